This is an optimization exercise on Yosys and OpenROAD, whose aim is a short achievable clock period and few clock cycles per item, not a production implementation. In this exercise RTL edits were held to simulation tests only and were not proved equivalent to the original. Order is by start time. A run may have started before the one above it ended, and the first run may already hold edits. Some runs may be left out. An edit can pass the tests and still lose a function that they never use. Power and IR drop assume default switching activity.

<file path="flow/design.v">
package mul_arith_pkg;
    localparam int XLEN   = 32;
    localparam int PROD_W = 2 * XLEN;
    localparam int NUM_PP = XLEN;
    typedef logic [XLEN-1:0]   word_t;
    typedef logic [PROD_W-1:0] product_t;
    localparam int TREE_LEVELS = $clog2(NUM_PP) - 1;
    localparam int TREE_ROWS = 2 * NUM_PP - 2;
endpackage
package mul_op_pkg;
    localparam int FUNC3_W = 3;
    typedef logic [FUNC3_W-1:0] func3_t;
    localparam func3_t MUL_F3    = 3'd0;
    localparam func3_t MULH_F3   = 3'd1;
    localparam func3_t MULHSU_F3 = 3'd2;
    localparam func3_t MULHU_F3  = 3'd3;
endpackage
`timescale 1ns/1ps
module mul_pp_gen (
    input  mul_arith_pkg::word_t                    op_a_i,
    input  mul_arith_pkg::word_t                    op_b_i,
    input  mul_op_pkg::func3_t                      func3_i,
    output mul_arith_pkg::product_t [mul_arith_pkg::NUM_PP-1:0] rows_o
);
    logic  signed_a;
    logic  signed_b;
    logic  a_sign;
    mul_arith_pkg::word_t neg_a;
    mul_arith_pkg::word_t top_mult;
    always_comb begin
        case (func3_i)
            mul_op_pkg::MUL_F3, mul_op_pkg::MULH_F3: begin
                signed_a = 1'b1;
                signed_b = 1'b1;
            end
            mul_op_pkg::MULHSU_F3: begin
                signed_a = 1'b1;
                signed_b = 1'b0;
            end
            mul_op_pkg::MULHU_F3: begin
                signed_a = 1'b0;
                signed_b = 1'b0;
            end
            default: begin
                signed_a = 1'b1;
                signed_b = 1'b1;
            end
        endcase
    end
    assign a_sign = signed_a & op_a_i[mul_arith_pkg::XLEN-1];
    assign neg_a  = ~op_a_i + 1'b1;
    always_comb begin
        for (int i = 0; i < mul_arith_pkg::NUM_PP - 1; i++) begin
            rows_o[i] = ({{mul_arith_pkg::XLEN{a_sign}}, op_a_i} & {mul_arith_pkg::PROD_W{op_b_i[i]}}) << i;
        end
        top_mult = (signed_b ? neg_a : op_a_i) & {mul_arith_pkg::XLEN{op_b_i[mul_arith_pkg::XLEN-1]}};
        rows_o[mul_arith_pkg::NUM_PP-1] = '0;
        rows_o[mul_arith_pkg::NUM_PP-1][mul_arith_pkg::PROD_W-2 -: mul_arith_pkg::XLEN] = top_mult;
        rows_o[mul_arith_pkg::NUM_PP-1][mul_arith_pkg::PROD_W-1] = (a_sign ^ (signed_b & op_b_i[mul_arith_pkg::XLEN-1]))
                                     & op_b_i[mul_arith_pkg::XLEN-1] & top_mult[mul_arith_pkg::XLEN-1];
    end
endmodule
`timescale 1ns/1ps
module mul_xor2 (input logic a, input logic b, output logic y);
    assign y = a ^ b;
endmodule
module mul_xnor2 (input logic a, input logic b, output logic y);
    assign y = ~(a ^ b);
endmodule
module mul_and2 (input logic a, input logic b, output logic y);
    assign y = a & b;
endmodule
module mul_or2 (input logic a, input logic b, output logic y);
    assign y = a | b;
endmodule
module mul_inv (input logic a, output logic y);
    assign y = ~a;
endmodule
module mul_maj3 (input logic a, input logic b, input logic c, output logic y);
    assign y = (a & b) | (c & (a | b));
endmodule
module mul_pfx_aoi (
    input  logic g_hi,
    input  logic p_hi,
    input  logic g_lo,
    input  logic p_lo,
    output logic g_o,
    output logic p_o
);
    assign g_o = ~(g_hi | (p_hi & g_lo));
    assign p_o = ~(p_hi & p_lo);
endmodule
module mul_pfx_aoi_g (
    input  logic g_hi,
    input  logic p_hi,
    input  logic g_lo,
    output logic g_o
);
    assign g_o = ~(g_hi | (p_hi & g_lo));
endmodule
module mul_pfx_oai (
    input  logic g_hi,
    input  logic p_hi,
    input  logic g_lo,
    input  logic p_lo,
    output logic g_o,
    output logic p_o
);
    assign g_o = ~(g_hi & (p_hi | g_lo));
    assign p_o = ~(p_hi | p_lo);
endmodule
module mul_pfx_oai_g (
    input  logic g_hi,
    input  logic p_hi,
    input  logic g_lo,
    output logic g_o
);
    assign g_o = ~(g_hi & (p_hi | g_lo));
endmodule
`timescale 1ns/1ps
module mul_req_ack_ctrl (
    input  logic                 clk_i,
    input  logic                 rst_i,
    input  logic                 req_i,
    input  mul_arith_pkg::word_t op_a_i,
    input  mul_arith_pkg::word_t op_b_i,
    input  mul_op_pkg::func3_t   func3_i,
    output logic                 ack_o,
    output mul_arith_pkg::word_t result_o,
    output mul_arith_pkg::word_t op_a_q_o,
    output mul_arith_pkg::word_t op_b_q_o,
    output mul_op_pkg::func3_t   func3_q_o,
    input  mul_arith_pkg::product_t sum_row_i,
    input  mul_arith_pkg::product_t carry_row_i
);
    typedef enum logic [1:0] {
        IDLE,
        BUSY,
        DONE
    } state_t;
    state_t   state;
    mul_arith_pkg::product_t product;
    mul_arith_pkg::word_t    result_sel;
    assign product = sum_row_i + carry_row_i;
    always_comb begin
        case (func3_q_o)
            mul_op_pkg::MULH_F3, mul_op_pkg::MULHSU_F3, mul_op_pkg::MULHU_F3: result_sel = product[mul_arith_pkg::PROD_W-1:mul_arith_pkg::XLEN];
            default:                      result_sel = product[mul_arith_pkg::XLEN-1:0];
        endcase
    end
    always_ff @(posedge clk_i) begin
        if (rst_i) begin
            state    <= IDLE;
            ack_o    <= 1'b0;
            result_o <= '0;
        end else begin
            case (state)
                IDLE: begin
                    if (req_i) begin
                        state <= BUSY;
                    end
                end
                BUSY: begin
                    state    <= DONE;
                    ack_o    <= 1'b1;
                    result_o <= result_sel;
                end
                DONE: begin
                    if (!req_i) begin
                        state <= IDLE;
                        ack_o <= 1'b0;
                    end
                end
                default: state <= IDLE;
            endcase
        end
    end
    always_ff @(posedge clk_i) begin
        if (state == IDLE && req_i) begin
            op_a_q_o  <= op_a_i;
            op_b_q_o  <= op_b_i;
            func3_q_o <= func3_i;
        end
    end
endmodule
`timescale 1ns/1ps
module mul_top (
    input  logic                 clk_i,
    input  logic                 rst_i,
    input  logic                 req_i,
    input  mul_arith_pkg::word_t op_a_i,
    input  mul_arith_pkg::word_t op_b_i,
    input  mul_op_pkg::func3_t   func3_i,
    output logic                 ack_o,
    output mul_arith_pkg::word_t result_o
);
    logic        signed_a;
    logic        signed_b;
    logic        hi_d;
    logic        hi_q;
    logic [32:0] A;
    logic [33:0] B;
    logic [16:0] neg;
    logic [16:0] one;
    logic [16:0] two;
    logic [16:0] ppn;
    logic [16:0][32:0] pp;
    logic [63:0] carry;
    logic [63:0] psum;
    logic [63:0] product;
    logic s1;
    logic c3;
    logic s5;
    logic c7;
    logic s9;
    logic c11;
    logic x13;
    logic s15;
    logic c17;
    logic s19;
    logic c21;
    logic x23;
    logic s25;
    logic c27;
    logic s29;
    logic c31;
    logic x33;
    logic s35;
    logic c37;
    logic x39;
    logic s41;
    logic c43;
    logic s45;
    logic c47;
    logic x49;
    logic s51;
    logic c53;
    logic x55;
    logic s57;
    logic c59;
    logic s61;
    logic c63;
    logic x65;
    logic s67;
    logic c69;
    logic x71;
    logic s73;
    logic c75;
    logic x77;
    logic s79;
    logic c81;
    logic s83;
    logic c85;
    logic x87;
    logic s89;
    logic c91;
    logic x93;
    logic s95;
    logic c97;
    logic x99;
    logic s101;
    logic c103;
    logic s105;
    logic c107;
    logic x109;
    logic s111;
    logic c113;
    logic x115;
    logic s117;
    logic c119;
    logic x121;
    logic s123;
    logic c125;
    logic x127;
    logic s129;
    logic c131;
    logic s133;
    logic c135;
    logic x137;
    logic s139;
    logic c141;
    logic x143;
    logic s145;
    logic c147;
    logic x149;
    logic s151;
    logic c153;
    logic x155;
    logic s157;
    logic c159;
    logic s161;
    logic x163;
    logic s165;
    logic c167;
    logic x169;
    logic s171;
    logic c173;
    logic x175;
    logic s177;
    logic c179;
    logic x181;
    logic s183;
    logic c185;
    logic x187;
    logic s189;
    logic c191;
    logic x193;
    logic s195;
    logic c197;
    logic x199;
    logic s201;
    logic c203;
    logic x205;
    logic s207;
    logic c209;
    logic s211;
    logic x213;
    logic s215;
    logic c217;
    logic x219;
    logic s221;
    logic c223;
    logic x225;
    logic s227;
    logic c229;
    logic x231;
    logic s233;
    logic c235;
    logic x237;
    logic s239;
    logic c241;
    logic x243;
    logic s245;
    logic c247;
    logic s249;
    logic x251;
    logic s253;
    logic c255;
    logic x257;
    logic s259;
    logic c261;
    logic x263;
    logic s265;
    logic c267;
    logic x269;
    logic s271;
    logic c273;
    logic s275;
    logic x277;
    logic s279;
    logic c281;
    logic x283;
    logic s285;
    logic c287;
    logic s289;
    logic s291;
    logic c293;
    logic s295;
    logic c297;
    logic s299;
    logic c301;
    logic x303;
    logic s305;
    logic c307;
    logic s309;
    logic c311;
    logic x313;
    logic s315;
    logic c317;
    logic s319;
    logic c321;
    logic x323;
    logic s325;
    logic c327;
    logic x329;
    logic s331;
    logic c333;
    logic s335;
    logic c337;
    logic x339;
    logic s341;
    logic c343;
    logic x345;
    logic s347;
    logic c349;
    logic s351;
    logic c353;
    logic x355;
    logic s357;
    logic c359;
    logic x361;
    logic s363;
    logic c365;
    logic x367;
    logic s369;
    logic c371;
    logic s373;
    logic c375;
    logic x377;
    logic s379;
    logic c381;
    logic x383;
    logic s385;
    logic c387;
    logic x389;
    logic s391;
    logic c393;
    logic x395;
    logic s397;
    logic c399;
    logic x401;
    logic s403;
    logic c405;
    logic x407;
    logic s409;
    logic c411;
    logic x413;
    logic s415;
    logic c417;
    logic x419;
    logic s421;
    logic c423;
    logic x425;
    logic s427;
    logic c429;
    logic x431;
    logic s433;
    logic c435;
    logic x437;
    logic s439;
    logic c441;
    logic x443;
    logic s445;
    logic c447;
    logic x449;
    logic s451;
    logic c453;
    logic x455;
    logic s457;
    logic c459;
    logic x461;
    logic s463;
    logic c465;
    logic x467;
    logic s469;
    logic c471;
    logic x473;
    logic s475;
    logic c477;
    logic x479;
    logic s481;
    logic c483;
    logic x485;
    logic s487;
    logic c489;
    logic x491;
    logic s493;
    logic c495;
    logic x497;
    logic s499;
    logic c501;
    logic x503;
    logic s505;
    logic c507;
    logic x509;
    logic s511;
    logic c513;
    logic x515;
    logic s517;
    logic c519;
    logic x521;
    logic s523;
    logic c525;
    logic x527;
    logic s529;
    logic c531;
    logic x533;
    logic s535;
    logic c537;
    logic x539;
    logic s541;
    logic c543;
    logic x545;
    logic s547;
    logic c549;
    logic x551;
    logic s553;
    logic c555;
    logic x557;
    logic s559;
    logic c561;
    logic x563;
    logic s565;
    logic c567;
    logic x569;
    logic s571;
    logic c573;
    logic x575;
    logic s577;
    logic c579;
    logic x581;
    logic s583;
    logic c585;
    logic x587;
    logic s589;
    logic c591;
    logic x593;
    logic s595;
    logic c597;
    logic x599;
    logic s601;
    logic c603;
    logic x605;
    logic s607;
    logic c609;
    logic x611;
    logic s613;
    logic c615;
    logic x617;
    logic s619;
    logic c621;
    logic x623;
    logic s625;
    logic c627;
    logic x629;
    logic s631;
    logic c633;
    logic x635;
    logic s637;
    logic c639;
    logic x641;
    logic s643;
    logic c645;
    logic x647;
    logic s649;
    logic c651;
    logic x653;
    logic s655;
    logic c657;
    logic x659;
    logic s661;
    logic c663;
    logic x665;
    logic s667;
    logic c669;
    logic x671;
    logic s673;
    logic c675;
    logic x677;
    logic s679;
    logic c681;
    logic x683;
    logic s685;
    logic c687;
    logic x689;
    logic s691;
    logic c693;
    logic x695;
    logic s697;
    logic c699;
    logic x701;
    logic s703;
    logic c705;
    logic x707;
    logic s709;
    logic c711;
    logic x713;
    logic s715;
    logic c717;
    logic x719;
    logic s721;
    logic c723;
    logic x725;
    logic s727;
    logic c729;
    logic x731;
    logic s733;
    logic c735;
    logic x737;
    logic s739;
    logic c741;
    logic x743;
    logic s745;
    logic c747;
    logic x749;
    logic s751;
    logic c753;
    logic x755;
    logic s757;
    logic c759;
    logic x761;
    logic s763;
    logic c765;
    logic x767;
    logic s769;
    logic c771;
    logic x773;
    logic s775;
    logic c777;
    logic x779;
    logic s781;
    logic c783;
    logic x785;
    logic s787;
    logic c789;
    logic x791;
    logic s793;
    logic c795;
    logic x797;
    logic s799;
    logic c801;
    logic x803;
    logic s805;
    logic c807;
    logic x809;
    logic s811;
    logic c813;
    logic x815;
    logic s817;
    logic c819;
    logic x821;
    logic s823;
    logic c825;
    logic x827;
    logic s829;
    logic c831;
    logic x833;
    logic s835;
    logic c837;
    logic x839;
    logic s841;
    logic c843;
    logic x845;
    logic s847;
    logic c849;
    logic x851;
    logic s853;
    logic c855;
    logic x857;
    logic s859;
    logic c861;
    logic x863;
    logic s865;
    logic c867;
    logic x869;
    logic s871;
    logic c873;
    logic s875;
    logic x877;
    logic s879;
    logic c881;
    logic x883;
    logic s885;
    logic c887;
    logic x889;
    logic s891;
    logic c893;
    logic x895;
    logic s897;
    logic c899;
    logic x901;
    logic s903;
    logic c905;
    logic x907;
    logic s909;
    logic c911;
    logic s913;
    logic x915;
    logic s917;
    logic c919;
    logic x921;
    logic s923;
    logic c925;
    logic x927;
    logic s929;
    logic c931;
    logic x933;
    logic s935;
    logic c937;
    logic s939;
    logic x941;
    logic s943;
    logic c945;
    logic x947;
    logic s949;
    logic c951;
    logic s953;
    logic s955;
    logic c957;
    logic s959;
    logic c961;
    logic s963;
    logic c965;
    logic x967;
    logic s969;
    logic c971;
    logic s973;
    logic c975;
    logic x977;
    logic s979;
    logic c981;
    logic s983;
    logic c985;
    logic x987;
    logic s989;
    logic c991;
    logic x993;
    logic s995;
    logic c997;
    logic s999;
    logic c1001;
    logic x1003;
    logic s1005;
    logic c1007;
    logic x1009;
    logic s1011;
    logic c1013;
    logic x1015;
    logic s1017;
    logic c1019;
    logic x1021;
    logic s1023;
    logic c1025;
    logic x1027;
    logic s1029;
    logic c1031;
    logic x1033;
    logic s1035;
    logic c1037;
    logic x1039;
    logic s1041;
    logic c1043;
    logic x1045;
    logic s1047;
    logic c1049;
    logic x1051;
    logic s1053;
    logic c1055;
    logic x1057;
    logic s1059;
    logic c1061;
    logic x1063;
    logic s1065;
    logic c1067;
    logic x1069;
    logic s1071;
    logic c1073;
    logic x1075;
    logic s1077;
    logic c1079;
    logic x1081;
    logic s1083;
    logic c1085;
    logic x1087;
    logic s1089;
    logic c1091;
    logic x1093;
    logic s1095;
    logic c1097;
    logic x1099;
    logic s1101;
    logic c1103;
    logic x1105;
    logic s1107;
    logic c1109;
    logic x1111;
    logic s1113;
    logic c1115;
    logic x1117;
    logic s1119;
    logic c1121;
    logic x1123;
    logic s1125;
    logic c1127;
    logic x1129;
    logic s1131;
    logic c1133;
    logic x1135;
    logic s1137;
    logic c1139;
    logic x1141;
    logic s1143;
    logic c1145;
    logic x1147;
    logic s1149;
    logic c1151;
    logic x1153;
    logic s1155;
    logic c1157;
    logic x1159;
    logic s1161;
    logic c1163;
    logic x1165;
    logic s1167;
    logic c1169;
    logic x1171;
    logic s1173;
    logic c1175;
    logic x1177;
    logic s1179;
    logic c1181;
    logic x1183;
    logic s1185;
    logic c1187;
    logic x1189;
    logic s1191;
    logic c1193;
    logic x1195;
    logic s1197;
    logic c1199;
    logic x1201;
    logic s1203;
    logic c1205;
    logic x1207;
    logic s1209;
    logic c1211;
    logic x1213;
    logic s1215;
    logic c1217;
    logic x1219;
    logic s1221;
    logic c1223;
    logic x1225;
    logic s1227;
    logic c1229;
    logic x1231;
    logic s1233;
    logic c1235;
    logic x1237;
    logic s1239;
    logic c1241;
    logic x1243;
    logic s1245;
    logic c1247;
    logic x1249;
    logic s1251;
    logic c1253;
    logic x1255;
    logic s1257;
    logic c1259;
    logic x1261;
    logic s1263;
    logic c1265;
    logic x1267;
    logic s1269;
    logic c1271;
    logic x1273;
    logic s1275;
    logic c1277;
    logic x1279;
    logic s1281;
    logic c1283;
    logic x1285;
    logic s1287;
    logic c1289;
    logic x1291;
    logic s1293;
    logic c1295;
    logic x1297;
    logic s1299;
    logic c1301;
    logic x1303;
    logic s1305;
    logic c1307;
    logic x1309;
    logic s1311;
    logic c1313;
    logic x1315;
    logic s1317;
    logic c1319;
    logic x1321;
    logic s1323;
    logic c1325;
    logic x1327;
    logic s1329;
    logic c1331;
    logic x1333;
    logic s1335;
    logic c1337;
    logic x1339;
    logic s1341;
    logic c1343;
    logic x1345;
    logic s1347;
    logic c1349;
    logic x1351;
    logic s1353;
    logic c1355;
    logic x1357;
    logic s1359;
    logic c1361;
    logic x1363;
    logic s1365;
    logic c1367;
    logic x1369;
    logic s1371;
    logic c1373;
    logic x1375;
    logic s1377;
    logic c1379;
    logic x1381;
    logic s1383;
    logic c1385;
    logic x1387;
    logic s1389;
    logic c1391;
    logic x1393;
    logic s1395;
    logic c1397;
    logic x1399;
    logic s1401;
    logic c1403;
    logic x1405;
    logic s1407;
    logic c1409;
    logic x1411;
    logic s1413;
    logic c1415;
    logic x1417;
    logic s1419;
    logic c1421;
    logic x1423;
    logic s1425;
    logic c1427;
    logic x1429;
    logic s1431;
    logic c1433;
    logic x1435;
    logic s1437;
    logic c1439;
    logic x1441;
    logic s1443;
    logic c1445;
    logic x1447;
    logic s1449;
    logic c1451;
    logic x1453;
    logic s1455;
    logic c1457;
    logic x1459;
    logic s1461;
    logic c1463;
    logic x1465;
    logic s1467;
    logic c1469;
    logic x1471;
    logic s1473;
    logic c1475;
    logic x1477;
    logic s1479;
    logic c1481;
    logic x1483;
    logic s1485;
    logic c1487;
    logic x1489;
    logic s1491;
    logic c1493;
    logic x1495;
    logic s1497;
    logic c1499;
    logic x1501;
    logic s1503;
    logic c1505;
    logic x1507;
    logic s1509;
    logic c1511;
    logic x1513;
    logic s1515;
    logic c1517;
    logic x1519;
    logic s1521;
    logic c1523;
    logic x1525;
    logic s1527;
    logic c1529;
    logic x1531;
    logic s1533;
    logic c1535;
    logic x1537;
    logic s1539;
    logic c1541;
    logic x1543;
    logic s1545;
    logic c1547;
    logic x1549;
    logic s1551;
    logic c1553;
    logic x1555;
    logic s1557;
    logic c1559;
    logic x1561;
    logic s1563;
    logic c1565;
    logic x1567;
    logic s1569;
    logic c1571;
    logic x1573;
    logic s1575;
    logic c1577;
    logic x1579;
    logic s1581;
    logic c1583;
    logic x1585;
    logic s1587;
    logic c1589;
    logic x1591;
    logic s1593;
    logic c1595;
    logic x1597;
    logic s1599;
    logic c1601;
    logic x1603;
    logic s1605;
    logic c1607;
    logic x1609;
    logic s1611;
    logic c1613;
    logic x1615;
    logic s1617;
    logic c1619;
    logic x1621;
    logic s1623;
    logic c1625;
    logic x1627;
    logic s1629;
    logic c1631;
    logic x1633;
    logic s1635;
    logic c1637;
    logic x1639;
    logic s1641;
    logic c1643;
    logic x1645;
    logic s1647;
    logic c1649;
    logic x1651;
    logic s1653;
    logic c1655;
    logic x1657;
    logic s1659;
    logic c1661;
    logic s1663;
    logic x1665;
    logic s1667;
    logic c1669;
    logic x1671;
    logic s1673;
    logic c1675;
    logic x1677;
    logic s1679;
    logic c1681;
    logic x1683;
    logic s1685;
    logic c1687;
    logic s1689;
    logic x1691;
    logic s1693;
    logic c1695;
    logic x1697;
    logic s1699;
    logic c1701;
    logic s1703;
    logic s1705;
    logic c1707;
    logic s1709;
    logic c1711;
    logic s1713;
    logic c1715;
    logic x1717;
    logic s1719;
    logic c1721;
    logic s1723;
    logic c1725;
    logic x1727;
    logic s1729;
    logic c1731;
    logic x1733;
    logic s1735;
    logic c1737;
    logic x1739;
    logic s1741;
    logic c1743;
    logic x1745;
    logic s1747;
    logic c1749;
    logic x1751;
    logic s1753;
    logic c1755;
    logic x1757;
    logic s1759;
    logic c1761;
    logic x1763;
    logic s1765;
    logic c1767;
    logic x1769;
    logic s1771;
    logic c1773;
    logic x1775;
    logic s1777;
    logic c1779;
    logic x1781;
    logic s1783;
    logic c1785;
    logic x1787;
    logic s1789;
    logic c1791;
    logic x1793;
    logic s1795;
    logic c1797;
    logic x1799;
    logic s1801;
    logic c1803;
    logic x1805;
    logic s1807;
    logic c1809;
    logic x1811;
    logic s1813;
    logic c1815;
    logic x1817;
    logic s1819;
    logic c1821;
    logic x1823;
    logic s1825;
    logic c1827;
    logic x1829;
    logic s1831;
    logic c1833;
    logic x1835;
    logic s1837;
    logic c1839;
    logic x1841;
    logic s1843;
    logic c1845;
    logic x1847;
    logic s1849;
    logic c1851;
    logic x1853;
    logic s1855;
    logic c1857;
    logic x1859;
    logic s1861;
    logic c1863;
    logic x1865;
    logic s1867;
    logic c1869;
    logic x1871;
    logic s1873;
    logic c1875;
    logic x1877;
    logic s1879;
    logic c1881;
    logic x1883;
    logic s1885;
    logic c1887;
    logic x1889;
    logic s1891;
    logic c1893;
    logic x1895;
    logic s1897;
    logic c1899;
    logic x1901;
    logic s1903;
    logic c1905;
    logic x1907;
    logic s1909;
    logic c1911;
    logic x1913;
    logic s1915;
    logic c1917;
    logic x1919;
    logic s1921;
    logic c1923;
    logic x1925;
    logic s1927;
    logic c1929;
    logic x1931;
    logic s1933;
    logic c1935;
    logic x1937;
    logic s1939;
    logic c1941;
    logic x1943;
    logic s1945;
    logic c1947;
    logic x1949;
    logic s1951;
    logic c1953;
    logic x1955;
    logic s1957;
    logic c1959;
    logic x1961;
    logic s1963;
    logic c1965;
    logic x1967;
    logic s1969;
    logic c1971;
    logic x1973;
    logic s1975;
    logic c1977;
    logic x1979;
    logic s1981;
    logic c1983;
    logic x1985;
    logic s1987;
    logic c1989;
    logic x1991;
    logic s1993;
    logic c1995;
    logic x1997;
    logic s1999;
    logic c2001;
    logic x2003;
    logic s2005;
    logic c2007;
    logic x2009;
    logic s2011;
    logic c2013;
    logic x2015;
    logic s2017;
    logic c2019;
    logic x2021;
    logic s2023;
    logic c2025;
    logic x2027;
    logic s2029;
    logic c2031;
    logic x2033;
    logic s2035;
    logic c2037;
    logic x2039;
    logic s2041;
    logic c2043;
    logic x2045;
    logic s2047;
    logic c2049;
    logic x2051;
    logic s2053;
    logic c2055;
    logic x2057;
    logic s2059;
    logic c2061;
    logic x2063;
    logic s2065;
    logic c2067;
    logic x2069;
    logic s2071;
    logic c2073;
    logic x2075;
    logic s2077;
    logic c2079;
    logic x2081;
    logic s2083;
    logic c2085;
    logic x2087;
    logic s2089;
    logic c2091;
    logic x2093;
    logic s2095;
    logic c2097;
    logic x2099;
    logic s2101;
    logic c2103;
    logic x2105;
    logic s2107;
    logic c2109;
    logic x2111;
    logic s2113;
    logic c2115;
    logic x2117;
    logic s2119;
    logic c2121;
    logic x2123;
    logic s2125;
    logic c2127;
    logic x2129;
    logic s2131;
    logic c2133;
    logic x2135;
    logic s2137;
    logic c2139;
    logic x2141;
    logic s2143;
    logic c2145;
    logic x2147;
    logic s2149;
    logic c2151;
    logic x2153;
    logic s2155;
    logic c2157;
    logic x2159;
    logic s2161;
    logic c2163;
    logic x2165;
    logic s2167;
    logic c2169;
    logic x2171;
    logic s2173;
    logic c2175;
    logic x2177;
    logic s2179;
    logic c2181;
    logic x2183;
    logic s2185;
    logic c2187;
    logic x2189;
    logic s2191;
    logic c2193;
    logic x2195;
    logic s2197;
    logic c2199;
    logic x2201;
    logic s2203;
    logic c2205;
    logic x2207;
    logic s2209;
    logic c2211;
    logic x2213;
    logic s2215;
    logic c2217;
    logic x2219;
    logic s2221;
    logic c2223;
    logic x2225;
    logic s2227;
    logic c2229;
    logic x2231;
    logic s2233;
    logic c2235;
    logic x2237;
    logic s2239;
    logic c2241;
    logic x2243;
    logic s2245;
    logic c2247;
    logic x2249;
    logic s2251;
    logic c2253;
    logic x2255;
    logic s2257;
    logic c2259;
    logic x2261;
    logic s2263;
    logic c2265;
    logic x2267;
    logic s2269;
    logic c2271;
    logic x2273;
    logic s2275;
    logic c2277;
    logic x2279;
    logic s2281;
    logic c2283;
    logic x2285;
    logic s2287;
    logic c2289;
    logic x2291;
    logic s2293;
    logic c2295;
    logic x2297;
    logic s2299;
    logic c2301;
    logic x2303;
    logic s2305;
    logic c2307;
    logic s2309;
    logic x2311;
    logic s2313;
    logic c2315;
    logic x2317;
    logic s2319;
    logic c2321;
    logic s2323;
    logic s2325;
    logic c2327;
    logic s2329;
    logic c2331;
    logic x2333;
    logic s2335;
    logic c2337;
    logic x2339;
    logic s2341;
    logic c2343;
    logic x2345;
    logic s2347;
    logic c2349;
    logic x2351;
    logic s2353;
    logic c2355;
    logic x2357;
    logic s2359;
    logic c2361;
    logic x2363;
    logic s2365;
    logic c2367;
    logic x2369;
    logic s2371;
    logic c2373;
    logic x2375;
    logic s2377;
    logic c2379;
    logic x2381;
    logic s2383;
    logic c2385;
    logic x2387;
    logic s2389;
    logic c2391;
    logic x2393;
    logic s2395;
    logic c2397;
    logic x2399;
    logic s2401;
    logic c2403;
    logic x2405;
    logic s2407;
    logic c2409;
    logic x2411;
    logic s2413;
    logic c2415;
    logic x2417;
    logic s2419;
    logic c2421;
    logic x2423;
    logic s2425;
    logic c2427;
    logic x2429;
    logic s2431;
    logic c2433;
    logic x2435;
    logic s2437;
    logic c2439;
    logic x2441;
    logic s2443;
    logic c2445;
    logic x2447;
    logic s2449;
    logic c2451;
    logic x2453;
    logic s2455;
    logic c2457;
    logic x2459;
    logic s2461;
    logic c2463;
    logic x2465;
    logic s2467;
    logic c2469;
    logic x2471;
    logic s2473;
    logic c2475;
    logic x2477;
    logic s2479;
    logic c2481;
    logic x2483;
    logic s2485;
    logic c2487;
    logic x2489;
    logic s2491;
    logic c2493;
    logic x2495;
    logic s2497;
    logic c2499;
    logic x2501;
    logic s2503;
    logic c2505;
    logic x2507;
    logic s2509;
    logic c2511;
    logic x2513;
    logic s2515;
    logic c2517;
    logic x2519;
    logic s2521;
    logic c2523;
    logic x2525;
    logic s2527;
    logic c2529;
    logic x2531;
    logic s2533;
    logic c2535;
    logic x2537;
    logic s2539;
    logic c2541;
    logic x2543;
    logic s2545;
    logic c2547;
    logic x2549;
    logic s2551;
    logic c2553;
    logic x2555;
    logic s2557;
    logic c2559;
    logic x2561;
    logic s2563;
    logic c2565;
    logic x2567;
    logic s2569;
    logic c2571;
    logic x2573;
    logic s2575;
    logic c2577;
    logic x2579;
    logic s2581;
    logic c2583;
    logic x2585;
    logic s2587;
    logic c2589;
    logic x2591;
    logic s2593;
    logic c2595;
    logic x2597;
    logic s2599;
    logic c2601;
    logic x2603;
    logic s2605;
    logic c2607;
    logic x2609;
    logic s2611;
    logic c2613;
    logic x2615;
    logic s2617;
    logic c2619;
    logic x2621;
    logic s2623;
    logic c2625;
    logic x2627;
    logic s2629;
    logic c2631;
    logic x2633;
    logic s2635;
    logic c2637;
    logic x2639;
    logic s2641;
    logic c2643;
    logic x2645;
    logic s2647;
    logic c2649;
    logic x2651;
    logic s2653;
    logic c2655;
    logic x2657;
    logic s2659;
    logic c2661;
    logic x2663;
    logic s2665;
    logic c2667;
    logic s2669;
    logic s2671;
    logic c2673;
    logic s2675;
    logic c2677;
    logic x2679;
    logic s2681;
    logic c2683;
    logic x2685;
    logic s2687;
    logic c2689;
    logic x2691;
    logic s2693;
    logic c2695;
    logic x2697;
    logic s2699;
    logic c2701;
    logic x2703;
    logic s2705;
    logic c2707;
    logic x2709;
    logic s2711;
    logic c2713;
    logic x2715;
    logic s2717;
    logic c2719;
    logic x2721;
    logic s2723;
    logic c2725;
    logic x2727;
    logic s2729;
    logic c2731;
    logic x2733;
    logic s2735;
    logic c2737;
    logic x2739;
    logic s2741;
    logic c2743;
    logic x2745;
    logic s2747;
    logic c2749;
    logic x2751;
    logic s2753;
    logic c2755;
    logic x2757;
    logic s2759;
    logic c2761;
    logic x2763;
    logic s2765;
    logic c2767;
    logic x2769;
    logic s2771;
    logic c2773;
    logic x2775;
    logic s2777;
    logic c2779;
    logic x2781;
    logic s2783;
    logic c2785;
    logic x2787;
    logic s2789;
    logic c2791;
    logic x2793;
    logic s2795;
    logic c2797;
    logic x2799;
    logic s2801;
    logic c2803;
    logic x2805;
    logic s2807;
    logic c2809;
    logic x2811;
    logic s2813;
    logic c2815;
    logic x2817;
    logic s2819;
    logic c2821;
    logic x2823;
    logic s2825;
    logic c2827;
    logic x2829;
    logic s2831;
    logic c2833;
    logic x2835;
    logic s2837;
    logic c2839;
    logic x2841;
    logic s2843;
    logic c2845;
    logic x2847;
    logic s2849;
    logic c2851;
    logic x2853;
    logic s2855;
    logic c2857;
    logic x2859;
    logic s2861;
    logic c2863;
    logic x2865;
    logic s2867;
    logic c2869;
    logic x2871;
    logic s2873;
    logic c2875;
    logic x2877;
    logic s2879;
    logic c2881;
    logic x2883;
    logic s2885;
    logic c2887;
    logic x2889;
    logic s2891;
    logic c2893;
    logic x2895;
    logic s2897;
    logic c2899;
    logic x2901;
    logic s2903;
    logic c2905;
    logic x2907;
    logic s2909;
    logic c2911;
    logic x2913;
    logic s2915;
    logic c2917;
    logic x2919;
    logic s2921;
    logic c2923;
    logic x2925;
    logic s2927;
    logic c2929;
    logic x2931;
    logic s2933;
    logic c2935;
    logic x2937;
    logic s2939;
    logic c2941;
    logic x2943;
    logic s2945;
    logic c2947;
    logic x2949;
    logic s2951;
    logic c2953;
    logic x2955;
    logic s2957;
    logic c2959;
    logic x2961;
    logic s2963;
    logic c2965;
    logic x2967;
    logic s2969;
    logic c2971;
    logic x2973;
    logic s2975;
    logic c2977;
    logic x2979;
    logic s2981;
    logic c2983;
    logic x2985;
    logic s2987;
    logic c2989;
    logic x2991;
    logic s2993;
    logic c2995;
    logic x2997;
    logic s2999;
    logic c3001;
    logic x3003;
    logic s3005;
    logic c3007;
    logic x3009;
    logic s3011;
    logic c3013;
    logic x3015;
    logic s3017;
    logic c3019;
    logic x3021;
    logic s3023;
    logic c3025;
    logic x3027;
    logic s3029;
    logic c3031;
    logic x3033;
    logic s3035;
    logic c3037;
    logic p0_3039;
    logic g0_3040;
    logic p0_3043;
    logic g0_3044;
    logic p0_3047;
    logic g0_3048;
    logic p0_3051;
    logic g0_3052;
    logic p0_3055;
    logic g0_3056;
    logic p0_3059;
    logic g0_3060;
    logic p0_3063;
    logic g0_3064;
    logic p0_3067;
    logic g0_3068;
    logic p0_3071;
    logic g0_3072;
    logic p0_3075;
    logic g0_3076;
    logic p0_3079;
    logic g0_3080;
    logic p0_3083;
    logic g0_3084;
    logic p0_3087;
    logic g0_3088;
    logic p0_3091;
    logic g0_3092;
    logic p0_3095;
    logic g0_3096;
    logic p0_3099;
    logic g0_3100;
    logic p0_3103;
    logic g0_3104;
    logic p0_3107;
    logic g0_3108;
    logic p0_3111;
    logic g0_3112;
    logic p0_3115;
    logic g0_3116;
    logic p0_3119;
    logic g0_3120;
    logic p0_3123;
    logic g0_3124;
    logic p0_3127;
    logic g0_3128;
    logic p0_3131;
    logic g0_3132;
    logic p0_3135;
    logic g0_3136;
    logic p0_3139;
    logic g0_3140;
    logic p0_3143;
    logic g0_3144;
    logic p0_3147;
    logic g0_3148;
    logic p0_3151;
    logic g0_3152;
    logic p0_3155;
    logic g0_3156;
    logic p0_3159;
    logic g0_3160;
    logic p0_3163;
    logic g0_3164;
    logic p0_3167;
    logic g0_3168;
    logic p0_3171;
    logic g0_3172;
    logic p0_3175;
    logic g0_3176;
    logic p0_3179;
    logic g0_3180;
    logic p0_3183;
    logic g0_3184;
    logic p0_3187;
    logic g0_3188;
    logic p0_3191;
    logic g0_3192;
    logic p0_3195;
    logic g0_3196;
    logic p0_3199;
    logic g0_3200;
    logic p0_3203;
    logic g0_3204;
    logic p0_3207;
    logic g0_3208;
    logic p0_3211;
    logic g0_3212;
    logic p0_3215;
    logic g0_3216;
    logic p0_3219;
    logic g0_3220;
    logic p0_3223;
    logic g0_3224;
    logic p0_3227;
    logic g0_3228;
    logic p0_3231;
    logic g0_3232;
    logic p0_3235;
    logic g0_3236;
    logic p0_3239;
    logic g0_3240;
    logic p0_3243;
    logic g0_3244;
    logic p0_3247;
    logic g0_3248;
    logic p0_3251;
    logic g0_3252;
    logic p0_3255;
    logic g0_3256;
    logic p0_3259;
    logic g0_3260;
    logic p0_3263;
    logic g0_3264;
    logic p0_3267;
    logic g0_3268;
    logic p0_3271;
    logic g0_3272;
    logic p0_3275;
    logic g0_3276;
    logic p0_3279;
    logic g0_3280;
    logic p0_3283;
    logic g0_3284;
    logic p0_3287;
    logic g0_3288;
    logic G1_3291;
    logic G1_3293;
    logic G1_3295;
    logic P1_3296;
    logic G1_3298;
    logic P1_3299;
    logic G1_3301;
    logic P1_3302;
    logic G1_3304;
    logic P1_3305;
    logic G1_3307;
    logic P1_3308;
    logic G1_3310;
    logic P1_3311;
    logic G1_3313;
    logic P1_3314;
    logic G1_3316;
    logic P1_3317;
    logic G1_3319;
    logic P1_3320;
    logic G1_3322;
    logic P1_3323;
    logic G1_3325;
    logic P1_3326;
    logic G1_3328;
    logic P1_3329;
    logic G1_3331;
    logic P1_3332;
    logic G1_3334;
    logic P1_3335;
    logic G1_3337;
    logic P1_3338;
    logic G1_3340;
    logic P1_3341;
    logic G1_3343;
    logic P1_3344;
    logic G1_3346;
    logic P1_3347;
    logic G1_3349;
    logic P1_3350;
    logic G1_3352;
    logic P1_3353;
    logic G1_3355;
    logic P1_3356;
    logic G1_3358;
    logic P1_3359;
    logic G1_3361;
    logic P1_3362;
    logic G1_3364;
    logic P1_3365;
    logic G1_3367;
    logic P1_3368;
    logic G1_3370;
    logic P1_3371;
    logic G1_3373;
    logic P1_3374;
    logic G1_3376;
    logic P1_3377;
    logic G1_3379;
    logic P1_3380;
    logic G1_3382;
    logic P1_3383;
    logic G1_3385;
    logic P1_3386;
    logic G1_3388;
    logic P1_3389;
    logic G1_3391;
    logic P1_3392;
    logic G1_3394;
    logic P1_3395;
    logic G1_3397;
    logic P1_3398;
    logic G1_3400;
    logic P1_3401;
    logic G1_3403;
    logic P1_3404;
    logic G1_3406;
    logic P1_3407;
    logic G1_3409;
    logic P1_3410;
    logic G1_3412;
    logic P1_3413;
    logic G1_3415;
    logic P1_3416;
    logic G1_3418;
    logic P1_3419;
    logic G1_3421;
    logic P1_3422;
    logic G1_3424;
    logic P1_3425;
    logic G1_3427;
    logic P1_3428;
    logic G1_3430;
    logic P1_3431;
    logic G1_3433;
    logic P1_3434;
    logic G1_3436;
    logic P1_3437;
    logic G1_3439;
    logic P1_3440;
    logic G1_3442;
    logic P1_3443;
    logic G1_3445;
    logic P1_3446;
    logic G1_3448;
    logic P1_3449;
    logic G1_3451;
    logic P1_3452;
    logic G1_3454;
    logic P1_3455;
    logic G1_3457;
    logic P1_3458;
    logic G1_3460;
    logic P1_3461;
    logic G1_3463;
    logic P1_3464;
    logic G1_3466;
    logic P1_3467;
    logic G1_3469;
    logic P1_3470;
    logic G1_3472;
    logic P1_3473;
    logic G1_3475;
    logic P1_3476;
    logic G1_3478;
    logic P1_3479;
    logic G2_3481;
    logic G2_3483;
    logic G2_3485;
    logic G2_3487;
    logic G2_3489;
    logic P2_3490;
    logic G2_3492;
    logic P2_3493;
    logic G2_3495;
    logic P2_3496;
    logic G2_3498;
    logic P2_3499;
    logic G2_3501;
    logic P2_3502;
    logic G2_3504;
    logic P2_3505;
    logic G2_3507;
    logic P2_3508;
    logic G2_3510;
    logic P2_3511;
    logic G2_3513;
    logic P2_3514;
    logic G2_3516;
    logic P2_3517;
    logic G2_3519;
    logic P2_3520;
    logic G2_3522;
    logic P2_3523;
    logic G2_3525;
    logic P2_3526;
    logic G2_3528;
    logic P2_3529;
    logic G2_3531;
    logic P2_3532;
    logic G2_3534;
    logic P2_3535;
    logic G2_3537;
    logic P2_3538;
    logic G2_3540;
    logic P2_3541;
    logic G2_3543;
    logic P2_3544;
    logic G2_3546;
    logic P2_3547;
    logic G2_3549;
    logic P2_3550;
    logic G2_3552;
    logic P2_3553;
    logic G2_3555;
    logic P2_3556;
    logic G2_3558;
    logic P2_3559;
    logic G2_3561;
    logic P2_3562;
    logic G2_3564;
    logic P2_3565;
    logic G2_3567;
    logic P2_3568;
    logic G2_3570;
    logic P2_3571;
    logic G2_3573;
    logic P2_3574;
    logic G2_3576;
    logic P2_3577;
    logic G2_3579;
    logic P2_3580;
    logic G2_3582;
    logic P2_3583;
    logic G2_3585;
    logic P2_3586;
    logic G2_3588;
    logic P2_3589;
    logic G2_3591;
    logic P2_3592;
    logic G2_3594;
    logic P2_3595;
    logic G2_3597;
    logic P2_3598;
    logic G2_3600;
    logic P2_3601;
    logic G2_3603;
    logic P2_3604;
    logic G2_3606;
    logic P2_3607;
    logic G2_3609;
    logic P2_3610;
    logic G2_3612;
    logic P2_3613;
    logic G2_3615;
    logic P2_3616;
    logic G2_3618;
    logic P2_3619;
    logic G2_3621;
    logic P2_3622;
    logic G2_3624;
    logic P2_3625;
    logic G2_3627;
    logic P2_3628;
    logic G2_3630;
    logic P2_3631;
    logic G2_3633;
    logic P2_3634;
    logic G2_3636;
    logic P2_3637;
    logic G2_3639;
    logic P2_3640;
    logic G2_3642;
    logic P2_3643;
    logic G2_3645;
    logic P2_3646;
    logic G2_3648;
    logic P2_3649;
    logic G2_3651;
    logic P2_3652;
    logic G2_3654;
    logic P2_3655;
    logic G2_3657;
    logic P2_3658;
    logic G2_3660;
    logic P2_3661;
    logic G2_3663;
    logic P2_3664;
    logic G2_3666;
    logic P2_3667;
    logic G3_3669;
    logic G3_3671;
    logic G3_3673;
    logic G3_3675;
    logic G3_3677;
    logic G3_3679;
    logic G3_3681;
    logic G3_3683;
    logic G3_3685;
    logic P3_3686;
    logic G3_3688;
    logic P3_3689;
    logic G3_3691;
    logic P3_3692;
    logic G3_3694;
    logic P3_3695;
    logic G3_3697;
    logic P3_3698;
    logic G3_3700;
    logic P3_3701;
    logic G3_3703;
    logic P3_3704;
    logic G3_3706;
    logic P3_3707;
    logic G3_3709;
    logic P3_3710;
    logic G3_3712;
    logic P3_3713;
    logic G3_3715;
    logic P3_3716;
    logic G3_3718;
    logic P3_3719;
    logic G3_3721;
    logic P3_3722;
    logic G3_3724;
    logic P3_3725;
    logic G3_3727;
    logic P3_3728;
    logic G3_3730;
    logic P3_3731;
    logic G3_3733;
    logic P3_3734;
    logic G3_3736;
    logic P3_3737;
    logic G3_3739;
    logic P3_3740;
    logic G3_3742;
    logic P3_3743;
    logic G3_3745;
    logic P3_3746;
    logic G3_3748;
    logic P3_3749;
    logic G3_3751;
    logic P3_3752;
    logic G3_3754;
    logic P3_3755;
    logic G3_3757;
    logic P3_3758;
    logic G3_3760;
    logic P3_3761;
    logic G3_3763;
    logic P3_3764;
    logic G3_3766;
    logic P3_3767;
    logic G3_3769;
    logic P3_3770;
    logic G3_3772;
    logic P3_3773;
    logic G3_3775;
    logic P3_3776;
    logic G3_3778;
    logic P3_3779;
    logic G3_3781;
    logic P3_3782;
    logic G3_3784;
    logic P3_3785;
    logic G3_3787;
    logic P3_3788;
    logic G3_3790;
    logic P3_3791;
    logic G3_3793;
    logic P3_3794;
    logic G3_3796;
    logic P3_3797;
    logic G3_3799;
    logic P3_3800;
    logic G3_3802;
    logic P3_3803;
    logic G3_3805;
    logic P3_3806;
    logic G3_3808;
    logic P3_3809;
    logic G3_3811;
    logic P3_3812;
    logic G3_3814;
    logic P3_3815;
    logic G3_3817;
    logic P3_3818;
    logic G3_3820;
    logic P3_3821;
    logic G3_3823;
    logic P3_3824;
    logic G3_3826;
    logic P3_3827;
    logic G3_3829;
    logic P3_3830;
    logic G3_3832;
    logic P3_3833;
    logic G3_3835;
    logic P3_3836;
    logic G3_3838;
    logic P3_3839;
    logic G3_3841;
    logic P3_3842;
    logic G3_3844;
    logic P3_3845;
    logic G3_3847;
    logic P3_3848;
    logic G3_3850;
    logic P3_3851;
    logic G4_3853;
    logic G4_3855;
    logic G4_3857;
    logic G4_3859;
    logic G4_3861;
    logic G4_3863;
    logic G4_3865;
    logic G4_3867;
    logic G4_3869;
    logic G4_3871;
    logic G4_3873;
    logic G4_3875;
    logic G4_3877;
    logic G4_3879;
    logic G4_3881;
    logic G4_3883;
    logic G4_3885;
    logic P4_3886;
    logic G4_3888;
    logic P4_3889;
    logic G4_3891;
    logic P4_3892;
    logic G4_3894;
    logic P4_3895;
    logic G4_3897;
    logic P4_3898;
    logic G4_3900;
    logic P4_3901;
    logic G4_3903;
    logic P4_3904;
    logic G4_3906;
    logic P4_3907;
    logic G4_3909;
    logic P4_3910;
    logic G4_3912;
    logic P4_3913;
    logic G4_3915;
    logic P4_3916;
    logic G4_3918;
    logic P4_3919;
    logic G4_3921;
    logic P4_3922;
    logic G4_3924;
    logic P4_3925;
    logic G4_3927;
    logic P4_3928;
    logic G4_3930;
    logic P4_3931;
    logic G4_3933;
    logic P4_3934;
    logic G4_3936;
    logic P4_3937;
    logic G4_3939;
    logic P4_3940;
    logic G4_3942;
    logic P4_3943;
    logic G4_3945;
    logic P4_3946;
    logic G4_3948;
    logic P4_3949;
    logic G4_3951;
    logic P4_3952;
    logic G4_3954;
    logic P4_3955;
    logic G4_3957;
    logic P4_3958;
    logic G4_3960;
    logic P4_3961;
    logic G4_3963;
    logic P4_3964;
    logic G4_3966;
    logic P4_3967;
    logic G4_3969;
    logic P4_3970;
    logic G4_3972;
    logic P4_3973;
    logic G4_3975;
    logic P4_3976;
    logic G4_3978;
    logic P4_3979;
    logic G4_3981;
    logic P4_3982;
    logic G4_3984;
    logic P4_3985;
    logic G4_3987;
    logic P4_3988;
    logic G4_3990;
    logic P4_3991;
    logic G4_3993;
    logic P4_3994;
    logic G4_3996;
    logic P4_3997;
    logic G4_3999;
    logic P4_4000;
    logic G4_4002;
    logic P4_4003;
    logic G4_4005;
    logic P4_4006;
    logic G4_4008;
    logic P4_4009;
    logic G4_4011;
    logic P4_4012;
    logic G4_4014;
    logic P4_4015;
    logic G4_4017;
    logic P4_4018;
    logic G4_4020;
    logic P4_4021;
    logic G4_4023;
    logic P4_4024;
    logic G4_4026;
    logic P4_4027;
    logic G5_4029;
    logic G5_4031;
    logic G5_4033;
    logic G5_4035;
    logic G5_4037;
    logic G5_4039;
    logic G5_4041;
    logic G5_4043;
    logic G5_4045;
    logic G5_4047;
    logic G5_4049;
    logic G5_4051;
    logic G5_4053;
    logic G5_4055;
    logic G5_4057;
    logic G5_4059;
    logic G5_4061;
    logic G5_4063;
    logic G5_4065;
    logic G5_4067;
    logic G5_4069;
    logic G5_4071;
    logic G5_4073;
    logic G5_4075;
    logic G5_4077;
    logic G5_4079;
    logic G5_4081;
    logic G5_4083;
    logic G5_4085;
    logic G5_4087;
    logic G5_4089;
    logic G5_4091;
    logic G5_4093;
    logic P5_4094;
    logic G5_4096;
    logic P5_4097;
    logic G5_4099;
    logic P5_4100;
    logic G5_4102;
    logic P5_4103;
    logic G5_4105;
    logic P5_4106;
    logic G5_4108;
    logic P5_4109;
    logic G5_4111;
    logic P5_4112;
    logic G5_4114;
    logic P5_4115;
    logic G5_4117;
    logic P5_4118;
    logic G5_4120;
    logic P5_4121;
    logic G5_4123;
    logic P5_4124;
    logic G5_4126;
    logic P5_4127;
    logic G5_4129;
    logic P5_4130;
    logic G5_4132;
    logic P5_4133;
    logic G5_4135;
    logic P5_4136;
    logic G5_4138;
    logic P5_4139;
    logic G5_4141;
    logic P5_4142;
    logic G5_4144;
    logic P5_4145;
    logic G5_4147;
    logic P5_4148;
    logic G5_4150;
    logic P5_4151;
    logic G5_4153;
    logic P5_4154;
    logic G5_4156;
    logic P5_4157;
    logic G5_4159;
    logic P5_4160;
    logic G5_4162;
    logic P5_4163;
    logic G5_4165;
    logic P5_4166;
    logic G5_4168;
    logic P5_4169;
    logic G5_4171;
    logic P5_4172;
    logic G5_4174;
    logic P5_4175;
    logic G5_4177;
    logic P5_4178;
    logic G5_4180;
    logic P5_4181;
    logic G5_4183;
    logic P5_4184;
    logic G5_4186;
    logic P5_4187;
    logic G6_4189;
    logic G6_4191;
    logic G6_4193;
    logic G6_4195;
    logic G6_4197;
    logic G6_4199;
    logic G6_4201;
    logic G6_4203;
    logic G6_4205;
    logic G6_4207;
    logic G6_4209;
    logic G6_4211;
    logic G6_4213;
    logic G6_4215;
    logic G6_4217;
    logic G6_4219;
    logic G6_4221;
    logic G6_4223;
    logic G6_4225;
    logic G6_4227;
    logic G6_4229;
    logic G6_4231;
    logic G6_4233;
    logic G6_4235;
    logic G6_4237;
    logic G6_4239;
    logic G6_4241;
    logic G6_4243;
    logic G6_4245;
    logic G6_4247;
    logic G6_4249;
    logic G6_4251;
    logic G6_4253;
    logic G6_4255;
    logic G6_4257;
    logic G6_4259;
    logic G6_4261;
    logic G6_4263;
    logic G6_4265;
    logic G6_4267;
    logic G6_4269;
    logic G6_4271;
    logic G6_4273;
    logic G6_4275;
    logic G6_4277;
    logic G6_4279;
    logic G6_4281;
    logic G6_4283;
    logic G6_4285;
    logic G6_4287;
    logic G6_4289;
    logic G6_4291;
    logic G6_4293;
    logic G6_4295;
    logic G6_4297;
    logic G6_4299;
    logic G6_4301;
    logic G6_4303;
    logic G6_4305;
    logic G6_4307;
    logic G6_4309;
    logic G6_4311;
    logic G6_4313;
    logic G6_4315;
    logic r_0_0;
    logic r_0_1;
    logic r_1_0;
    logic r_2_0;
    logic r_2_1;
    logic r_3_0;
    logic r_3_1;
    logic r_4_0;
    logic r_4_1;
    logic r_5_0;
    logic r_5_1;
    logic r_6_0;
    logic r_6_1;
    logic r_7_0;
    logic r_7_1;
    logic r_8_0;
    logic r_8_1;
    logic r_9_0;
    logic r_9_1;
    logic r_10_0;
    logic r_10_1;
    logic r_11_0;
    logic r_11_1;
    logic r_12_0;
    logic r_12_1;
    logic r_13_0;
    logic r_13_1;
    logic r_14_0;
    logic r_14_1;
    logic r_15_0;
    logic r_15_1;
    logic r_16_0;
    logic r_16_1;
    logic r_17_0;
    logic r_17_1;
    logic r_18_0;
    logic r_18_1;
    logic r_19_0;
    logic r_19_1;
    logic r_20_0;
    logic r_20_1;
    logic r_21_0;
    logic r_21_1;
    logic r_22_0;
    logic r_22_1;
    logic r_23_0;
    logic r_23_1;
    logic r_24_0;
    logic r_24_1;
    logic r_25_0;
    logic r_25_1;
    logic r_26_0;
    logic r_26_1;
    logic r_27_0;
    logic r_27_1;
    logic r_28_0;
    logic r_28_1;
    logic r_29_0;
    logic r_29_1;
    logic r_30_0;
    logic r_30_1;
    logic r_31_0;
    logic r_31_1;
    logic r_32_0;
    logic r_32_1;
    logic r_33_0;
    logic r_33_1;
    logic r_34_0;
    logic r_34_1;
    logic r_35_0;
    logic r_35_1;
    logic r_36_0;
    logic r_36_1;
    logic r_37_0;
    logic r_37_1;
    logic r_38_0;
    logic r_38_1;
    logic r_39_0;
    logic r_39_1;
    logic r_40_0;
    logic r_40_1;
    logic r_41_0;
    logic r_41_1;
    logic r_42_0;
    logic r_42_1;
    logic r_43_0;
    logic r_43_1;
    logic r_44_0;
    logic r_44_1;
    logic r_45_0;
    logic r_45_1;
    logic r_46_0;
    logic r_46_1;
    logic r_47_0;
    logic r_47_1;
    logic r_48_0;
    logic r_48_1;
    logic r_49_0;
    logic r_49_1;
    logic r_50_0;
    logic r_50_1;
    logic r_51_0;
    logic r_51_1;
    logic r_52_0;
    logic r_52_1;
    logic r_53_0;
    logic r_53_1;
    logic r_54_0;
    logic r_54_1;
    logic r_55_0;
    logic r_55_1;
    logic r_56_0;
    logic r_56_1;
    logic r_57_0;
    logic r_57_1;
    logic r_58_0;
    logic r_58_1;
    logic r_59_0;
    logic r_59_1;
    logic r_60_0;
    logic r_60_1;
    logic r_61_0;
    logic r_61_1;
    logic r_62_0;
    logic r_62_1;
    logic r_63_0;
    logic r_63_1;
    assign signed_a = (func3_i != mul_op_pkg::MULHU_F3);
    assign signed_b = (func3_i != mul_op_pkg::MULHU_F3) && (func3_i != mul_op_pkg::MULHSU_F3);
    assign hi_d     = (func3_i == mul_op_pkg::MULH_F3) || (func3_i == mul_op_pkg::MULHSU_F3)
                   || (func3_i == mul_op_pkg::MULHU_F3);
    assign A = {signed_a & op_a_i[31], op_a_i};
    assign B = {{2{signed_b & op_b_i[31]}}, op_b_i};
    for (genvar i = 0; i < 17; i++) begin : g_booth
        logic x2, x1, x0;
        assign x2 = B[2*i+1];
        assign x1 = B[2*i];
        if (i == 0) begin : g_lsb
            assign x0 = 1'b0;
        end else begin : g_mid
            assign x0 = B[2*i-1];
        end
        assign neg[i] = x2;
        assign one[i] = x1 ^ x0;
        assign two[i] = (x2 & ~x1 & ~x0) | (~x2 & x1 & x0);
        assign pp[i][0] = (one[i] & A[0]) ^ x2;
        for (genvar j = 1; j < 33; j++) begin : g_bit
            assign pp[i][j] = ((one[i] & A[j]) | (two[i] & A[j-1])) ^ x2;
        end
        assign ppn[i] = ~(((one[i] | two[i]) & A[32]) ^ x2);
    end
    mul_xor2 u2 (.a(neg[12]), .b(pp[0][24]), .y(s1));
    mul_and2 u4 (.a(neg[12]), .b(pp[0][24]), .y(c3));
    mul_xor2 u6 (.a(pp[0][25]), .b(pp[1][23]), .y(s5));
    mul_and2 u8 (.a(pp[0][25]), .b(pp[1][23]), .y(c7));
    mul_xor2 u10 (.a(neg[13]), .b(pp[0][26]), .y(s9));
    mul_and2 u12 (.a(neg[13]), .b(pp[0][26]), .y(c11));
    mul_xor2 u14 (.a(pp[1][24]), .b(pp[2][22]), .y(x13));
    mul_xor2 u16 (.a(x13), .b(pp[3][20]), .y(s15));
    mul_maj3 u18 (.a(pp[1][24]), .b(pp[2][22]), .c(pp[3][20]), .y(c17));
    mul_xor2 u20 (.a(pp[0][27]), .b(pp[1][25]), .y(s19));
    mul_and2 u22 (.a(pp[0][27]), .b(pp[1][25]), .y(c21));
    mul_xor2 u24 (.a(pp[2][23]), .b(pp[3][21]), .y(x23));
    mul_xor2 u26 (.a(x23), .b(pp[4][19]), .y(s25));
    mul_maj3 u28 (.a(pp[2][23]), .b(pp[3][21]), .c(pp[4][19]), .y(c27));
    mul_xor2 u30 (.a(neg[14]), .b(pp[0][28]), .y(s29));
    mul_and2 u32 (.a(neg[14]), .b(pp[0][28]), .y(c31));
    mul_xor2 u34 (.a(pp[1][26]), .b(pp[2][24]), .y(x33));
    mul_xor2 u36 (.a(x33), .b(pp[5][18]), .y(s35));
    mul_maj3 u38 (.a(pp[1][26]), .b(pp[2][24]), .c(pp[5][18]), .y(c37));
    mul_xor2 u40 (.a(pp[3][22]), .b(pp[4][20]), .y(x39));
    mul_xor2 u42 (.a(x39), .b(pp[6][16]), .y(s41));
    mul_maj3 u44 (.a(pp[3][22]), .b(pp[4][20]), .c(pp[6][16]), .y(c43));
    mul_xor2 u46 (.a(pp[0][29]), .b(pp[1][27]), .y(s45));
    mul_and2 u48 (.a(pp[0][29]), .b(pp[1][27]), .y(c47));
    mul_xor2 u50 (.a(pp[2][25]), .b(pp[3][23]), .y(x49));
    mul_xor2 u52 (.a(x49), .b(pp[6][17]), .y(s51));
    mul_maj3 u54 (.a(pp[2][25]), .b(pp[3][23]), .c(pp[6][17]), .y(c53));
    mul_xor2 u56 (.a(pp[4][21]), .b(pp[5][19]), .y(x55));
    mul_xor2 u58 (.a(x55), .b(pp[7][15]), .y(s57));
    mul_maj3 u60 (.a(pp[4][21]), .b(pp[5][19]), .c(pp[7][15]), .y(c59));
    mul_xor2 u62 (.a(neg[15]), .b(pp[0][30]), .y(s61));
    mul_and2 u64 (.a(neg[15]), .b(pp[0][30]), .y(c63));
    mul_xor2 u66 (.a(pp[1][28]), .b(pp[2][26]), .y(x65));
    mul_xor2 u68 (.a(x65), .b(pp[7][16]), .y(s67));
    mul_maj3 u70 (.a(pp[1][28]), .b(pp[2][26]), .c(pp[7][16]), .y(c69));
    mul_xor2 u72 (.a(pp[3][24]), .b(pp[4][22]), .y(x71));
    mul_xor2 u74 (.a(x71), .b(pp[8][14]), .y(s73));
    mul_maj3 u76 (.a(pp[3][24]), .b(pp[4][22]), .c(pp[8][14]), .y(c75));
    mul_xor2 u78 (.a(pp[5][20]), .b(pp[6][18]), .y(x77));
    mul_xor2 u80 (.a(x77), .b(pp[9][12]), .y(s79));
    mul_maj3 u82 (.a(pp[5][20]), .b(pp[6][18]), .c(pp[9][12]), .y(c81));
    mul_xor2 u84 (.a(pp[0][31]), .b(pp[1][29]), .y(s83));
    mul_and2 u86 (.a(pp[0][31]), .b(pp[1][29]), .y(c85));
    mul_xor2 u88 (.a(pp[2][27]), .b(pp[3][25]), .y(x87));
    mul_xor2 u90 (.a(x87), .b(pp[8][15]), .y(s89));
    mul_maj3 u92 (.a(pp[2][27]), .b(pp[3][25]), .c(pp[8][15]), .y(c91));
    mul_xor2 u94 (.a(pp[4][23]), .b(pp[5][21]), .y(x93));
    mul_xor2 u96 (.a(x93), .b(pp[9][13]), .y(s95));
    mul_maj3 u98 (.a(pp[4][23]), .b(pp[5][21]), .c(pp[9][13]), .y(c97));
    mul_xor2 u100 (.a(pp[6][19]), .b(pp[7][17]), .y(x99));
    mul_xor2 u102 (.a(x99), .b(pp[10][11]), .y(s101));
    mul_maj3 u104 (.a(pp[6][19]), .b(pp[7][17]), .c(pp[10][11]), .y(c103));
    mul_xor2 u106 (.a(neg[16]), .b(pp[0][32]), .y(s105));
    mul_and2 u108 (.a(neg[16]), .b(pp[0][32]), .y(c107));
    mul_xor2 u110 (.a(pp[1][30]), .b(pp[2][28]), .y(x109));
    mul_xor2 u112 (.a(x109), .b(pp[9][14]), .y(s111));
    mul_maj3 u114 (.a(pp[1][30]), .b(pp[2][28]), .c(pp[9][14]), .y(c113));
    mul_xor2 u116 (.a(pp[3][26]), .b(pp[4][24]), .y(x115));
    mul_xor2 u118 (.a(x115), .b(pp[10][12]), .y(s117));
    mul_maj3 u120 (.a(pp[3][26]), .b(pp[4][24]), .c(pp[10][12]), .y(c119));
    mul_xor2 u122 (.a(pp[5][22]), .b(pp[6][20]), .y(x121));
    mul_xor2 u124 (.a(x121), .b(pp[11][10]), .y(s123));
    mul_maj3 u126 (.a(pp[5][22]), .b(pp[6][20]), .c(pp[11][10]), .y(c125));
    mul_xor2 u128 (.a(pp[7][18]), .b(pp[8][16]), .y(x127));
    mul_xor2 u130 (.a(x127), .b(pp[12][8]), .y(s129));
    mul_maj3 u132 (.a(pp[7][18]), .b(pp[8][16]), .c(pp[12][8]), .y(c131));
    mul_xnor2 u134 (.a(ppn[0]), .b(pp[9][15]), .y(s133));
    mul_or2 u136 (.a(ppn[0]), .b(pp[9][15]), .y(c135));
    mul_xor2 u138 (.a(pp[1][31]), .b(pp[2][29]), .y(x137));
    mul_xor2 u140 (.a(x137), .b(pp[10][13]), .y(s139));
    mul_maj3 u142 (.a(pp[1][31]), .b(pp[2][29]), .c(pp[10][13]), .y(c141));
    mul_xor2 u144 (.a(pp[3][27]), .b(pp[4][25]), .y(x143));
    mul_xor2 u146 (.a(x143), .b(pp[11][11]), .y(s145));
    mul_maj3 u148 (.a(pp[3][27]), .b(pp[4][25]), .c(pp[11][11]), .y(c147));
    mul_xor2 u150 (.a(pp[5][23]), .b(pp[6][21]), .y(x149));
    mul_xor2 u152 (.a(x149), .b(pp[12][9]), .y(s151));
    mul_maj3 u154 (.a(pp[5][23]), .b(pp[6][21]), .c(pp[12][9]), .y(c153));
    mul_xor2 u156 (.a(pp[7][19]), .b(pp[8][17]), .y(x155));
    mul_xor2 u158 (.a(x155), .b(pp[13][7]), .y(s157));
    mul_maj3 u160 (.a(pp[7][19]), .b(pp[8][17]), .c(pp[13][7]), .y(c159));
    mul_inv u162 (.a(pp[1][32]), .y(s161));
    mul_xor2 u164 (.a(pp[2][30]), .b(pp[3][28]), .y(x163));
    mul_xor2 u166 (.a(x163), .b(pp[10][14]), .y(s165));
    mul_maj3 u168 (.a(pp[2][30]), .b(pp[3][28]), .c(pp[10][14]), .y(c167));
    mul_xor2 u170 (.a(pp[4][26]), .b(pp[5][24]), .y(x169));
    mul_xor2 u172 (.a(x169), .b(pp[11][12]), .y(s171));
    mul_maj3 u174 (.a(pp[4][26]), .b(pp[5][24]), .c(pp[11][12]), .y(c173));
    mul_xor2 u176 (.a(pp[6][22]), .b(pp[7][20]), .y(x175));
    mul_xor2 u178 (.a(x175), .b(pp[12][10]), .y(s177));
    mul_maj3 u180 (.a(pp[6][22]), .b(pp[7][20]), .c(pp[12][10]), .y(c179));
    mul_xor2 u182 (.a(pp[8][18]), .b(pp[9][16]), .y(x181));
    mul_xor2 u184 (.a(x181), .b(pp[13][8]), .y(s183));
    mul_maj3 u186 (.a(pp[8][18]), .b(pp[9][16]), .c(pp[13][8]), .y(c185));
    mul_xor2 u188 (.a(ppn[1]), .b(pp[2][31]), .y(x187));
    mul_xor2 u190 (.a(x187), .b(pp[9][17]), .y(s189));
    mul_maj3 u192 (.a(ppn[1]), .b(pp[2][31]), .c(pp[9][17]), .y(c191));
    mul_xor2 u194 (.a(pp[3][29]), .b(pp[4][27]), .y(x193));
    mul_xor2 u196 (.a(x193), .b(pp[10][15]), .y(s195));
    mul_maj3 u198 (.a(pp[3][29]), .b(pp[4][27]), .c(pp[10][15]), .y(c197));
    mul_xor2 u200 (.a(pp[5][25]), .b(pp[6][23]), .y(x199));
    mul_xor2 u202 (.a(x199), .b(pp[11][13]), .y(s201));
    mul_maj3 u204 (.a(pp[5][25]), .b(pp[6][23]), .c(pp[11][13]), .y(c203));
    mul_xor2 u206 (.a(pp[7][21]), .b(pp[8][19]), .y(x205));
    mul_xor2 u208 (.a(x205), .b(pp[12][11]), .y(s207));
    mul_maj3 u210 (.a(pp[7][21]), .b(pp[8][19]), .c(pp[12][11]), .y(c209));
    mul_inv u212 (.a(pp[2][32]), .y(s211));
    mul_xor2 u214 (.a(pp[3][30]), .b(pp[4][28]), .y(x213));
    mul_xor2 u216 (.a(x213), .b(pp[9][18]), .y(s215));
    mul_maj3 u218 (.a(pp[3][30]), .b(pp[4][28]), .c(pp[9][18]), .y(c217));
    mul_xor2 u220 (.a(pp[5][26]), .b(pp[6][24]), .y(x219));
    mul_xor2 u222 (.a(x219), .b(pp[10][16]), .y(s221));
    mul_maj3 u224 (.a(pp[5][26]), .b(pp[6][24]), .c(pp[10][16]), .y(c223));
    mul_xor2 u226 (.a(pp[7][22]), .b(pp[8][20]), .y(x225));
    mul_xor2 u228 (.a(x225), .b(pp[11][14]), .y(s227));
    mul_maj3 u230 (.a(pp[7][22]), .b(pp[8][20]), .c(pp[11][14]), .y(c229));
    mul_xor2 u232 (.a(ppn[2]), .b(pp[3][31]), .y(x231));
    mul_xor2 u234 (.a(x231), .b(pp[8][21]), .y(s233));
    mul_maj3 u236 (.a(ppn[2]), .b(pp[3][31]), .c(pp[8][21]), .y(c235));
    mul_xor2 u238 (.a(pp[4][29]), .b(pp[5][27]), .y(x237));
    mul_xor2 u240 (.a(x237), .b(pp[9][19]), .y(s239));
    mul_maj3 u242 (.a(pp[4][29]), .b(pp[5][27]), .c(pp[9][19]), .y(c241));
    mul_xor2 u244 (.a(pp[6][25]), .b(pp[7][23]), .y(x243));
    mul_xor2 u246 (.a(x243), .b(pp[10][17]), .y(s245));
    mul_maj3 u248 (.a(pp[6][25]), .b(pp[7][23]), .c(pp[10][17]), .y(c247));
    mul_inv u250 (.a(pp[3][32]), .y(s249));
    mul_xor2 u252 (.a(pp[4][30]), .b(pp[5][28]), .y(x251));
    mul_xor2 u254 (.a(x251), .b(pp[8][22]), .y(s253));
    mul_maj3 u256 (.a(pp[4][30]), .b(pp[5][28]), .c(pp[8][22]), .y(c255));
    mul_xor2 u258 (.a(pp[6][26]), .b(pp[7][24]), .y(x257));
    mul_xor2 u260 (.a(x257), .b(pp[9][20]), .y(s259));
    mul_maj3 u262 (.a(pp[6][26]), .b(pp[7][24]), .c(pp[9][20]), .y(c261));
    mul_xor2 u264 (.a(ppn[3]), .b(pp[4][31]), .y(x263));
    mul_xor2 u266 (.a(x263), .b(pp[7][25]), .y(s265));
    mul_maj3 u268 (.a(ppn[3]), .b(pp[4][31]), .c(pp[7][25]), .y(c267));
    mul_xor2 u270 (.a(pp[5][29]), .b(pp[6][27]), .y(x269));
    mul_xor2 u272 (.a(x269), .b(pp[8][23]), .y(s271));
    mul_maj3 u274 (.a(pp[5][29]), .b(pp[6][27]), .c(pp[8][23]), .y(c273));
    mul_inv u276 (.a(pp[4][32]), .y(s275));
    mul_xor2 u278 (.a(pp[5][30]), .b(pp[6][28]), .y(x277));
    mul_xor2 u280 (.a(x277), .b(pp[7][26]), .y(s279));
    mul_maj3 u282 (.a(pp[5][30]), .b(pp[6][28]), .c(pp[7][26]), .y(c281));
    mul_xor2 u284 (.a(ppn[4]), .b(pp[5][31]), .y(x283));
    mul_xor2 u286 (.a(x283), .b(pp[6][29]), .y(s285));
    mul_maj3 u288 (.a(ppn[4]), .b(pp[5][31]), .c(pp[6][29]), .y(c287));
    mul_inv u290 (.a(pp[5][32]), .y(s289));
    mul_xor2 u292 (.a(neg[8]), .b(pp[0][16]), .y(s291));
    mul_and2 u294 (.a(neg[8]), .b(pp[0][16]), .y(c293));
    mul_xor2 u296 (.a(pp[0][17]), .b(pp[1][15]), .y(s295));
    mul_and2 u298 (.a(pp[0][17]), .b(pp[1][15]), .y(c297));
    mul_xor2 u300 (.a(neg[9]), .b(pp[0][18]), .y(s299));
    mul_and2 u302 (.a(neg[9]), .b(pp[0][18]), .y(c301));
    mul_xor2 u304 (.a(pp[1][16]), .b(pp[2][14]), .y(x303));
    mul_xor2 u306 (.a(x303), .b(pp[3][12]), .y(s305));
    mul_maj3 u308 (.a(pp[1][16]), .b(pp[2][14]), .c(pp[3][12]), .y(c307));
    mul_xor2 u310 (.a(pp[0][19]), .b(pp[1][17]), .y(s309));
    mul_and2 u312 (.a(pp[0][19]), .b(pp[1][17]), .y(c311));
    mul_xor2 u314 (.a(pp[2][15]), .b(pp[3][13]), .y(x313));
    mul_xor2 u316 (.a(x313), .b(pp[4][11]), .y(s315));
    mul_maj3 u318 (.a(pp[2][15]), .b(pp[3][13]), .c(pp[4][11]), .y(c317));
    mul_xor2 u320 (.a(neg[10]), .b(pp[0][20]), .y(s319));
    mul_and2 u322 (.a(neg[10]), .b(pp[0][20]), .y(c321));
    mul_xor2 u324 (.a(pp[1][18]), .b(pp[2][16]), .y(x323));
    mul_xor2 u326 (.a(x323), .b(pp[5][10]), .y(s325));
    mul_maj3 u328 (.a(pp[1][18]), .b(pp[2][16]), .c(pp[5][10]), .y(c327));
    mul_xor2 u330 (.a(pp[3][14]), .b(pp[4][12]), .y(x329));
    mul_xor2 u332 (.a(x329), .b(pp[6][8]), .y(s331));
    mul_maj3 u334 (.a(pp[3][14]), .b(pp[4][12]), .c(pp[6][8]), .y(c333));
    mul_xor2 u336 (.a(pp[0][21]), .b(pp[1][19]), .y(s335));
    mul_and2 u338 (.a(pp[0][21]), .b(pp[1][19]), .y(c337));
    mul_xor2 u340 (.a(pp[2][17]), .b(pp[3][15]), .y(x339));
    mul_xor2 u342 (.a(x339), .b(pp[6][9]), .y(s341));
    mul_maj3 u344 (.a(pp[2][17]), .b(pp[3][15]), .c(pp[6][9]), .y(c343));
    mul_xor2 u346 (.a(pp[4][13]), .b(pp[5][11]), .y(x345));
    mul_xor2 u348 (.a(x345), .b(pp[7][7]), .y(s347));
    mul_maj3 u350 (.a(pp[4][13]), .b(pp[5][11]), .c(pp[7][7]), .y(c349));
    mul_xor2 u352 (.a(neg[11]), .b(pp[0][22]), .y(s351));
    mul_and2 u354 (.a(neg[11]), .b(pp[0][22]), .y(c353));
    mul_xor2 u356 (.a(pp[1][20]), .b(pp[2][18]), .y(x355));
    mul_xor2 u358 (.a(x355), .b(pp[7][8]), .y(s357));
    mul_maj3 u360 (.a(pp[1][20]), .b(pp[2][18]), .c(pp[7][8]), .y(c359));
    mul_xor2 u362 (.a(pp[3][16]), .b(pp[4][14]), .y(x361));
    mul_xor2 u364 (.a(x361), .b(pp[8][6]), .y(s363));
    mul_maj3 u366 (.a(pp[3][16]), .b(pp[4][14]), .c(pp[8][6]), .y(c365));
    mul_xor2 u368 (.a(pp[5][12]), .b(pp[6][10]), .y(x367));
    mul_xor2 u370 (.a(x367), .b(pp[9][4]), .y(s369));
    mul_maj3 u372 (.a(pp[5][12]), .b(pp[6][10]), .c(pp[9][4]), .y(c371));
    mul_xor2 u374 (.a(pp[0][23]), .b(pp[1][21]), .y(s373));
    mul_and2 u376 (.a(pp[0][23]), .b(pp[1][21]), .y(c375));
    mul_xor2 u378 (.a(pp[2][19]), .b(pp[3][17]), .y(x377));
    mul_xor2 u380 (.a(x377), .b(pp[8][7]), .y(s379));
    mul_maj3 u382 (.a(pp[2][19]), .b(pp[3][17]), .c(pp[8][7]), .y(c381));
    mul_xor2 u384 (.a(pp[4][15]), .b(pp[5][13]), .y(x383));
    mul_xor2 u386 (.a(x383), .b(pp[9][5]), .y(s385));
    mul_maj3 u388 (.a(pp[4][15]), .b(pp[5][13]), .c(pp[9][5]), .y(c387));
    mul_xor2 u390 (.a(pp[6][11]), .b(pp[7][9]), .y(x389));
    mul_xor2 u392 (.a(x389), .b(pp[10][3]), .y(s391));
    mul_maj3 u394 (.a(pp[6][11]), .b(pp[7][9]), .c(pp[10][3]), .y(c393));
    mul_xor2 u396 (.a(pp[1][22]), .b(pp[2][20]), .y(x395));
    mul_xor2 u398 (.a(x395), .b(pp[9][6]), .y(s397));
    mul_maj3 u400 (.a(pp[1][22]), .b(pp[2][20]), .c(pp[9][6]), .y(c399));
    mul_xor2 u402 (.a(pp[3][18]), .b(pp[4][16]), .y(x401));
    mul_xor2 u404 (.a(x401), .b(pp[10][4]), .y(s403));
    mul_maj3 u406 (.a(pp[3][18]), .b(pp[4][16]), .c(pp[10][4]), .y(c405));
    mul_xor2 u408 (.a(pp[5][14]), .b(pp[6][12]), .y(x407));
    mul_xor2 u410 (.a(x407), .b(pp[11][2]), .y(s409));
    mul_maj3 u412 (.a(pp[5][14]), .b(pp[6][12]), .c(pp[11][2]), .y(c411));
    mul_xor2 u414 (.a(pp[7][10]), .b(pp[8][8]), .y(x413));
    mul_xor2 u416 (.a(x413), .b(pp[12][0]), .y(s415));
    mul_maj3 u418 (.a(pp[7][10]), .b(pp[8][8]), .c(pp[12][0]), .y(c417));
    mul_xor2 u420 (.a(pp[2][21]), .b(pp[3][19]), .y(x419));
    mul_xor2 u422 (.a(x419), .b(pp[10][5]), .y(s421));
    mul_maj3 u424 (.a(pp[2][21]), .b(pp[3][19]), .c(pp[10][5]), .y(c423));
    mul_xor2 u426 (.a(pp[4][17]), .b(pp[5][15]), .y(x425));
    mul_xor2 u428 (.a(x425), .b(pp[11][3]), .y(s427));
    mul_maj3 u430 (.a(pp[4][17]), .b(pp[5][15]), .c(pp[11][3]), .y(c429));
    mul_xor2 u432 (.a(pp[6][13]), .b(pp[7][11]), .y(x431));
    mul_xor2 u434 (.a(x431), .b(pp[12][1]), .y(s433));
    mul_maj3 u436 (.a(pp[6][13]), .b(pp[7][11]), .c(pp[12][1]), .y(c435));
    mul_xor2 u438 (.a(pp[8][9]), .b(pp[9][7]), .y(x437));
    mul_xor2 u440 (.a(x437), .b(c3), .y(s439));
    mul_maj3 u442 (.a(pp[8][9]), .b(pp[9][7]), .c(c3), .y(c441));
    mul_xor2 u444 (.a(pp[4][18]), .b(pp[5][16]), .y(x443));
    mul_xor2 u446 (.a(x443), .b(pp[12][2]), .y(s445));
    mul_maj3 u448 (.a(pp[4][18]), .b(pp[5][16]), .c(pp[12][2]), .y(c447));
    mul_xor2 u450 (.a(pp[6][14]), .b(pp[7][12]), .y(x449));
    mul_xor2 u452 (.a(x449), .b(pp[13][0]), .y(s451));
    mul_maj3 u454 (.a(pp[6][14]), .b(pp[7][12]), .c(pp[13][0]), .y(c453));
    mul_xor2 u456 (.a(pp[8][10]), .b(pp[9][8]), .y(x455));
    mul_xor2 u458 (.a(x455), .b(c7), .y(s457));
    mul_maj3 u460 (.a(pp[8][10]), .b(pp[9][8]), .c(c7), .y(c459));
    mul_xor2 u462 (.a(pp[10][6]), .b(pp[11][4]), .y(x461));
    mul_xor2 u464 (.a(x461), .b(s9), .y(s463));
    mul_maj3 u466 (.a(pp[10][6]), .b(pp[11][4]), .c(s9), .y(c465));
    mul_xor2 u468 (.a(pp[5][17]), .b(pp[6][15]), .y(x467));
    mul_xor2 u470 (.a(x467), .b(pp[13][1]), .y(s469));
    mul_maj3 u472 (.a(pp[5][17]), .b(pp[6][15]), .c(pp[13][1]), .y(c471));
    mul_xor2 u474 (.a(pp[7][13]), .b(pp[8][11]), .y(x473));
    mul_xor2 u476 (.a(x473), .b(c11), .y(s475));
    mul_maj3 u478 (.a(pp[7][13]), .b(pp[8][11]), .c(c11), .y(c477));
    mul_xor2 u480 (.a(pp[9][9]), .b(pp[10][7]), .y(x479));
    mul_xor2 u482 (.a(x479), .b(s19), .y(s481));
    mul_maj3 u484 (.a(pp[9][9]), .b(pp[10][7]), .c(s19), .y(c483));
    mul_xor2 u486 (.a(pp[11][5]), .b(pp[12][3]), .y(x485));
    mul_xor2 u488 (.a(x485), .b(c17), .y(s487));
    mul_maj3 u490 (.a(pp[11][5]), .b(pp[12][3]), .c(c17), .y(c489));
    mul_xor2 u492 (.a(pp[7][14]), .b(pp[8][12]), .y(x491));
    mul_xor2 u494 (.a(x491), .b(c21), .y(s493));
    mul_maj3 u496 (.a(pp[7][14]), .b(pp[8][12]), .c(c21), .y(c495));
    mul_xor2 u498 (.a(pp[9][10]), .b(pp[10][8]), .y(x497));
    mul_xor2 u500 (.a(x497), .b(s29), .y(s499));
    mul_maj3 u502 (.a(pp[9][10]), .b(pp[10][8]), .c(s29), .y(c501));
    mul_xor2 u504 (.a(pp[11][6]), .b(pp[12][4]), .y(x503));
    mul_xor2 u506 (.a(x503), .b(c27), .y(s505));
    mul_maj3 u508 (.a(pp[11][6]), .b(pp[12][4]), .c(c27), .y(c507));
    mul_xor2 u510 (.a(pp[13][2]), .b(pp[14][0]), .y(x509));
    mul_xor2 u512 (.a(x509), .b(s35), .y(s511));
    mul_maj3 u514 (.a(pp[13][2]), .b(pp[14][0]), .c(s35), .y(c513));
    mul_xor2 u516 (.a(pp[8][13]), .b(pp[9][11]), .y(x515));
    mul_xor2 u518 (.a(x515), .b(s45), .y(s517));
    mul_maj3 u520 (.a(pp[8][13]), .b(pp[9][11]), .c(s45), .y(c519));
    mul_xor2 u522 (.a(pp[10][9]), .b(pp[11][7]), .y(x521));
    mul_xor2 u524 (.a(x521), .b(c37), .y(s523));
    mul_maj3 u526 (.a(pp[10][9]), .b(pp[11][7]), .c(c37), .y(c525));
    mul_xor2 u528 (.a(pp[12][5]), .b(pp[13][3]), .y(x527));
    mul_xor2 u530 (.a(x527), .b(c43), .y(s529));
    mul_maj3 u532 (.a(pp[12][5]), .b(pp[13][3]), .c(c43), .y(c531));
    mul_xor2 u534 (.a(pp[14][1]), .b(c31), .y(x533));
    mul_xor2 u536 (.a(x533), .b(s51), .y(s535));
    mul_maj3 u538 (.a(pp[14][1]), .b(c31), .c(s51), .y(c537));
    mul_xor2 u540 (.a(pp[10][10]), .b(pp[11][8]), .y(x539));
    mul_xor2 u542 (.a(x539), .b(c53), .y(s541));
    mul_maj3 u544 (.a(pp[10][10]), .b(pp[11][8]), .c(c53), .y(c543));
    mul_xor2 u546 (.a(pp[12][6]), .b(pp[13][4]), .y(x545));
    mul_xor2 u548 (.a(x545), .b(c59), .y(s547));
    mul_maj3 u550 (.a(pp[12][6]), .b(pp[13][4]), .c(c59), .y(c549));
    mul_xor2 u552 (.a(pp[14][2]), .b(pp[15][0]), .y(x551));
    mul_xor2 u554 (.a(x551), .b(s67), .y(s553));
    mul_maj3 u556 (.a(pp[14][2]), .b(pp[15][0]), .c(s67), .y(c555));
    mul_xor2 u558 (.a(c47), .b(s61), .y(x557));
    mul_xor2 u560 (.a(x557), .b(s73), .y(s559));
    mul_maj3 u562 (.a(c47), .b(s61), .c(s73), .y(c561));
    mul_xor2 u564 (.a(pp[11][9]), .b(pp[12][7]), .y(x563));
    mul_xor2 u566 (.a(x563), .b(c75), .y(s565));
    mul_maj3 u568 (.a(pp[11][9]), .b(pp[12][7]), .c(c75), .y(c567));
    mul_xor2 u570 (.a(pp[13][5]), .b(pp[14][3]), .y(x569));
    mul_xor2 u572 (.a(x569), .b(c81), .y(s571));
    mul_maj3 u574 (.a(pp[13][5]), .b(pp[14][3]), .c(c81), .y(c573));
    mul_xor2 u576 (.a(pp[15][1]), .b(c63), .y(x575));
    mul_xor2 u578 (.a(x575), .b(s89), .y(s577));
    mul_maj3 u580 (.a(pp[15][1]), .b(c63), .c(s89), .y(c579));
    mul_xor2 u582 (.a(s83), .b(c69), .y(x581));
    mul_xor2 u584 (.a(x581), .b(s95), .y(s583));
    mul_maj3 u586 (.a(s83), .b(c69), .c(s95), .y(c585));
    mul_xor2 u588 (.a(pp[13][6]), .b(pp[14][4]), .y(x587));
    mul_xor2 u590 (.a(x587), .b(c103), .y(s589));
    mul_maj3 u592 (.a(pp[13][6]), .b(pp[14][4]), .c(c103), .y(c591));
    mul_xor2 u594 (.a(pp[15][2]), .b(pp[16][0]), .y(x593));
    mul_xor2 u596 (.a(x593), .b(s111), .y(s595));
    mul_maj3 u598 (.a(pp[15][2]), .b(pp[16][0]), .c(s111), .y(c597));
    mul_xor2 u600 (.a(c85), .b(s105), .y(x599));
    mul_xor2 u602 (.a(x599), .b(s117), .y(s601));
    mul_maj3 u604 (.a(c85), .b(s105), .c(s117), .y(c603));
    mul_xor2 u606 (.a(c91), .b(c97), .y(x605));
    mul_xor2 u608 (.a(x605), .b(s123), .y(s607));
    mul_maj3 u610 (.a(c91), .b(c97), .c(s123), .y(c609));
    mul_xor2 u612 (.a(pp[14][5]), .b(pp[15][3]), .y(x611));
    mul_xor2 u614 (.a(x611), .b(c131), .y(s613));
    mul_maj3 u616 (.a(pp[14][5]), .b(pp[15][3]), .c(c131), .y(c615));
    mul_xor2 u618 (.a(pp[16][1]), .b(c107), .y(x617));
    mul_xor2 u620 (.a(x617), .b(s139), .y(s619));
    mul_maj3 u622 (.a(pp[16][1]), .b(c107), .c(s139), .y(c621));
    mul_xor2 u624 (.a(s133), .b(c113), .y(x623));
    mul_xor2 u626 (.a(x623), .b(s145), .y(s625));
    mul_maj3 u628 (.a(s133), .b(c113), .c(s145), .y(c627));
    mul_xor2 u630 (.a(c119), .b(c125), .y(x629));
    mul_xor2 u632 (.a(x629), .b(s151), .y(s631));
    mul_maj3 u634 (.a(c119), .b(c125), .c(s151), .y(c633));
    mul_xor2 u636 (.a(pp[14][6]), .b(pp[15][4]), .y(x635));
    mul_xor2 u638 (.a(x635), .b(c159), .y(s637));
    mul_maj3 u640 (.a(pp[14][6]), .b(pp[15][4]), .c(c159), .y(c639));
    mul_xor2 u642 (.a(pp[16][2]), .b(s161), .y(x641));
    mul_xor2 u644 (.a(x641), .b(s165), .y(s643));
    mul_maj3 u646 (.a(pp[16][2]), .b(s161), .c(s165), .y(c645));
    mul_xor2 u648 (.a(c135), .b(c141), .y(x647));
    mul_xor2 u650 (.a(x647), .b(s171), .y(s649));
    mul_maj3 u652 (.a(c135), .b(c141), .c(s171), .y(c651));
    mul_xor2 u654 (.a(c147), .b(c153), .y(x653));
    mul_xor2 u656 (.a(x653), .b(s177), .y(s655));
    mul_maj3 u658 (.a(c147), .b(c153), .c(s177), .y(c657));
    mul_xor2 u660 (.a(pp[13][9]), .b(pp[14][7]), .y(x659));
    mul_xor2 u662 (.a(x659), .b(c185), .y(s661));
    mul_maj3 u664 (.a(pp[13][9]), .b(pp[14][7]), .c(c185), .y(c663));
    mul_xor2 u666 (.a(pp[15][5]), .b(pp[16][3]), .y(x665));
    mul_xor2 u668 (.a(x665), .b(s189), .y(s667));
    mul_maj3 u670 (.a(pp[15][5]), .b(pp[16][3]), .c(s189), .y(c669));
    mul_xor2 u672 (.a(pp[1][32]), .b(c167), .y(x671));
    mul_xor2 u674 (.a(x671), .b(s195), .y(s673));
    mul_maj3 u676 (.a(pp[1][32]), .b(c167), .c(s195), .y(c675));
    mul_xor2 u678 (.a(c173), .b(c179), .y(x677));
    mul_xor2 u680 (.a(x677), .b(s201), .y(s679));
    mul_maj3 u682 (.a(c173), .b(c179), .c(s201), .y(c681));
    mul_xor2 u684 (.a(pp[12][12]), .b(pp[13][10]), .y(x683));
    mul_xor2 u686 (.a(x683), .b(c203), .y(s685));
    mul_maj3 u688 (.a(pp[12][12]), .b(pp[13][10]), .c(c203), .y(c687));
    mul_xor2 u690 (.a(pp[14][8]), .b(pp[15][6]), .y(x689));
    mul_xor2 u692 (.a(x689), .b(c209), .y(s691));
    mul_maj3 u694 (.a(pp[14][8]), .b(pp[15][6]), .c(c209), .y(c693));
    mul_xor2 u696 (.a(pp[16][4]), .b(s211), .y(x695));
    mul_xor2 u698 (.a(x695), .b(s215), .y(s697));
    mul_maj3 u700 (.a(pp[16][4]), .b(s211), .c(s215), .y(c699));
    mul_xor2 u702 (.a(c191), .b(c197), .y(x701));
    mul_xor2 u704 (.a(x701), .b(s221), .y(s703));
    mul_maj3 u706 (.a(c191), .b(c197), .c(s221), .y(c705));
    mul_xor2 u708 (.a(pp[11][15]), .b(pp[12][13]), .y(x707));
    mul_xor2 u710 (.a(x707), .b(c223), .y(s709));
    mul_maj3 u712 (.a(pp[11][15]), .b(pp[12][13]), .c(c223), .y(c711));
    mul_xor2 u714 (.a(pp[13][11]), .b(pp[14][9]), .y(x713));
    mul_xor2 u716 (.a(x713), .b(c229), .y(s715));
    mul_maj3 u718 (.a(pp[13][11]), .b(pp[14][9]), .c(c229), .y(c717));
    mul_xor2 u720 (.a(pp[15][7]), .b(pp[16][5]), .y(x719));
    mul_xor2 u722 (.a(x719), .b(s233), .y(s721));
    mul_maj3 u724 (.a(pp[15][7]), .b(pp[16][5]), .c(s233), .y(c723));
    mul_xor2 u726 (.a(pp[2][32]), .b(c217), .y(x725));
    mul_xor2 u728 (.a(x725), .b(s239), .y(s727));
    mul_maj3 u730 (.a(pp[2][32]), .b(c217), .c(s239), .y(c729));
    mul_xor2 u732 (.a(pp[10][18]), .b(pp[11][16]), .y(x731));
    mul_xor2 u734 (.a(x731), .b(c235), .y(s733));
    mul_maj3 u736 (.a(pp[10][18]), .b(pp[11][16]), .c(c235), .y(c735));
    mul_xor2 u738 (.a(pp[12][14]), .b(pp[13][12]), .y(x737));
    mul_xor2 u740 (.a(x737), .b(c241), .y(s739));
    mul_maj3 u742 (.a(pp[12][14]), .b(pp[13][12]), .c(c241), .y(c741));
    mul_xor2 u744 (.a(pp[14][10]), .b(pp[15][8]), .y(x743));
    mul_xor2 u746 (.a(x743), .b(c247), .y(s745));
    mul_maj3 u748 (.a(pp[14][10]), .b(pp[15][8]), .c(c247), .y(c747));
    mul_xor2 u750 (.a(pp[16][6]), .b(s249), .y(x749));
    mul_xor2 u752 (.a(x749), .b(s253), .y(s751));
    mul_maj3 u754 (.a(pp[16][6]), .b(s249), .c(s253), .y(c753));
    mul_xor2 u756 (.a(pp[9][21]), .b(pp[10][19]), .y(x755));
    mul_xor2 u758 (.a(x755), .b(pp[3][32]), .y(s757));
    mul_maj3 u760 (.a(pp[9][21]), .b(pp[10][19]), .c(pp[3][32]), .y(c759));
    mul_xor2 u762 (.a(pp[11][17]), .b(pp[12][15]), .y(x761));
    mul_xor2 u764 (.a(x761), .b(c255), .y(s763));
    mul_maj3 u766 (.a(pp[11][17]), .b(pp[12][15]), .c(c255), .y(c765));
    mul_xor2 u768 (.a(pp[13][13]), .b(pp[14][11]), .y(x767));
    mul_xor2 u770 (.a(x767), .b(c261), .y(s769));
    mul_maj3 u772 (.a(pp[13][13]), .b(pp[14][11]), .c(c261), .y(c771));
    mul_xor2 u774 (.a(pp[15][9]), .b(pp[16][7]), .y(x773));
    mul_xor2 u776 (.a(x773), .b(s265), .y(s775));
    mul_maj3 u778 (.a(pp[15][9]), .b(pp[16][7]), .c(s265), .y(c777));
    mul_xor2 u780 (.a(pp[8][24]), .b(pp[9][22]), .y(x779));
    mul_xor2 u782 (.a(x779), .b(pp[16][8]), .y(s781));
    mul_maj3 u784 (.a(pp[8][24]), .b(pp[9][22]), .c(pp[16][8]), .y(c783));
    mul_xor2 u786 (.a(pp[10][20]), .b(pp[11][18]), .y(x785));
    mul_xor2 u788 (.a(x785), .b(s275), .y(s787));
    mul_maj3 u790 (.a(pp[10][20]), .b(pp[11][18]), .c(s275), .y(c789));
    mul_xor2 u792 (.a(pp[12][16]), .b(pp[13][14]), .y(x791));
    mul_xor2 u794 (.a(x791), .b(c267), .y(s793));
    mul_maj3 u796 (.a(pp[12][16]), .b(pp[13][14]), .c(c267), .y(c795));
    mul_xor2 u798 (.a(pp[14][12]), .b(pp[15][10]), .y(x797));
    mul_xor2 u800 (.a(x797), .b(c273), .y(s799));
    mul_maj3 u802 (.a(pp[14][12]), .b(pp[15][10]), .c(c273), .y(c801));
    mul_xor2 u804 (.a(pp[7][27]), .b(pp[8][25]), .y(x803));
    mul_xor2 u806 (.a(x803), .b(pp[15][11]), .y(s805));
    mul_maj3 u808 (.a(pp[7][27]), .b(pp[8][25]), .c(pp[15][11]), .y(c807));
    mul_xor2 u810 (.a(pp[9][23]), .b(pp[10][21]), .y(x809));
    mul_xor2 u812 (.a(x809), .b(pp[16][9]), .y(s811));
    mul_maj3 u814 (.a(pp[9][23]), .b(pp[10][21]), .c(pp[16][9]), .y(c813));
    mul_xor2 u816 (.a(pp[11][19]), .b(pp[12][17]), .y(x815));
    mul_xor2 u818 (.a(x815), .b(pp[4][32]), .y(s817));
    mul_maj3 u820 (.a(pp[11][19]), .b(pp[12][17]), .c(pp[4][32]), .y(c819));
    mul_xor2 u822 (.a(pp[13][15]), .b(pp[14][13]), .y(x821));
    mul_xor2 u824 (.a(x821), .b(c281), .y(s823));
    mul_maj3 u826 (.a(pp[13][15]), .b(pp[14][13]), .c(c281), .y(c825));
    mul_xor2 u828 (.a(pp[6][30]), .b(pp[7][28]), .y(x827));
    mul_xor2 u830 (.a(x827), .b(pp[14][14]), .y(s829));
    mul_maj3 u832 (.a(pp[6][30]), .b(pp[7][28]), .c(pp[14][14]), .y(c831));
    mul_xor2 u834 (.a(pp[8][26]), .b(pp[9][24]), .y(x833));
    mul_xor2 u836 (.a(x833), .b(pp[15][12]), .y(s835));
    mul_maj3 u838 (.a(pp[8][26]), .b(pp[9][24]), .c(pp[15][12]), .y(c837));
    mul_xor2 u840 (.a(pp[10][22]), .b(pp[11][20]), .y(x839));
    mul_xor2 u842 (.a(x839), .b(pp[16][10]), .y(s841));
    mul_maj3 u844 (.a(pp[10][22]), .b(pp[11][20]), .c(pp[16][10]), .y(c843));
    mul_xor2 u846 (.a(pp[12][18]), .b(pp[13][16]), .y(x845));
    mul_xor2 u848 (.a(x845), .b(s289), .y(s847));
    mul_maj3 u850 (.a(pp[12][18]), .b(pp[13][16]), .c(s289), .y(c849));
    mul_xor2 u852 (.a(ppn[5]), .b(pp[6][31]), .y(x851));
    mul_xor2 u854 (.a(x851), .b(pp[13][17]), .y(s853));
    mul_maj3 u856 (.a(ppn[5]), .b(pp[6][31]), .c(pp[13][17]), .y(c855));
    mul_xor2 u858 (.a(pp[7][29]), .b(pp[8][27]), .y(x857));
    mul_xor2 u860 (.a(x857), .b(pp[14][15]), .y(s859));
    mul_maj3 u862 (.a(pp[7][29]), .b(pp[8][27]), .c(pp[14][15]), .y(c861));
    mul_xor2 u864 (.a(pp[9][25]), .b(pp[10][23]), .y(x863));
    mul_xor2 u866 (.a(x863), .b(pp[15][13]), .y(s865));
    mul_maj3 u868 (.a(pp[9][25]), .b(pp[10][23]), .c(pp[15][13]), .y(c867));
    mul_xor2 u870 (.a(pp[11][21]), .b(pp[12][19]), .y(x869));
    mul_xor2 u872 (.a(x869), .b(pp[16][11]), .y(s871));
    mul_maj3 u874 (.a(pp[11][21]), .b(pp[12][19]), .c(pp[16][11]), .y(c873));
    mul_inv u876 (.a(pp[6][32]), .y(s875));
    mul_xor2 u878 (.a(pp[7][30]), .b(pp[8][28]), .y(x877));
    mul_xor2 u880 (.a(x877), .b(pp[13][18]), .y(s879));
    mul_maj3 u882 (.a(pp[7][30]), .b(pp[8][28]), .c(pp[13][18]), .y(c881));
    mul_xor2 u884 (.a(pp[9][26]), .b(pp[10][24]), .y(x883));
    mul_xor2 u886 (.a(x883), .b(pp[14][16]), .y(s885));
    mul_maj3 u888 (.a(pp[9][26]), .b(pp[10][24]), .c(pp[14][16]), .y(c887));
    mul_xor2 u890 (.a(pp[11][22]), .b(pp[12][20]), .y(x889));
    mul_xor2 u892 (.a(x889), .b(pp[15][14]), .y(s891));
    mul_maj3 u894 (.a(pp[11][22]), .b(pp[12][20]), .c(pp[15][14]), .y(c893));
    mul_xor2 u896 (.a(ppn[6]), .b(pp[7][31]), .y(x895));
    mul_xor2 u898 (.a(x895), .b(pp[12][21]), .y(s897));
    mul_maj3 u900 (.a(ppn[6]), .b(pp[7][31]), .c(pp[12][21]), .y(c899));
    mul_xor2 u902 (.a(pp[8][29]), .b(pp[9][27]), .y(x901));
    mul_xor2 u904 (.a(x901), .b(pp[13][19]), .y(s903));
    mul_maj3 u906 (.a(pp[8][29]), .b(pp[9][27]), .c(pp[13][19]), .y(c905));
    mul_xor2 u908 (.a(pp[10][25]), .b(pp[11][23]), .y(x907));
    mul_xor2 u910 (.a(x907), .b(pp[14][17]), .y(s909));
    mul_maj3 u912 (.a(pp[10][25]), .b(pp[11][23]), .c(pp[14][17]), .y(c911));
    mul_inv u914 (.a(pp[7][32]), .y(s913));
    mul_xor2 u916 (.a(pp[8][30]), .b(pp[9][28]), .y(x915));
    mul_xor2 u918 (.a(x915), .b(pp[12][22]), .y(s917));
    mul_maj3 u920 (.a(pp[8][30]), .b(pp[9][28]), .c(pp[12][22]), .y(c919));
    mul_xor2 u922 (.a(pp[10][26]), .b(pp[11][24]), .y(x921));
    mul_xor2 u924 (.a(x921), .b(pp[13][20]), .y(s923));
    mul_maj3 u926 (.a(pp[10][26]), .b(pp[11][24]), .c(pp[13][20]), .y(c925));
    mul_xor2 u928 (.a(ppn[7]), .b(pp[8][31]), .y(x927));
    mul_xor2 u930 (.a(x927), .b(pp[11][25]), .y(s929));
    mul_maj3 u932 (.a(ppn[7]), .b(pp[8][31]), .c(pp[11][25]), .y(c931));
    mul_xor2 u934 (.a(pp[9][29]), .b(pp[10][27]), .y(x933));
    mul_xor2 u936 (.a(x933), .b(pp[12][23]), .y(s935));
    mul_maj3 u938 (.a(pp[9][29]), .b(pp[10][27]), .c(pp[12][23]), .y(c937));
    mul_inv u940 (.a(pp[8][32]), .y(s939));
    mul_xor2 u942 (.a(pp[9][30]), .b(pp[10][28]), .y(x941));
    mul_xor2 u944 (.a(x941), .b(pp[11][26]), .y(s943));
    mul_maj3 u946 (.a(pp[9][30]), .b(pp[10][28]), .c(pp[11][26]), .y(c945));
    mul_xor2 u948 (.a(ppn[8]), .b(pp[9][31]), .y(x947));
    mul_xor2 u950 (.a(x947), .b(pp[10][29]), .y(s949));
    mul_maj3 u952 (.a(ppn[8]), .b(pp[9][31]), .c(pp[10][29]), .y(c951));
    mul_inv u954 (.a(pp[9][32]), .y(s953));
    mul_xor2 u956 (.a(neg[5]), .b(pp[0][10]), .y(s955));
    mul_and2 u958 (.a(neg[5]), .b(pp[0][10]), .y(c957));
    mul_xor2 u960 (.a(pp[0][11]), .b(pp[1][9]), .y(s959));
    mul_and2 u962 (.a(pp[0][11]), .b(pp[1][9]), .y(c961));
    mul_xor2 u964 (.a(neg[6]), .b(pp[0][12]), .y(s963));
    mul_and2 u966 (.a(neg[6]), .b(pp[0][12]), .y(c965));
    mul_xor2 u968 (.a(pp[1][10]), .b(pp[2][8]), .y(x967));
    mul_xor2 u970 (.a(x967), .b(pp[3][6]), .y(s969));
    mul_maj3 u972 (.a(pp[1][10]), .b(pp[2][8]), .c(pp[3][6]), .y(c971));
    mul_xor2 u974 (.a(pp[0][13]), .b(pp[1][11]), .y(s973));
    mul_and2 u976 (.a(pp[0][13]), .b(pp[1][11]), .y(c975));
    mul_xor2 u978 (.a(pp[2][9]), .b(pp[3][7]), .y(x977));
    mul_xor2 u980 (.a(x977), .b(pp[4][5]), .y(s979));
    mul_maj3 u982 (.a(pp[2][9]), .b(pp[3][7]), .c(pp[4][5]), .y(c981));
    mul_xor2 u984 (.a(neg[7]), .b(pp[0][14]), .y(s983));
    mul_and2 u986 (.a(neg[7]), .b(pp[0][14]), .y(c985));
    mul_xor2 u988 (.a(pp[1][12]), .b(pp[2][10]), .y(x987));
    mul_xor2 u990 (.a(x987), .b(pp[5][4]), .y(s989));
    mul_maj3 u992 (.a(pp[1][12]), .b(pp[2][10]), .c(pp[5][4]), .y(c991));
    mul_xor2 u994 (.a(pp[3][8]), .b(pp[4][6]), .y(x993));
    mul_xor2 u996 (.a(x993), .b(pp[6][2]), .y(s995));
    mul_maj3 u998 (.a(pp[3][8]), .b(pp[4][6]), .c(pp[6][2]), .y(c997));
    mul_xor2 u1000 (.a(pp[0][15]), .b(pp[1][13]), .y(s999));
    mul_and2 u1002 (.a(pp[0][15]), .b(pp[1][13]), .y(c1001));
    mul_xor2 u1004 (.a(pp[2][11]), .b(pp[3][9]), .y(x1003));
    mul_xor2 u1006 (.a(x1003), .b(pp[6][3]), .y(s1005));
    mul_maj3 u1008 (.a(pp[2][11]), .b(pp[3][9]), .c(pp[6][3]), .y(c1007));
    mul_xor2 u1010 (.a(pp[4][7]), .b(pp[5][5]), .y(x1009));
    mul_xor2 u1012 (.a(x1009), .b(pp[7][1]), .y(s1011));
    mul_maj3 u1014 (.a(pp[4][7]), .b(pp[5][5]), .c(pp[7][1]), .y(c1013));
    mul_xor2 u1016 (.a(pp[1][14]), .b(pp[2][12]), .y(x1015));
    mul_xor2 u1018 (.a(x1015), .b(pp[7][2]), .y(s1017));
    mul_maj3 u1020 (.a(pp[1][14]), .b(pp[2][12]), .c(pp[7][2]), .y(c1019));
    mul_xor2 u1022 (.a(pp[3][10]), .b(pp[4][8]), .y(x1021));
    mul_xor2 u1024 (.a(x1021), .b(pp[8][0]), .y(s1023));
    mul_maj3 u1026 (.a(pp[3][10]), .b(pp[4][8]), .c(pp[8][0]), .y(c1025));
    mul_xor2 u1028 (.a(pp[5][6]), .b(pp[6][4]), .y(x1027));
    mul_xor2 u1030 (.a(x1027), .b(s291), .y(s1029));
    mul_maj3 u1032 (.a(pp[5][6]), .b(pp[6][4]), .c(s291), .y(c1031));
    mul_xor2 u1034 (.a(pp[2][13]), .b(pp[3][11]), .y(x1033));
    mul_xor2 u1036 (.a(x1033), .b(pp[8][1]), .y(s1035));
    mul_maj3 u1038 (.a(pp[2][13]), .b(pp[3][11]), .c(pp[8][1]), .y(c1037));
    mul_xor2 u1040 (.a(pp[4][9]), .b(pp[5][7]), .y(x1039));
    mul_xor2 u1042 (.a(x1039), .b(c293), .y(s1041));
    mul_maj3 u1044 (.a(pp[4][9]), .b(pp[5][7]), .c(c293), .y(c1043));
    mul_xor2 u1046 (.a(pp[6][5]), .b(pp[7][3]), .y(x1045));
    mul_xor2 u1048 (.a(x1045), .b(s295), .y(s1047));
    mul_maj3 u1050 (.a(pp[6][5]), .b(pp[7][3]), .c(s295), .y(c1049));
    mul_xor2 u1052 (.a(pp[4][10]), .b(pp[5][8]), .y(x1051));
    mul_xor2 u1054 (.a(x1051), .b(c297), .y(s1053));
    mul_maj3 u1056 (.a(pp[4][10]), .b(pp[5][8]), .c(c297), .y(c1055));
    mul_xor2 u1058 (.a(pp[6][6]), .b(pp[7][4]), .y(x1057));
    mul_xor2 u1060 (.a(x1057), .b(s299), .y(s1059));
    mul_maj3 u1062 (.a(pp[6][6]), .b(pp[7][4]), .c(s299), .y(c1061));
    mul_xor2 u1064 (.a(pp[8][2]), .b(pp[9][0]), .y(x1063));
    mul_xor2 u1066 (.a(x1063), .b(s305), .y(s1065));
    mul_maj3 u1068 (.a(pp[8][2]), .b(pp[9][0]), .c(s305), .y(c1067));
    mul_xor2 u1070 (.a(pp[5][9]), .b(pp[6][7]), .y(x1069));
    mul_xor2 u1072 (.a(x1069), .b(s309), .y(s1071));
    mul_maj3 u1074 (.a(pp[5][9]), .b(pp[6][7]), .c(s309), .y(c1073));
    mul_xor2 u1076 (.a(pp[7][5]), .b(pp[8][3]), .y(x1075));
    mul_xor2 u1078 (.a(x1075), .b(c307), .y(s1077));
    mul_maj3 u1080 (.a(pp[7][5]), .b(pp[8][3]), .c(c307), .y(c1079));
    mul_xor2 u1082 (.a(pp[9][1]), .b(c301), .y(x1081));
    mul_xor2 u1084 (.a(x1081), .b(s315), .y(s1083));
    mul_maj3 u1086 (.a(pp[9][1]), .b(c301), .c(s315), .y(c1085));
    mul_xor2 u1088 (.a(pp[7][6]), .b(pp[8][4]), .y(x1087));
    mul_xor2 u1090 (.a(x1087), .b(c317), .y(s1089));
    mul_maj3 u1092 (.a(pp[7][6]), .b(pp[8][4]), .c(c317), .y(c1091));
    mul_xor2 u1094 (.a(pp[9][2]), .b(pp[10][0]), .y(x1093));
    mul_xor2 u1096 (.a(x1093), .b(s325), .y(s1095));
    mul_maj3 u1098 (.a(pp[9][2]), .b(pp[10][0]), .c(s325), .y(c1097));
    mul_xor2 u1100 (.a(c311), .b(s319), .y(x1099));
    mul_xor2 u1102 (.a(x1099), .b(s331), .y(s1101));
    mul_maj3 u1104 (.a(c311), .b(s319), .c(s331), .y(c1103));
    mul_xor2 u1106 (.a(pp[8][5]), .b(pp[9][3]), .y(x1105));
    mul_xor2 u1108 (.a(x1105), .b(c333), .y(s1107));
    mul_maj3 u1110 (.a(pp[8][5]), .b(pp[9][3]), .c(c333), .y(c1109));
    mul_xor2 u1112 (.a(pp[10][1]), .b(c321), .y(x1111));
    mul_xor2 u1114 (.a(x1111), .b(s341), .y(s1113));
    mul_maj3 u1116 (.a(pp[10][1]), .b(c321), .c(s341), .y(c1115));
    mul_xor2 u1118 (.a(s335), .b(c327), .y(x1117));
    mul_xor2 u1120 (.a(x1117), .b(s347), .y(s1119));
    mul_maj3 u1122 (.a(s335), .b(c327), .c(s347), .y(c1121));
    mul_xor2 u1124 (.a(pp[10][2]), .b(pp[11][0]), .y(x1123));
    mul_xor2 u1126 (.a(x1123), .b(s357), .y(s1125));
    mul_maj3 u1128 (.a(pp[10][2]), .b(pp[11][0]), .c(s357), .y(c1127));
    mul_xor2 u1130 (.a(c337), .b(s351), .y(x1129));
    mul_xor2 u1132 (.a(x1129), .b(s363), .y(s1131));
    mul_maj3 u1134 (.a(c337), .b(s351), .c(s363), .y(c1133));
    mul_xor2 u1136 (.a(c343), .b(c349), .y(x1135));
    mul_xor2 u1138 (.a(x1135), .b(s369), .y(s1137));
    mul_maj3 u1140 (.a(c343), .b(c349), .c(s369), .y(c1139));
    mul_xor2 u1142 (.a(pp[11][1]), .b(c353), .y(x1141));
    mul_xor2 u1144 (.a(x1141), .b(s379), .y(s1143));
    mul_maj3 u1146 (.a(pp[11][1]), .b(c353), .c(s379), .y(c1145));
    mul_xor2 u1148 (.a(s373), .b(c359), .y(x1147));
    mul_xor2 u1150 (.a(x1147), .b(s385), .y(s1149));
    mul_maj3 u1152 (.a(s373), .b(c359), .c(s385), .y(c1151));
    mul_xor2 u1154 (.a(c365), .b(c371), .y(x1153));
    mul_xor2 u1156 (.a(x1153), .b(s391), .y(s1155));
    mul_maj3 u1158 (.a(c365), .b(c371), .c(s391), .y(c1157));
    mul_xor2 u1160 (.a(c375), .b(s1), .y(x1159));
    mul_xor2 u1162 (.a(x1159), .b(s403), .y(s1161));
    mul_maj3 u1164 (.a(c375), .b(s1), .c(s403), .y(c1163));
    mul_xor2 u1166 (.a(c381), .b(c387), .y(x1165));
    mul_xor2 u1168 (.a(x1165), .b(s409), .y(s1167));
    mul_maj3 u1170 (.a(c381), .b(c387), .c(s409), .y(c1169));
    mul_xor2 u1172 (.a(c393), .b(s397), .y(x1171));
    mul_xor2 u1174 (.a(x1171), .b(s415), .y(s1173));
    mul_maj3 u1176 (.a(c393), .b(s397), .c(s415), .y(c1175));
    mul_xor2 u1178 (.a(s5), .b(c399), .y(x1177));
    mul_xor2 u1180 (.a(x1177), .b(s427), .y(s1179));
    mul_maj3 u1182 (.a(s5), .b(c399), .c(s427), .y(c1181));
    mul_xor2 u1184 (.a(c405), .b(c411), .y(x1183));
    mul_xor2 u1186 (.a(x1183), .b(s433), .y(s1185));
    mul_maj3 u1188 (.a(c405), .b(c411), .c(s433), .y(c1187));
    mul_xor2 u1190 (.a(c417), .b(s421), .y(x1189));
    mul_xor2 u1192 (.a(x1189), .b(s439), .y(s1191));
    mul_maj3 u1194 (.a(c417), .b(s421), .c(s439), .y(c1193));
    mul_xor2 u1196 (.a(c423), .b(c429), .y(x1195));
    mul_xor2 u1198 (.a(x1195), .b(s463), .y(s1197));
    mul_maj3 u1200 (.a(c423), .b(c429), .c(s463), .y(c1199));
    mul_xor2 u1202 (.a(c435), .b(s445), .y(x1201));
    mul_xor2 u1204 (.a(x1201), .b(s15), .y(s1203));
    mul_maj3 u1206 (.a(c435), .b(s445), .c(s15), .y(c1205));
    mul_xor2 u1208 (.a(s451), .b(s457), .y(x1207));
    mul_xor2 u1210 (.a(x1207), .b(c441), .y(s1209));
    mul_maj3 u1212 (.a(s451), .b(s457), .c(c441), .y(c1211));
    mul_xor2 u1214 (.a(c447), .b(c453), .y(x1213));
    mul_xor2 u1216 (.a(x1213), .b(c459), .y(s1215));
    mul_maj3 u1218 (.a(c447), .b(c453), .c(c459), .y(c1217));
    mul_xor2 u1220 (.a(s469), .b(s475), .y(x1219));
    mul_xor2 u1222 (.a(x1219), .b(s487), .y(s1221));
    mul_maj3 u1224 (.a(s469), .b(s475), .c(s487), .y(c1223));
    mul_xor2 u1226 (.a(s481), .b(s25), .y(x1225));
    mul_xor2 u1228 (.a(x1225), .b(c465), .y(s1227));
    mul_maj3 u1230 (.a(s481), .b(s25), .c(c465), .y(c1229));
    mul_xor2 u1232 (.a(c471), .b(s493), .y(x1231));
    mul_xor2 u1234 (.a(x1231), .b(c483), .y(s1233));
    mul_maj3 u1236 (.a(c471), .b(s493), .c(c483), .y(c1235));
    mul_xor2 u1238 (.a(s499), .b(s41), .y(x1237));
    mul_xor2 u1240 (.a(x1237), .b(c489), .y(s1239));
    mul_maj3 u1242 (.a(s499), .b(s41), .c(c489), .y(c1241));
    mul_xor2 u1244 (.a(c477), .b(s505), .y(x1243));
    mul_xor2 u1246 (.a(x1243), .b(s511), .y(s1245));
    mul_maj3 u1248 (.a(c477), .b(s505), .c(s511), .y(c1247));
    mul_xor2 u1250 (.a(s517), .b(s57), .y(x1249));
    mul_xor2 u1252 (.a(x1249), .b(c507), .y(s1251));
    mul_maj3 u1254 (.a(s517), .b(s57), .c(c507), .y(c1253));
    mul_xor2 u1256 (.a(c495), .b(s523), .y(x1255));
    mul_xor2 u1258 (.a(x1255), .b(s535), .y(s1257));
    mul_maj3 u1260 (.a(c495), .b(s523), .c(s535), .y(c1259));
    mul_xor2 u1262 (.a(s529), .b(c501), .y(x1261));
    mul_xor2 u1264 (.a(x1261), .b(c513), .y(s1263));
    mul_maj3 u1266 (.a(s529), .b(c501), .c(c513), .y(c1265));
    mul_xor2 u1268 (.a(s79), .b(s541), .y(x1267));
    mul_xor2 u1270 (.a(x1267), .b(s553), .y(s1269));
    mul_maj3 u1272 (.a(s79), .b(s541), .c(s553), .y(c1271));
    mul_xor2 u1274 (.a(s547), .b(c519), .y(x1273));
    mul_xor2 u1276 (.a(x1273), .b(s559), .y(s1275));
    mul_maj3 u1278 (.a(s547), .b(c519), .c(s559), .y(c1277));
    mul_xor2 u1280 (.a(c525), .b(c531), .y(x1279));
    mul_xor2 u1282 (.a(x1279), .b(c537), .y(s1281));
    mul_maj3 u1284 (.a(c525), .b(c531), .c(c537), .y(c1283));
    mul_xor2 u1286 (.a(s101), .b(s565), .y(x1285));
    mul_xor2 u1288 (.a(x1285), .b(s583), .y(s1287));
    mul_maj3 u1290 (.a(s101), .b(s565), .c(s583), .y(c1289));
    mul_xor2 u1292 (.a(s571), .b(c543), .y(x1291));
    mul_xor2 u1294 (.a(x1291), .b(c555), .y(s1293));
    mul_maj3 u1296 (.a(s571), .b(c543), .c(c555), .y(c1295));
    mul_xor2 u1298 (.a(c549), .b(s577), .y(x1297));
    mul_xor2 u1300 (.a(x1297), .b(c561), .y(s1299));
    mul_maj3 u1302 (.a(c549), .b(s577), .c(c561), .y(c1301));
    mul_xor2 u1304 (.a(s129), .b(s589), .y(x1303));
    mul_xor2 u1306 (.a(x1303), .b(s607), .y(s1305));
    mul_maj3 u1308 (.a(s129), .b(s589), .c(s607), .y(c1307));
    mul_xor2 u1310 (.a(c567), .b(c573), .y(x1309));
    mul_xor2 u1312 (.a(x1309), .b(c579), .y(s1311));
    mul_maj3 u1314 (.a(c567), .b(c573), .c(c579), .y(c1313));
    mul_xor2 u1316 (.a(s595), .b(s601), .y(x1315));
    mul_xor2 u1318 (.a(x1315), .b(c585), .y(s1317));
    mul_maj3 u1320 (.a(s595), .b(s601), .c(c585), .y(c1319));
    mul_xor2 u1322 (.a(s157), .b(s613), .y(x1321));
    mul_xor2 u1324 (.a(x1321), .b(c597), .y(s1323));
    mul_maj3 u1326 (.a(s157), .b(s613), .c(c597), .y(c1325));
    mul_xor2 u1328 (.a(c591), .b(s619), .y(x1327));
    mul_xor2 u1330 (.a(x1327), .b(c603), .y(s1329));
    mul_maj3 u1332 (.a(c591), .b(s619), .c(c603), .y(c1331));
    mul_xor2 u1334 (.a(s625), .b(s631), .y(x1333));
    mul_xor2 u1336 (.a(x1333), .b(c609), .y(s1335));
    mul_maj3 u1338 (.a(s625), .b(s631), .c(c609), .y(c1337));
    mul_xor2 u1340 (.a(s183), .b(s637), .y(x1339));
    mul_xor2 u1342 (.a(x1339), .b(c621), .y(s1341));
    mul_maj3 u1344 (.a(s183), .b(s637), .c(c621), .y(c1343));
    mul_xor2 u1346 (.a(c615), .b(s643), .y(x1345));
    mul_xor2 u1348 (.a(x1345), .b(c627), .y(s1347));
    mul_maj3 u1350 (.a(c615), .b(s643), .c(c627), .y(c1349));
    mul_xor2 u1352 (.a(s649), .b(s655), .y(x1351));
    mul_xor2 u1354 (.a(x1351), .b(c633), .y(s1353));
    mul_maj3 u1356 (.a(s649), .b(s655), .c(c633), .y(c1355));
    mul_xor2 u1358 (.a(s207), .b(s661), .y(x1357));
    mul_xor2 u1360 (.a(x1357), .b(c645), .y(s1359));
    mul_maj3 u1362 (.a(s207), .b(s661), .c(c645), .y(c1361));
    mul_xor2 u1364 (.a(c639), .b(s667), .y(x1363));
    mul_xor2 u1366 (.a(x1363), .b(c651), .y(s1365));
    mul_maj3 u1368 (.a(c639), .b(s667), .c(c651), .y(c1367));
    mul_xor2 u1370 (.a(s673), .b(s679), .y(x1369));
    mul_xor2 u1372 (.a(x1369), .b(c657), .y(s1371));
    mul_maj3 u1374 (.a(s673), .b(s679), .c(c657), .y(c1373));
    mul_xor2 u1376 (.a(s227), .b(s685), .y(x1375));
    mul_xor2 u1378 (.a(x1375), .b(c669), .y(s1377));
    mul_maj3 u1380 (.a(s227), .b(s685), .c(c669), .y(c1379));
    mul_xor2 u1382 (.a(s691), .b(c663), .y(x1381));
    mul_xor2 u1384 (.a(x1381), .b(c675), .y(s1383));
    mul_maj3 u1386 (.a(s691), .b(c663), .c(c675), .y(c1385));
    mul_xor2 u1388 (.a(s697), .b(s703), .y(x1387));
    mul_xor2 u1390 (.a(x1387), .b(c681), .y(s1389));
    mul_maj3 u1392 (.a(s697), .b(s703), .c(c681), .y(c1391));
    mul_xor2 u1394 (.a(s245), .b(s709), .y(x1393));
    mul_xor2 u1396 (.a(x1393), .b(s727), .y(s1395));
    mul_maj3 u1398 (.a(s245), .b(s709), .c(s727), .y(c1397));
    mul_xor2 u1400 (.a(s715), .b(c687), .y(x1399));
    mul_xor2 u1402 (.a(x1399), .b(c699), .y(s1401));
    mul_maj3 u1404 (.a(s715), .b(c687), .c(c699), .y(c1403));
    mul_xor2 u1406 (.a(c693), .b(s721), .y(x1405));
    mul_xor2 u1408 (.a(x1405), .b(c705), .y(s1407));
    mul_maj3 u1410 (.a(c693), .b(s721), .c(c705), .y(c1409));
    mul_xor2 u1412 (.a(s259), .b(s733), .y(x1411));
    mul_xor2 u1414 (.a(x1411), .b(s751), .y(s1413));
    mul_maj3 u1416 (.a(s259), .b(s733), .c(s751), .y(c1415));
    mul_xor2 u1418 (.a(s739), .b(s745), .y(x1417));
    mul_xor2 u1420 (.a(x1417), .b(c723), .y(s1419));
    mul_maj3 u1422 (.a(s739), .b(s745), .c(c723), .y(c1421));
    mul_xor2 u1424 (.a(c711), .b(c717), .y(x1423));
    mul_xor2 u1426 (.a(x1423), .b(c729), .y(s1425));
    mul_maj3 u1428 (.a(c711), .b(c717), .c(c729), .y(c1427));
    mul_xor2 u1430 (.a(s757), .b(s271), .y(x1429));
    mul_xor2 u1432 (.a(x1429), .b(c747), .y(s1431));
    mul_maj3 u1434 (.a(s757), .b(s271), .c(c747), .y(c1433));
    mul_xor2 u1436 (.a(s763), .b(s769), .y(x1435));
    mul_xor2 u1438 (.a(x1435), .b(s775), .y(s1437));
    mul_maj3 u1440 (.a(s763), .b(s769), .c(s775), .y(c1439));
    mul_xor2 u1442 (.a(c735), .b(c741), .y(x1441));
    mul_xor2 u1444 (.a(x1441), .b(c753), .y(s1443));
    mul_maj3 u1446 (.a(c735), .b(c741), .c(c753), .y(c1445));
    mul_xor2 u1448 (.a(c759), .b(s781), .y(x1447));
    mul_xor2 u1450 (.a(x1447), .b(c765), .y(s1449));
    mul_maj3 u1452 (.a(c759), .b(s781), .c(c765), .y(c1451));
    mul_xor2 u1454 (.a(s787), .b(s279), .y(x1453));
    mul_xor2 u1456 (.a(x1453), .b(c771), .y(s1455));
    mul_maj3 u1458 (.a(s787), .b(s279), .c(c771), .y(c1457));
    mul_xor2 u1460 (.a(s793), .b(s799), .y(x1459));
    mul_xor2 u1462 (.a(x1459), .b(c777), .y(s1461));
    mul_maj3 u1464 (.a(s793), .b(s799), .c(c777), .y(c1463));
    mul_xor2 u1466 (.a(c783), .b(s805), .y(x1465));
    mul_xor2 u1468 (.a(x1465), .b(s823), .y(s1467));
    mul_maj3 u1470 (.a(c783), .b(s805), .c(s823), .y(c1469));
    mul_xor2 u1472 (.a(s811), .b(s817), .y(x1471));
    mul_xor2 u1474 (.a(x1471), .b(c795), .y(s1473));
    mul_maj3 u1476 (.a(s811), .b(s817), .c(c795), .y(c1475));
    mul_xor2 u1478 (.a(s285), .b(c789), .y(x1477));
    mul_xor2 u1480 (.a(x1477), .b(c801), .y(s1479));
    mul_maj3 u1482 (.a(s285), .b(c789), .c(c801), .y(c1481));
    mul_xor2 u1484 (.a(c287), .b(c807), .y(x1483));
    mul_xor2 u1486 (.a(x1483), .b(s841), .y(s1485));
    mul_maj3 u1488 (.a(c287), .b(c807), .c(s841), .y(c1487));
    mul_xor2 u1490 (.a(c813), .b(c819), .y(x1489));
    mul_xor2 u1492 (.a(x1489), .b(s847), .y(s1491));
    mul_maj3 u1494 (.a(c813), .b(c819), .c(s847), .y(c1493));
    mul_xor2 u1496 (.a(s829), .b(s835), .y(x1495));
    mul_xor2 u1498 (.a(x1495), .b(c825), .y(s1497));
    mul_maj3 u1500 (.a(s829), .b(s835), .c(c825), .y(c1499));
    mul_xor2 u1502 (.a(pp[5][32]), .b(c831), .y(x1501));
    mul_xor2 u1504 (.a(x1501), .b(s865), .y(s1503));
    mul_maj3 u1506 (.a(pp[5][32]), .b(c831), .c(s865), .y(c1505));
    mul_xor2 u1508 (.a(c837), .b(c843), .y(x1507));
    mul_xor2 u1510 (.a(x1507), .b(s871), .y(s1509));
    mul_maj3 u1512 (.a(c837), .b(c843), .c(s871), .y(c1511));
    mul_xor2 u1514 (.a(s853), .b(s859), .y(x1513));
    mul_xor2 u1516 (.a(x1513), .b(c849), .y(s1515));
    mul_maj3 u1518 (.a(s853), .b(s859), .c(c849), .y(c1517));
    mul_xor2 u1520 (.a(pp[16][12]), .b(s875), .y(x1519));
    mul_xor2 u1522 (.a(x1519), .b(s879), .y(s1521));
    mul_maj3 u1524 (.a(pp[16][12]), .b(s875), .c(s879), .y(c1523));
    mul_xor2 u1526 (.a(c855), .b(c861), .y(x1525));
    mul_xor2 u1528 (.a(x1525), .b(s885), .y(s1527));
    mul_maj3 u1530 (.a(c855), .b(c861), .c(s885), .y(c1529));
    mul_xor2 u1532 (.a(c867), .b(c873), .y(x1531));
    mul_xor2 u1534 (.a(x1531), .b(s891), .y(s1533));
    mul_maj3 u1536 (.a(c867), .b(c873), .c(s891), .y(c1535));
    mul_xor2 u1538 (.a(pp[15][15]), .b(pp[16][13]), .y(x1537));
    mul_xor2 u1540 (.a(x1537), .b(s897), .y(s1539));
    mul_maj3 u1542 (.a(pp[15][15]), .b(pp[16][13]), .c(s897), .y(c1541));
    mul_xor2 u1544 (.a(pp[6][32]), .b(c881), .y(x1543));
    mul_xor2 u1546 (.a(x1543), .b(s903), .y(s1545));
    mul_maj3 u1548 (.a(pp[6][32]), .b(c881), .c(s903), .y(c1547));
    mul_xor2 u1550 (.a(c887), .b(c893), .y(x1549));
    mul_xor2 u1552 (.a(x1549), .b(s909), .y(s1551));
    mul_maj3 u1554 (.a(c887), .b(c893), .c(s909), .y(c1553));
    mul_xor2 u1556 (.a(pp[14][18]), .b(pp[15][16]), .y(x1555));
    mul_xor2 u1558 (.a(x1555), .b(c911), .y(s1557));
    mul_maj3 u1560 (.a(pp[14][18]), .b(pp[15][16]), .c(c911), .y(c1559));
    mul_xor2 u1562 (.a(pp[16][14]), .b(s913), .y(x1561));
    mul_xor2 u1564 (.a(x1561), .b(s917), .y(s1563));
    mul_maj3 u1566 (.a(pp[16][14]), .b(s913), .c(s917), .y(c1565));
    mul_xor2 u1568 (.a(c899), .b(c905), .y(x1567));
    mul_xor2 u1570 (.a(x1567), .b(s923), .y(s1569));
    mul_maj3 u1572 (.a(c899), .b(c905), .c(s923), .y(c1571));
    mul_xor2 u1574 (.a(pp[13][21]), .b(pp[14][19]), .y(x1573));
    mul_xor2 u1576 (.a(x1573), .b(c925), .y(s1575));
    mul_maj3 u1578 (.a(pp[13][21]), .b(pp[14][19]), .c(c925), .y(c1577));
    mul_xor2 u1580 (.a(pp[15][17]), .b(pp[16][15]), .y(x1579));
    mul_xor2 u1582 (.a(x1579), .b(s929), .y(s1581));
    mul_maj3 u1584 (.a(pp[15][17]), .b(pp[16][15]), .c(s929), .y(c1583));
    mul_xor2 u1586 (.a(pp[7][32]), .b(c919), .y(x1585));
    mul_xor2 u1588 (.a(x1585), .b(s935), .y(s1587));
    mul_maj3 u1590 (.a(pp[7][32]), .b(c919), .c(s935), .y(c1589));
    mul_xor2 u1592 (.a(pp[12][24]), .b(pp[13][22]), .y(x1591));
    mul_xor2 u1594 (.a(x1591), .b(c931), .y(s1593));
    mul_maj3 u1596 (.a(pp[12][24]), .b(pp[13][22]), .c(c931), .y(c1595));
    mul_xor2 u1598 (.a(pp[14][20]), .b(pp[15][18]), .y(x1597));
    mul_xor2 u1600 (.a(x1597), .b(c937), .y(s1599));
    mul_maj3 u1602 (.a(pp[14][20]), .b(pp[15][18]), .c(c937), .y(c1601));
    mul_xor2 u1604 (.a(pp[16][16]), .b(s939), .y(x1603));
    mul_xor2 u1606 (.a(x1603), .b(s943), .y(s1605));
    mul_maj3 u1608 (.a(pp[16][16]), .b(s939), .c(s943), .y(c1607));
    mul_xor2 u1610 (.a(pp[11][27]), .b(pp[12][25]), .y(x1609));
    mul_xor2 u1612 (.a(x1609), .b(pp[8][32]), .y(s1611));
    mul_maj3 u1614 (.a(pp[11][27]), .b(pp[12][25]), .c(pp[8][32]), .y(c1613));
    mul_xor2 u1616 (.a(pp[13][23]), .b(pp[14][21]), .y(x1615));
    mul_xor2 u1618 (.a(x1615), .b(c945), .y(s1617));
    mul_maj3 u1620 (.a(pp[13][23]), .b(pp[14][21]), .c(c945), .y(c1619));
    mul_xor2 u1622 (.a(pp[15][19]), .b(pp[16][17]), .y(x1621));
    mul_xor2 u1624 (.a(x1621), .b(s949), .y(s1623));
    mul_maj3 u1626 (.a(pp[15][19]), .b(pp[16][17]), .c(s949), .y(c1625));
    mul_xor2 u1628 (.a(pp[10][30]), .b(pp[11][28]), .y(x1627));
    mul_xor2 u1630 (.a(x1627), .b(pp[16][18]), .y(s1629));
    mul_maj3 u1632 (.a(pp[10][30]), .b(pp[11][28]), .c(pp[16][18]), .y(c1631));
    mul_xor2 u1634 (.a(pp[12][26]), .b(pp[13][24]), .y(x1633));
    mul_xor2 u1636 (.a(x1633), .b(s953), .y(s1635));
    mul_maj3 u1638 (.a(pp[12][26]), .b(pp[13][24]), .c(s953), .y(c1637));
    mul_xor2 u1640 (.a(pp[14][22]), .b(pp[15][20]), .y(x1639));
    mul_xor2 u1642 (.a(x1639), .b(c951), .y(s1641));
    mul_maj3 u1644 (.a(pp[14][22]), .b(pp[15][20]), .c(c951), .y(c1643));
    mul_xor2 u1646 (.a(ppn[9]), .b(pp[10][31]), .y(x1645));
    mul_xor2 u1648 (.a(x1645), .b(pp[15][21]), .y(s1647));
    mul_maj3 u1650 (.a(ppn[9]), .b(pp[10][31]), .c(pp[15][21]), .y(c1649));
    mul_xor2 u1652 (.a(pp[11][29]), .b(pp[12][27]), .y(x1651));
    mul_xor2 u1654 (.a(x1651), .b(pp[16][19]), .y(s1653));
    mul_maj3 u1656 (.a(pp[11][29]), .b(pp[12][27]), .c(pp[16][19]), .y(c1655));
    mul_xor2 u1658 (.a(pp[13][25]), .b(pp[14][23]), .y(x1657));
    mul_xor2 u1660 (.a(x1657), .b(pp[9][32]), .y(s1659));
    mul_maj3 u1662 (.a(pp[13][25]), .b(pp[14][23]), .c(pp[9][32]), .y(c1661));
    mul_inv u1664 (.a(pp[10][32]), .y(s1663));
    mul_xor2 u1666 (.a(pp[11][30]), .b(pp[12][28]), .y(x1665));
    mul_xor2 u1668 (.a(x1665), .b(pp[15][22]), .y(s1667));
    mul_maj3 u1670 (.a(pp[11][30]), .b(pp[12][28]), .c(pp[15][22]), .y(c1669));
    mul_xor2 u1672 (.a(pp[13][26]), .b(pp[14][24]), .y(x1671));
    mul_xor2 u1674 (.a(x1671), .b(pp[16][20]), .y(s1673));
    mul_maj3 u1676 (.a(pp[13][26]), .b(pp[14][24]), .c(pp[16][20]), .y(c1675));
    mul_xor2 u1678 (.a(ppn[10]), .b(pp[11][31]), .y(x1677));
    mul_xor2 u1680 (.a(x1677), .b(pp[14][25]), .y(s1679));
    mul_maj3 u1682 (.a(ppn[10]), .b(pp[11][31]), .c(pp[14][25]), .y(c1681));
    mul_xor2 u1684 (.a(pp[12][29]), .b(pp[13][27]), .y(x1683));
    mul_xor2 u1686 (.a(x1683), .b(pp[15][23]), .y(s1685));
    mul_maj3 u1688 (.a(pp[12][29]), .b(pp[13][27]), .c(pp[15][23]), .y(c1687));
    mul_inv u1690 (.a(pp[11][32]), .y(s1689));
    mul_xor2 u1692 (.a(pp[12][30]), .b(pp[13][28]), .y(x1691));
    mul_xor2 u1694 (.a(x1691), .b(pp[14][26]), .y(s1693));
    mul_maj3 u1696 (.a(pp[12][30]), .b(pp[13][28]), .c(pp[14][26]), .y(c1695));
    mul_xor2 u1698 (.a(ppn[11]), .b(pp[12][31]), .y(x1697));
    mul_xor2 u1700 (.a(x1697), .b(pp[13][29]), .y(s1699));
    mul_maj3 u1702 (.a(ppn[11]), .b(pp[12][31]), .c(pp[13][29]), .y(c1701));
    mul_inv u1704 (.a(pp[12][32]), .y(s1703));
    mul_xor2 u1706 (.a(neg[3]), .b(pp[0][6]), .y(s1705));
    mul_and2 u1708 (.a(neg[3]), .b(pp[0][6]), .y(c1707));
    mul_xor2 u1710 (.a(pp[0][7]), .b(pp[1][5]), .y(s1709));
    mul_and2 u1712 (.a(pp[0][7]), .b(pp[1][5]), .y(c1711));
    mul_xor2 u1714 (.a(neg[4]), .b(pp[0][8]), .y(s1713));
    mul_and2 u1716 (.a(neg[4]), .b(pp[0][8]), .y(c1715));
    mul_xor2 u1718 (.a(pp[1][6]), .b(pp[2][4]), .y(x1717));
    mul_xor2 u1720 (.a(x1717), .b(pp[3][2]), .y(s1719));
    mul_maj3 u1722 (.a(pp[1][6]), .b(pp[2][4]), .c(pp[3][2]), .y(c1721));
    mul_xor2 u1724 (.a(pp[0][9]), .b(pp[1][7]), .y(s1723));
    mul_and2 u1726 (.a(pp[0][9]), .b(pp[1][7]), .y(c1725));
    mul_xor2 u1728 (.a(pp[2][5]), .b(pp[3][3]), .y(x1727));
    mul_xor2 u1730 (.a(x1727), .b(pp[4][1]), .y(s1729));
    mul_maj3 u1732 (.a(pp[2][5]), .b(pp[3][3]), .c(pp[4][1]), .y(c1731));
    mul_xor2 u1734 (.a(pp[1][8]), .b(pp[2][6]), .y(x1733));
    mul_xor2 u1736 (.a(x1733), .b(pp[5][0]), .y(s1735));
    mul_maj3 u1738 (.a(pp[1][8]), .b(pp[2][6]), .c(pp[5][0]), .y(c1737));
    mul_xor2 u1740 (.a(pp[3][4]), .b(pp[4][2]), .y(x1739));
    mul_xor2 u1742 (.a(x1739), .b(s955), .y(s1741));
    mul_maj3 u1744 (.a(pp[3][4]), .b(pp[4][2]), .c(s955), .y(c1743));
    mul_xor2 u1746 (.a(pp[2][7]), .b(pp[3][5]), .y(x1745));
    mul_xor2 u1748 (.a(x1745), .b(c957), .y(s1747));
    mul_maj3 u1750 (.a(pp[2][7]), .b(pp[3][5]), .c(c957), .y(c1749));
    mul_xor2 u1752 (.a(pp[4][3]), .b(pp[5][1]), .y(x1751));
    mul_xor2 u1754 (.a(x1751), .b(s959), .y(s1753));
    mul_maj3 u1756 (.a(pp[4][3]), .b(pp[5][1]), .c(s959), .y(c1755));
    mul_xor2 u1758 (.a(pp[4][4]), .b(pp[5][2]), .y(x1757));
    mul_xor2 u1760 (.a(x1757), .b(s963), .y(s1759));
    mul_maj3 u1762 (.a(pp[4][4]), .b(pp[5][2]), .c(s963), .y(c1761));
    mul_xor2 u1764 (.a(pp[6][0]), .b(c961), .y(x1763));
    mul_xor2 u1766 (.a(x1763), .b(s969), .y(s1765));
    mul_maj3 u1768 (.a(pp[6][0]), .b(c961), .c(s969), .y(c1767));
    mul_xor2 u1770 (.a(pp[5][3]), .b(pp[6][1]), .y(x1769));
    mul_xor2 u1772 (.a(x1769), .b(c971), .y(s1771));
    mul_maj3 u1774 (.a(pp[5][3]), .b(pp[6][1]), .c(c971), .y(c1773));
    mul_xor2 u1776 (.a(c965), .b(s973), .y(x1775));
    mul_xor2 u1778 (.a(x1775), .b(s979), .y(s1777));
    mul_maj3 u1780 (.a(c965), .b(s973), .c(s979), .y(c1779));
    mul_xor2 u1782 (.a(pp[7][0]), .b(c975), .y(x1781));
    mul_xor2 u1784 (.a(x1781), .b(s989), .y(s1783));
    mul_maj3 u1786 (.a(pp[7][0]), .b(c975), .c(s989), .y(c1785));
    mul_xor2 u1788 (.a(s983), .b(c981), .y(x1787));
    mul_xor2 u1790 (.a(x1787), .b(s995), .y(s1789));
    mul_maj3 u1792 (.a(s983), .b(c981), .c(s995), .y(c1791));
    mul_xor2 u1794 (.a(c985), .b(s999), .y(x1793));
    mul_xor2 u1796 (.a(x1793), .b(s1005), .y(s1795));
    mul_maj3 u1798 (.a(c985), .b(s999), .c(s1005), .y(c1797));
    mul_xor2 u1800 (.a(c991), .b(c997), .y(x1799));
    mul_xor2 u1802 (.a(x1799), .b(s1011), .y(s1801));
    mul_maj3 u1804 (.a(c991), .b(c997), .c(s1011), .y(c1803));
    mul_xor2 u1806 (.a(c1001), .b(c1007), .y(x1805));
    mul_xor2 u1808 (.a(x1805), .b(s1023), .y(s1807));
    mul_maj3 u1810 (.a(c1001), .b(c1007), .c(s1023), .y(c1809));
    mul_xor2 u1812 (.a(c1013), .b(s1017), .y(x1811));
    mul_xor2 u1814 (.a(x1811), .b(s1029), .y(s1813));
    mul_maj3 u1816 (.a(c1013), .b(s1017), .c(s1029), .y(c1815));
    mul_xor2 u1818 (.a(c1019), .b(c1025), .y(x1817));
    mul_xor2 u1820 (.a(x1817), .b(s1047), .y(s1819));
    mul_maj3 u1822 (.a(c1019), .b(c1025), .c(s1047), .y(c1821));
    mul_xor2 u1824 (.a(s1035), .b(s1041), .y(x1823));
    mul_xor2 u1826 (.a(x1823), .b(c1031), .y(s1825));
    mul_maj3 u1828 (.a(s1035), .b(s1041), .c(c1031), .y(c1827));
    mul_xor2 u1830 (.a(c1037), .b(s1053), .y(x1829));
    mul_xor2 u1832 (.a(x1829), .b(c1049), .y(s1831));
    mul_maj3 u1834 (.a(c1037), .b(s1053), .c(c1049), .y(c1833));
    mul_xor2 u1836 (.a(s1059), .b(c1043), .y(x1835));
    mul_xor2 u1838 (.a(x1835), .b(s1065), .y(s1837));
    mul_maj3 u1840 (.a(s1059), .b(c1043), .c(s1065), .y(c1839));
    mul_xor2 u1842 (.a(s1071), .b(c1055), .y(x1841));
    mul_xor2 u1844 (.a(x1841), .b(s1083), .y(s1843));
    mul_maj3 u1846 (.a(s1071), .b(c1055), .c(s1083), .y(c1845));
    mul_xor2 u1848 (.a(s1077), .b(c1061), .y(x1847));
    mul_xor2 u1850 (.a(x1847), .b(c1067), .y(s1849));
    mul_maj3 u1852 (.a(s1077), .b(c1061), .c(c1067), .y(c1851));
    mul_xor2 u1854 (.a(s1089), .b(c1073), .y(x1853));
    mul_xor2 u1856 (.a(x1853), .b(s1101), .y(s1855));
    mul_maj3 u1858 (.a(s1089), .b(c1073), .c(s1101), .y(c1857));
    mul_xor2 u1860 (.a(c1079), .b(s1095), .y(x1859));
    mul_xor2 u1862 (.a(x1859), .b(c1085), .y(s1861));
    mul_maj3 u1864 (.a(c1079), .b(s1095), .c(c1085), .y(c1863));
    mul_xor2 u1866 (.a(s1107), .b(c1091), .y(x1865));
    mul_xor2 u1868 (.a(x1865), .b(c1097), .y(s1867));
    mul_maj3 u1870 (.a(s1107), .b(c1091), .c(c1097), .y(c1869));
    mul_xor2 u1872 (.a(s1113), .b(s1119), .y(x1871));
    mul_xor2 u1874 (.a(x1871), .b(c1103), .y(s1873));
    mul_maj3 u1876 (.a(s1113), .b(s1119), .c(c1103), .y(c1875));
    mul_xor2 u1878 (.a(c1109), .b(s1125), .y(x1877));
    mul_xor2 u1880 (.a(x1877), .b(c1115), .y(s1879));
    mul_maj3 u1882 (.a(c1109), .b(s1125), .c(c1115), .y(c1881));
    mul_xor2 u1884 (.a(s1131), .b(s1137), .y(x1883));
    mul_xor2 u1886 (.a(x1883), .b(c1121), .y(s1885));
    mul_maj3 u1888 (.a(s1131), .b(s1137), .c(c1121), .y(c1887));
    mul_xor2 u1890 (.a(s1143), .b(s1149), .y(x1889));
    mul_xor2 u1892 (.a(x1889), .b(c1133), .y(s1891));
    mul_maj3 u1894 (.a(s1143), .b(s1149), .c(c1133), .y(c1893));
    mul_xor2 u1896 (.a(s1155), .b(c1127), .y(x1895));
    mul_xor2 u1898 (.a(x1895), .b(c1139), .y(s1897));
    mul_maj3 u1900 (.a(s1155), .b(c1127), .c(c1139), .y(c1899));
    mul_xor2 u1902 (.a(s1161), .b(s1167), .y(x1901));
    mul_xor2 u1904 (.a(x1901), .b(c1157), .y(s1903));
    mul_maj3 u1906 (.a(s1161), .b(s1167), .c(c1157), .y(c1905));
    mul_xor2 u1908 (.a(c1145), .b(c1151), .y(x1907));
    mul_xor2 u1910 (.a(x1907), .b(s1173), .y(s1909));
    mul_maj3 u1912 (.a(c1145), .b(c1151), .c(s1173), .y(c1911));
    mul_xor2 u1914 (.a(s1179), .b(s1185), .y(x1913));
    mul_xor2 u1916 (.a(x1913), .b(c1175), .y(s1915));
    mul_maj3 u1918 (.a(s1179), .b(s1185), .c(c1175), .y(c1917));
    mul_xor2 u1920 (.a(c1163), .b(c1169), .y(x1919));
    mul_xor2 u1922 (.a(x1919), .b(s1191), .y(s1921));
    mul_maj3 u1924 (.a(c1163), .b(c1169), .c(s1191), .y(c1923));
    mul_xor2 u1926 (.a(s1197), .b(c1181), .y(x1925));
    mul_xor2 u1928 (.a(x1925), .b(s1203), .y(s1927));
    mul_maj3 u1930 (.a(s1197), .b(c1181), .c(s1203), .y(c1929));
    mul_xor2 u1932 (.a(c1187), .b(c1193), .y(x1931));
    mul_xor2 u1934 (.a(x1931), .b(s1209), .y(s1933));
    mul_maj3 u1936 (.a(c1187), .b(c1193), .c(s1209), .y(c1935));
    mul_xor2 u1938 (.a(s1215), .b(c1199), .y(x1937));
    mul_xor2 u1940 (.a(x1937), .b(s1221), .y(s1939));
    mul_maj3 u1942 (.a(s1215), .b(c1199), .c(s1221), .y(c1941));
    mul_xor2 u1944 (.a(c1205), .b(c1211), .y(x1943));
    mul_xor2 u1946 (.a(x1943), .b(s1227), .y(s1945));
    mul_maj3 u1948 (.a(c1205), .b(c1211), .c(s1227), .y(c1947));
    mul_xor2 u1950 (.a(c1217), .b(c1223), .y(x1949));
    mul_xor2 u1952 (.a(x1949), .b(s1239), .y(s1951));
    mul_maj3 u1954 (.a(c1217), .b(c1223), .c(s1239), .y(c1953));
    mul_xor2 u1956 (.a(c1229), .b(s1233), .y(x1955));
    mul_xor2 u1958 (.a(x1955), .b(s1245), .y(s1957));
    mul_maj3 u1960 (.a(c1229), .b(s1233), .c(s1245), .y(c1959));
    mul_xor2 u1962 (.a(c1235), .b(s1251), .y(x1961));
    mul_xor2 u1964 (.a(x1961), .b(s1263), .y(s1963));
    mul_maj3 u1966 (.a(c1235), .b(s1251), .c(s1263), .y(c1965));
    mul_xor2 u1968 (.a(c1241), .b(s1257), .y(x1967));
    mul_xor2 u1970 (.a(x1967), .b(c1247), .y(s1969));
    mul_maj3 u1972 (.a(c1241), .b(s1257), .c(c1247), .y(c1971));
    mul_xor2 u1974 (.a(c1253), .b(s1269), .y(x1973));
    mul_xor2 u1976 (.a(x1973), .b(s1281), .y(s1975));
    mul_maj3 u1978 (.a(c1253), .b(s1269), .c(s1281), .y(c1977));
    mul_xor2 u1980 (.a(s1275), .b(c1259), .y(x1979));
    mul_xor2 u1982 (.a(x1979), .b(c1265), .y(s1981));
    mul_maj3 u1984 (.a(s1275), .b(c1259), .c(c1265), .y(c1983));
    mul_xor2 u1986 (.a(s1287), .b(c1271), .y(x1985));
    mul_xor2 u1988 (.a(x1985), .b(c1283), .y(s1987));
    mul_maj3 u1990 (.a(s1287), .b(c1271), .c(c1283), .y(c1989));
    mul_xor2 u1992 (.a(c1277), .b(s1293), .y(x1991));
    mul_xor2 u1994 (.a(x1991), .b(s1299), .y(s1993));
    mul_maj3 u1996 (.a(c1277), .b(s1293), .c(s1299), .y(c1995));
    mul_xor2 u1998 (.a(s1305), .b(s1311), .y(x1997));
    mul_xor2 u2000 (.a(x1997), .b(c1301), .y(s1999));
    mul_maj3 u2002 (.a(s1305), .b(s1311), .c(c1301), .y(c2001));
    mul_xor2 u2004 (.a(c1289), .b(c1295), .y(x2003));
    mul_xor2 u2006 (.a(x2003), .b(s1317), .y(s2005));
    mul_maj3 u2008 (.a(c1289), .b(c1295), .c(s1317), .y(c2007));
    mul_xor2 u2010 (.a(s1323), .b(c1307), .y(x2009));
    mul_xor2 u2012 (.a(x2009), .b(s1329), .y(s2011));
    mul_maj3 u2014 (.a(s1323), .b(c1307), .c(s1329), .y(c2013));
    mul_xor2 u2016 (.a(c1313), .b(c1319), .y(x2015));
    mul_xor2 u2018 (.a(x2015), .b(s1335), .y(s2017));
    mul_maj3 u2020 (.a(c1313), .b(c1319), .c(s1335), .y(c2019));
    mul_xor2 u2022 (.a(s1341), .b(c1325), .y(x2021));
    mul_xor2 u2024 (.a(x2021), .b(s1347), .y(s2023));
    mul_maj3 u2026 (.a(s1341), .b(c1325), .c(s1347), .y(c2025));
    mul_xor2 u2028 (.a(c1331), .b(c1337), .y(x2027));
    mul_xor2 u2030 (.a(x2027), .b(s1353), .y(s2029));
    mul_maj3 u2032 (.a(c1331), .b(c1337), .c(s1353), .y(c2031));
    mul_xor2 u2034 (.a(s1359), .b(c1343), .y(x2033));
    mul_xor2 u2036 (.a(x2033), .b(s1365), .y(s2035));
    mul_maj3 u2038 (.a(s1359), .b(c1343), .c(s1365), .y(c2037));
    mul_xor2 u2040 (.a(c1349), .b(c1355), .y(x2039));
    mul_xor2 u2042 (.a(x2039), .b(s1371), .y(s2041));
    mul_maj3 u2044 (.a(c1349), .b(c1355), .c(s1371), .y(c2043));
    mul_xor2 u2046 (.a(s1377), .b(s1383), .y(x2045));
    mul_xor2 u2048 (.a(x2045), .b(c1373), .y(s2047));
    mul_maj3 u2050 (.a(s1377), .b(s1383), .c(c1373), .y(c2049));
    mul_xor2 u2052 (.a(c1361), .b(c1367), .y(x2051));
    mul_xor2 u2054 (.a(x2051), .b(s1389), .y(s2053));
    mul_maj3 u2056 (.a(c1361), .b(c1367), .c(s1389), .y(c2055));
    mul_xor2 u2058 (.a(s1395), .b(s1401), .y(x2057));
    mul_xor2 u2060 (.a(x2057), .b(c1391), .y(s2059));
    mul_maj3 u2062 (.a(s1395), .b(s1401), .c(c1391), .y(c2061));
    mul_xor2 u2064 (.a(c1379), .b(c1385), .y(x2063));
    mul_xor2 u2066 (.a(x2063), .b(s1407), .y(s2065));
    mul_maj3 u2068 (.a(c1379), .b(c1385), .c(s1407), .y(c2067));
    mul_xor2 u2070 (.a(s1413), .b(s1419), .y(x2069));
    mul_xor2 u2072 (.a(x2069), .b(c1403), .y(s2071));
    mul_maj3 u2074 (.a(s1413), .b(s1419), .c(c1403), .y(c2073));
    mul_xor2 u2076 (.a(s1425), .b(c1397), .y(x2075));
    mul_xor2 u2078 (.a(x2075), .b(c1409), .y(s2077));
    mul_maj3 u2080 (.a(s1425), .b(c1397), .c(c1409), .y(c2079));
    mul_xor2 u2082 (.a(s1431), .b(s1437), .y(x2081));
    mul_xor2 u2084 (.a(x2081), .b(c1421), .y(s2083));
    mul_maj3 u2086 (.a(s1431), .b(s1437), .c(c1421), .y(c2085));
    mul_xor2 u2088 (.a(c1415), .b(s1443), .y(x2087));
    mul_xor2 u2090 (.a(x2087), .b(c1427), .y(s2089));
    mul_maj3 u2092 (.a(c1415), .b(s1443), .c(c1427), .y(c2091));
    mul_xor2 u2094 (.a(s1449), .b(s1455), .y(x2093));
    mul_xor2 u2096 (.a(x2093), .b(c1439), .y(s2095));
    mul_maj3 u2098 (.a(s1449), .b(s1455), .c(c1439), .y(c2097));
    mul_xor2 u2100 (.a(c1433), .b(s1461), .y(x2099));
    mul_xor2 u2102 (.a(x2099), .b(c1445), .y(s2101));
    mul_maj3 u2104 (.a(c1433), .b(s1461), .c(c1445), .y(c2103));
    mul_xor2 u2106 (.a(s1467), .b(s1473), .y(x2105));
    mul_xor2 u2108 (.a(x2105), .b(s1479), .y(s2107));
    mul_maj3 u2110 (.a(s1467), .b(s1473), .c(s1479), .y(c2109));
    mul_xor2 u2112 (.a(c1451), .b(c1457), .y(x2111));
    mul_xor2 u2114 (.a(x2111), .b(c1463), .y(s2113));
    mul_maj3 u2116 (.a(c1451), .b(c1457), .c(c1463), .y(c2115));
    mul_xor2 u2118 (.a(s1485), .b(s1491), .y(x2117));
    mul_xor2 u2120 (.a(x2117), .b(c1475), .y(s2119));
    mul_maj3 u2122 (.a(s1485), .b(s1491), .c(c1475), .y(c2121));
    mul_xor2 u2124 (.a(c1469), .b(s1497), .y(x2123));
    mul_xor2 u2126 (.a(x2123), .b(c1481), .y(s2125));
    mul_maj3 u2128 (.a(c1469), .b(s1497), .c(c1481), .y(c2127));
    mul_xor2 u2130 (.a(s1503), .b(s1509), .y(x2129));
    mul_xor2 u2132 (.a(x2129), .b(s1515), .y(s2131));
    mul_maj3 u2134 (.a(s1503), .b(s1509), .c(s1515), .y(c2133));
    mul_xor2 u2136 (.a(c1487), .b(c1493), .y(x2135));
    mul_xor2 u2138 (.a(x2135), .b(c1499), .y(s2137));
    mul_maj3 u2140 (.a(c1487), .b(c1493), .c(c1499), .y(c2139));
    mul_xor2 u2142 (.a(s1521), .b(s1527), .y(x2141));
    mul_xor2 u2144 (.a(x2141), .b(c1511), .y(s2143));
    mul_maj3 u2146 (.a(s1521), .b(s1527), .c(c1511), .y(c2145));
    mul_xor2 u2148 (.a(s1533), .b(c1505), .y(x2147));
    mul_xor2 u2150 (.a(x2147), .b(c1517), .y(s2149));
    mul_maj3 u2152 (.a(s1533), .b(c1505), .c(c1517), .y(c2151));
    mul_xor2 u2154 (.a(s1539), .b(s1545), .y(x2153));
    mul_xor2 u2156 (.a(x2153), .b(c1529), .y(s2155));
    mul_maj3 u2158 (.a(s1539), .b(s1545), .c(c1529), .y(c2157));
    mul_xor2 u2160 (.a(s1551), .b(c1523), .y(x2159));
    mul_xor2 u2162 (.a(x2159), .b(c1535), .y(s2161));
    mul_maj3 u2164 (.a(s1551), .b(c1523), .c(c1535), .y(c2163));
    mul_xor2 u2166 (.a(s1557), .b(s1563), .y(x2165));
    mul_xor2 u2168 (.a(x2165), .b(c1547), .y(s2167));
    mul_maj3 u2170 (.a(s1557), .b(s1563), .c(c1547), .y(c2169));
    mul_xor2 u2172 (.a(s1569), .b(c1541), .y(x2171));
    mul_xor2 u2174 (.a(x2171), .b(c1553), .y(s2173));
    mul_maj3 u2176 (.a(s1569), .b(c1541), .c(c1553), .y(c2175));
    mul_xor2 u2178 (.a(s1575), .b(c1559), .y(x2177));
    mul_xor2 u2180 (.a(x2177), .b(c1565), .y(s2179));
    mul_maj3 u2182 (.a(s1575), .b(c1559), .c(c1565), .y(c2181));
    mul_xor2 u2184 (.a(s1581), .b(s1587), .y(x2183));
    mul_xor2 u2186 (.a(x2183), .b(c1571), .y(s2185));
    mul_maj3 u2188 (.a(s1581), .b(s1587), .c(c1571), .y(c2187));
    mul_xor2 u2190 (.a(s1593), .b(s1599), .y(x2189));
    mul_xor2 u2192 (.a(x2189), .b(c1583), .y(s2191));
    mul_maj3 u2194 (.a(s1593), .b(s1599), .c(c1583), .y(c2193));
    mul_xor2 u2196 (.a(c1577), .b(s1605), .y(x2195));
    mul_xor2 u2198 (.a(x2195), .b(c1589), .y(s2197));
    mul_maj3 u2200 (.a(c1577), .b(s1605), .c(c1589), .y(c2199));
    mul_xor2 u2202 (.a(s1611), .b(s1617), .y(x2201));
    mul_xor2 u2204 (.a(x2201), .b(s1623), .y(s2203));
    mul_maj3 u2206 (.a(s1611), .b(s1617), .c(s1623), .y(c2205));
    mul_xor2 u2208 (.a(c1595), .b(c1601), .y(x2207));
    mul_xor2 u2210 (.a(x2207), .b(c1607), .y(s2209));
    mul_maj3 u2212 (.a(c1595), .b(c1601), .c(c1607), .y(c2211));
    mul_xor2 u2214 (.a(c1613), .b(s1629), .y(x2213));
    mul_xor2 u2216 (.a(x2213), .b(c1619), .y(s2215));
    mul_maj3 u2218 (.a(c1613), .b(s1629), .c(c1619), .y(c2217));
    mul_xor2 u2220 (.a(s1635), .b(s1641), .y(x2219));
    mul_xor2 u2222 (.a(x2219), .b(c1625), .y(s2221));
    mul_maj3 u2224 (.a(s1635), .b(s1641), .c(c1625), .y(c2223));
    mul_xor2 u2226 (.a(c1631), .b(s1647), .y(x2225));
    mul_xor2 u2228 (.a(x2225), .b(c1637), .y(s2227));
    mul_maj3 u2230 (.a(c1631), .b(s1647), .c(c1637), .y(c2229));
    mul_xor2 u2232 (.a(s1653), .b(s1659), .y(x2231));
    mul_xor2 u2234 (.a(x2231), .b(c1643), .y(s2233));
    mul_maj3 u2236 (.a(s1653), .b(s1659), .c(c1643), .y(c2235));
    mul_xor2 u2238 (.a(s1663), .b(c1649), .y(x2237));
    mul_xor2 u2240 (.a(x2237), .b(s1667), .y(s2239));
    mul_maj3 u2242 (.a(s1663), .b(c1649), .c(s1667), .y(c2241));
    mul_xor2 u2244 (.a(c1655), .b(c1661), .y(x2243));
    mul_xor2 u2246 (.a(x2243), .b(s1673), .y(s2245));
    mul_maj3 u2248 (.a(c1655), .b(c1661), .c(s1673), .y(c2247));
    mul_xor2 u2250 (.a(pp[16][21]), .b(pp[10][32]), .y(x2249));
    mul_xor2 u2252 (.a(x2249), .b(s1679), .y(s2251));
    mul_maj3 u2254 (.a(pp[16][21]), .b(pp[10][32]), .c(s1679), .y(c2253));
    mul_xor2 u2256 (.a(c1669), .b(c1675), .y(x2255));
    mul_xor2 u2258 (.a(x2255), .b(s1685), .y(s2257));
    mul_maj3 u2260 (.a(c1669), .b(c1675), .c(s1685), .y(c2259));
    mul_xor2 u2262 (.a(pp[15][24]), .b(pp[16][22]), .y(x2261));
    mul_xor2 u2264 (.a(x2261), .b(c1687), .y(s2263));
    mul_maj3 u2266 (.a(pp[15][24]), .b(pp[16][22]), .c(c1687), .y(c2265));
    mul_xor2 u2268 (.a(s1689), .b(c1681), .y(x2267));
    mul_xor2 u2270 (.a(x2267), .b(s1693), .y(s2269));
    mul_maj3 u2272 (.a(s1689), .b(c1681), .c(s1693), .y(c2271));
    mul_xor2 u2274 (.a(pp[14][27]), .b(pp[15][25]), .y(x2273));
    mul_xor2 u2276 (.a(x2273), .b(c1695), .y(s2275));
    mul_maj3 u2278 (.a(pp[14][27]), .b(pp[15][25]), .c(c1695), .y(c2277));
    mul_xor2 u2280 (.a(pp[16][23]), .b(pp[11][32]), .y(x2279));
    mul_xor2 u2282 (.a(x2279), .b(s1699), .y(s2281));
    mul_maj3 u2284 (.a(pp[16][23]), .b(pp[11][32]), .c(s1699), .y(c2283));
    mul_xor2 u2286 (.a(pp[13][30]), .b(pp[14][28]), .y(x2285));
    mul_xor2 u2288 (.a(x2285), .b(s1703), .y(s2287));
    mul_maj3 u2290 (.a(pp[13][30]), .b(pp[14][28]), .c(s1703), .y(c2289));
    mul_xor2 u2292 (.a(pp[15][26]), .b(pp[16][24]), .y(x2291));
    mul_xor2 u2294 (.a(x2291), .b(c1701), .y(s2293));
    mul_maj3 u2296 (.a(pp[15][26]), .b(pp[16][24]), .c(c1701), .y(c2295));
    mul_xor2 u2298 (.a(ppn[12]), .b(pp[13][31]), .y(x2297));
    mul_xor2 u2300 (.a(x2297), .b(pp[16][25]), .y(s2299));
    mul_maj3 u2302 (.a(ppn[12]), .b(pp[13][31]), .c(pp[16][25]), .y(c2301));
    mul_xor2 u2304 (.a(pp[14][29]), .b(pp[15][27]), .y(x2303));
    mul_xor2 u2306 (.a(x2303), .b(pp[12][32]), .y(s2305));
    mul_maj3 u2308 (.a(pp[14][29]), .b(pp[15][27]), .c(pp[12][32]), .y(c2307));
    mul_inv u2310 (.a(pp[13][32]), .y(s2309));
    mul_xor2 u2312 (.a(pp[14][30]), .b(pp[15][28]), .y(x2311));
    mul_xor2 u2314 (.a(x2311), .b(pp[16][26]), .y(s2313));
    mul_maj3 u2316 (.a(pp[14][30]), .b(pp[15][28]), .c(pp[16][26]), .y(c2315));
    mul_xor2 u2318 (.a(ppn[13]), .b(pp[14][31]), .y(x2317));
    mul_xor2 u2320 (.a(x2317), .b(pp[15][29]), .y(s2319));
    mul_maj3 u2322 (.a(ppn[13]), .b(pp[14][31]), .c(pp[15][29]), .y(c2321));
    mul_inv u2324 (.a(pp[14][32]), .y(s2323));
    mul_xor2 u2326 (.a(neg[2]), .b(pp[0][4]), .y(s2325));
    mul_and2 u2328 (.a(neg[2]), .b(pp[0][4]), .y(c2327));
    mul_xor2 u2330 (.a(pp[0][5]), .b(pp[1][3]), .y(s2329));
    mul_and2 u2332 (.a(pp[0][5]), .b(pp[1][3]), .y(c2331));
    mul_xor2 u2334 (.a(pp[1][4]), .b(pp[2][2]), .y(x2333));
    mul_xor2 u2336 (.a(x2333), .b(pp[3][0]), .y(s2335));
    mul_maj3 u2338 (.a(pp[1][4]), .b(pp[2][2]), .c(pp[3][0]), .y(c2337));
    mul_xor2 u2340 (.a(pp[2][3]), .b(pp[3][1]), .y(x2339));
    mul_xor2 u2342 (.a(x2339), .b(c1707), .y(s2341));
    mul_maj3 u2344 (.a(pp[2][3]), .b(pp[3][1]), .c(c1707), .y(c2343));
    mul_xor2 u2346 (.a(pp[4][0]), .b(c1711), .y(x2345));
    mul_xor2 u2348 (.a(x2345), .b(s1713), .y(s2347));
    mul_maj3 u2350 (.a(pp[4][0]), .b(c1711), .c(s1713), .y(c2349));
    mul_xor2 u2352 (.a(c1715), .b(s1723), .y(x2351));
    mul_xor2 u2354 (.a(x2351), .b(c1721), .y(s2353));
    mul_maj3 u2356 (.a(c1715), .b(s1723), .c(c1721), .y(c2355));
    mul_xor2 u2358 (.a(c1725), .b(c1731), .y(x2357));
    mul_xor2 u2360 (.a(x2357), .b(s1735), .y(s2359));
    mul_maj3 u2362 (.a(c1725), .b(c1731), .c(s1735), .y(c2361));
    mul_xor2 u2364 (.a(c1737), .b(s1747), .y(x2363));
    mul_xor2 u2366 (.a(x2363), .b(s1753), .y(s2365));
    mul_maj3 u2368 (.a(c1737), .b(s1747), .c(s1753), .y(c2367));
    mul_xor2 u2370 (.a(s1759), .b(c1749), .y(x2369));
    mul_xor2 u2372 (.a(x2369), .b(c1755), .y(s2371));
    mul_maj3 u2374 (.a(s1759), .b(c1749), .c(c1755), .y(c2373));
    mul_xor2 u2376 (.a(s1771), .b(c1761), .y(x2375));
    mul_xor2 u2378 (.a(x2375), .b(s1777), .y(s2377));
    mul_maj3 u2380 (.a(s1771), .b(c1761), .c(s1777), .y(c2379));
    mul_xor2 u2382 (.a(c1773), .b(s1783), .y(x2381));
    mul_xor2 u2384 (.a(x2381), .b(s1789), .y(s2383));
    mul_maj3 u2386 (.a(c1773), .b(s1783), .c(s1789), .y(c2385));
    mul_xor2 u2388 (.a(s1795), .b(s1801), .y(x2387));
    mul_xor2 u2390 (.a(x2387), .b(c1785), .y(s2389));
    mul_maj3 u2392 (.a(s1795), .b(s1801), .c(c1785), .y(c2391));
    mul_xor2 u2394 (.a(s1807), .b(c1797), .y(x2393));
    mul_xor2 u2396 (.a(x2393), .b(c1803), .y(s2395));
    mul_maj3 u2398 (.a(s1807), .b(c1797), .c(c1803), .y(c2397));
    mul_xor2 u2400 (.a(s1819), .b(c1809), .y(x2399));
    mul_xor2 u2402 (.a(x2399), .b(c1815), .y(s2401));
    mul_maj3 u2404 (.a(s1819), .b(c1809), .c(c1815), .y(c2403));
    mul_xor2 u2406 (.a(c1821), .b(c1827), .y(x2405));
    mul_xor2 u2408 (.a(x2405), .b(s1831), .y(s2407));
    mul_maj3 u2410 (.a(c1821), .b(c1827), .c(s1831), .y(c2409));
    mul_xor2 u2412 (.a(c1833), .b(s1843), .y(x2411));
    mul_xor2 u2414 (.a(x2411), .b(s1849), .y(s2413));
    mul_maj3 u2416 (.a(c1833), .b(s1843), .c(s1849), .y(c2415));
    mul_xor2 u2418 (.a(s1855), .b(c1845), .y(x2417));
    mul_xor2 u2420 (.a(x2417), .b(c1851), .y(s2419));
    mul_maj3 u2422 (.a(s1855), .b(c1845), .c(c1851), .y(c2421));
    mul_xor2 u2424 (.a(c1857), .b(s1867), .y(x2423));
    mul_xor2 u2426 (.a(x2423), .b(c1863), .y(s2425));
    mul_maj3 u2428 (.a(c1857), .b(s1867), .c(c1863), .y(c2427));
    mul_xor2 u2430 (.a(c1869), .b(c1875), .y(x2429));
    mul_xor2 u2432 (.a(x2429), .b(s1879), .y(s2431));
    mul_maj3 u2434 (.a(c1869), .b(c1875), .c(s1879), .y(c2433));
    mul_xor2 u2436 (.a(c1881), .b(c1887), .y(x2435));
    mul_xor2 u2438 (.a(x2435), .b(s1891), .y(s2437));
    mul_maj3 u2440 (.a(c1881), .b(c1887), .c(s1891), .y(c2439));
    mul_xor2 u2442 (.a(c1893), .b(c1899), .y(x2441));
    mul_xor2 u2444 (.a(x2441), .b(s1903), .y(s2443));
    mul_maj3 u2446 (.a(c1893), .b(c1899), .c(s1903), .y(c2445));
    mul_xor2 u2448 (.a(c1905), .b(s1915), .y(x2447));
    mul_xor2 u2450 (.a(x2447), .b(s1921), .y(s2449));
    mul_maj3 u2452 (.a(c1905), .b(s1915), .c(s1921), .y(c2451));
    mul_xor2 u2454 (.a(c1917), .b(s1927), .y(x2453));
    mul_xor2 u2456 (.a(x2453), .b(s1933), .y(s2455));
    mul_maj3 u2458 (.a(c1917), .b(s1927), .c(s1933), .y(c2457));
    mul_xor2 u2460 (.a(s1939), .b(c1929), .y(x2459));
    mul_xor2 u2462 (.a(x2459), .b(c1935), .y(s2461));
    mul_maj3 u2464 (.a(s1939), .b(c1929), .c(c1935), .y(c2463));
    mul_xor2 u2466 (.a(c1941), .b(c1947), .y(x2465));
    mul_xor2 u2468 (.a(x2465), .b(s1951), .y(s2467));
    mul_maj3 u2470 (.a(c1941), .b(c1947), .c(s1951), .y(c2469));
    mul_xor2 u2472 (.a(c1953), .b(c1959), .y(x2471));
    mul_xor2 u2474 (.a(x2471), .b(s1963), .y(s2473));
    mul_maj3 u2476 (.a(c1953), .b(c1959), .c(s1963), .y(c2475));
    mul_xor2 u2478 (.a(c1965), .b(c1971), .y(x2477));
    mul_xor2 u2480 (.a(x2477), .b(s1975), .y(s2479));
    mul_maj3 u2482 (.a(c1965), .b(c1971), .c(s1975), .y(c2481));
    mul_xor2 u2484 (.a(c1977), .b(c1983), .y(x2483));
    mul_xor2 u2486 (.a(x2483), .b(s1987), .y(s2485));
    mul_maj3 u2488 (.a(c1977), .b(c1983), .c(s1987), .y(c2487));
    mul_xor2 u2490 (.a(c1989), .b(c1995), .y(x2489));
    mul_xor2 u2492 (.a(x2489), .b(s1999), .y(s2491));
    mul_maj3 u2494 (.a(c1989), .b(c1995), .c(s1999), .y(c2493));
    mul_xor2 u2496 (.a(c2001), .b(c2007), .y(x2495));
    mul_xor2 u2498 (.a(x2495), .b(s2011), .y(s2497));
    mul_maj3 u2500 (.a(c2001), .b(c2007), .c(s2011), .y(c2499));
    mul_xor2 u2502 (.a(c2013), .b(s2023), .y(x2501));
    mul_xor2 u2504 (.a(x2501), .b(s2029), .y(s2503));
    mul_maj3 u2506 (.a(c2013), .b(s2023), .c(s2029), .y(c2505));
    mul_xor2 u2508 (.a(c2025), .b(s2035), .y(x2507));
    mul_xor2 u2510 (.a(x2507), .b(s2041), .y(s2509));
    mul_maj3 u2512 (.a(c2025), .b(s2035), .c(s2041), .y(c2511));
    mul_xor2 u2514 (.a(c2037), .b(s2047), .y(x2513));
    mul_xor2 u2516 (.a(x2513), .b(s2053), .y(s2515));
    mul_maj3 u2518 (.a(c2037), .b(s2047), .c(s2053), .y(c2517));
    mul_xor2 u2520 (.a(c2049), .b(s2059), .y(x2519));
    mul_xor2 u2522 (.a(x2519), .b(s2065), .y(s2521));
    mul_maj3 u2524 (.a(c2049), .b(s2059), .c(s2065), .y(c2523));
    mul_xor2 u2526 (.a(c2061), .b(s2071), .y(x2525));
    mul_xor2 u2528 (.a(x2525), .b(c2067), .y(s2527));
    mul_maj3 u2530 (.a(c2061), .b(s2071), .c(c2067), .y(c2529));
    mul_xor2 u2532 (.a(c2073), .b(c2079), .y(x2531));
    mul_xor2 u2534 (.a(x2531), .b(s2083), .y(s2533));
    mul_maj3 u2536 (.a(c2073), .b(c2079), .c(s2083), .y(c2535));
    mul_xor2 u2538 (.a(s2095), .b(c2085), .y(x2537));
    mul_xor2 u2540 (.a(x2537), .b(c2091), .y(s2539));
    mul_maj3 u2542 (.a(s2095), .b(c2085), .c(c2091), .y(c2541));
    mul_xor2 u2544 (.a(c2097), .b(s2107), .y(x2543));
    mul_xor2 u2546 (.a(x2543), .b(s2113), .y(s2545));
    mul_maj3 u2548 (.a(c2097), .b(s2107), .c(s2113), .y(c2547));
    mul_xor2 u2550 (.a(s2119), .b(c2109), .y(x2549));
    mul_xor2 u2552 (.a(x2549), .b(s2125), .y(s2551));
    mul_maj3 u2554 (.a(s2119), .b(c2109), .c(s2125), .y(c2553));
    mul_xor2 u2556 (.a(s2131), .b(s2137), .y(x2555));
    mul_xor2 u2558 (.a(x2555), .b(c2121), .y(s2557));
    mul_maj3 u2560 (.a(s2131), .b(s2137), .c(c2121), .y(c2559));
    mul_xor2 u2562 (.a(s2143), .b(s2149), .y(x2561));
    mul_xor2 u2564 (.a(x2561), .b(c2133), .y(s2563));
    mul_maj3 u2566 (.a(s2143), .b(s2149), .c(c2133), .y(c2565));
    mul_xor2 u2568 (.a(c2145), .b(c2151), .y(x2567));
    mul_xor2 u2570 (.a(x2567), .b(s2155), .y(s2569));
    mul_maj3 u2572 (.a(c2145), .b(c2151), .c(s2155), .y(c2571));
    mul_xor2 u2574 (.a(c2157), .b(c2163), .y(x2573));
    mul_xor2 u2576 (.a(x2573), .b(s2167), .y(s2575));
    mul_maj3 u2578 (.a(c2157), .b(c2163), .c(s2167), .y(c2577));
    mul_xor2 u2580 (.a(s2179), .b(c2169), .y(x2579));
    mul_xor2 u2582 (.a(x2579), .b(c2175), .y(s2581));
    mul_maj3 u2584 (.a(s2179), .b(c2169), .c(c2175), .y(c2583));
    mul_xor2 u2586 (.a(s2191), .b(c2181), .y(x2585));
    mul_xor2 u2588 (.a(x2585), .b(c2187), .y(s2587));
    mul_maj3 u2590 (.a(s2191), .b(c2181), .c(c2187), .y(c2589));
    mul_xor2 u2592 (.a(s2203), .b(s2209), .y(x2591));
    mul_xor2 u2594 (.a(x2591), .b(c2193), .y(s2593));
    mul_maj3 u2596 (.a(s2203), .b(s2209), .c(c2193), .y(c2595));
    mul_xor2 u2598 (.a(s2215), .b(s2221), .y(x2597));
    mul_xor2 u2600 (.a(x2597), .b(c2205), .y(s2599));
    mul_maj3 u2602 (.a(s2215), .b(s2221), .c(c2205), .y(c2601));
    mul_xor2 u2604 (.a(s2227), .b(s2233), .y(x2603));
    mul_xor2 u2606 (.a(x2603), .b(c2217), .y(s2605));
    mul_maj3 u2608 (.a(s2227), .b(s2233), .c(c2217), .y(c2607));
    mul_xor2 u2610 (.a(s2239), .b(s2245), .y(x2609));
    mul_xor2 u2612 (.a(x2609), .b(c2229), .y(s2611));
    mul_maj3 u2614 (.a(s2239), .b(s2245), .c(c2229), .y(c2613));
    mul_xor2 u2616 (.a(s2251), .b(s2257), .y(x2615));
    mul_xor2 u2618 (.a(x2615), .b(c2241), .y(s2617));
    mul_maj3 u2620 (.a(s2251), .b(s2257), .c(c2241), .y(c2619));
    mul_xor2 u2622 (.a(s2263), .b(s2269), .y(x2621));
    mul_xor2 u2624 (.a(x2621), .b(c2253), .y(s2623));
    mul_maj3 u2626 (.a(s2263), .b(s2269), .c(c2253), .y(c2625));
    mul_xor2 u2628 (.a(s2275), .b(c2265), .y(x2627));
    mul_xor2 u2630 (.a(x2627), .b(s2281), .y(s2629));
    mul_maj3 u2632 (.a(s2275), .b(c2265), .c(s2281), .y(c2631));
    mul_xor2 u2634 (.a(s2287), .b(s2293), .y(x2633));
    mul_xor2 u2636 (.a(x2633), .b(c2277), .y(s2635));
    mul_maj3 u2638 (.a(s2287), .b(s2293), .c(c2277), .y(c2637));
    mul_xor2 u2640 (.a(s2299), .b(s2305), .y(x2639));
    mul_xor2 u2642 (.a(x2639), .b(c2289), .y(s2641));
    mul_maj3 u2644 (.a(s2299), .b(s2305), .c(c2289), .y(c2643));
    mul_xor2 u2646 (.a(s2309), .b(c2301), .y(x2645));
    mul_xor2 u2648 (.a(x2645), .b(c2307), .y(s2647));
    mul_maj3 u2650 (.a(s2309), .b(c2301), .c(c2307), .y(c2649));
    mul_xor2 u2652 (.a(pp[16][27]), .b(pp[13][32]), .y(x2651));
    mul_xor2 u2654 (.a(x2651), .b(c2315), .y(s2653));
    mul_maj3 u2656 (.a(pp[16][27]), .b(pp[13][32]), .c(c2315), .y(c2655));
    mul_xor2 u2658 (.a(pp[15][30]), .b(pp[16][28]), .y(x2657));
    mul_xor2 u2660 (.a(x2657), .b(s2323), .y(s2659));
    mul_maj3 u2662 (.a(pp[15][30]), .b(pp[16][28]), .c(s2323), .y(c2661));
    mul_xor2 u2664 (.a(ppn[14]), .b(pp[15][31]), .y(x2663));
    mul_xor2 u2666 (.a(x2663), .b(pp[16][29]), .y(s2665));
    mul_maj3 u2668 (.a(ppn[14]), .b(pp[15][31]), .c(pp[16][29]), .y(c2667));
    mul_inv u2670 (.a(pp[15][32]), .y(s2669));
    mul_xor2 u2672 (.a(neg[1]), .b(pp[0][2]), .y(s2671));
    mul_and2 u2674 (.a(neg[1]), .b(pp[0][2]), .y(c2673));
    mul_xor2 u2676 (.a(pp[0][3]), .b(pp[1][1]), .y(s2675));
    mul_and2 u2678 (.a(pp[0][3]), .b(pp[1][1]), .y(c2677));
    mul_xor2 u2680 (.a(pp[1][2]), .b(pp[2][0]), .y(x2679));
    mul_xor2 u2682 (.a(x2679), .b(s2325), .y(s2681));
    mul_maj3 u2684 (.a(pp[1][2]), .b(pp[2][0]), .c(s2325), .y(c2683));
    mul_xor2 u2686 (.a(pp[2][1]), .b(c2327), .y(x2685));
    mul_xor2 u2688 (.a(x2685), .b(s2329), .y(s2687));
    mul_maj3 u2690 (.a(pp[2][1]), .b(c2327), .c(s2329), .y(c2689));
    mul_xor2 u2692 (.a(c2331), .b(s1705), .y(x2691));
    mul_xor2 u2694 (.a(x2691), .b(s2335), .y(s2693));
    mul_maj3 u2696 (.a(c2331), .b(s1705), .c(s2335), .y(c2695));
    mul_xor2 u2698 (.a(s1709), .b(c2337), .y(x2697));
    mul_xor2 u2700 (.a(x2697), .b(s2341), .y(s2699));
    mul_maj3 u2702 (.a(s1709), .b(c2337), .c(s2341), .y(c2701));
    mul_xor2 u2704 (.a(s1719), .b(c2343), .y(x2703));
    mul_xor2 u2706 (.a(x2703), .b(s2347), .y(s2705));
    mul_maj3 u2708 (.a(s1719), .b(c2343), .c(s2347), .y(c2707));
    mul_xor2 u2710 (.a(s1729), .b(c2349), .y(x2709));
    mul_xor2 u2712 (.a(x2709), .b(s2353), .y(s2711));
    mul_maj3 u2714 (.a(s1729), .b(c2349), .c(s2353), .y(c2713));
    mul_xor2 u2716 (.a(s1741), .b(c2355), .y(x2715));
    mul_xor2 u2718 (.a(x2715), .b(s2359), .y(s2717));
    mul_maj3 u2720 (.a(s1741), .b(c2355), .c(s2359), .y(c2719));
    mul_xor2 u2722 (.a(c1743), .b(c2361), .y(x2721));
    mul_xor2 u2724 (.a(x2721), .b(s2365), .y(s2723));
    mul_maj3 u2726 (.a(c1743), .b(c2361), .c(s2365), .y(c2725));
    mul_xor2 u2728 (.a(s1765), .b(c2367), .y(x2727));
    mul_xor2 u2730 (.a(x2727), .b(s2371), .y(s2729));
    mul_maj3 u2732 (.a(s1765), .b(c2367), .c(s2371), .y(c2731));
    mul_xor2 u2734 (.a(c1767), .b(c2373), .y(x2733));
    mul_xor2 u2736 (.a(x2733), .b(s2377), .y(s2735));
    mul_maj3 u2738 (.a(c1767), .b(c2373), .c(s2377), .y(c2737));
    mul_xor2 u2740 (.a(c1779), .b(c2379), .y(x2739));
    mul_xor2 u2742 (.a(x2739), .b(s2383), .y(s2741));
    mul_maj3 u2744 (.a(c1779), .b(c2379), .c(s2383), .y(c2743));
    mul_xor2 u2746 (.a(c1791), .b(c2385), .y(x2745));
    mul_xor2 u2748 (.a(x2745), .b(s2389), .y(s2747));
    mul_maj3 u2750 (.a(c1791), .b(c2385), .c(s2389), .y(c2749));
    mul_xor2 u2752 (.a(s1813), .b(c2391), .y(x2751));
    mul_xor2 u2754 (.a(x2751), .b(s2395), .y(s2753));
    mul_maj3 u2756 (.a(s1813), .b(c2391), .c(s2395), .y(c2755));
    mul_xor2 u2758 (.a(s1825), .b(c2397), .y(x2757));
    mul_xor2 u2760 (.a(x2757), .b(s2401), .y(s2759));
    mul_maj3 u2762 (.a(s1825), .b(c2397), .c(s2401), .y(c2761));
    mul_xor2 u2764 (.a(s1837), .b(c2403), .y(x2763));
    mul_xor2 u2766 (.a(x2763), .b(s2407), .y(s2765));
    mul_maj3 u2768 (.a(s1837), .b(c2403), .c(s2407), .y(c2767));
    mul_xor2 u2770 (.a(c1839), .b(c2409), .y(x2769));
    mul_xor2 u2772 (.a(x2769), .b(s2413), .y(s2771));
    mul_maj3 u2774 (.a(c1839), .b(c2409), .c(s2413), .y(c2773));
    mul_xor2 u2776 (.a(s1861), .b(c2415), .y(x2775));
    mul_xor2 u2778 (.a(x2775), .b(s2419), .y(s2777));
    mul_maj3 u2780 (.a(s1861), .b(c2415), .c(s2419), .y(c2779));
    mul_xor2 u2782 (.a(s1873), .b(c2421), .y(x2781));
    mul_xor2 u2784 (.a(x2781), .b(s2425), .y(s2783));
    mul_maj3 u2786 (.a(s1873), .b(c2421), .c(s2425), .y(c2785));
    mul_xor2 u2788 (.a(s1885), .b(c2427), .y(x2787));
    mul_xor2 u2790 (.a(x2787), .b(s2431), .y(s2789));
    mul_maj3 u2792 (.a(s1885), .b(c2427), .c(s2431), .y(c2791));
    mul_xor2 u2794 (.a(s1897), .b(c2433), .y(x2793));
    mul_xor2 u2796 (.a(x2793), .b(s2437), .y(s2795));
    mul_maj3 u2798 (.a(s1897), .b(c2433), .c(s2437), .y(c2797));
    mul_xor2 u2800 (.a(s1909), .b(s2443), .y(x2799));
    mul_xor2 u2802 (.a(x2799), .b(c2439), .y(s2801));
    mul_maj3 u2804 (.a(s1909), .b(s2443), .c(c2439), .y(c2803));
    mul_xor2 u2806 (.a(c1911), .b(c2445), .y(x2805));
    mul_xor2 u2808 (.a(x2805), .b(s2449), .y(s2807));
    mul_maj3 u2810 (.a(c1911), .b(c2445), .c(s2449), .y(c2809));
    mul_xor2 u2812 (.a(c1923), .b(c2451), .y(x2811));
    mul_xor2 u2814 (.a(x2811), .b(s2455), .y(s2813));
    mul_maj3 u2816 (.a(c1923), .b(c2451), .c(s2455), .y(c2815));
    mul_xor2 u2818 (.a(s1945), .b(c2457), .y(x2817));
    mul_xor2 u2820 (.a(x2817), .b(s2461), .y(s2819));
    mul_maj3 u2822 (.a(s1945), .b(c2457), .c(s2461), .y(c2821));
    mul_xor2 u2824 (.a(s1957), .b(c2463), .y(x2823));
    mul_xor2 u2826 (.a(x2823), .b(s2467), .y(s2825));
    mul_maj3 u2828 (.a(s1957), .b(c2463), .c(s2467), .y(c2827));
    mul_xor2 u2830 (.a(s1969), .b(c2469), .y(x2829));
    mul_xor2 u2832 (.a(x2829), .b(s2473), .y(s2831));
    mul_maj3 u2834 (.a(s1969), .b(c2469), .c(s2473), .y(c2833));
    mul_xor2 u2836 (.a(s1981), .b(c2475), .y(x2835));
    mul_xor2 u2838 (.a(x2835), .b(s2479), .y(s2837));
    mul_maj3 u2840 (.a(s1981), .b(c2475), .c(s2479), .y(c2839));
    mul_xor2 u2842 (.a(s1993), .b(c2481), .y(x2841));
    mul_xor2 u2844 (.a(x2841), .b(s2485), .y(s2843));
    mul_maj3 u2846 (.a(s1993), .b(c2481), .c(s2485), .y(c2845));
    mul_xor2 u2848 (.a(s2005), .b(c2487), .y(x2847));
    mul_xor2 u2850 (.a(x2847), .b(s2491), .y(s2849));
    mul_maj3 u2852 (.a(s2005), .b(c2487), .c(s2491), .y(c2851));
    mul_xor2 u2854 (.a(s2017), .b(c2493), .y(x2853));
    mul_xor2 u2856 (.a(x2853), .b(s2497), .y(s2855));
    mul_maj3 u2858 (.a(s2017), .b(c2493), .c(s2497), .y(c2857));
    mul_xor2 u2860 (.a(c2019), .b(c2499), .y(x2859));
    mul_xor2 u2862 (.a(x2859), .b(s2503), .y(s2861));
    mul_maj3 u2864 (.a(c2019), .b(c2499), .c(s2503), .y(c2863));
    mul_xor2 u2866 (.a(c2031), .b(c2505), .y(x2865));
    mul_xor2 u2868 (.a(x2865), .b(s2509), .y(s2867));
    mul_maj3 u2870 (.a(c2031), .b(c2505), .c(s2509), .y(c2869));
    mul_xor2 u2872 (.a(c2043), .b(c2511), .y(x2871));
    mul_xor2 u2874 (.a(x2871), .b(s2515), .y(s2873));
    mul_maj3 u2876 (.a(c2043), .b(c2511), .c(s2515), .y(c2875));
    mul_xor2 u2878 (.a(c2055), .b(c2517), .y(x2877));
    mul_xor2 u2880 (.a(x2877), .b(s2521), .y(s2879));
    mul_maj3 u2882 (.a(c2055), .b(c2517), .c(s2521), .y(c2881));
    mul_xor2 u2884 (.a(s2077), .b(c2523), .y(x2883));
    mul_xor2 u2886 (.a(x2883), .b(s2527), .y(s2885));
    mul_maj3 u2888 (.a(s2077), .b(c2523), .c(s2527), .y(c2887));
    mul_xor2 u2890 (.a(s2089), .b(c2529), .y(x2889));
    mul_xor2 u2892 (.a(x2889), .b(s2533), .y(s2891));
    mul_maj3 u2894 (.a(s2089), .b(c2529), .c(s2533), .y(c2893));
    mul_xor2 u2896 (.a(s2101), .b(c2535), .y(x2895));
    mul_xor2 u2898 (.a(x2895), .b(s2539), .y(s2897));
    mul_maj3 u2900 (.a(s2101), .b(c2535), .c(s2539), .y(c2899));
    mul_xor2 u2902 (.a(c2103), .b(c2541), .y(x2901));
    mul_xor2 u2904 (.a(x2901), .b(s2545), .y(s2903));
    mul_maj3 u2906 (.a(c2103), .b(c2541), .c(s2545), .y(c2905));
    mul_xor2 u2908 (.a(c2115), .b(s2551), .y(x2907));
    mul_xor2 u2910 (.a(x2907), .b(c2547), .y(s2909));
    mul_maj3 u2912 (.a(c2115), .b(s2551), .c(c2547), .y(c2911));
    mul_xor2 u2914 (.a(c2127), .b(s2557), .y(x2913));
    mul_xor2 u2916 (.a(x2913), .b(c2553), .y(s2915));
    mul_maj3 u2918 (.a(c2127), .b(s2557), .c(c2553), .y(c2917));
    mul_xor2 u2920 (.a(c2139), .b(c2559), .y(x2919));
    mul_xor2 u2922 (.a(x2919), .b(s2563), .y(s2921));
    mul_maj3 u2924 (.a(c2139), .b(c2559), .c(s2563), .y(c2923));
    mul_xor2 u2926 (.a(s2161), .b(c2565), .y(x2925));
    mul_xor2 u2928 (.a(x2925), .b(s2569), .y(s2927));
    mul_maj3 u2930 (.a(s2161), .b(c2565), .c(s2569), .y(c2929));
    mul_xor2 u2932 (.a(s2173), .b(s2575), .y(x2931));
    mul_xor2 u2934 (.a(x2931), .b(c2571), .y(s2933));
    mul_maj3 u2936 (.a(s2173), .b(s2575), .c(c2571), .y(c2935));
    mul_xor2 u2938 (.a(s2185), .b(c2577), .y(x2937));
    mul_xor2 u2940 (.a(x2937), .b(s2581), .y(s2939));
    mul_maj3 u2942 (.a(s2185), .b(c2577), .c(s2581), .y(c2941));
    mul_xor2 u2944 (.a(s2197), .b(c2583), .y(x2943));
    mul_xor2 u2946 (.a(x2943), .b(s2587), .y(s2945));
    mul_maj3 u2948 (.a(s2197), .b(c2583), .c(s2587), .y(c2947));
    mul_xor2 u2950 (.a(c2199), .b(c2589), .y(x2949));
    mul_xor2 u2952 (.a(x2949), .b(s2593), .y(s2951));
    mul_maj3 u2954 (.a(c2199), .b(c2589), .c(s2593), .y(c2953));
    mul_xor2 u2956 (.a(c2211), .b(c2595), .y(x2955));
    mul_xor2 u2958 (.a(x2955), .b(s2599), .y(s2957));
    mul_maj3 u2960 (.a(c2211), .b(c2595), .c(s2599), .y(c2959));
    mul_xor2 u2962 (.a(c2223), .b(c2601), .y(x2961));
    mul_xor2 u2964 (.a(x2961), .b(s2605), .y(s2963));
    mul_maj3 u2966 (.a(c2223), .b(c2601), .c(s2605), .y(c2965));
    mul_xor2 u2968 (.a(c2235), .b(s2611), .y(x2967));
    mul_xor2 u2970 (.a(x2967), .b(c2607), .y(s2969));
    mul_maj3 u2972 (.a(c2235), .b(s2611), .c(c2607), .y(c2971));
    mul_xor2 u2974 (.a(c2247), .b(c2613), .y(x2973));
    mul_xor2 u2976 (.a(x2973), .b(s2617), .y(s2975));
    mul_maj3 u2978 (.a(c2247), .b(c2613), .c(s2617), .y(c2977));
    mul_xor2 u2980 (.a(c2259), .b(c2619), .y(x2979));
    mul_xor2 u2982 (.a(x2979), .b(s2623), .y(s2981));
    mul_maj3 u2984 (.a(c2259), .b(c2619), .c(s2623), .y(c2983));
    mul_xor2 u2986 (.a(c2271), .b(s2629), .y(x2985));
    mul_xor2 u2988 (.a(x2985), .b(c2625), .y(s2987));
    mul_maj3 u2990 (.a(c2271), .b(s2629), .c(c2625), .y(c2989));
    mul_xor2 u2992 (.a(c2283), .b(s2635), .y(x2991));
    mul_xor2 u2994 (.a(x2991), .b(c2631), .y(s2993));
    mul_maj3 u2996 (.a(c2283), .b(s2635), .c(c2631), .y(c2995));
    mul_xor2 u2998 (.a(c2295), .b(s2641), .y(x2997));
    mul_xor2 u3000 (.a(x2997), .b(c2637), .y(s2999));
    mul_maj3 u3002 (.a(c2295), .b(s2641), .c(c2637), .y(c3001));
    mul_xor2 u3004 (.a(s2313), .b(s2647), .y(x3003));
    mul_xor2 u3006 (.a(x3003), .b(c2643), .y(s3005));
    mul_maj3 u3008 (.a(s2313), .b(s2647), .c(c2643), .y(c3007));
    mul_xor2 u3010 (.a(s2319), .b(s2653), .y(x3009));
    mul_xor2 u3012 (.a(x3009), .b(c2649), .y(s3011));
    mul_maj3 u3014 (.a(s2319), .b(s2653), .c(c2649), .y(c3013));
    mul_xor2 u3016 (.a(c2321), .b(s2659), .y(x3015));
    mul_xor2 u3018 (.a(x3015), .b(c2655), .y(s3017));
    mul_maj3 u3020 (.a(c2321), .b(s2659), .c(c2655), .y(c3019));
    mul_xor2 u3022 (.a(pp[14][32]), .b(s2665), .y(x3021));
    mul_xor2 u3024 (.a(x3021), .b(c2661), .y(s3023));
    mul_maj3 u3026 (.a(pp[14][32]), .b(s2665), .c(c2661), .y(c3025));
    mul_xor2 u3028 (.a(pp[16][30]), .b(s2669), .y(x3027));
    mul_xor2 u3030 (.a(x3027), .b(c2667), .y(s3029));
    mul_maj3 u3032 (.a(pp[16][30]), .b(s2669), .c(c2667), .y(c3031));
    mul_xor2 u3034 (.a(ppn[15]), .b(pp[16][31]), .y(x3033));
    mul_xor2 u3036 (.a(x3033), .b(pp[15][32]), .y(s3035));
    mul_maj3 u3038 (.a(ppn[15]), .b(pp[16][31]), .c(pp[15][32]), .y(c3037));
    mul_xor2 u3041 (.a(r_0_0), .b(r_0_1), .y(p0_3039));
    mul_and2 u3042 (.a(r_0_0), .b(r_0_1), .y(g0_3040));
    mul_xor2 u3045 (.a(r_2_0), .b(r_2_1), .y(p0_3043));
    mul_and2 u3046 (.a(r_2_0), .b(r_2_1), .y(g0_3044));
    mul_xor2 u3049 (.a(r_3_0), .b(r_3_1), .y(p0_3047));
    mul_and2 u3050 (.a(r_3_0), .b(r_3_1), .y(g0_3048));
    mul_xor2 u3053 (.a(r_4_0), .b(r_4_1), .y(p0_3051));
    mul_and2 u3054 (.a(r_4_0), .b(r_4_1), .y(g0_3052));
    mul_xor2 u3057 (.a(r_5_0), .b(r_5_1), .y(p0_3055));
    mul_and2 u3058 (.a(r_5_0), .b(r_5_1), .y(g0_3056));
    mul_xor2 u3061 (.a(r_6_0), .b(r_6_1), .y(p0_3059));
    mul_and2 u3062 (.a(r_6_0), .b(r_6_1), .y(g0_3060));
    mul_xor2 u3065 (.a(r_7_0), .b(r_7_1), .y(p0_3063));
    mul_and2 u3066 (.a(r_7_0), .b(r_7_1), .y(g0_3064));
    mul_xor2 u3069 (.a(r_8_0), .b(r_8_1), .y(p0_3067));
    mul_and2 u3070 (.a(r_8_0), .b(r_8_1), .y(g0_3068));
    mul_xor2 u3073 (.a(r_9_0), .b(r_9_1), .y(p0_3071));
    mul_and2 u3074 (.a(r_9_0), .b(r_9_1), .y(g0_3072));
    mul_xor2 u3077 (.a(r_10_0), .b(r_10_1), .y(p0_3075));
    mul_and2 u3078 (.a(r_10_0), .b(r_10_1), .y(g0_3076));
    mul_xor2 u3081 (.a(r_11_0), .b(r_11_1), .y(p0_3079));
    mul_and2 u3082 (.a(r_11_0), .b(r_11_1), .y(g0_3080));
    mul_xor2 u3085 (.a(r_12_0), .b(r_12_1), .y(p0_3083));
    mul_and2 u3086 (.a(r_12_0), .b(r_12_1), .y(g0_3084));
    mul_xor2 u3089 (.a(r_13_0), .b(r_13_1), .y(p0_3087));
    mul_and2 u3090 (.a(r_13_0), .b(r_13_1), .y(g0_3088));
    mul_xor2 u3093 (.a(r_14_0), .b(r_14_1), .y(p0_3091));
    mul_and2 u3094 (.a(r_14_0), .b(r_14_1), .y(g0_3092));
    mul_xor2 u3097 (.a(r_15_0), .b(r_15_1), .y(p0_3095));
    mul_and2 u3098 (.a(r_15_0), .b(r_15_1), .y(g0_3096));
    mul_xor2 u3101 (.a(r_16_0), .b(r_16_1), .y(p0_3099));
    mul_and2 u3102 (.a(r_16_0), .b(r_16_1), .y(g0_3100));
    mul_xor2 u3105 (.a(r_17_0), .b(r_17_1), .y(p0_3103));
    mul_and2 u3106 (.a(r_17_0), .b(r_17_1), .y(g0_3104));
    mul_xor2 u3109 (.a(r_18_0), .b(r_18_1), .y(p0_3107));
    mul_and2 u3110 (.a(r_18_0), .b(r_18_1), .y(g0_3108));
    mul_xor2 u3113 (.a(r_19_0), .b(r_19_1), .y(p0_3111));
    mul_and2 u3114 (.a(r_19_0), .b(r_19_1), .y(g0_3112));
    mul_xor2 u3117 (.a(r_20_0), .b(r_20_1), .y(p0_3115));
    mul_and2 u3118 (.a(r_20_0), .b(r_20_1), .y(g0_3116));
    mul_xor2 u3121 (.a(r_21_0), .b(r_21_1), .y(p0_3119));
    mul_and2 u3122 (.a(r_21_0), .b(r_21_1), .y(g0_3120));
    mul_xor2 u3125 (.a(r_22_0), .b(r_22_1), .y(p0_3123));
    mul_and2 u3126 (.a(r_22_0), .b(r_22_1), .y(g0_3124));
    mul_xor2 u3129 (.a(r_23_0), .b(r_23_1), .y(p0_3127));
    mul_and2 u3130 (.a(r_23_0), .b(r_23_1), .y(g0_3128));
    mul_xor2 u3133 (.a(r_24_0), .b(r_24_1), .y(p0_3131));
    mul_and2 u3134 (.a(r_24_0), .b(r_24_1), .y(g0_3132));
    mul_xor2 u3137 (.a(r_25_0), .b(r_25_1), .y(p0_3135));
    mul_and2 u3138 (.a(r_25_0), .b(r_25_1), .y(g0_3136));
    mul_xor2 u3141 (.a(r_26_0), .b(r_26_1), .y(p0_3139));
    mul_and2 u3142 (.a(r_26_0), .b(r_26_1), .y(g0_3140));
    mul_xor2 u3145 (.a(r_27_0), .b(r_27_1), .y(p0_3143));
    mul_and2 u3146 (.a(r_27_0), .b(r_27_1), .y(g0_3144));
    mul_xor2 u3149 (.a(r_28_0), .b(r_28_1), .y(p0_3147));
    mul_and2 u3150 (.a(r_28_0), .b(r_28_1), .y(g0_3148));
    mul_xor2 u3153 (.a(r_29_0), .b(r_29_1), .y(p0_3151));
    mul_and2 u3154 (.a(r_29_0), .b(r_29_1), .y(g0_3152));
    mul_xor2 u3157 (.a(r_30_0), .b(r_30_1), .y(p0_3155));
    mul_and2 u3158 (.a(r_30_0), .b(r_30_1), .y(g0_3156));
    mul_xor2 u3161 (.a(r_31_0), .b(r_31_1), .y(p0_3159));
    mul_and2 u3162 (.a(r_31_0), .b(r_31_1), .y(g0_3160));
    mul_xor2 u3165 (.a(r_32_0), .b(r_32_1), .y(p0_3163));
    mul_and2 u3166 (.a(r_32_0), .b(r_32_1), .y(g0_3164));
    mul_xor2 u3169 (.a(r_33_0), .b(r_33_1), .y(p0_3167));
    mul_and2 u3170 (.a(r_33_0), .b(r_33_1), .y(g0_3168));
    mul_xor2 u3173 (.a(r_34_0), .b(r_34_1), .y(p0_3171));
    mul_and2 u3174 (.a(r_34_0), .b(r_34_1), .y(g0_3172));
    mul_xor2 u3177 (.a(r_35_0), .b(r_35_1), .y(p0_3175));
    mul_and2 u3178 (.a(r_35_0), .b(r_35_1), .y(g0_3176));
    mul_xor2 u3181 (.a(r_36_0), .b(r_36_1), .y(p0_3179));
    mul_and2 u3182 (.a(r_36_0), .b(r_36_1), .y(g0_3180));
    mul_xor2 u3185 (.a(r_37_0), .b(r_37_1), .y(p0_3183));
    mul_and2 u3186 (.a(r_37_0), .b(r_37_1), .y(g0_3184));
    mul_xor2 u3189 (.a(r_38_0), .b(r_38_1), .y(p0_3187));
    mul_and2 u3190 (.a(r_38_0), .b(r_38_1), .y(g0_3188));
    mul_xor2 u3193 (.a(r_39_0), .b(r_39_1), .y(p0_3191));
    mul_and2 u3194 (.a(r_39_0), .b(r_39_1), .y(g0_3192));
    mul_xor2 u3197 (.a(r_40_0), .b(r_40_1), .y(p0_3195));
    mul_and2 u3198 (.a(r_40_0), .b(r_40_1), .y(g0_3196));
    mul_xor2 u3201 (.a(r_41_0), .b(r_41_1), .y(p0_3199));
    mul_and2 u3202 (.a(r_41_0), .b(r_41_1), .y(g0_3200));
    mul_xor2 u3205 (.a(r_42_0), .b(r_42_1), .y(p0_3203));
    mul_and2 u3206 (.a(r_42_0), .b(r_42_1), .y(g0_3204));
    mul_xor2 u3209 (.a(r_43_0), .b(r_43_1), .y(p0_3207));
    mul_and2 u3210 (.a(r_43_0), .b(r_43_1), .y(g0_3208));
    mul_xor2 u3213 (.a(r_44_0), .b(r_44_1), .y(p0_3211));
    mul_and2 u3214 (.a(r_44_0), .b(r_44_1), .y(g0_3212));
    mul_xor2 u3217 (.a(r_45_0), .b(r_45_1), .y(p0_3215));
    mul_and2 u3218 (.a(r_45_0), .b(r_45_1), .y(g0_3216));
    mul_xor2 u3221 (.a(r_46_0), .b(r_46_1), .y(p0_3219));
    mul_and2 u3222 (.a(r_46_0), .b(r_46_1), .y(g0_3220));
    mul_xor2 u3225 (.a(r_47_0), .b(r_47_1), .y(p0_3223));
    mul_and2 u3226 (.a(r_47_0), .b(r_47_1), .y(g0_3224));
    mul_xor2 u3229 (.a(r_48_0), .b(r_48_1), .y(p0_3227));
    mul_and2 u3230 (.a(r_48_0), .b(r_48_1), .y(g0_3228));
    mul_xor2 u3233 (.a(r_49_0), .b(r_49_1), .y(p0_3231));
    mul_and2 u3234 (.a(r_49_0), .b(r_49_1), .y(g0_3232));
    mul_xor2 u3237 (.a(r_50_0), .b(r_50_1), .y(p0_3235));
    mul_and2 u3238 (.a(r_50_0), .b(r_50_1), .y(g0_3236));
    mul_xor2 u3241 (.a(r_51_0), .b(r_51_1), .y(p0_3239));
    mul_and2 u3242 (.a(r_51_0), .b(r_51_1), .y(g0_3240));
    mul_xor2 u3245 (.a(r_52_0), .b(r_52_1), .y(p0_3243));
    mul_and2 u3246 (.a(r_52_0), .b(r_52_1), .y(g0_3244));
    mul_xor2 u3249 (.a(r_53_0), .b(r_53_1), .y(p0_3247));
    mul_and2 u3250 (.a(r_53_0), .b(r_53_1), .y(g0_3248));
    mul_xor2 u3253 (.a(r_54_0), .b(r_54_1), .y(p0_3251));
    mul_and2 u3254 (.a(r_54_0), .b(r_54_1), .y(g0_3252));
    mul_xor2 u3257 (.a(r_55_0), .b(r_55_1), .y(p0_3255));
    mul_and2 u3258 (.a(r_55_0), .b(r_55_1), .y(g0_3256));
    mul_xor2 u3261 (.a(r_56_0), .b(r_56_1), .y(p0_3259));
    mul_and2 u3262 (.a(r_56_0), .b(r_56_1), .y(g0_3260));
    mul_xor2 u3265 (.a(r_57_0), .b(r_57_1), .y(p0_3263));
    mul_and2 u3266 (.a(r_57_0), .b(r_57_1), .y(g0_3264));
    mul_xor2 u3269 (.a(r_58_0), .b(r_58_1), .y(p0_3267));
    mul_and2 u3270 (.a(r_58_0), .b(r_58_1), .y(g0_3268));
    mul_xor2 u3273 (.a(r_59_0), .b(r_59_1), .y(p0_3271));
    mul_and2 u3274 (.a(r_59_0), .b(r_59_1), .y(g0_3272));
    mul_xor2 u3277 (.a(r_60_0), .b(r_60_1), .y(p0_3275));
    mul_and2 u3278 (.a(r_60_0), .b(r_60_1), .y(g0_3276));
    mul_xor2 u3281 (.a(r_61_0), .b(r_61_1), .y(p0_3279));
    mul_and2 u3282 (.a(r_61_0), .b(r_61_1), .y(g0_3280));
    mul_xor2 u3285 (.a(r_62_0), .b(r_62_1), .y(p0_3283));
    mul_and2 u3286 (.a(r_62_0), .b(r_62_1), .y(g0_3284));
    mul_xor2 u3289 (.a(r_63_0), .b(r_63_1), .y(p0_3287));
    mul_and2 u3290 (.a(r_63_0), .b(r_63_1), .y(g0_3288));
    mul_inv u3292 (.a(g0_3040), .y(G1_3291));
    mul_pfx_aoi_g u3294 (.g_hi(1'b0), .p_hi(r_1_0), .g_lo(g0_3040), .g_o(G1_3293));
    mul_pfx_aoi u3297 (.g_hi(g0_3044), .p_hi(p0_3043), .g_lo(1'b0), .p_lo(r_1_0), .g_o(G1_3295), .p_o(P1_3296));
    mul_pfx_aoi u3300 (.g_hi(g0_3048), .p_hi(p0_3047), .g_lo(g0_3044), .p_lo(p0_3043), .g_o(G1_3298), .p_o(P1_3299));
    mul_pfx_aoi u3303 (.g_hi(g0_3052), .p_hi(p0_3051), .g_lo(g0_3048), .p_lo(p0_3047), .g_o(G1_3301), .p_o(P1_3302));
    mul_pfx_aoi u3306 (.g_hi(g0_3056), .p_hi(p0_3055), .g_lo(g0_3052), .p_lo(p0_3051), .g_o(G1_3304), .p_o(P1_3305));
    mul_pfx_aoi u3309 (.g_hi(g0_3060), .p_hi(p0_3059), .g_lo(g0_3056), .p_lo(p0_3055), .g_o(G1_3307), .p_o(P1_3308));
    mul_pfx_aoi u3312 (.g_hi(g0_3064), .p_hi(p0_3063), .g_lo(g0_3060), .p_lo(p0_3059), .g_o(G1_3310), .p_o(P1_3311));
    mul_pfx_aoi u3315 (.g_hi(g0_3068), .p_hi(p0_3067), .g_lo(g0_3064), .p_lo(p0_3063), .g_o(G1_3313), .p_o(P1_3314));
    mul_pfx_aoi u3318 (.g_hi(g0_3072), .p_hi(p0_3071), .g_lo(g0_3068), .p_lo(p0_3067), .g_o(G1_3316), .p_o(P1_3317));
    mul_pfx_aoi u3321 (.g_hi(g0_3076), .p_hi(p0_3075), .g_lo(g0_3072), .p_lo(p0_3071), .g_o(G1_3319), .p_o(P1_3320));
    mul_pfx_aoi u3324 (.g_hi(g0_3080), .p_hi(p0_3079), .g_lo(g0_3076), .p_lo(p0_3075), .g_o(G1_3322), .p_o(P1_3323));
    mul_pfx_aoi u3327 (.g_hi(g0_3084), .p_hi(p0_3083), .g_lo(g0_3080), .p_lo(p0_3079), .g_o(G1_3325), .p_o(P1_3326));
    mul_pfx_aoi u3330 (.g_hi(g0_3088), .p_hi(p0_3087), .g_lo(g0_3084), .p_lo(p0_3083), .g_o(G1_3328), .p_o(P1_3329));
    mul_pfx_aoi u3333 (.g_hi(g0_3092), .p_hi(p0_3091), .g_lo(g0_3088), .p_lo(p0_3087), .g_o(G1_3331), .p_o(P1_3332));
    mul_pfx_aoi u3336 (.g_hi(g0_3096), .p_hi(p0_3095), .g_lo(g0_3092), .p_lo(p0_3091), .g_o(G1_3334), .p_o(P1_3335));
    mul_pfx_aoi u3339 (.g_hi(g0_3100), .p_hi(p0_3099), .g_lo(g0_3096), .p_lo(p0_3095), .g_o(G1_3337), .p_o(P1_3338));
    mul_pfx_aoi u3342 (.g_hi(g0_3104), .p_hi(p0_3103), .g_lo(g0_3100), .p_lo(p0_3099), .g_o(G1_3340), .p_o(P1_3341));
    mul_pfx_aoi u3345 (.g_hi(g0_3108), .p_hi(p0_3107), .g_lo(g0_3104), .p_lo(p0_3103), .g_o(G1_3343), .p_o(P1_3344));
    mul_pfx_aoi u3348 (.g_hi(g0_3112), .p_hi(p0_3111), .g_lo(g0_3108), .p_lo(p0_3107), .g_o(G1_3346), .p_o(P1_3347));
    mul_pfx_aoi u3351 (.g_hi(g0_3116), .p_hi(p0_3115), .g_lo(g0_3112), .p_lo(p0_3111), .g_o(G1_3349), .p_o(P1_3350));
    mul_pfx_aoi u3354 (.g_hi(g0_3120), .p_hi(p0_3119), .g_lo(g0_3116), .p_lo(p0_3115), .g_o(G1_3352), .p_o(P1_3353));
    mul_pfx_aoi u3357 (.g_hi(g0_3124), .p_hi(p0_3123), .g_lo(g0_3120), .p_lo(p0_3119), .g_o(G1_3355), .p_o(P1_3356));
    mul_pfx_aoi u3360 (.g_hi(g0_3128), .p_hi(p0_3127), .g_lo(g0_3124), .p_lo(p0_3123), .g_o(G1_3358), .p_o(P1_3359));
    mul_pfx_aoi u3363 (.g_hi(g0_3132), .p_hi(p0_3131), .g_lo(g0_3128), .p_lo(p0_3127), .g_o(G1_3361), .p_o(P1_3362));
    mul_pfx_aoi u3366 (.g_hi(g0_3136), .p_hi(p0_3135), .g_lo(g0_3132), .p_lo(p0_3131), .g_o(G1_3364), .p_o(P1_3365));
    mul_pfx_aoi u3369 (.g_hi(g0_3140), .p_hi(p0_3139), .g_lo(g0_3136), .p_lo(p0_3135), .g_o(G1_3367), .p_o(P1_3368));
    mul_pfx_aoi u3372 (.g_hi(g0_3144), .p_hi(p0_3143), .g_lo(g0_3140), .p_lo(p0_3139), .g_o(G1_3370), .p_o(P1_3371));
    mul_pfx_aoi u3375 (.g_hi(g0_3148), .p_hi(p0_3147), .g_lo(g0_3144), .p_lo(p0_3143), .g_o(G1_3373), .p_o(P1_3374));
    mul_pfx_aoi u3378 (.g_hi(g0_3152), .p_hi(p0_3151), .g_lo(g0_3148), .p_lo(p0_3147), .g_o(G1_3376), .p_o(P1_3377));
    mul_pfx_aoi u3381 (.g_hi(g0_3156), .p_hi(p0_3155), .g_lo(g0_3152), .p_lo(p0_3151), .g_o(G1_3379), .p_o(P1_3380));
    mul_pfx_aoi u3384 (.g_hi(g0_3160), .p_hi(p0_3159), .g_lo(g0_3156), .p_lo(p0_3155), .g_o(G1_3382), .p_o(P1_3383));
    mul_pfx_aoi u3387 (.g_hi(g0_3164), .p_hi(p0_3163), .g_lo(g0_3160), .p_lo(p0_3159), .g_o(G1_3385), .p_o(P1_3386));
    mul_pfx_aoi u3390 (.g_hi(g0_3168), .p_hi(p0_3167), .g_lo(g0_3164), .p_lo(p0_3163), .g_o(G1_3388), .p_o(P1_3389));
    mul_pfx_aoi u3393 (.g_hi(g0_3172), .p_hi(p0_3171), .g_lo(g0_3168), .p_lo(p0_3167), .g_o(G1_3391), .p_o(P1_3392));
    mul_pfx_aoi u3396 (.g_hi(g0_3176), .p_hi(p0_3175), .g_lo(g0_3172), .p_lo(p0_3171), .g_o(G1_3394), .p_o(P1_3395));
    mul_pfx_aoi u3399 (.g_hi(g0_3180), .p_hi(p0_3179), .g_lo(g0_3176), .p_lo(p0_3175), .g_o(G1_3397), .p_o(P1_3398));
    mul_pfx_aoi u3402 (.g_hi(g0_3184), .p_hi(p0_3183), .g_lo(g0_3180), .p_lo(p0_3179), .g_o(G1_3400), .p_o(P1_3401));
    mul_pfx_aoi u3405 (.g_hi(g0_3188), .p_hi(p0_3187), .g_lo(g0_3184), .p_lo(p0_3183), .g_o(G1_3403), .p_o(P1_3404));
    mul_pfx_aoi u3408 (.g_hi(g0_3192), .p_hi(p0_3191), .g_lo(g0_3188), .p_lo(p0_3187), .g_o(G1_3406), .p_o(P1_3407));
    mul_pfx_aoi u3411 (.g_hi(g0_3196), .p_hi(p0_3195), .g_lo(g0_3192), .p_lo(p0_3191), .g_o(G1_3409), .p_o(P1_3410));
    mul_pfx_aoi u3414 (.g_hi(g0_3200), .p_hi(p0_3199), .g_lo(g0_3196), .p_lo(p0_3195), .g_o(G1_3412), .p_o(P1_3413));
    mul_pfx_aoi u3417 (.g_hi(g0_3204), .p_hi(p0_3203), .g_lo(g0_3200), .p_lo(p0_3199), .g_o(G1_3415), .p_o(P1_3416));
    mul_pfx_aoi u3420 (.g_hi(g0_3208), .p_hi(p0_3207), .g_lo(g0_3204), .p_lo(p0_3203), .g_o(G1_3418), .p_o(P1_3419));
    mul_pfx_aoi u3423 (.g_hi(g0_3212), .p_hi(p0_3211), .g_lo(g0_3208), .p_lo(p0_3207), .g_o(G1_3421), .p_o(P1_3422));
    mul_pfx_aoi u3426 (.g_hi(g0_3216), .p_hi(p0_3215), .g_lo(g0_3212), .p_lo(p0_3211), .g_o(G1_3424), .p_o(P1_3425));
    mul_pfx_aoi u3429 (.g_hi(g0_3220), .p_hi(p0_3219), .g_lo(g0_3216), .p_lo(p0_3215), .g_o(G1_3427), .p_o(P1_3428));
    mul_pfx_aoi u3432 (.g_hi(g0_3224), .p_hi(p0_3223), .g_lo(g0_3220), .p_lo(p0_3219), .g_o(G1_3430), .p_o(P1_3431));
    mul_pfx_aoi u3435 (.g_hi(g0_3228), .p_hi(p0_3227), .g_lo(g0_3224), .p_lo(p0_3223), .g_o(G1_3433), .p_o(P1_3434));
    mul_pfx_aoi u3438 (.g_hi(g0_3232), .p_hi(p0_3231), .g_lo(g0_3228), .p_lo(p0_3227), .g_o(G1_3436), .p_o(P1_3437));
    mul_pfx_aoi u3441 (.g_hi(g0_3236), .p_hi(p0_3235), .g_lo(g0_3232), .p_lo(p0_3231), .g_o(G1_3439), .p_o(P1_3440));
    mul_pfx_aoi u3444 (.g_hi(g0_3240), .p_hi(p0_3239), .g_lo(g0_3236), .p_lo(p0_3235), .g_o(G1_3442), .p_o(P1_3443));
    mul_pfx_aoi u3447 (.g_hi(g0_3244), .p_hi(p0_3243), .g_lo(g0_3240), .p_lo(p0_3239), .g_o(G1_3445), .p_o(P1_3446));
    mul_pfx_aoi u3450 (.g_hi(g0_3248), .p_hi(p0_3247), .g_lo(g0_3244), .p_lo(p0_3243), .g_o(G1_3448), .p_o(P1_3449));
    mul_pfx_aoi u3453 (.g_hi(g0_3252), .p_hi(p0_3251), .g_lo(g0_3248), .p_lo(p0_3247), .g_o(G1_3451), .p_o(P1_3452));
    mul_pfx_aoi u3456 (.g_hi(g0_3256), .p_hi(p0_3255), .g_lo(g0_3252), .p_lo(p0_3251), .g_o(G1_3454), .p_o(P1_3455));
    mul_pfx_aoi u3459 (.g_hi(g0_3260), .p_hi(p0_3259), .g_lo(g0_3256), .p_lo(p0_3255), .g_o(G1_3457), .p_o(P1_3458));
    mul_pfx_aoi u3462 (.g_hi(g0_3264), .p_hi(p0_3263), .g_lo(g0_3260), .p_lo(p0_3259), .g_o(G1_3460), .p_o(P1_3461));
    mul_pfx_aoi u3465 (.g_hi(g0_3268), .p_hi(p0_3267), .g_lo(g0_3264), .p_lo(p0_3263), .g_o(G1_3463), .p_o(P1_3464));
    mul_pfx_aoi u3468 (.g_hi(g0_3272), .p_hi(p0_3271), .g_lo(g0_3268), .p_lo(p0_3267), .g_o(G1_3466), .p_o(P1_3467));
    mul_pfx_aoi u3471 (.g_hi(g0_3276), .p_hi(p0_3275), .g_lo(g0_3272), .p_lo(p0_3271), .g_o(G1_3469), .p_o(P1_3470));
    mul_pfx_aoi u3474 (.g_hi(g0_3280), .p_hi(p0_3279), .g_lo(g0_3276), .p_lo(p0_3275), .g_o(G1_3472), .p_o(P1_3473));
    mul_pfx_aoi u3477 (.g_hi(g0_3284), .p_hi(p0_3283), .g_lo(g0_3280), .p_lo(p0_3279), .g_o(G1_3475), .p_o(P1_3476));
    mul_pfx_aoi u3480 (.g_hi(g0_3288), .p_hi(p0_3287), .g_lo(g0_3284), .p_lo(p0_3283), .g_o(G1_3478), .p_o(P1_3479));
    mul_inv u3482 (.a(G1_3291), .y(G2_3481));
    mul_inv u3484 (.a(G1_3293), .y(G2_3483));
    mul_pfx_oai_g u3486 (.g_hi(G1_3295), .p_hi(P1_3296), .g_lo(G1_3291), .g_o(G2_3485));
    mul_pfx_oai_g u3488 (.g_hi(G1_3298), .p_hi(P1_3299), .g_lo(G1_3293), .g_o(G2_3487));
    mul_pfx_oai u3491 (.g_hi(G1_3301), .p_hi(P1_3302), .g_lo(G1_3295), .p_lo(P1_3296), .g_o(G2_3489), .p_o(P2_3490));
    mul_pfx_oai u3494 (.g_hi(G1_3304), .p_hi(P1_3305), .g_lo(G1_3298), .p_lo(P1_3299), .g_o(G2_3492), .p_o(P2_3493));
    mul_pfx_oai u3497 (.g_hi(G1_3307), .p_hi(P1_3308), .g_lo(G1_3301), .p_lo(P1_3302), .g_o(G2_3495), .p_o(P2_3496));
    mul_pfx_oai u3500 (.g_hi(G1_3310), .p_hi(P1_3311), .g_lo(G1_3304), .p_lo(P1_3305), .g_o(G2_3498), .p_o(P2_3499));
    mul_pfx_oai u3503 (.g_hi(G1_3313), .p_hi(P1_3314), .g_lo(G1_3307), .p_lo(P1_3308), .g_o(G2_3501), .p_o(P2_3502));
    mul_pfx_oai u3506 (.g_hi(G1_3316), .p_hi(P1_3317), .g_lo(G1_3310), .p_lo(P1_3311), .g_o(G2_3504), .p_o(P2_3505));
    mul_pfx_oai u3509 (.g_hi(G1_3319), .p_hi(P1_3320), .g_lo(G1_3313), .p_lo(P1_3314), .g_o(G2_3507), .p_o(P2_3508));
    mul_pfx_oai u3512 (.g_hi(G1_3322), .p_hi(P1_3323), .g_lo(G1_3316), .p_lo(P1_3317), .g_o(G2_3510), .p_o(P2_3511));
    mul_pfx_oai u3515 (.g_hi(G1_3325), .p_hi(P1_3326), .g_lo(G1_3319), .p_lo(P1_3320), .g_o(G2_3513), .p_o(P2_3514));
    mul_pfx_oai u3518 (.g_hi(G1_3328), .p_hi(P1_3329), .g_lo(G1_3322), .p_lo(P1_3323), .g_o(G2_3516), .p_o(P2_3517));
    mul_pfx_oai u3521 (.g_hi(G1_3331), .p_hi(P1_3332), .g_lo(G1_3325), .p_lo(P1_3326), .g_o(G2_3519), .p_o(P2_3520));
    mul_pfx_oai u3524 (.g_hi(G1_3334), .p_hi(P1_3335), .g_lo(G1_3328), .p_lo(P1_3329), .g_o(G2_3522), .p_o(P2_3523));
    mul_pfx_oai u3527 (.g_hi(G1_3337), .p_hi(P1_3338), .g_lo(G1_3331), .p_lo(P1_3332), .g_o(G2_3525), .p_o(P2_3526));
    mul_pfx_oai u3530 (.g_hi(G1_3340), .p_hi(P1_3341), .g_lo(G1_3334), .p_lo(P1_3335), .g_o(G2_3528), .p_o(P2_3529));
    mul_pfx_oai u3533 (.g_hi(G1_3343), .p_hi(P1_3344), .g_lo(G1_3337), .p_lo(P1_3338), .g_o(G2_3531), .p_o(P2_3532));
    mul_pfx_oai u3536 (.g_hi(G1_3346), .p_hi(P1_3347), .g_lo(G1_3340), .p_lo(P1_3341), .g_o(G2_3534), .p_o(P2_3535));
    mul_pfx_oai u3539 (.g_hi(G1_3349), .p_hi(P1_3350), .g_lo(G1_3343), .p_lo(P1_3344), .g_o(G2_3537), .p_o(P2_3538));
    mul_pfx_oai u3542 (.g_hi(G1_3352), .p_hi(P1_3353), .g_lo(G1_3346), .p_lo(P1_3347), .g_o(G2_3540), .p_o(P2_3541));
    mul_pfx_oai u3545 (.g_hi(G1_3355), .p_hi(P1_3356), .g_lo(G1_3349), .p_lo(P1_3350), .g_o(G2_3543), .p_o(P2_3544));
    mul_pfx_oai u3548 (.g_hi(G1_3358), .p_hi(P1_3359), .g_lo(G1_3352), .p_lo(P1_3353), .g_o(G2_3546), .p_o(P2_3547));
    mul_pfx_oai u3551 (.g_hi(G1_3361), .p_hi(P1_3362), .g_lo(G1_3355), .p_lo(P1_3356), .g_o(G2_3549), .p_o(P2_3550));
    mul_pfx_oai u3554 (.g_hi(G1_3364), .p_hi(P1_3365), .g_lo(G1_3358), .p_lo(P1_3359), .g_o(G2_3552), .p_o(P2_3553));
    mul_pfx_oai u3557 (.g_hi(G1_3367), .p_hi(P1_3368), .g_lo(G1_3361), .p_lo(P1_3362), .g_o(G2_3555), .p_o(P2_3556));
    mul_pfx_oai u3560 (.g_hi(G1_3370), .p_hi(P1_3371), .g_lo(G1_3364), .p_lo(P1_3365), .g_o(G2_3558), .p_o(P2_3559));
    mul_pfx_oai u3563 (.g_hi(G1_3373), .p_hi(P1_3374), .g_lo(G1_3367), .p_lo(P1_3368), .g_o(G2_3561), .p_o(P2_3562));
    mul_pfx_oai u3566 (.g_hi(G1_3376), .p_hi(P1_3377), .g_lo(G1_3370), .p_lo(P1_3371), .g_o(G2_3564), .p_o(P2_3565));
    mul_pfx_oai u3569 (.g_hi(G1_3379), .p_hi(P1_3380), .g_lo(G1_3373), .p_lo(P1_3374), .g_o(G2_3567), .p_o(P2_3568));
    mul_pfx_oai u3572 (.g_hi(G1_3382), .p_hi(P1_3383), .g_lo(G1_3376), .p_lo(P1_3377), .g_o(G2_3570), .p_o(P2_3571));
    mul_pfx_oai u3575 (.g_hi(G1_3385), .p_hi(P1_3386), .g_lo(G1_3379), .p_lo(P1_3380), .g_o(G2_3573), .p_o(P2_3574));
    mul_pfx_oai u3578 (.g_hi(G1_3388), .p_hi(P1_3389), .g_lo(G1_3382), .p_lo(P1_3383), .g_o(G2_3576), .p_o(P2_3577));
    mul_pfx_oai u3581 (.g_hi(G1_3391), .p_hi(P1_3392), .g_lo(G1_3385), .p_lo(P1_3386), .g_o(G2_3579), .p_o(P2_3580));
    mul_pfx_oai u3584 (.g_hi(G1_3394), .p_hi(P1_3395), .g_lo(G1_3388), .p_lo(P1_3389), .g_o(G2_3582), .p_o(P2_3583));
    mul_pfx_oai u3587 (.g_hi(G1_3397), .p_hi(P1_3398), .g_lo(G1_3391), .p_lo(P1_3392), .g_o(G2_3585), .p_o(P2_3586));
    mul_pfx_oai u3590 (.g_hi(G1_3400), .p_hi(P1_3401), .g_lo(G1_3394), .p_lo(P1_3395), .g_o(G2_3588), .p_o(P2_3589));
    mul_pfx_oai u3593 (.g_hi(G1_3403), .p_hi(P1_3404), .g_lo(G1_3397), .p_lo(P1_3398), .g_o(G2_3591), .p_o(P2_3592));
    mul_pfx_oai u3596 (.g_hi(G1_3406), .p_hi(P1_3407), .g_lo(G1_3400), .p_lo(P1_3401), .g_o(G2_3594), .p_o(P2_3595));
    mul_pfx_oai u3599 (.g_hi(G1_3409), .p_hi(P1_3410), .g_lo(G1_3403), .p_lo(P1_3404), .g_o(G2_3597), .p_o(P2_3598));
    mul_pfx_oai u3602 (.g_hi(G1_3412), .p_hi(P1_3413), .g_lo(G1_3406), .p_lo(P1_3407), .g_o(G2_3600), .p_o(P2_3601));
    mul_pfx_oai u3605 (.g_hi(G1_3415), .p_hi(P1_3416), .g_lo(G1_3409), .p_lo(P1_3410), .g_o(G2_3603), .p_o(P2_3604));
    mul_pfx_oai u3608 (.g_hi(G1_3418), .p_hi(P1_3419), .g_lo(G1_3412), .p_lo(P1_3413), .g_o(G2_3606), .p_o(P2_3607));
    mul_pfx_oai u3611 (.g_hi(G1_3421), .p_hi(P1_3422), .g_lo(G1_3415), .p_lo(P1_3416), .g_o(G2_3609), .p_o(P2_3610));
    mul_pfx_oai u3614 (.g_hi(G1_3424), .p_hi(P1_3425), .g_lo(G1_3418), .p_lo(P1_3419), .g_o(G2_3612), .p_o(P2_3613));
    mul_pfx_oai u3617 (.g_hi(G1_3427), .p_hi(P1_3428), .g_lo(G1_3421), .p_lo(P1_3422), .g_o(G2_3615), .p_o(P2_3616));
    mul_pfx_oai u3620 (.g_hi(G1_3430), .p_hi(P1_3431), .g_lo(G1_3424), .p_lo(P1_3425), .g_o(G2_3618), .p_o(P2_3619));
    mul_pfx_oai u3623 (.g_hi(G1_3433), .p_hi(P1_3434), .g_lo(G1_3427), .p_lo(P1_3428), .g_o(G2_3621), .p_o(P2_3622));
    mul_pfx_oai u3626 (.g_hi(G1_3436), .p_hi(P1_3437), .g_lo(G1_3430), .p_lo(P1_3431), .g_o(G2_3624), .p_o(P2_3625));
    mul_pfx_oai u3629 (.g_hi(G1_3439), .p_hi(P1_3440), .g_lo(G1_3433), .p_lo(P1_3434), .g_o(G2_3627), .p_o(P2_3628));
    mul_pfx_oai u3632 (.g_hi(G1_3442), .p_hi(P1_3443), .g_lo(G1_3436), .p_lo(P1_3437), .g_o(G2_3630), .p_o(P2_3631));
    mul_pfx_oai u3635 (.g_hi(G1_3445), .p_hi(P1_3446), .g_lo(G1_3439), .p_lo(P1_3440), .g_o(G2_3633), .p_o(P2_3634));
    mul_pfx_oai u3638 (.g_hi(G1_3448), .p_hi(P1_3449), .g_lo(G1_3442), .p_lo(P1_3443), .g_o(G2_3636), .p_o(P2_3637));
    mul_pfx_oai u3641 (.g_hi(G1_3451), .p_hi(P1_3452), .g_lo(G1_3445), .p_lo(P1_3446), .g_o(G2_3639), .p_o(P2_3640));
    mul_pfx_oai u3644 (.g_hi(G1_3454), .p_hi(P1_3455), .g_lo(G1_3448), .p_lo(P1_3449), .g_o(G2_3642), .p_o(P2_3643));
    mul_pfx_oai u3647 (.g_hi(G1_3457), .p_hi(P1_3458), .g_lo(G1_3451), .p_lo(P1_3452), .g_o(G2_3645), .p_o(P2_3646));
    mul_pfx_oai u3650 (.g_hi(G1_3460), .p_hi(P1_3461), .g_lo(G1_3454), .p_lo(P1_3455), .g_o(G2_3648), .p_o(P2_3649));
    mul_pfx_oai u3653 (.g_hi(G1_3463), .p_hi(P1_3464), .g_lo(G1_3457), .p_lo(P1_3458), .g_o(G2_3651), .p_o(P2_3652));
    mul_pfx_oai u3656 (.g_hi(G1_3466), .p_hi(P1_3467), .g_lo(G1_3460), .p_lo(P1_3461), .g_o(G2_3654), .p_o(P2_3655));
    mul_pfx_oai u3659 (.g_hi(G1_3469), .p_hi(P1_3470), .g_lo(G1_3463), .p_lo(P1_3464), .g_o(G2_3657), .p_o(P2_3658));
    mul_pfx_oai u3662 (.g_hi(G1_3472), .p_hi(P1_3473), .g_lo(G1_3466), .p_lo(P1_3467), .g_o(G2_3660), .p_o(P2_3661));
    mul_pfx_oai u3665 (.g_hi(G1_3475), .p_hi(P1_3476), .g_lo(G1_3469), .p_lo(P1_3470), .g_o(G2_3663), .p_o(P2_3664));
    mul_pfx_oai u3668 (.g_hi(G1_3478), .p_hi(P1_3479), .g_lo(G1_3472), .p_lo(P1_3473), .g_o(G2_3666), .p_o(P2_3667));
    mul_inv u3670 (.a(G2_3481), .y(G3_3669));
    mul_inv u3672 (.a(G2_3483), .y(G3_3671));
    mul_inv u3674 (.a(G2_3485), .y(G3_3673));
    mul_inv u3676 (.a(G2_3487), .y(G3_3675));
    mul_pfx_aoi_g u3678 (.g_hi(G2_3489), .p_hi(P2_3490), .g_lo(G2_3481), .g_o(G3_3677));
    mul_pfx_aoi_g u3680 (.g_hi(G2_3492), .p_hi(P2_3493), .g_lo(G2_3483), .g_o(G3_3679));
    mul_pfx_aoi_g u3682 (.g_hi(G2_3495), .p_hi(P2_3496), .g_lo(G2_3485), .g_o(G3_3681));
    mul_pfx_aoi_g u3684 (.g_hi(G2_3498), .p_hi(P2_3499), .g_lo(G2_3487), .g_o(G3_3683));
    mul_pfx_aoi u3687 (.g_hi(G2_3501), .p_hi(P2_3502), .g_lo(G2_3489), .p_lo(P2_3490), .g_o(G3_3685), .p_o(P3_3686));
    mul_pfx_aoi u3690 (.g_hi(G2_3504), .p_hi(P2_3505), .g_lo(G2_3492), .p_lo(P2_3493), .g_o(G3_3688), .p_o(P3_3689));
    mul_pfx_aoi u3693 (.g_hi(G2_3507), .p_hi(P2_3508), .g_lo(G2_3495), .p_lo(P2_3496), .g_o(G3_3691), .p_o(P3_3692));
    mul_pfx_aoi u3696 (.g_hi(G2_3510), .p_hi(P2_3511), .g_lo(G2_3498), .p_lo(P2_3499), .g_o(G3_3694), .p_o(P3_3695));
    mul_pfx_aoi u3699 (.g_hi(G2_3513), .p_hi(P2_3514), .g_lo(G2_3501), .p_lo(P2_3502), .g_o(G3_3697), .p_o(P3_3698));
    mul_pfx_aoi u3702 (.g_hi(G2_3516), .p_hi(P2_3517), .g_lo(G2_3504), .p_lo(P2_3505), .g_o(G3_3700), .p_o(P3_3701));
    mul_pfx_aoi u3705 (.g_hi(G2_3519), .p_hi(P2_3520), .g_lo(G2_3507), .p_lo(P2_3508), .g_o(G3_3703), .p_o(P3_3704));
    mul_pfx_aoi u3708 (.g_hi(G2_3522), .p_hi(P2_3523), .g_lo(G2_3510), .p_lo(P2_3511), .g_o(G3_3706), .p_o(P3_3707));
    mul_pfx_aoi u3711 (.g_hi(G2_3525), .p_hi(P2_3526), .g_lo(G2_3513), .p_lo(P2_3514), .g_o(G3_3709), .p_o(P3_3710));
    mul_pfx_aoi u3714 (.g_hi(G2_3528), .p_hi(P2_3529), .g_lo(G2_3516), .p_lo(P2_3517), .g_o(G3_3712), .p_o(P3_3713));
    mul_pfx_aoi u3717 (.g_hi(G2_3531), .p_hi(P2_3532), .g_lo(G2_3519), .p_lo(P2_3520), .g_o(G3_3715), .p_o(P3_3716));
    mul_pfx_aoi u3720 (.g_hi(G2_3534), .p_hi(P2_3535), .g_lo(G2_3522), .p_lo(P2_3523), .g_o(G3_3718), .p_o(P3_3719));
    mul_pfx_aoi u3723 (.g_hi(G2_3537), .p_hi(P2_3538), .g_lo(G2_3525), .p_lo(P2_3526), .g_o(G3_3721), .p_o(P3_3722));
    mul_pfx_aoi u3726 (.g_hi(G2_3540), .p_hi(P2_3541), .g_lo(G2_3528), .p_lo(P2_3529), .g_o(G3_3724), .p_o(P3_3725));
    mul_pfx_aoi u3729 (.g_hi(G2_3543), .p_hi(P2_3544), .g_lo(G2_3531), .p_lo(P2_3532), .g_o(G3_3727), .p_o(P3_3728));
    mul_pfx_aoi u3732 (.g_hi(G2_3546), .p_hi(P2_3547), .g_lo(G2_3534), .p_lo(P2_3535), .g_o(G3_3730), .p_o(P3_3731));
    mul_pfx_aoi u3735 (.g_hi(G2_3549), .p_hi(P2_3550), .g_lo(G2_3537), .p_lo(P2_3538), .g_o(G3_3733), .p_o(P3_3734));
    mul_pfx_aoi u3738 (.g_hi(G2_3552), .p_hi(P2_3553), .g_lo(G2_3540), .p_lo(P2_3541), .g_o(G3_3736), .p_o(P3_3737));
    mul_pfx_aoi u3741 (.g_hi(G2_3555), .p_hi(P2_3556), .g_lo(G2_3543), .p_lo(P2_3544), .g_o(G3_3739), .p_o(P3_3740));
    mul_pfx_aoi u3744 (.g_hi(G2_3558), .p_hi(P2_3559), .g_lo(G2_3546), .p_lo(P2_3547), .g_o(G3_3742), .p_o(P3_3743));
    mul_pfx_aoi u3747 (.g_hi(G2_3561), .p_hi(P2_3562), .g_lo(G2_3549), .p_lo(P2_3550), .g_o(G3_3745), .p_o(P3_3746));
    mul_pfx_aoi u3750 (.g_hi(G2_3564), .p_hi(P2_3565), .g_lo(G2_3552), .p_lo(P2_3553), .g_o(G3_3748), .p_o(P3_3749));
    mul_pfx_aoi u3753 (.g_hi(G2_3567), .p_hi(P2_3568), .g_lo(G2_3555), .p_lo(P2_3556), .g_o(G3_3751), .p_o(P3_3752));
    mul_pfx_aoi u3756 (.g_hi(G2_3570), .p_hi(P2_3571), .g_lo(G2_3558), .p_lo(P2_3559), .g_o(G3_3754), .p_o(P3_3755));
    mul_pfx_aoi u3759 (.g_hi(G2_3573), .p_hi(P2_3574), .g_lo(G2_3561), .p_lo(P2_3562), .g_o(G3_3757), .p_o(P3_3758));
    mul_pfx_aoi u3762 (.g_hi(G2_3576), .p_hi(P2_3577), .g_lo(G2_3564), .p_lo(P2_3565), .g_o(G3_3760), .p_o(P3_3761));
    mul_pfx_aoi u3765 (.g_hi(G2_3579), .p_hi(P2_3580), .g_lo(G2_3567), .p_lo(P2_3568), .g_o(G3_3763), .p_o(P3_3764));
    mul_pfx_aoi u3768 (.g_hi(G2_3582), .p_hi(P2_3583), .g_lo(G2_3570), .p_lo(P2_3571), .g_o(G3_3766), .p_o(P3_3767));
    mul_pfx_aoi u3771 (.g_hi(G2_3585), .p_hi(P2_3586), .g_lo(G2_3573), .p_lo(P2_3574), .g_o(G3_3769), .p_o(P3_3770));
    mul_pfx_aoi u3774 (.g_hi(G2_3588), .p_hi(P2_3589), .g_lo(G2_3576), .p_lo(P2_3577), .g_o(G3_3772), .p_o(P3_3773));
    mul_pfx_aoi u3777 (.g_hi(G2_3591), .p_hi(P2_3592), .g_lo(G2_3579), .p_lo(P2_3580), .g_o(G3_3775), .p_o(P3_3776));
    mul_pfx_aoi u3780 (.g_hi(G2_3594), .p_hi(P2_3595), .g_lo(G2_3582), .p_lo(P2_3583), .g_o(G3_3778), .p_o(P3_3779));
    mul_pfx_aoi u3783 (.g_hi(G2_3597), .p_hi(P2_3598), .g_lo(G2_3585), .p_lo(P2_3586), .g_o(G3_3781), .p_o(P3_3782));
    mul_pfx_aoi u3786 (.g_hi(G2_3600), .p_hi(P2_3601), .g_lo(G2_3588), .p_lo(P2_3589), .g_o(G3_3784), .p_o(P3_3785));
    mul_pfx_aoi u3789 (.g_hi(G2_3603), .p_hi(P2_3604), .g_lo(G2_3591), .p_lo(P2_3592), .g_o(G3_3787), .p_o(P3_3788));
    mul_pfx_aoi u3792 (.g_hi(G2_3606), .p_hi(P2_3607), .g_lo(G2_3594), .p_lo(P2_3595), .g_o(G3_3790), .p_o(P3_3791));
    mul_pfx_aoi u3795 (.g_hi(G2_3609), .p_hi(P2_3610), .g_lo(G2_3597), .p_lo(P2_3598), .g_o(G3_3793), .p_o(P3_3794));
    mul_pfx_aoi u3798 (.g_hi(G2_3612), .p_hi(P2_3613), .g_lo(G2_3600), .p_lo(P2_3601), .g_o(G3_3796), .p_o(P3_3797));
    mul_pfx_aoi u3801 (.g_hi(G2_3615), .p_hi(P2_3616), .g_lo(G2_3603), .p_lo(P2_3604), .g_o(G3_3799), .p_o(P3_3800));
    mul_pfx_aoi u3804 (.g_hi(G2_3618), .p_hi(P2_3619), .g_lo(G2_3606), .p_lo(P2_3607), .g_o(G3_3802), .p_o(P3_3803));
    mul_pfx_aoi u3807 (.g_hi(G2_3621), .p_hi(P2_3622), .g_lo(G2_3609), .p_lo(P2_3610), .g_o(G3_3805), .p_o(P3_3806));
    mul_pfx_aoi u3810 (.g_hi(G2_3624), .p_hi(P2_3625), .g_lo(G2_3612), .p_lo(P2_3613), .g_o(G3_3808), .p_o(P3_3809));
    mul_pfx_aoi u3813 (.g_hi(G2_3627), .p_hi(P2_3628), .g_lo(G2_3615), .p_lo(P2_3616), .g_o(G3_3811), .p_o(P3_3812));
    mul_pfx_aoi u3816 (.g_hi(G2_3630), .p_hi(P2_3631), .g_lo(G2_3618), .p_lo(P2_3619), .g_o(G3_3814), .p_o(P3_3815));
    mul_pfx_aoi u3819 (.g_hi(G2_3633), .p_hi(P2_3634), .g_lo(G2_3621), .p_lo(P2_3622), .g_o(G3_3817), .p_o(P3_3818));
    mul_pfx_aoi u3822 (.g_hi(G2_3636), .p_hi(P2_3637), .g_lo(G2_3624), .p_lo(P2_3625), .g_o(G3_3820), .p_o(P3_3821));
    mul_pfx_aoi u3825 (.g_hi(G2_3639), .p_hi(P2_3640), .g_lo(G2_3627), .p_lo(P2_3628), .g_o(G3_3823), .p_o(P3_3824));
    mul_pfx_aoi u3828 (.g_hi(G2_3642), .p_hi(P2_3643), .g_lo(G2_3630), .p_lo(P2_3631), .g_o(G3_3826), .p_o(P3_3827));
    mul_pfx_aoi u3831 (.g_hi(G2_3645), .p_hi(P2_3646), .g_lo(G2_3633), .p_lo(P2_3634), .g_o(G3_3829), .p_o(P3_3830));
    mul_pfx_aoi u3834 (.g_hi(G2_3648), .p_hi(P2_3649), .g_lo(G2_3636), .p_lo(P2_3637), .g_o(G3_3832), .p_o(P3_3833));
    mul_pfx_aoi u3837 (.g_hi(G2_3651), .p_hi(P2_3652), .g_lo(G2_3639), .p_lo(P2_3640), .g_o(G3_3835), .p_o(P3_3836));
    mul_pfx_aoi u3840 (.g_hi(G2_3654), .p_hi(P2_3655), .g_lo(G2_3642), .p_lo(P2_3643), .g_o(G3_3838), .p_o(P3_3839));
    mul_pfx_aoi u3843 (.g_hi(G2_3657), .p_hi(P2_3658), .g_lo(G2_3645), .p_lo(P2_3646), .g_o(G3_3841), .p_o(P3_3842));
    mul_pfx_aoi u3846 (.g_hi(G2_3660), .p_hi(P2_3661), .g_lo(G2_3648), .p_lo(P2_3649), .g_o(G3_3844), .p_o(P3_3845));
    mul_pfx_aoi u3849 (.g_hi(G2_3663), .p_hi(P2_3664), .g_lo(G2_3651), .p_lo(P2_3652), .g_o(G3_3847), .p_o(P3_3848));
    mul_pfx_aoi u3852 (.g_hi(G2_3666), .p_hi(P2_3667), .g_lo(G2_3654), .p_lo(P2_3655), .g_o(G3_3850), .p_o(P3_3851));
    mul_inv u3854 (.a(G3_3669), .y(G4_3853));
    mul_inv u3856 (.a(G3_3671), .y(G4_3855));
    mul_inv u3858 (.a(G3_3673), .y(G4_3857));
    mul_inv u3860 (.a(G3_3675), .y(G4_3859));
    mul_inv u3862 (.a(G3_3677), .y(G4_3861));
    mul_inv u3864 (.a(G3_3679), .y(G4_3863));
    mul_inv u3866 (.a(G3_3681), .y(G4_3865));
    mul_inv u3868 (.a(G3_3683), .y(G4_3867));
    mul_pfx_oai_g u3870 (.g_hi(G3_3685), .p_hi(P3_3686), .g_lo(G3_3669), .g_o(G4_3869));
    mul_pfx_oai_g u3872 (.g_hi(G3_3688), .p_hi(P3_3689), .g_lo(G3_3671), .g_o(G4_3871));
    mul_pfx_oai_g u3874 (.g_hi(G3_3691), .p_hi(P3_3692), .g_lo(G3_3673), .g_o(G4_3873));
    mul_pfx_oai_g u3876 (.g_hi(G3_3694), .p_hi(P3_3695), .g_lo(G3_3675), .g_o(G4_3875));
    mul_pfx_oai_g u3878 (.g_hi(G3_3697), .p_hi(P3_3698), .g_lo(G3_3677), .g_o(G4_3877));
    mul_pfx_oai_g u3880 (.g_hi(G3_3700), .p_hi(P3_3701), .g_lo(G3_3679), .g_o(G4_3879));
    mul_pfx_oai_g u3882 (.g_hi(G3_3703), .p_hi(P3_3704), .g_lo(G3_3681), .g_o(G4_3881));
    mul_pfx_oai_g u3884 (.g_hi(G3_3706), .p_hi(P3_3707), .g_lo(G3_3683), .g_o(G4_3883));
    mul_pfx_oai u3887 (.g_hi(G3_3709), .p_hi(P3_3710), .g_lo(G3_3685), .p_lo(P3_3686), .g_o(G4_3885), .p_o(P4_3886));
    mul_pfx_oai u3890 (.g_hi(G3_3712), .p_hi(P3_3713), .g_lo(G3_3688), .p_lo(P3_3689), .g_o(G4_3888), .p_o(P4_3889));
    mul_pfx_oai u3893 (.g_hi(G3_3715), .p_hi(P3_3716), .g_lo(G3_3691), .p_lo(P3_3692), .g_o(G4_3891), .p_o(P4_3892));
    mul_pfx_oai u3896 (.g_hi(G3_3718), .p_hi(P3_3719), .g_lo(G3_3694), .p_lo(P3_3695), .g_o(G4_3894), .p_o(P4_3895));
    mul_pfx_oai u3899 (.g_hi(G3_3721), .p_hi(P3_3722), .g_lo(G3_3697), .p_lo(P3_3698), .g_o(G4_3897), .p_o(P4_3898));
    mul_pfx_oai u3902 (.g_hi(G3_3724), .p_hi(P3_3725), .g_lo(G3_3700), .p_lo(P3_3701), .g_o(G4_3900), .p_o(P4_3901));
    mul_pfx_oai u3905 (.g_hi(G3_3727), .p_hi(P3_3728), .g_lo(G3_3703), .p_lo(P3_3704), .g_o(G4_3903), .p_o(P4_3904));
    mul_pfx_oai u3908 (.g_hi(G3_3730), .p_hi(P3_3731), .g_lo(G3_3706), .p_lo(P3_3707), .g_o(G4_3906), .p_o(P4_3907));
    mul_pfx_oai u3911 (.g_hi(G3_3733), .p_hi(P3_3734), .g_lo(G3_3709), .p_lo(P3_3710), .g_o(G4_3909), .p_o(P4_3910));
    mul_pfx_oai u3914 (.g_hi(G3_3736), .p_hi(P3_3737), .g_lo(G3_3712), .p_lo(P3_3713), .g_o(G4_3912), .p_o(P4_3913));
    mul_pfx_oai u3917 (.g_hi(G3_3739), .p_hi(P3_3740), .g_lo(G3_3715), .p_lo(P3_3716), .g_o(G4_3915), .p_o(P4_3916));
    mul_pfx_oai u3920 (.g_hi(G3_3742), .p_hi(P3_3743), .g_lo(G3_3718), .p_lo(P3_3719), .g_o(G4_3918), .p_o(P4_3919));
    mul_pfx_oai u3923 (.g_hi(G3_3745), .p_hi(P3_3746), .g_lo(G3_3721), .p_lo(P3_3722), .g_o(G4_3921), .p_o(P4_3922));
    mul_pfx_oai u3926 (.g_hi(G3_3748), .p_hi(P3_3749), .g_lo(G3_3724), .p_lo(P3_3725), .g_o(G4_3924), .p_o(P4_3925));
    mul_pfx_oai u3929 (.g_hi(G3_3751), .p_hi(P3_3752), .g_lo(G3_3727), .p_lo(P3_3728), .g_o(G4_3927), .p_o(P4_3928));
    mul_pfx_oai u3932 (.g_hi(G3_3754), .p_hi(P3_3755), .g_lo(G3_3730), .p_lo(P3_3731), .g_o(G4_3930), .p_o(P4_3931));
    mul_pfx_oai u3935 (.g_hi(G3_3757), .p_hi(P3_3758), .g_lo(G3_3733), .p_lo(P3_3734), .g_o(G4_3933), .p_o(P4_3934));
    mul_pfx_oai u3938 (.g_hi(G3_3760), .p_hi(P3_3761), .g_lo(G3_3736), .p_lo(P3_3737), .g_o(G4_3936), .p_o(P4_3937));
    mul_pfx_oai u3941 (.g_hi(G3_3763), .p_hi(P3_3764), .g_lo(G3_3739), .p_lo(P3_3740), .g_o(G4_3939), .p_o(P4_3940));
    mul_pfx_oai u3944 (.g_hi(G3_3766), .p_hi(P3_3767), .g_lo(G3_3742), .p_lo(P3_3743), .g_o(G4_3942), .p_o(P4_3943));
    mul_pfx_oai u3947 (.g_hi(G3_3769), .p_hi(P3_3770), .g_lo(G3_3745), .p_lo(P3_3746), .g_o(G4_3945), .p_o(P4_3946));
    mul_pfx_oai u3950 (.g_hi(G3_3772), .p_hi(P3_3773), .g_lo(G3_3748), .p_lo(P3_3749), .g_o(G4_3948), .p_o(P4_3949));
    mul_pfx_oai u3953 (.g_hi(G3_3775), .p_hi(P3_3776), .g_lo(G3_3751), .p_lo(P3_3752), .g_o(G4_3951), .p_o(P4_3952));
    mul_pfx_oai u3956 (.g_hi(G3_3778), .p_hi(P3_3779), .g_lo(G3_3754), .p_lo(P3_3755), .g_o(G4_3954), .p_o(P4_3955));
    mul_pfx_oai u3959 (.g_hi(G3_3781), .p_hi(P3_3782), .g_lo(G3_3757), .p_lo(P3_3758), .g_o(G4_3957), .p_o(P4_3958));
    mul_pfx_oai u3962 (.g_hi(G3_3784), .p_hi(P3_3785), .g_lo(G3_3760), .p_lo(P3_3761), .g_o(G4_3960), .p_o(P4_3961));
    mul_pfx_oai u3965 (.g_hi(G3_3787), .p_hi(P3_3788), .g_lo(G3_3763), .p_lo(P3_3764), .g_o(G4_3963), .p_o(P4_3964));
    mul_pfx_oai u3968 (.g_hi(G3_3790), .p_hi(P3_3791), .g_lo(G3_3766), .p_lo(P3_3767), .g_o(G4_3966), .p_o(P4_3967));
    mul_pfx_oai u3971 (.g_hi(G3_3793), .p_hi(P3_3794), .g_lo(G3_3769), .p_lo(P3_3770), .g_o(G4_3969), .p_o(P4_3970));
    mul_pfx_oai u3974 (.g_hi(G3_3796), .p_hi(P3_3797), .g_lo(G3_3772), .p_lo(P3_3773), .g_o(G4_3972), .p_o(P4_3973));
    mul_pfx_oai u3977 (.g_hi(G3_3799), .p_hi(P3_3800), .g_lo(G3_3775), .p_lo(P3_3776), .g_o(G4_3975), .p_o(P4_3976));
    mul_pfx_oai u3980 (.g_hi(G3_3802), .p_hi(P3_3803), .g_lo(G3_3778), .p_lo(P3_3779), .g_o(G4_3978), .p_o(P4_3979));
    mul_pfx_oai u3983 (.g_hi(G3_3805), .p_hi(P3_3806), .g_lo(G3_3781), .p_lo(P3_3782), .g_o(G4_3981), .p_o(P4_3982));
    mul_pfx_oai u3986 (.g_hi(G3_3808), .p_hi(P3_3809), .g_lo(G3_3784), .p_lo(P3_3785), .g_o(G4_3984), .p_o(P4_3985));
    mul_pfx_oai u3989 (.g_hi(G3_3811), .p_hi(P3_3812), .g_lo(G3_3787), .p_lo(P3_3788), .g_o(G4_3987), .p_o(P4_3988));
    mul_pfx_oai u3992 (.g_hi(G3_3814), .p_hi(P3_3815), .g_lo(G3_3790), .p_lo(P3_3791), .g_o(G4_3990), .p_o(P4_3991));
    mul_pfx_oai u3995 (.g_hi(G3_3817), .p_hi(P3_3818), .g_lo(G3_3793), .p_lo(P3_3794), .g_o(G4_3993), .p_o(P4_3994));
    mul_pfx_oai u3998 (.g_hi(G3_3820), .p_hi(P3_3821), .g_lo(G3_3796), .p_lo(P3_3797), .g_o(G4_3996), .p_o(P4_3997));
    mul_pfx_oai u4001 (.g_hi(G3_3823), .p_hi(P3_3824), .g_lo(G3_3799), .p_lo(P3_3800), .g_o(G4_3999), .p_o(P4_4000));
    mul_pfx_oai u4004 (.g_hi(G3_3826), .p_hi(P3_3827), .g_lo(G3_3802), .p_lo(P3_3803), .g_o(G4_4002), .p_o(P4_4003));
    mul_pfx_oai u4007 (.g_hi(G3_3829), .p_hi(P3_3830), .g_lo(G3_3805), .p_lo(P3_3806), .g_o(G4_4005), .p_o(P4_4006));
    mul_pfx_oai u4010 (.g_hi(G3_3832), .p_hi(P3_3833), .g_lo(G3_3808), .p_lo(P3_3809), .g_o(G4_4008), .p_o(P4_4009));
    mul_pfx_oai u4013 (.g_hi(G3_3835), .p_hi(P3_3836), .g_lo(G3_3811), .p_lo(P3_3812), .g_o(G4_4011), .p_o(P4_4012));
    mul_pfx_oai u4016 (.g_hi(G3_3838), .p_hi(P3_3839), .g_lo(G3_3814), .p_lo(P3_3815), .g_o(G4_4014), .p_o(P4_4015));
    mul_pfx_oai u4019 (.g_hi(G3_3841), .p_hi(P3_3842), .g_lo(G3_3817), .p_lo(P3_3818), .g_o(G4_4017), .p_o(P4_4018));
    mul_pfx_oai u4022 (.g_hi(G3_3844), .p_hi(P3_3845), .g_lo(G3_3820), .p_lo(P3_3821), .g_o(G4_4020), .p_o(P4_4021));
    mul_pfx_oai u4025 (.g_hi(G3_3847), .p_hi(P3_3848), .g_lo(G3_3823), .p_lo(P3_3824), .g_o(G4_4023), .p_o(P4_4024));
    mul_pfx_oai u4028 (.g_hi(G3_3850), .p_hi(P3_3851), .g_lo(G3_3826), .p_lo(P3_3827), .g_o(G4_4026), .p_o(P4_4027));
    mul_inv u4030 (.a(G4_3853), .y(G5_4029));
    mul_inv u4032 (.a(G4_3855), .y(G5_4031));
    mul_inv u4034 (.a(G4_3857), .y(G5_4033));
    mul_inv u4036 (.a(G4_3859), .y(G5_4035));
    mul_inv u4038 (.a(G4_3861), .y(G5_4037));
    mul_inv u4040 (.a(G4_3863), .y(G5_4039));
    mul_inv u4042 (.a(G4_3865), .y(G5_4041));
    mul_inv u4044 (.a(G4_3867), .y(G5_4043));
    mul_inv u4046 (.a(G4_3869), .y(G5_4045));
    mul_inv u4048 (.a(G4_3871), .y(G5_4047));
    mul_inv u4050 (.a(G4_3873), .y(G5_4049));
    mul_inv u4052 (.a(G4_3875), .y(G5_4051));
    mul_inv u4054 (.a(G4_3877), .y(G5_4053));
    mul_inv u4056 (.a(G4_3879), .y(G5_4055));
    mul_inv u4058 (.a(G4_3881), .y(G5_4057));
    mul_inv u4060 (.a(G4_3883), .y(G5_4059));
    mul_pfx_aoi_g u4062 (.g_hi(G4_3885), .p_hi(P4_3886), .g_lo(G4_3853), .g_o(G5_4061));
    mul_pfx_aoi_g u4064 (.g_hi(G4_3888), .p_hi(P4_3889), .g_lo(G4_3855), .g_o(G5_4063));
    mul_pfx_aoi_g u4066 (.g_hi(G4_3891), .p_hi(P4_3892), .g_lo(G4_3857), .g_o(G5_4065));
    mul_pfx_aoi_g u4068 (.g_hi(G4_3894), .p_hi(P4_3895), .g_lo(G4_3859), .g_o(G5_4067));
    mul_pfx_aoi_g u4070 (.g_hi(G4_3897), .p_hi(P4_3898), .g_lo(G4_3861), .g_o(G5_4069));
    mul_pfx_aoi_g u4072 (.g_hi(G4_3900), .p_hi(P4_3901), .g_lo(G4_3863), .g_o(G5_4071));
    mul_pfx_aoi_g u4074 (.g_hi(G4_3903), .p_hi(P4_3904), .g_lo(G4_3865), .g_o(G5_4073));
    mul_pfx_aoi_g u4076 (.g_hi(G4_3906), .p_hi(P4_3907), .g_lo(G4_3867), .g_o(G5_4075));
    mul_pfx_aoi_g u4078 (.g_hi(G4_3909), .p_hi(P4_3910), .g_lo(G4_3869), .g_o(G5_4077));
    mul_pfx_aoi_g u4080 (.g_hi(G4_3912), .p_hi(P4_3913), .g_lo(G4_3871), .g_o(G5_4079));
    mul_pfx_aoi_g u4082 (.g_hi(G4_3915), .p_hi(P4_3916), .g_lo(G4_3873), .g_o(G5_4081));
    mul_pfx_aoi_g u4084 (.g_hi(G4_3918), .p_hi(P4_3919), .g_lo(G4_3875), .g_o(G5_4083));
    mul_pfx_aoi_g u4086 (.g_hi(G4_3921), .p_hi(P4_3922), .g_lo(G4_3877), .g_o(G5_4085));
    mul_pfx_aoi_g u4088 (.g_hi(G4_3924), .p_hi(P4_3925), .g_lo(G4_3879), .g_o(G5_4087));
    mul_pfx_aoi_g u4090 (.g_hi(G4_3927), .p_hi(P4_3928), .g_lo(G4_3881), .g_o(G5_4089));
    mul_pfx_aoi_g u4092 (.g_hi(G4_3930), .p_hi(P4_3931), .g_lo(G4_3883), .g_o(G5_4091));
    mul_pfx_aoi u4095 (.g_hi(G4_3933), .p_hi(P4_3934), .g_lo(G4_3885), .p_lo(P4_3886), .g_o(G5_4093), .p_o(P5_4094));
    mul_pfx_aoi u4098 (.g_hi(G4_3936), .p_hi(P4_3937), .g_lo(G4_3888), .p_lo(P4_3889), .g_o(G5_4096), .p_o(P5_4097));
    mul_pfx_aoi u4101 (.g_hi(G4_3939), .p_hi(P4_3940), .g_lo(G4_3891), .p_lo(P4_3892), .g_o(G5_4099), .p_o(P5_4100));
    mul_pfx_aoi u4104 (.g_hi(G4_3942), .p_hi(P4_3943), .g_lo(G4_3894), .p_lo(P4_3895), .g_o(G5_4102), .p_o(P5_4103));
    mul_pfx_aoi u4107 (.g_hi(G4_3945), .p_hi(P4_3946), .g_lo(G4_3897), .p_lo(P4_3898), .g_o(G5_4105), .p_o(P5_4106));
    mul_pfx_aoi u4110 (.g_hi(G4_3948), .p_hi(P4_3949), .g_lo(G4_3900), .p_lo(P4_3901), .g_o(G5_4108), .p_o(P5_4109));
    mul_pfx_aoi u4113 (.g_hi(G4_3951), .p_hi(P4_3952), .g_lo(G4_3903), .p_lo(P4_3904), .g_o(G5_4111), .p_o(P5_4112));
    mul_pfx_aoi u4116 (.g_hi(G4_3954), .p_hi(P4_3955), .g_lo(G4_3906), .p_lo(P4_3907), .g_o(G5_4114), .p_o(P5_4115));
    mul_pfx_aoi u4119 (.g_hi(G4_3957), .p_hi(P4_3958), .g_lo(G4_3909), .p_lo(P4_3910), .g_o(G5_4117), .p_o(P5_4118));
    mul_pfx_aoi u4122 (.g_hi(G4_3960), .p_hi(P4_3961), .g_lo(G4_3912), .p_lo(P4_3913), .g_o(G5_4120), .p_o(P5_4121));
    mul_pfx_aoi u4125 (.g_hi(G4_3963), .p_hi(P4_3964), .g_lo(G4_3915), .p_lo(P4_3916), .g_o(G5_4123), .p_o(P5_4124));
    mul_pfx_aoi u4128 (.g_hi(G4_3966), .p_hi(P4_3967), .g_lo(G4_3918), .p_lo(P4_3919), .g_o(G5_4126), .p_o(P5_4127));
    mul_pfx_aoi u4131 (.g_hi(G4_3969), .p_hi(P4_3970), .g_lo(G4_3921), .p_lo(P4_3922), .g_o(G5_4129), .p_o(P5_4130));
    mul_pfx_aoi u4134 (.g_hi(G4_3972), .p_hi(P4_3973), .g_lo(G4_3924), .p_lo(P4_3925), .g_o(G5_4132), .p_o(P5_4133));
    mul_pfx_aoi u4137 (.g_hi(G4_3975), .p_hi(P4_3976), .g_lo(G4_3927), .p_lo(P4_3928), .g_o(G5_4135), .p_o(P5_4136));
    mul_pfx_aoi u4140 (.g_hi(G4_3978), .p_hi(P4_3979), .g_lo(G4_3930), .p_lo(P4_3931), .g_o(G5_4138), .p_o(P5_4139));
    mul_pfx_aoi u4143 (.g_hi(G4_3981), .p_hi(P4_3982), .g_lo(G4_3933), .p_lo(P4_3934), .g_o(G5_4141), .p_o(P5_4142));
    mul_pfx_aoi u4146 (.g_hi(G4_3984), .p_hi(P4_3985), .g_lo(G4_3936), .p_lo(P4_3937), .g_o(G5_4144), .p_o(P5_4145));
    mul_pfx_aoi u4149 (.g_hi(G4_3987), .p_hi(P4_3988), .g_lo(G4_3939), .p_lo(P4_3940), .g_o(G5_4147), .p_o(P5_4148));
    mul_pfx_aoi u4152 (.g_hi(G4_3990), .p_hi(P4_3991), .g_lo(G4_3942), .p_lo(P4_3943), .g_o(G5_4150), .p_o(P5_4151));
    mul_pfx_aoi u4155 (.g_hi(G4_3993), .p_hi(P4_3994), .g_lo(G4_3945), .p_lo(P4_3946), .g_o(G5_4153), .p_o(P5_4154));
    mul_pfx_aoi u4158 (.g_hi(G4_3996), .p_hi(P4_3997), .g_lo(G4_3948), .p_lo(P4_3949), .g_o(G5_4156), .p_o(P5_4157));
    mul_pfx_aoi u4161 (.g_hi(G4_3999), .p_hi(P4_4000), .g_lo(G4_3951), .p_lo(P4_3952), .g_o(G5_4159), .p_o(P5_4160));
    mul_pfx_aoi u4164 (.g_hi(G4_4002), .p_hi(P4_4003), .g_lo(G4_3954), .p_lo(P4_3955), .g_o(G5_4162), .p_o(P5_4163));
    mul_pfx_aoi u4167 (.g_hi(G4_4005), .p_hi(P4_4006), .g_lo(G4_3957), .p_lo(P4_3958), .g_o(G5_4165), .p_o(P5_4166));
    mul_pfx_aoi u4170 (.g_hi(G4_4008), .p_hi(P4_4009), .g_lo(G4_3960), .p_lo(P4_3961), .g_o(G5_4168), .p_o(P5_4169));
    mul_pfx_aoi u4173 (.g_hi(G4_4011), .p_hi(P4_4012), .g_lo(G4_3963), .p_lo(P4_3964), .g_o(G5_4171), .p_o(P5_4172));
    mul_pfx_aoi u4176 (.g_hi(G4_4014), .p_hi(P4_4015), .g_lo(G4_3966), .p_lo(P4_3967), .g_o(G5_4174), .p_o(P5_4175));
    mul_pfx_aoi u4179 (.g_hi(G4_4017), .p_hi(P4_4018), .g_lo(G4_3969), .p_lo(P4_3970), .g_o(G5_4177), .p_o(P5_4178));
    mul_pfx_aoi u4182 (.g_hi(G4_4020), .p_hi(P4_4021), .g_lo(G4_3972), .p_lo(P4_3973), .g_o(G5_4180), .p_o(P5_4181));
    mul_pfx_aoi u4185 (.g_hi(G4_4023), .p_hi(P4_4024), .g_lo(G4_3975), .p_lo(P4_3976), .g_o(G5_4183), .p_o(P5_4184));
    mul_pfx_aoi u4188 (.g_hi(G4_4026), .p_hi(P4_4027), .g_lo(G4_3978), .p_lo(P4_3979), .g_o(G5_4186), .p_o(P5_4187));
    mul_inv u4190 (.a(G5_4029), .y(G6_4189));
    mul_inv u4192 (.a(G5_4031), .y(G6_4191));
    mul_inv u4194 (.a(G5_4033), .y(G6_4193));
    mul_inv u4196 (.a(G5_4035), .y(G6_4195));
    mul_inv u4198 (.a(G5_4037), .y(G6_4197));
    mul_inv u4200 (.a(G5_4039), .y(G6_4199));
    mul_inv u4202 (.a(G5_4041), .y(G6_4201));
    mul_inv u4204 (.a(G5_4043), .y(G6_4203));
    mul_inv u4206 (.a(G5_4045), .y(G6_4205));
    mul_inv u4208 (.a(G5_4047), .y(G6_4207));
    mul_inv u4210 (.a(G5_4049), .y(G6_4209));
    mul_inv u4212 (.a(G5_4051), .y(G6_4211));
    mul_inv u4214 (.a(G5_4053), .y(G6_4213));
    mul_inv u4216 (.a(G5_4055), .y(G6_4215));
    mul_inv u4218 (.a(G5_4057), .y(G6_4217));
    mul_inv u4220 (.a(G5_4059), .y(G6_4219));
    mul_inv u4222 (.a(G5_4061), .y(G6_4221));
    mul_inv u4224 (.a(G5_4063), .y(G6_4223));
    mul_inv u4226 (.a(G5_4065), .y(G6_4225));
    mul_inv u4228 (.a(G5_4067), .y(G6_4227));
    mul_inv u4230 (.a(G5_4069), .y(G6_4229));
    mul_inv u4232 (.a(G5_4071), .y(G6_4231));
    mul_inv u4234 (.a(G5_4073), .y(G6_4233));
    mul_inv u4236 (.a(G5_4075), .y(G6_4235));
    mul_inv u4238 (.a(G5_4077), .y(G6_4237));
    mul_inv u4240 (.a(G5_4079), .y(G6_4239));
    mul_inv u4242 (.a(G5_4081), .y(G6_4241));
    mul_inv u4244 (.a(G5_4083), .y(G6_4243));
    mul_inv u4246 (.a(G5_4085), .y(G6_4245));
    mul_inv u4248 (.a(G5_4087), .y(G6_4247));
    mul_inv u4250 (.a(G5_4089), .y(G6_4249));
    mul_inv u4252 (.a(G5_4091), .y(G6_4251));
    mul_pfx_oai_g u4254 (.g_hi(G5_4093), .p_hi(P5_4094), .g_lo(G5_4029), .g_o(G6_4253));
    mul_pfx_oai_g u4256 (.g_hi(G5_4096), .p_hi(P5_4097), .g_lo(G5_4031), .g_o(G6_4255));
    mul_pfx_oai_g u4258 (.g_hi(G5_4099), .p_hi(P5_4100), .g_lo(G5_4033), .g_o(G6_4257));
    mul_pfx_oai_g u4260 (.g_hi(G5_4102), .p_hi(P5_4103), .g_lo(G5_4035), .g_o(G6_4259));
    mul_pfx_oai_g u4262 (.g_hi(G5_4105), .p_hi(P5_4106), .g_lo(G5_4037), .g_o(G6_4261));
    mul_pfx_oai_g u4264 (.g_hi(G5_4108), .p_hi(P5_4109), .g_lo(G5_4039), .g_o(G6_4263));
    mul_pfx_oai_g u4266 (.g_hi(G5_4111), .p_hi(P5_4112), .g_lo(G5_4041), .g_o(G6_4265));
    mul_pfx_oai_g u4268 (.g_hi(G5_4114), .p_hi(P5_4115), .g_lo(G5_4043), .g_o(G6_4267));
    mul_pfx_oai_g u4270 (.g_hi(G5_4117), .p_hi(P5_4118), .g_lo(G5_4045), .g_o(G6_4269));
    mul_pfx_oai_g u4272 (.g_hi(G5_4120), .p_hi(P5_4121), .g_lo(G5_4047), .g_o(G6_4271));
    mul_pfx_oai_g u4274 (.g_hi(G5_4123), .p_hi(P5_4124), .g_lo(G5_4049), .g_o(G6_4273));
    mul_pfx_oai_g u4276 (.g_hi(G5_4126), .p_hi(P5_4127), .g_lo(G5_4051), .g_o(G6_4275));
    mul_pfx_oai_g u4278 (.g_hi(G5_4129), .p_hi(P5_4130), .g_lo(G5_4053), .g_o(G6_4277));
    mul_pfx_oai_g u4280 (.g_hi(G5_4132), .p_hi(P5_4133), .g_lo(G5_4055), .g_o(G6_4279));
    mul_pfx_oai_g u4282 (.g_hi(G5_4135), .p_hi(P5_4136), .g_lo(G5_4057), .g_o(G6_4281));
    mul_pfx_oai_g u4284 (.g_hi(G5_4138), .p_hi(P5_4139), .g_lo(G5_4059), .g_o(G6_4283));
    mul_pfx_oai_g u4286 (.g_hi(G5_4141), .p_hi(P5_4142), .g_lo(G5_4061), .g_o(G6_4285));
    mul_pfx_oai_g u4288 (.g_hi(G5_4144), .p_hi(P5_4145), .g_lo(G5_4063), .g_o(G6_4287));
    mul_pfx_oai_g u4290 (.g_hi(G5_4147), .p_hi(P5_4148), .g_lo(G5_4065), .g_o(G6_4289));
    mul_pfx_oai_g u4292 (.g_hi(G5_4150), .p_hi(P5_4151), .g_lo(G5_4067), .g_o(G6_4291));
    mul_pfx_oai_g u4294 (.g_hi(G5_4153), .p_hi(P5_4154), .g_lo(G5_4069), .g_o(G6_4293));
    mul_pfx_oai_g u4296 (.g_hi(G5_4156), .p_hi(P5_4157), .g_lo(G5_4071), .g_o(G6_4295));
    mul_pfx_oai_g u4298 (.g_hi(G5_4159), .p_hi(P5_4160), .g_lo(G5_4073), .g_o(G6_4297));
    mul_pfx_oai_g u4300 (.g_hi(G5_4162), .p_hi(P5_4163), .g_lo(G5_4075), .g_o(G6_4299));
    mul_pfx_oai_g u4302 (.g_hi(G5_4165), .p_hi(P5_4166), .g_lo(G5_4077), .g_o(G6_4301));
    mul_pfx_oai_g u4304 (.g_hi(G5_4168), .p_hi(P5_4169), .g_lo(G5_4079), .g_o(G6_4303));
    mul_pfx_oai_g u4306 (.g_hi(G5_4171), .p_hi(P5_4172), .g_lo(G5_4081), .g_o(G6_4305));
    mul_pfx_oai_g u4308 (.g_hi(G5_4174), .p_hi(P5_4175), .g_lo(G5_4083), .g_o(G6_4307));
    mul_pfx_oai_g u4310 (.g_hi(G5_4177), .p_hi(P5_4178), .g_lo(G5_4085), .g_o(G6_4309));
    mul_pfx_oai_g u4312 (.g_hi(G5_4180), .p_hi(P5_4181), .g_lo(G5_4087), .g_o(G6_4311));
    mul_pfx_oai_g u4314 (.g_hi(G5_4183), .p_hi(P5_4184), .g_lo(G5_4089), .g_o(G6_4313));
    mul_pfx_oai_g u4316 (.g_hi(G5_4186), .p_hi(P5_4187), .g_lo(G5_4091), .g_o(G6_4315));
    assign psum[0] = p0_3039;
    assign carry[0] = G6_4189;
    assign psum[1] = r_1_0;
    assign carry[1] = G6_4191;
    assign psum[2] = p0_3043;
    assign carry[2] = G6_4193;
    assign psum[3] = p0_3047;
    assign carry[3] = G6_4195;
    assign psum[4] = p0_3051;
    assign carry[4] = G6_4197;
    assign psum[5] = p0_3055;
    assign carry[5] = G6_4199;
    assign psum[6] = p0_3059;
    assign carry[6] = G6_4201;
    assign psum[7] = p0_3063;
    assign carry[7] = G6_4203;
    assign psum[8] = p0_3067;
    assign carry[8] = G6_4205;
    assign psum[9] = p0_3071;
    assign carry[9] = G6_4207;
    assign psum[10] = p0_3075;
    assign carry[10] = G6_4209;
    assign psum[11] = p0_3079;
    assign carry[11] = G6_4211;
    assign psum[12] = p0_3083;
    assign carry[12] = G6_4213;
    assign psum[13] = p0_3087;
    assign carry[13] = G6_4215;
    assign psum[14] = p0_3091;
    assign carry[14] = G6_4217;
    assign psum[15] = p0_3095;
    assign carry[15] = G6_4219;
    assign psum[16] = p0_3099;
    assign carry[16] = G6_4221;
    assign psum[17] = p0_3103;
    assign carry[17] = G6_4223;
    assign psum[18] = p0_3107;
    assign carry[18] = G6_4225;
    assign psum[19] = p0_3111;
    assign carry[19] = G6_4227;
    assign psum[20] = p0_3115;
    assign carry[20] = G6_4229;
    assign psum[21] = p0_3119;
    assign carry[21] = G6_4231;
    assign psum[22] = p0_3123;
    assign carry[22] = G6_4233;
    assign psum[23] = p0_3127;
    assign carry[23] = G6_4235;
    assign psum[24] = p0_3131;
    assign carry[24] = G6_4237;
    assign psum[25] = p0_3135;
    assign carry[25] = G6_4239;
    assign psum[26] = p0_3139;
    assign carry[26] = G6_4241;
    assign psum[27] = p0_3143;
    assign carry[27] = G6_4243;
    assign psum[28] = p0_3147;
    assign carry[28] = G6_4245;
    assign psum[29] = p0_3151;
    assign carry[29] = G6_4247;
    assign psum[30] = p0_3155;
    assign carry[30] = G6_4249;
    assign psum[31] = p0_3159;
    assign carry[31] = G6_4251;
    assign psum[32] = p0_3163;
    assign carry[32] = G6_4253;
    assign psum[33] = p0_3167;
    assign carry[33] = G6_4255;
    assign psum[34] = p0_3171;
    assign carry[34] = G6_4257;
    assign psum[35] = p0_3175;
    assign carry[35] = G6_4259;
    assign psum[36] = p0_3179;
    assign carry[36] = G6_4261;
    assign psum[37] = p0_3183;
    assign carry[37] = G6_4263;
    assign psum[38] = p0_3187;
    assign carry[38] = G6_4265;
    assign psum[39] = p0_3191;
    assign carry[39] = G6_4267;
    assign psum[40] = p0_3195;
    assign carry[40] = G6_4269;
    assign psum[41] = p0_3199;
    assign carry[41] = G6_4271;
    assign psum[42] = p0_3203;
    assign carry[42] = G6_4273;
    assign psum[43] = p0_3207;
    assign carry[43] = G6_4275;
    assign psum[44] = p0_3211;
    assign carry[44] = G6_4277;
    assign psum[45] = p0_3215;
    assign carry[45] = G6_4279;
    assign psum[46] = p0_3219;
    assign carry[46] = G6_4281;
    assign psum[47] = p0_3223;
    assign carry[47] = G6_4283;
    assign psum[48] = p0_3227;
    assign carry[48] = G6_4285;
    assign psum[49] = p0_3231;
    assign carry[49] = G6_4287;
    assign psum[50] = p0_3235;
    assign carry[50] = G6_4289;
    assign psum[51] = p0_3239;
    assign carry[51] = G6_4291;
    assign psum[52] = p0_3243;
    assign carry[52] = G6_4293;
    assign psum[53] = p0_3247;
    assign carry[53] = G6_4295;
    assign psum[54] = p0_3251;
    assign carry[54] = G6_4297;
    assign psum[55] = p0_3255;
    assign carry[55] = G6_4299;
    assign psum[56] = p0_3259;
    assign carry[56] = G6_4301;
    assign psum[57] = p0_3263;
    assign carry[57] = G6_4303;
    assign psum[58] = p0_3267;
    assign carry[58] = G6_4305;
    assign psum[59] = p0_3271;
    assign carry[59] = G6_4307;
    assign psum[60] = p0_3275;
    assign carry[60] = G6_4309;
    assign psum[61] = p0_3279;
    assign carry[61] = G6_4311;
    assign psum[62] = p0_3283;
    assign carry[62] = G6_4313;
    assign psum[63] = p0_3287;
    assign carry[63] = G6_4315;
    assign product  = psum ^ {carry[62:0], 1'b0};
    assign result_o = hi_q ? product[63:32] : product[31:0];
    always_ff @(posedge clk_i) begin
        if (rst_i) begin
            ack_o <= 1'b0;
        end else begin
            ack_o <= req_i;
        end
    end
    always_ff @(posedge clk_i) begin
        if (!ack_o) begin
            hi_q <= hi_d;
            r_0_0 <= neg[0];
            r_0_1 <= pp[0][0];
            r_1_0 <= pp[0][1];
            r_2_0 <= s2671;
            r_2_1 <= pp[1][0];
            r_3_0 <= s2675;
            r_3_1 <= c2673;
            r_4_0 <= s2681;
            r_4_1 <= c2677;
            r_5_0 <= s2687;
            r_5_1 <= c2683;
            r_6_0 <= s2693;
            r_6_1 <= c2689;
            r_7_0 <= s2699;
            r_7_1 <= c2695;
            r_8_0 <= s2705;
            r_8_1 <= c2701;
            r_9_0 <= s2711;
            r_9_1 <= c2707;
            r_10_0 <= s2717;
            r_10_1 <= c2713;
            r_11_0 <= s2723;
            r_11_1 <= c2719;
            r_12_0 <= s2729;
            r_12_1 <= c2725;
            r_13_0 <= s2735;
            r_13_1 <= c2731;
            r_14_0 <= s2741;
            r_14_1 <= c2737;
            r_15_0 <= s2747;
            r_15_1 <= c2743;
            r_16_0 <= s2753;
            r_16_1 <= c2749;
            r_17_0 <= s2759;
            r_17_1 <= c2755;
            r_18_0 <= s2765;
            r_18_1 <= c2761;
            r_19_0 <= s2771;
            r_19_1 <= c2767;
            r_20_0 <= s2777;
            r_20_1 <= c2773;
            r_21_0 <= s2783;
            r_21_1 <= c2779;
            r_22_0 <= s2789;
            r_22_1 <= c2785;
            r_23_0 <= s2795;
            r_23_1 <= c2791;
            r_24_0 <= s2801;
            r_24_1 <= c2797;
            r_25_0 <= s2807;
            r_25_1 <= c2803;
            r_26_0 <= s2813;
            r_26_1 <= c2809;
            r_27_0 <= s2819;
            r_27_1 <= c2815;
            r_28_0 <= s2825;
            r_28_1 <= c2821;
            r_29_0 <= s2831;
            r_29_1 <= c2827;
            r_30_0 <= s2837;
            r_30_1 <= c2833;
            r_31_0 <= s2843;
            r_31_1 <= c2839;
            r_32_0 <= s2849;
            r_32_1 <= c2845;
            r_33_0 <= s2855;
            r_33_1 <= c2851;
            r_34_0 <= s2861;
            r_34_1 <= c2857;
            r_35_0 <= s2867;
            r_35_1 <= c2863;
            r_36_0 <= s2873;
            r_36_1 <= c2869;
            r_37_0 <= s2879;
            r_37_1 <= c2875;
            r_38_0 <= s2885;
            r_38_1 <= c2881;
            r_39_0 <= s2891;
            r_39_1 <= c2887;
            r_40_0 <= s2897;
            r_40_1 <= c2893;
            r_41_0 <= s2903;
            r_41_1 <= c2899;
            r_42_0 <= s2909;
            r_42_1 <= c2905;
            r_43_0 <= s2915;
            r_43_1 <= c2911;
            r_44_0 <= s2921;
            r_44_1 <= c2917;
            r_45_0 <= s2927;
            r_45_1 <= c2923;
            r_46_0 <= s2933;
            r_46_1 <= c2929;
            r_47_0 <= s2939;
            r_47_1 <= c2935;
            r_48_0 <= s2945;
            r_48_1 <= c2941;
            r_49_0 <= s2951;
            r_49_1 <= c2947;
            r_50_0 <= s2957;
            r_50_1 <= c2953;
            r_51_0 <= s2963;
            r_51_1 <= c2959;
            r_52_0 <= s2969;
            r_52_1 <= c2965;
            r_53_0 <= s2975;
            r_53_1 <= c2971;
            r_54_0 <= s2981;
            r_54_1 <= c2977;
            r_55_0 <= s2987;
            r_55_1 <= c2983;
            r_56_0 <= s2993;
            r_56_1 <= c2989;
            r_57_0 <= s2999;
            r_57_1 <= c2995;
            r_58_0 <= s3005;
            r_58_1 <= c3001;
            r_59_0 <= s3011;
            r_59_1 <= c3007;
            r_60_0 <= s3017;
            r_60_1 <= c3013;
            r_61_0 <= s3023;
            r_61_1 <= c3019;
            r_62_0 <= s3029;
            r_62_1 <= c3025;
            r_63_0 <= s3035;
            r_63_1 <= c3031;
        end
    end
endmodule
</file>
<file path="flow/flow/run.sh">
#!/bin/bash
# The standard layout, except that synthesis maps no full or half adder
# cells (ADDER_MAP_FILE empty): the compressor tree's XOR/majority logic is
# left to abc, whose gates are faster than sky130's fa/ha cells.
set -euo pipefail
bash standard.sh ADDER_MAP_FILE= finish > flow.log 2>&1
</file>
<file path="flow/standard.sh">
#!/bin/bash
# synth_recipe.tcl (not shown) runs the flow's synth.tcl, then flattens the netlist and writes it again
# the make line also repeats each setting of config.mk as NAME=value (left out here)
make -C /OpenROAD-flow-scripts/flow DESIGN_CONFIG=/design/flow/config.mk WORK_HOME=/design/flow/orfs CLKGATE_MAP_FILE= SYNTH_SCRIPT=/design/flow/synth_recipe.tcl "${@:-finish}"
</file>
<file path="flow/config.mk">
export PLATFORM = sky130hd
export DESIGN_NAME = mul_top
export DESIGN_NICKNAME = mul_top
export VERILOG_FILES = /design/flow/design.v
export SDC_FILE = /design/flow/constraint.sdc
export NUM_CORES = 4
export LEC_CHECK = 0
export CAP_MARGIN = 20
export CORE_MARGIN = 2
export CORE_UTILIZATION = 40
export PLACE_DENSITY = 0.55
export SETUP_SLACK_MARGIN = 4
export SLEW_MARGIN = 20
export SYNTH_HIERARCHICAL = 1
export SYNTH_MINIMUM_KEEP_SIZE = 0
</file>
<file path="flow/constraint.sdc">
create_clock -name core_clock -period 8.2 [get_ports {clk_i}]
set_input_delay 1.6400 -clock core_clock [delete_from_list [all_inputs] [get_ports {clk_i}]]
set_output_delay 1.6400 -clock core_clock [all_outputs]
set_load 0.01 [all_outputs]
</file>
==> results.toml, run 1 <==
[detailed_routing]
drcViolationCount = 0
num_vias = 61100
first_pass_iters = 7
drt-initial-drc-count = 8761
via_per_inst = 6.89
wl_per_cell_um = 31.8
wl_mm = 282
drtAntennaViolNets = 0

[synthesis]
syn_inst = 6954
synth-warning-count = 7
synth_edf_count = 128
synth_most_common_cell = "xor2_1"
netlist_top_cells_area = "xor2_1 18%, maj3_2 10%, maj3_1 8.1%"
ys.flop_type = "edfxtp_1"
synth_top_cell_area_share_pct = 18.4
synth_common_cells = "1,099 x xor2_1, 556 x nor2_1, 479 x maj3_2, 467 x clkbuf_1, 452 x a21oi_1"
avgSynthCellArea_um2 = 7.51
async_flop_share_pct = 0
ys_types = 55
synth.largest_area_cell = "xor2_1"
ys_seq_area_share_pct = 7.40
yosys_register_bits = 129
syn_area_mm2 = 0.0522

[setup_path]
crit_required_ns = 8.45
slowest_delay_ns = 0.36
crit_arrival_ns = 5.01
crit_fanout = 7
critPathLaunchType = "input pin"
end_kind = "register"
crit_slowest_cell = "xor2_1"
path_cells = "buf_12 > buf_16 > buf_16 > and3_1 > a211o_1 > a21oi_4 > xor2_2 > xor2_2 > xor2_1 > maj3_2 > xor2_1 > xor2_1 > buf_4 > xor2_2 > maj3_2"
path_class = "input pin to register"

[grt]
grt_pass1_vias = 54400
grt_pass1_wl_mm = 380
grt_usage_pct = 38.3
grt_max_degree = 74
gr-total-overflow = 0
antenna_found_initial = 19

[floorplanning]
start_util_pct = 40.3
core_mm2 = 0.129
fp.dieW_um = 365
fp.dieArea_mm2 = 0.133
io_pins = 103
fp.dieH_um = 365
row_count = 132

[cts]
root_buffer = "clkbuf_16"
cts_buffers = 17
clk_latency_ns = 0.49
cts.sinks = 129
clock_path_buffers = 2
hold_buffers = 0
cts-htree-levels = 4
tritoncts = "built"
clk_pin_slew_worst_paths_ns = 0.07

[finish]
nNetsFinal = 7174
post-route-util_pct = 56.9
drive_above_1_share_pct = 40.5
fin_cells = 8866
area_delta_synth_final_pct = 41.1

[timing]
fin_skew_ns = 0.0132
layout_min_cycle_time_ns = 4.77
max_freq_mhz = 210
finalWorstSetupSlack_ns = 3.43
setup_viol = 0
slew_headroom_pct = 35.9
min_period_over_period_pct = 58.1
drv_slew = 0
worst_slew_pin_slew_ns = 0.961
rsz0062_at_grt = "yes"
fin_tns_setup_ns = 0
hold_violations = 0

[outcome]
status = "complete, no violations"

[power_and_ir_drop]
p_per_area_mw_per_mm2 = 325
ir_drop_v = 0.000248
leakage_nw = 28.8

[flow_run]
cap_violations = 0

[placement]
dp_slack_ns = 1.97
numPlacedInstances = 8067
portBuffers = 102
dp_hpwl_mm = 142
gp_congestion = 0.974

[min_path]
hp-class = "register to register"
-- cells in the final DEF, fill, tap and decap left out, types with 128 or more instances in the layout --
cell type / count
and3_1: 406
xor2_2: 195
maj3_1: 346
a21oi_2: 346
a211o_1: 420
a21oi_1: 164
buf_16: 153
xor2_1: 839
o311ai_0: 197
nand3b_1: 422
maj3_2: 555
buf_4: 485
edfxtp_1: 128
o311ai_1: 138
nand2_1: 246
nor2_1: 413
-- per-stage QoR --
step | power (mW) | hold WS [ns] | cell area (µm²)
floorplan | 13.1 | 1.71 | 54800
global placement | 16.6 | 0.624 | 53800
detailed placement | 16.8 | 0.623 | 53800
CTS | 20.9 | 0.653 | 68100
global route | 24.9 | 0.661 | 73700
finish | 23.9 | 0.632 | 73700
-- per-layer routing --
metal	global-route usage, %	vias up	part of all wire (%)
li1	-	25600	-
met4	24.9	12	8.8
met5	0	-	0.028
met3	11.4	1319	13
met2	57.3	4352	41
met1	47.7	29900	37
-- timing repair --
item | 4_1_cts | 5_1_grt
endpoints found under the setup margin | 140 | 124
setup buffers | 381 | 192
pin swaps | 550 | 585
gates cloned | 153 | 34
resized for setup | 1462 | 655
-- final cells by class --
cell class	count	area, µm²
inverters	112	583
clock buffers	18	429
multi-input cells	5827	51500
repair buffers	1014	14800
flip-flops and latches	129	3860
clock inverters	14	205
diodes	7	17.5
well taps	1742	2180
repair inverters	3	26.3
fillers	11100	55800
-- Yosys stat by module (local to each module, per instance) --
module	flip-flops and latches	area (µm²)	copies in the design
mul_top	129	33200	1
mul_pfx_oai	0	12.5	106
mul_and2	0	6.26	93
mul_pfx_aoi_g	0	8.76	21
mul_maj3	0	11.3	479
mul_xnor2	0	8.76	1
mul_xor2	0	8.76	1054
mul_pfx_aoi	0	12.5	147
mul_inv	0	3.75	78
mul_pfx_oai_g	0	5.00	41
mul_or2	0	6.26	1
-- final timing paths --
| kind | from | endpoint | slack, ns | cells after the start |
|---|---|---|---|---|
| max | op_b_i[10] | r_35_1$_DFFE_PN_ | 3.43 | 15 |
| min | ack_o$_SDFF_PP0_ | r_9_0$_DFFE_PN_ | 0.63 | 1 |
| max reg2reg | ack_o$_SDFF_PP0_ | r_44_0$_DFFE_PN_ | 6.52 | 2 |
| min reg2reg | ack_o$_SDFF_PP0_ | r_9_0$_DFFE_PN_ | 0.63 | 1 |
-- where the power goes --
group / internal, mW / total [mW] / switching (mW)
logic: 9.06 / 20.9 / 11.9
registers: 1.69 / 2.09 / 0.404
clock network: 0.513 / 0.875 / 0.362
-- cell families after synthesis --
family | count (synthesis) | share of synthesized area, %
buf+inv | 999 | 8.35
flops | 129 | 7.40
other cells | 1 | 0.00718
xor+xnor | 1149 | 19.3
mux | 2 | 0.0407
fa+ha+maj | 901 | 18.4
compound gates | 1853 | 26.8
simple gates | 1920 | 19.7
-- critical path, delay by kind of cell --
kind                       cells  cell delay, ns
xor gates and xnor gates       6            1.51
and+or+nand+nor                1            0.16
adders and majority gates      2            0.59
AOI/OAI and AO/OA              2            0.47
buffers and inverters          4            0.61
Testbench counts, summed over its fixed seeds: cycles 9,600, items 4,800.
## Run 2: large edit since run 1, in outline
flow/design.v: 4947 -> 4963 lines; modules unchanged: 12
  mul_ao21: new, 3 lines
  mul_ao21n: new, 3 lines
  mul_top: edited, 4761 -> 4771 lines, shown in part
==> module mul_ao21 as of run 2 <==
module mul_ao21 (input logic a, input logic b, input logic c, output logic y);
    assign y = (a & b) | c;
endmodule
==> module mul_ao21n as of run 2 <==
module mul_ao21n (input logic a, input logic b, input logic c, output logic y);
    assign y = (a & ~b) | c;
endmodule
==> module mul_top, changes in run 2, first 35 of 2752 lines <==
@@ -23,4 +23,7 @@
     logic [63:0] psum;
     logic [63:0] product;
+    logic [31:0] res_now;
+    logic [31:0] held;
+    logic        fresh;
     logic s1;
     logic c3;
@@ -2467,141 +2470,141 @@
     mul_xor2 u10 (.a(neg[13]), .b(pp[0][26]), .y(s9));
     mul_and2 u12 (.a(neg[13]), .b(pp[0][26]), .y(c11));
-    mul_xor2 u14 (.a(pp[1][24]), .b(pp[2][22]), .y(x13));
-    mul_xor2 u16 (.a(x13), .b(pp[3][20]), .y(s15));
+    mul_xnor2 u14 (.a(pp[1][24]), .b(pp[2][22]), .y(x13));
+    mul_xnor2 u16 (.a(x13), .b(pp[3][20]), .y(s15));
     mul_maj3 u18 (.a(pp[1][24]), .b(pp[2][22]), .c(pp[3][20]), .y(c17));
     mul_xor2 u20 (.a(pp[0][27]), .b(pp[1][25]), .y(s19));
     mul_and2 u22 (.a(pp[0][27]), .b(pp[1][25]), .y(c21));
-    mul_xor2 u24 (.a(pp[2][23]), .b(pp[3][21]), .y(x23));
-    mul_xor2 u26 (.a(x23), .b(pp[4][19]), .y(s25));
+    mul_xnor2 u24 (.a(pp[2][23]), .b(pp[3][21]), .y(x23));
+    mul_xnor2 u26 (.a(x23), .b(pp[4][19]), .y(s25));
     mul_maj3 u28 (.a(pp[2][23]), .b(pp[3][21]), .c(pp[4][19]), .y(c27));
     mul_xor2 u30 (.a(neg[14]), .b(pp[0][28]), .y(s29));
     mul_and2 u32 (.a(neg[14]), .b(pp[0][28]), .y(c31));
-    mul_xor2 u34 (.a(pp[1][26]), .b(pp[2][24]), .y(x33));
-    mul_xor2 u36 (.a(x33), .b(pp[5][18]), .y(s35));
+    mul_xnor2 u34 (.a(pp[1][26]), .b(pp[2][24]), .y(x33));
+    mul_xnor2 u36 (.a(x33), .b(pp[5][18]), .y(s35));
     mul_maj3 u38 (.a(pp[1][26]), .b(pp[2][24]), .c(pp[5][18]), .y(c37));
-    mul_xor2 u40 (.a(pp[3][22]), .b(pp[4][20]), .y(x39));
-    mul_xor2 u42 (.a(x39), .b(pp[6][16]), .y(s41));
+    mul_xnor2 u40 (.a(pp[3][22]), .b(pp[4][20]), .y(x39));
+    mul_xnor2 u42 (.a(x39), .b(pp[6][16]), .y(s41));
     mul_maj3 u44 (.a(pp[3][22]), .b(pp[4][20]), .c(pp[6][16]), .y(c43));
--- a/flow/config.mk
+++ b/flow/config.mk
@@ -8,6 +8,6 @@
 export CAP_MARGIN = 20
 export CORE_MARGIN = 2
-export CORE_UTILIZATION = 40
-export PLACE_DENSITY = 0.55
+export CORE_UTILIZATION = 35
+export PLACE_DENSITY = 0.5
 export SETUP_SLACK_MARGIN = 4
 export SLEW_MARGIN = 20
==> run 2 against run 1 <==
Net effect:
- utilization is 5.9 points lower
- clock power is 4.0% lower
- area after synthesis down 0.73%
- global-route usage shrank 2.6 points
- non-clock buffer count down 118
- largest power group unchanged
- highest routed layer unchanged
==> results.toml, run 2 <==
[outcome]
status = "complete, no violations"

[synthesis]
synth_edf_count = 0
ys_types = 55
syn_area_mm2 = 0.0518
avgSynthCellArea_um2 = 7.41
synth.largest_area_cell = "xnor2_1"
synth-warning-count = 7
async_flop_share_pct = 0
ys_seq_area_share_pct = 6.26
synth_top_cell_area_share_pct = 17.6
synth_common_cells = "1,040 x xnor2_1, 556 x nor2_1, 479 x maj3_2, 465 x clkbuf_1, 452 x a21oi_1"
netlist_top_cells_area = "xnor2_1 18%, maj3_2 10%, maj3_1 8.1%"
yosys_register_bits = 162
syn_inst = 6992
ys.flop_type = "dfxtp_1"
synth_most_common_cell = "xnor2_1"

[timing]
drv_slew = 0
setup_viol = 0
hold_violations = 0
worst_slew_pin_slew_ns = 0.782
max_freq_mhz = 214
min_period_over_period_pct = 56.9
fin_tns_setup_ns = 0
finalWorstSetupSlack_ns = 3.53
fin_skew_ns = 0.0145
rsz0062_at_grt = "yes"
hold_ws_ns = 0.376
layout_min_cycle_time_ns = 4.67
slew_headroom_pct = 47.8

[cts]
tritoncts = "built"
cts.sinks = 162
cts_buffers = 17
cts-htree-levels = 4
clk_pin_slew_worst_paths_ns = 0.08
root_buffer = "clkbuf_16"
clock_path_buffers = 2
hold_buffers = 0
clk_latency_ns = 0.51

[placement]
dp_slack_ns = 2.24
dp_hpwl_mm = 146
portBuffers = 102
gp_congestion = 0.957

[detailed_routing]
via_per_inst = 6.94
num_vias = 62400
drt-initial-drc-count = 8962
drtAntennaViolNets = 0
wl_mm = 305
wl_per_cell_um = 33.8
drcViolationCount = 0
first_pass_iters = 13

[finish]
largest_register_ffs = 32
area_delta_synth_final_pct = 45.1
final_common_cell = "xnor2_1"
fill_cells = 13100
nNetsFinal = 7092
top_register = "held"
final_cell_mix = "596 x xnor2_1, 541 x maj3_2, 422 x nand3b_1"
multi_input_area_mm2 = 0.0535
drive_above_1_share_pct = 43.2
regArea_mm2 = 0.00342

[power_and_ir_drop]
p_seq_share_pct = 7.5
p_per_area_mw_per_mm2 = 362
switchingPower_mw = 13.8
power.total_mw = 27.3
leakage_nw = 27.9
switching_share_pct = 50.5
p_int_mw = 13.5
ir_drop_v = 0.000319
comb_power_share_pct = 89.4
power.share.clock_pct = 3.1

[flow_run]
cap_violations = 0

[grt]
antenna_found_initial = 36
grt_max_degree = 118
grt_pass1_vias = 54600
grt_pass1_wl_mm = 401
gr-total-overflow = 0
grt_usage_pct = 35.7

[setup_path]
timing.rr.start = "r_7_1$_DFF_P_"
crit_fanout = 6
end_kind = "register"
crit_required_ns = 8.60
critPathLaunch = "op_b_i[5]"
crit_arrival_ns = 5.07
path_class = "input pin to register"
critPathLaunchType = "input pin"

[floorplanning]
fp.dieH_um = 389
fp.dieArea_mm2 = 0.151
io_pins = 103
fp.dieW_um = 389
start_util_pct = 35.2
core_mm2 = 0.147
row_count = 141

[min_path]
hp-start = "ack_o$_SDFF_PP0_"
hp-class = "register to register"
run 2: cell count changes after synthesis, sizes merged:
cell    before   now
xnor2       49  1040
xor2      1100   109
dfxtp        1   162
edfxtp     128     0
nand2b      30    62
o21ai      243   212
o221ai       0    31
nand2      332   302
buf        416   420
clkbuf     471   469
mux2         1     2
run 2: worst paths after layout:
check | slack (ns) | depth (start not counted) | to
max | 3.53 | 13 | r_42_1$_DFF_P_
min | 0.38 | 1 | fresh$_DFF_P_
max reg2reg | 5.87 | 12 | held[28]$_DFF_P_
min reg2reg | 0.38 | 1 | fresh$_DFF_P_
run 2: timing repair:
action                                  CTS  global route
cloned                                  175            46
pin swaps                               471           529
endpoints found under the hold margin     0             0
setup endpoints to repair               138           118
setup buffers                           286           145
gates resized for setup                1659           783
run 2: worst max-delay path, stage by stage:
cell and delay (ns):
buf_16 0.14, buf_4 0.17, xor2_4 0.45, nand3_2 0.17
o311a_4 0.19, buf_4 0.15, maj3_2 0.38, maj3_2 0.37
xnor2_2 0.23, xnor2_2 0.13, maj3_2 0.35, maj3_2 0.36
maj3_2 0.30
run 2: final cells by class:
class                      count  area share (%)
inverter                     112           0.833
tap                         1930            3.21
timing repair buffer         896            19.3
timing repair inverter         2          0.0266
clock buffer                  17           0.566
antenna                       37           0.123
multi-input combinational   5831            71.2
clock inverter                14           0.205
sequential                   162            4.55
run 2: kinds of logic (layout without fill, tap and decap cells):
| logic type | count (synthesis) | in the layout | share of synthesized area, % |
|---|---|---|---|
| AOI/OAI and AO/OA | 1853 | 1853 | 27.2 |
| xor gates and xnor gates | 1149 | 1149 | 19.4 |
| adders and majority gates | 901 | 901 | 18.6 |
| buffers and inverters | 1001 | 1041 | 8.46 |
| DFF | 162 | 162 | 6.26 |
| muxes | 3 | 3 | 0.0627 |
| other | 1 | 39 | 0.00723 |
| and+or+nand+nor | 1922 | 1923 | 20.0 |
run 2: per-layer routing:
layer	track usage, %	vias to the layer above	routed length [µm]
li1	-	25700	-
met1	43.9	30400	112000
met2	53.2	4727	123000
met3	10.9	1658	39300
met4	24.6	34	29300
met5	0	-	710
run 2: per-stage QoR:
stage / utilization, % / cells / cell area (µm²)
floorplan: - / 6993 / 53900
global placement: 36.2 / 8281 / 53400
detailed placement: 36.2 / 8281 / 53400
CTS: 46.7 / 8773 / 68900
global route: 51.0 / 8975 / 75200
finish: 51.0 / 9001 / 75200
run 2: power by group through the flow:
stage,clock (mW),combinational (mW),sequential (mW)
after global placement,0,16.5,1.70
final,0.840,24.4,2.06
after floorplan,0,12.8,1.55
after global routing,0.881,25.2,2.09
after detailed placement,0,16.6,1.71
after CTS,0.857,21.0,2.02
run 2: per-module statistics from Yosys (local to each module, per instance), a selection:
module         flops+latches  cells  times used  area (µm²)
mul_pfx_aoi                0      2         147        12.5
mul_top                  162   4718           1       32800
mul_or2                    0      1           1        6.26
mul_maj3                   0      1         479        11.3
mul_pfx_aoi_g              0      1          21        8.76
mul_pfx_oai_g              0      1          41        5.00
mul_and2                   0      1          93        6.26
Testbench counts for the RTL of run 2, summed over its fixed seeds: cycles 9,600, items 4,800.

==> afterwards: timing with drivers on the ports <==
The flow's constraints put no driver on any port. The routed layouts listed below were extracted and timed again, unchanged, in two steps.
Step 1 assumes that a clkbuf_16 drives the clock port and a buf_2 every other input.
Step 2 also shifts input and output timing later by t, the mid clock arrival at the registers, as if the neighbouring blocks saw the same clock.
a / b / c = no drivers / after step 1 / after step 2; a / b = the first two.
| run | t (ns) | slack for setup (ns) | worst hold slack (ns) | slew at the worst register clock pin (ns) |
|---|---|---|---|---|
| run 1 | 0.561 | 3.434 / 3.265 / 2.704 | 0.632 / 0.632 / 0.632 | 0.08 / 0.08 |
| run 2 | 0.571 | 3.535 / 3.287 / 2.717 | 0.376 / 0.376 / 0.376 | 0.08 / 0.08 |
After both steps every run listed still meets setup and hold. For run 2, which loses most, drivers alone change the setup slack by -0.248 ns; drivers and shift together by -0.818 ns.
